Context: an optimization exercise on an open-source flow, tuned for small area. The choices shown serve that exercise and are no tape-out recipe.
RTL that was checked went through simulation tests only; none was proved equivalent to the original.
Runs are listed by start time; runs that overlapped did not see each other's results, and the first one shown may already differ from the original design.
The series may have gaps, and a smaller design here may also do less where the tests do not look.
Only the layout flow was run in runs 2, 7 and 10; the RTL was not checked for function there.
Power is estimated from default activity; no workload was simulated.

**flow/run.sh**
```bash
#!/bin/bash
# synth_recipe.tcl (not shown) runs the flow's synth.tcl, then flattens the netlist and writes it again
# the make line also repeats each setting of config.mk as NAME=value (left out here)
make -C /OpenROAD-flow-scripts/flow DESIGN_CONFIG=/design/flow/config.mk WORK_HOME=/design/flow/orfs CLKGATE_MAP_FILE= SYNTH_SCRIPT=/design/flow/synth_recipe.tcl finish
```
**flow/config.mk**
```make
export PLATFORM = sky130hd
export DESIGN_NAME = executeStage
export DESIGN_NICKNAME = executeStage
export VERILOG_FILES = /design/flow/design.v
export SDC_FILE = /design/flow/constraint.sdc
export NUM_CORES = 4
export LEC_CHECK = 0
export CAP_MARGIN = 20
export CORE_MARGIN = 2
export CORE_UTILIZATION = 40
export SLEW_MARGIN = 20
```
**flow/constraint.sdc**
```tcl
create_clock -name core_clock -period 8.0 [get_ports {clk}]
set_input_delay 1.6000 -clock core_clock [delete_from_list [all_inputs] [get_ports {clk}]]
set_output_delay 1.6000 -clock core_clock [all_outputs]
set_load 0.01 [all_outputs]
```
**flow/design.v**
```verilog
package rvPkg;
    typedef logic [31:0] dataWord;
    typedef logic [4:0] regAddr;
    typedef enum logic [2:0] {
        aluAdd = 3'd0,
        aluSub = 3'd1,
        aluAnd = 3'd2,
        aluOr  = 3'd3,
        aluXor = 3'd4,
        aluSlt = 3'd5,
        aluSll = 3'd6,
        aluSrl = 3'd7
    } aluOp;
    typedef enum logic [1:0] {
        brNone = 2'd0,
        brBeq  = 2'd1,
        brBne  = 2'd2,
        brBlt  = 2'd3
    } branchKind;
    typedef enum logic [1:0] {
        jmpNone = 2'd0,
        jmpJal  = 2'd1,
        jmpJalr = 2'd2
    } jumpKind;
    typedef enum logic [1:0] {
        resAlu     = 2'd0,
        resMem     = 2'd1,
        resPcPlus4 = 2'd2
    } resultKind;
    typedef enum logic [1:0] {
        fwdRegFile = 2'd0,
        fwdFromMem = 2'd1,
        fwdFromWb  = 2'd2
    } fwdSel;
endpackage
module executeStage #(
    parameter int dataWidth    = 32,
    parameter int regAddrWidth = 5
) (
    input  logic              clk,
    input  logic              rstN,
    input  logic              clr,
    input  logic              regWriteD,
    input  logic [1:0]        resultSrcD,
    input  logic              memWriteD,
    input  logic              byteAddrD,
    input  logic [1:0]       jumpTypeD,
    input  logic [1:0]       branchTypeD,
    input  logic [2:0]       aluControlD,
    input  logic              aluSrcD,
    input  logic [31:0]      rd1D,
    input  logic [31:0]      rd2D,
    input  logic [31:0]      pcD,
    input  logic [4:0]       rs1D,
    input  logic [4:0]       rs2D,
    input  logic [4:0]       rdD,
    input  logic [31:0]      immExtD,
    input  logic [31:0]      pcPlus4D,
    input  logic [4:0]       rdW,
    input  logic              regWriteW,
    input  logic [31:0]      resultW,
    output logic              pcSrcE,
    output logic [31:0]      pcTargetE,
    output logic              regWriteM,
    output logic [1:0]        resultSrcM,
    output logic              memWriteM,
    output logic              byteAddrM,
    output logic [31:0]      aluResultM,
    output logic [31:0]      writeDataM,
    output logic [4:0]       rdM,
    output logic [31:0]      pcPlus4M
);
    logic        regWriteE, memWriteE;
    logic [1:0]  jumpTypeE, branchTypeE;
    logic [1:0]  resultSrcE;
    logic        byteAddrE, aluSrcE;
    logic [2:0]  aluControlE;
    logic [31:0] rd1E, rd2E, pcE, immExtE, pcPlus4E;
    logic [4:0]  rs1E, rs2E, rdE;
    always_ff @(posedge clk or negedge rstN) begin
        if (!rstN) begin
            regWriteE   <= 1'b0;
            memWriteE   <= 1'b0;
            jumpTypeE   <= 2'd0;
            branchTypeE <= 2'd0;
        end else begin
            regWriteE   <= regWriteD & ~clr;
            memWriteE   <= memWriteD & ~clr;
            jumpTypeE   <= jumpTypeD & {2{~clr}};
            branchTypeE <= branchTypeD & {2{~clr}};
        end
    end
    always_ff @(posedge clk) begin
        resultSrcE  <= resultSrcD;
        byteAddrE   <= byteAddrD;
        aluSrcE     <= aluSrcD;
        aluControlE <= aluControlD;
        rd1E        <= rd1D;
        rd2E        <= rd2D;
        pcE         <= pcD;
        immExtE     <= immExtD;
        pcPlus4E    <= pcPlus4D;
        rs1E        <= rs1D;
        rs2E        <= rs2D;
        rdE         <= rdD;
    end
    logic        fwdMOk, fwdWOk;
    logic        aFromM, aFromW, bFromM, bFromW;
    logic [31:0] srcA, wdE;
    assign fwdMOk = regWriteM & (resultSrcM == 2'd0) & (|rdM);
    assign fwdWOk = regWriteW & (|rdW);
    assign aFromM = fwdMOk & (rdM == rs1E);
    assign bFromM = fwdMOk & (rdM == rs2E);
    assign aFromW = fwdWOk & (rdW == rs1E);
    assign bFromW = fwdWOk & (rdW == rs2E);
    assign srcA   = aFromM ? aluResultM : (aFromW ? resultW : rd1E);
    assign wdE    = bFromM ? aluResultM : (bFromW ? resultW : rd2E);
    logic [31:0] srcB, bx, aluG, aluP, aluSum, shIn, shOut, aluResultE;
    logic        isSub, sltBit;
    assign srcB  = aluSrcE ? immExtE : wdE;
    assign isSub = (aluControlE == 3'd1) | (aluControlE == 3'd5);
    assign bx    = srcB ^ {32{isSub}};
    assign aluG  = srcA & bx;
    assign aluP  = srcA ^ bx;
    bkAdd32 uAluAdd (.g(aluG), .p(aluP), .cin(isSub), .s(aluSum));
    assign sltBit = (srcA[31] ^ srcB[31]) ? srcA[31] : aluSum[31];
    always_comb begin
        for (int i = 0; i < 32; i++) shIn[i] = aluControlE[0] ? srcA[31-i] : srcA[i];
    end
    assign shOut = shIn << srcB[4:0];
    always_comb begin
        case (aluControlE)
            3'd0, 3'd1: aluResultE = aluSum;
            3'd2:       aluResultE = aluG;              
            3'd3:       aluResultE = aluG | aluP;       
            3'd4:       aluResultE = aluP;              
            3'd5:       aluResultE = {31'd0, sltBit};
            3'd6:       aluResultE = shOut;
            default: begin
                for (int i = 0; i < 32; i++) aluResultE[i] = shOut[31-i];
            end
        endcase
    end
    logic        brEq, brLt, takeBranch, isJalr;
    logic [31:0] tBase, tSum;
    cmp32 uCmp (.a(srcA), .b(wdE), .eq(brEq), .lt(brLt));
    always_comb begin
        case (branchTypeE)
            2'd1:    takeBranch = brEq;
            2'd2:    takeBranch = ~brEq;
            2'd3:    takeBranch = brLt;
            default: takeBranch = 1'b0;
        endcase
    end
    assign isJalr = jumpTypeE[1];
    assign pcSrcE = (jumpTypeE != 2'd0) | takeBranch;
    assign tBase = isJalr ? srcA : pcE;
    bkAdd32 uTgtAdd (.g(tBase & immExtE), .p(tBase ^ immExtE), .cin(1'b0), .s(tSum));
    assign pcTargetE = {tSum[31:1], tSum[0] & ~isJalr};
    always_ff @(posedge clk or negedge rstN) begin
        if (!rstN) begin
            regWriteM <= 1'b0;
            memWriteM <= 1'b0;
        end else begin
            regWriteM <= regWriteE;
            memWriteM <= memWriteE;
        end
    end
    always_ff @(posedge clk) begin
        resultSrcM <= resultSrcE;
        byteAddrM  <= byteAddrE;
        aluResultM <= aluResultE;
        writeDataM <= wdE;
        rdM        <= rdE;
        pcPlus4M   <= pcPlus4E;
    end
endmodule
module bkAdd32 (
    input  logic [31:0] g,
    input  logic [31:0] p,
    input  logic        cin,
    output logic [31:0] s
);
    logic [31:0] G, P;
    always_comb begin
        G = g;
        P = p;
        G[0] = g[0] | (p[0] & cin);
        for (int l = 0; l < 5; l++) begin
            for (int i = 0; i < 32; i++) begin
                if ((i + 1) % (2 << l) == 0) begin
                    G[i] = G[i] | (P[i] & G[i - (1 << l)]);
                    P[i] = P[i] & P[i - (1 << l)];
                end
            end
        end
        for (int l = 3; l >= 0; l--) begin
            for (int i = 0; i < 32; i++) begin
                if ((i + 1) % (2 << l) == (1 << l) && i >= (2 << l)) begin
                    G[i] = G[i] | (P[i] & G[i - (1 << l)]);
                    P[i] = P[i] & P[i - (1 << l)];
                end
            end
        end
        s[0] = p[0] ^ cin;
        for (int i = 1; i < 32; i++) s[i] = p[i] ^ G[i-1];
    end
endmodule
module cmp32 (
    input  logic [31:0] a,
    input  logic [31:0] b,
    output logic        eq,
    output logic        lt
);
    logic [31:0] E, L;
    always_comb begin
        E = ~(a ^ b);
        L = ~a & b;
        L[31] = a[31] & ~b[31];
        for (int l = 0; l < 5; l++) begin
            for (int i = 0; i < 32; i++) begin
                if ((i + 1) % (2 << l) == 0) begin
                    L[i] = L[i] | (E[i] & L[i - (1 << l)]);
                    E[i] = E[i] & E[i - (1 << l)];
                end
            end
        end
        eq = E[31];
        lt = L[31];
    end
endmodule
```
==> impl_metrics.ini, run 1 <==
[synthesis]
ys_ff_latch = 294
synth_compound_area_share_pct = 16.3
syn_inst = 1611
synth_comb_area_leader = compound AO/OA/AOI/OAI gates
ys_seq_area_share_pct = 37.2
syn_area_per_cell_um2 = 9.88
synth_fp_nets = 1997
yosysUniqueCellTypes = 72
synth-xor-area-share_pct = 4.62
synthMuxAreaShare_pct = 14.9
synth_ff_type = dfxtp_1
synth_adder_area_share_pct = 13.9
synth_warnings = 3
synth_area_um2 = 15900
synthArstFlopShare_pct = 2.72
synthSimpleGateAreaFrac_pct = 8.15
synth-edff-count = 0

[power_and_ir_drop]
intPower_mw = 3.22
p_seq_share_pct = 35.3
p_per_area_nw_per_um2 = 204
combPwrFrac_pct = 30.9
clockPowerShare_pct = 33.8
p_sw_share_pct = 30.8
p_leak_nw = 9.72
max-vdd-ir-drop_uv = 208
p_total_mw = 4.65
p_sw_mw = 1.43

[route]
drcViolationCount = 0
avgRoutedWirePerCell_um = 22.0
dr.pass1.iters = 5
vias = 14300
routed_wl_um = 59100
routed_via_density = 5.35
initialDrtViolationCount = 960
ant_nets = 0

[worst_setup_path]
criticalPathCategory = input port to output pin
worst-r2r-cell-count = 27
crit_fanout = 2
critPathLaunchType = input port
cp-end-kind = output pin
cp.required_ns = 6.40
cp.arrival_ns = 6.55

[sta]
setup_viol = 4
min_period_over_period_pct = 102
tightest_slew_ns = 1.17
skew_ns = 0.0211
fmax_ghz = 0.123
finalHoldViolCount = 0
fin_hold_ws_ns = 0.325
tns_ns = -0.379
timing.final.ws_setup_ns = -0.151
relSlewSlack_pct = 21.6
maxSlewViolCount = 0
layout_min_cycle_time_ns = 8.15
rsz0062_at_grt = yes

[hold_path]
min_path_cells = 0
hold_class = flip-flop to flip-flop

[grt]
grt_pass1_vias = 14800
grt_start_max_net_pins = 51
grt_usage_pct = 28.4
grt_pass1_wl_um = 88800
antenna_found_initial = 1
grt_overflow = 0

[die]
coreArea_um2 = 39500
die-area_um2 = 41400
io_pins = 368
rows = 73
fp.dieH_um = 203
start_util_pct = 40.3
die_w_um = 203

[cells_and_area]
fillers = 3497
final_cells = 2683
ff_latch_area_um2 = 5930
final_common_cell = clkdlybuf4s50_1
final_area_um2 = 22700
syn2layout_area_growth_pct = 42.8
nNetsFinal = 2520
most-common-layout-cells = clkdlybuf4s50_1 (346), dfxtp_1 (285), buf_4 (189)
multiInputGateArea_um2 = 9430
drive_above_1_share_pct = 18.0

[outcome]
status = finished with violations
so.violations = negative setup slack

[clocking]
clk_latency_ns = 0.55
cts_buffer_depth = 3
holdBufCountCts = 0
path_clk_slew_ns = 0.06
htreeDepth = 2
cts_sinks = 294
cts-root-buf = clkbuf_16
cts_buffers = 34
cts_tree = built

[placed_design]
place_inst = 2608
place_area_um2 = 21300
place_hpwl_um = 46000
gp_congestion = 0.962
port_buffers = 367

[job]
maxCapViolCount = 0
-- worst paths after layout --
| path | start | endpoint | slack, ns |
|---|---|---|---|
| worst max-delay path | rdW[4] | pcTargetE[31] | -0.15 |
| worst min-delay path | pcPlus4E[9] | pcPlus4M[9] | 0.32 |
| worst max register to register | rdM[1] | aluResultM[0] | 1.26 |
| worst min register to register | pcPlus4E[9] | pcPlus4M[9] | 0.32 |
| max in group asynchronous | rstN | jumpTypeE[0] | 6.43 |
| min in group asynchronous | rstN | memWriteM | 1.32 |
-- cell usage after synthesis (12+ instances only) --
cell type / count / area, um^2
dfxtp_1: 286 / 5730
a21oi_1: 145 / 726
ha_1: 125 / 1560
mux2i_1: 121 / 1210
inv_1: 119 / 447
nor2_1: 107 / 402
xnor2_1: 78 / 683
nand2_1: 69 / 259
o21ai_0: 69 / 345
clkbuf_1: 52 / 195
mux2_2: 37 / 417
fa_1: 32 / 641
mux4_2: 30 / 676
a21o_1: 27 / 203
a211oi_1: 25 / 188
nor3_1: 20 / 100
a221oi_1: 19 / 166
a31oi_1: 19 / 119
o22ai_1: 18 / 113
nor2b_1: 16 / 100
nand4_1: 15 / 93.8
a22oi_1: 12 / 90.1
nand3_1: 12 / 60.1
-- final cells by class --
| class | count | area share, % |
|---|---|---|
| clock buffers | 47 | 4.18 |
| clock inverters | 12 | 0.732 |
| multi-input cells | 1120 | 41.5 |
| repair buffers | 564 | 22.7 |
| well taps | 525 | 2.89 |
| flip-flops and latches | 294 | 26.1 |
| diodes | 1 | 0.0110 |
| inverters | 120 | 1.98 |
-- power groups by stage --
stage	combinational [mW]	sequential, mW	clock [mW]
2_1_floorplan	0.707	1.67	0
3_3_place_gp	1.39	1.67	0
3_5_place_dp	1.40	1.67	0
4_1_cts	1.41	1.64	1.61
5_1_grt	1.55	1.65	1.67
6_report	1.44	1.64	1.57
-- per-layer routing --
metal  wire, um  track usage [%]  vias up
li1           -                -     6795
met1      26500             38.4     6916
met2      26600             45.4      548
met3       4660             6.97       88
met4       1280             7.22        0
met5          0                0        -
-- cell families after synthesis --
| kind of cell | after synthesis |
|---|---|
| compound gates | 405 |
| xor+xnor | 84 |
| fa+ha+maj | 158 |
| buf+inv | 197 |
| flops | 294 |
| mux | 192 |
| simple gates | 281 |
-- worst max-delay path, stage by stage --
cell,delay [ns]
buf_8,0.10
or4_4,0.55
o211ai_4,0.20
buf_6,0.13
nor2_4,0.04
buf_6,0.11
mux2i_2,0.19
a21oi_2,0.09
mux2_4,0.28
fa_2,0.39
a21o_1,0.20
a21oi_2,0.15
o211ai_1,0.10
a31oi_1,0.14
buf_4,0.17
o31a_1,0.24
o31ai_4,0.09
buf_6,0.17
a211oi_4,0.33
o31ai_4,0.10
a21o_1,0.18
a21oi_2,0.14
o21a_1,0.23
fa_2,0.25
xnor2_2,0.11
xnor2_1,0.13
buf_2,0.15
-- state kept, by name (all words and copies together), names as in the netlist, 2 cells and up --
register,flops
pcPlus4E,32
rs1E,5
writeDataM,32
rd2E,32
pcPlus4M,32
rdE,5
pcE,32
aluResultM,32
branchTypeE,2
rd1E,32
rs2E,5
rdM,5
resultSrcM,2
immExtE,32
resultSrcE,2
jumpTypeE,2
aluControlE,3
-- timing repair --
item,in CTS,in global routing
endpoints found under the hold margin,0,0
setup buffers,11,10
gates resized for setup,79,33
setup endpoints to repair,19,15
pin swaps,26,18
-- stage by stage --
| stage | setup WS (ns) | util [%] |
|---|---|---|
| after floorplan | 0.0579 | - |
| after global placement | -1.19 | 53.9 |
| after detailed placement | -1.25 | 53.9 |
| after CTS | -0.274 | 57.2 |
| after global routing | -0.379 | 57.5 |
| final | -0.151 | 57.5 |
==> run 2: changes to the inputs <==
--- a/flow/design.v
+++ b/flow/design.v
@@ -104,17 +104,22 @@
         rs2E        <= rs2D;
         rdE         <= rdD;
     end
-    logic        fwdMOk, fwdWOk;
+    logic        fwdMOk;
     logic        aFromM, aFromW, bFromM, bFromW;
     logic [31:0] srcA, wdE;
-    assign fwdMOk = regWriteM & (resultSrcM == 2'd0) & (|rdM);
-    assign fwdWOk = regWriteW & (|rdW);
-    assign aFromM = fwdMOk & (rdM == rs1E);
-    assign bFromM = fwdMOk & (rdM == rs2E);
-    assign aFromW = fwdWOk & (rdW == rs1E);
-    assign bFromW = fwdWOk & (rdW == rs2E);
-    assign srcA   = aFromM ? aluResultM : (aFromW ? resultW : rd1E);
-    assign wdE    = bFromM ? aluResultM : (bFromW ? resultW : rd2E);
+    logic        rs1Nz, rs2Nz;
+    logic [31:0] aEarly, bEarly;
+    assign rs1Nz  = |rs1E;
+    assign rs2Nz  = |rs2E;
+    assign fwdMOk = regWriteM & (resultSrcM == 2'd0);
+    assign aFromM = fwdMOk & rs1Nz & (rdM == rs1E);
+    assign bFromM = fwdMOk & rs2Nz & (rdM == rs2E);
+    assign aFromW = regWriteW & rs1Nz & ~aFromM & (rdW == rs1E);
+    assign bFromW = regWriteW & rs2Nz & ~bFromM & (rdW == rs2E);
+    assign aEarly = aFromM ? aluResultM : rd1E;
+    assign bEarly = bFromM ? aluResultM : rd2E;
+    assign srcA   = aFromW ? resultW : aEarly;
+    assign wdE    = bFromW ? resultW : bEarly;
     logic [31:0] srcB, bx, aluG, aluP, aluSum, shIn, shOut, aluResultE;
     logic        isSub, sltBit;
     assign srcB  = aluSrcE ? immExtE : wdE;
==> flow/flow/run.sh (new file) <==
#!/bin/bash
# Layout flow: the standard ORFS flow (standard synthesis unchanged),
# with the smallest buffer on every port instead of the delay cell that
# buffer_ports picks by default. Each tool's output goes to its own log here.
set -euo pipefail
export BUFFER_PORTS_ARGS="-buffer_cell sky130_fd_sc_hd__buf_1"
bash standard.sh synth > synth.log 2>&1
bash standard.sh finish > layout.log 2>&1
==> flow/standard.sh (new file) <==
#!/bin/bash
# synth_recipe.tcl (not shown) runs the flow's synth.tcl, then flattens the netlist and writes it again
# the make line also repeats each setting of config.mk as NAME=value (left out here)
make -C /OpenROAD-flow-scripts/flow DESIGN_CONFIG=/design/flow/config.mk WORK_HOME=/design/flow/orfs CLKGATE_MAP_FILE= SYNTH_SCRIPT=/design/flow/synth_recipe.tcl "${@:-finish}"
removed: flow/run.sh
==> impl_metrics.ini, run 2 <==
[outcome]
status = finished with violations
so.violations = negative setup slack

[die]
io_pins = 368
die-area_um2 = 41200
fp.dieH_um = 203
coreArea_um2 = 38900
start_util_pct = 40.7
rows = 72
die_w_um = 203

[cells_and_area]
syn2layout_area_growth_pct = 25.2
diodes = 0
multiInputGateArea_um2 = 9330
drive_above_1_share_pct = 14.7
final_common_cell = buf_1
most-common-layout-cells = buf_1 (360), dfxtp_1 (284), a21oi_1 (161)
ff_latch_area_um2 = 5930
nNetsFinal = 2482
fillers = 3712

[power_and_ir_drop]
max-vdd-ir-drop_uv = 226
p_sw_share_pct = 32.3
p_per_area_nw_per_um2 = 216
p_sw_mw = 1.38
clockPowerShare_pct = 33.2
intPower_mw = 2.89
combPwrFrac_pct = 28.3
p_leak_nw = 8.47
p_seq_share_pct = 38.5

[worst_setup_path]
r2r_end = aluResultM[30]
crit_fanout = 2
worst-r2r-cell-count = 28
setup.worst_path.end = pcTargetE[30]
cp-end-kind = output pin
r2r_slack_ns = 1.35
crit_cells = 27
critPathLaunchType = input port
critPathBufInv = 7
max_stage_delay_ns = 0.42
crit_start = rdW[4]
cp.arrival_ns = 6.43
worst_path_max_delay_cell = fa_2
cp.required_ns = 6.40
r2r-start = regWriteM
criticalPathCategory = input port to output pin
critPathTopFamily = compound AO/OA/AOI/OAI gates

[route]
ant_nets = 0
met1_length_um = 24000
top_layer = met4
wl_met2_um = 27300
dr.pass1.iters = 7
avgRoutedWirePerCell_um = 22.0
routed_via_density = 5.48
initialDrtViolationCount = 1033
routed_wl_um = 58100
route.met3.wl_um = 4620
drcViolationCount = 0
vias = 14500

[sta]
finalHoldViolCount = 0
setup_viol = 2
fmax_ghz = 0.124
tightest_slew_ns = 1.09
timing.final.ws_setup_ns = -0.0326
maxSlewViolCount = 0
relSlewSlack_pct = 26.9
layout_min_cycle_time_ns = 8.03
min_period_over_period_pct = 100
tns_ns = -0.0558
skew_ns = 0.0379
rsz0062_at_grt = yes

[grt]
grt_pass1_vias = 14600
grt_pass1_wl_um = 86500
grt_overflow = 0
grt_usage_pct = 27.5
antenna_found_initial = 1
grt_start_max_net_pins = 65

[clocking]
htreeDepth = 1
holdBufCountCts = 0
cts-root-buf = clkbuf_16
cts_buffers = 30
clk_latency_ns = 0.60
cts_tree = built
cts_buffer_depth = 3
cts_sinks = 294
path_clk_slew_ns = 0.06

[synthesis]
synth_fp_nets = 2028
ys_seq_area_share_pct = 37.4
synth_ff_type = dfxtp_1
netlist.area_leader.share_pct = 36.1
synthArstFlopShare_pct = 2.72
ys_ff_latch = 294
synth_common_cells = dfxtp_1 (286), a21oi_1 (168), ha_1 (125)
yosysTopAreaCell = dfxtp_1
synth_area_um2 = 15900
syn_inst = 1642
synth-edff-count = 0
syn_area_per_cell_um2 = 9.65
synth_warnings = 3
synth_most_common_cell = dfxtp_1
synth.area.top_cells = dfxtp_1 (36%), ha_1 (9.9%), mux2i_1 (5.6%)
yosysUniqueCellTypes = 78

[placed_design]
post-place-ws_ns = -0.323
port_buffers = 367
gp_congestion = 0.938
place_hpwl_um = 45300

[hold_path]
hp-start = pcPlus4E[28]
hold_class = flip-flop to flip-flop

[job]
maxCapViolCount = 0
-- run 2: cell count changes after synthesis, moves of 9 or more --
cell      previous run  this run
a21o_1              27        37
a21oi_1            145       168
mux2i_1            121        89
clkbuf_1            52        61
o21ai_0             69        58
nand2_1             69        95
-- run 2: power by group through the flow --
| stage | clock network [mW] | registers (mW) | logic (mW) |
|---|---|---|---|
| 2_1_floorplan | 0 | 1.67 | 0.700 |
| 3_3_place_gp | 0 | 1.68 | 1.15 |
| 3_5_place_dp | 0 | 1.68 | 1.16 |
| 4_1_cts | 1.46 | 1.65 | 1.19 |
| 5_1_grt | 1.51 | 1.66 | 1.32 |
| 6_report | 1.42 | 1.65 | 1.21 |
-- run 2: repair_timing --
item | CTS | global route
endpoints found under the setup margin | 3 | 5
gates cloned | 0 | 0
resized for setup | 29 | 15
pin swaps | 10 | 4
setup buffers | 11 | 3
-- run 2: worst min path at each step --
stage	end	cells after the start	slack, ns
3_3_place_gp	rdM[4]	0	0.31
2_1_floorplan	byteAddrM	0	0.31
3_5_place_dp	pcPlus4M[9]	0	0.31
5_1_grt	pcPlus4M[9]	0	0.33
4_1_cts	pcPlus4M[1]	0	0.33
6_report	pcPlus4M[28]	0	0.33
-- run 2: kinds of logic after synthesis --
family,after synthesis,synth area share (%)
flops,294,37.4
fa+ha+maj,158,14.0
compound gates,432,17.2
buf+inv,200,4.89
mux,160,12.9
xor+xnor,80,4.42
simple gates,318,9.24
-- run 2: stage by stage --
| stage | instances | instance area, um^2 | power, mW | util (%) | hold WS, ns |
|---|---|---|---|---|---|
| final | 2638 | 19800 | 4.28 | 51.0 | 0.326 |
| after CTS | 2635 | 19800 | 4.30 | 50.8 | 0.326 |
| after global routing | 2638 | 19800 | 4.49 | 51.0 | 0.330 |
| after detailed placement | 2569 | 18500 | 2.84 | 47.7 | 0.313 |
| after global placement | 2569 | 18500 | 2.83 | 47.6 | 0.310 |
| after floorplan | 1642 | 15900 | 2.37 | - | 0.310 |
-- run 2: area by class of cell --
type | count | area share, %
tap | 518 | 3.27
clock inverter | 18 | 1.01
multi-input combinational | 1148 | 47.0
sequential | 294 | 29.9
clock buffer | 38 | 4.08
timing repair buffer | 506 | 12.6
inverter | 116 | 2.19
-- run 2: per-layer routing --
layer / vias up / global-route usage [%]
li1: 6749 / -
met1: 6963 / 35.1
met2: 633 / 45.6
met3: 107 / 6.40
met4: 0 / 9.80
met5: - / 0
==> run 3: changes to the inputs <==
--- a/flow/design.v
+++ b/flow/design.v
@@ -122,7 +122,7 @@
     assign wdE    = bFromW ? resultW : bEarly;
     logic [31:0] srcB, bx, aluG, aluP, aluSum, shIn, shOut, aluResultE;
     logic        isSub, sltBit;
-    assign srcB  = aluSrcE ? immExtE : wdE;
+    assign srcB  = (bFromW & ~aluSrcE) ? resultW : (aluSrcE ? immExtE : bEarly);
     assign isSub = (aluControlE == 3'd1) | (aluControlE == 3'd5);
     assign bx    = srcB ^ {32{isSub}};
     assign aluG  = srcA & bx;
@@ -159,7 +159,7 @@
     end
     assign isJalr = jumpTypeE[1];
     assign pcSrcE = (jumpTypeE != 2'd0) | takeBranch;
-    assign tBase = isJalr ? srcA : pcE;
+    assign tBase = (aFromW & isJalr) ? resultW : (isJalr ? aEarly : pcE);
     bkAdd32 uTgtAdd (.g(tBase & immExtE), .p(tBase ^ immExtE), .cin(1'b0), .s(tSum));
     assign pcTargetE = {tSum[31:1], tSum[0] & ~isJalr};
     always_ff @(posedge clk or negedge rstN) begin
--- a/flow/config.mk
+++ b/flow/config.mk
@@ -7,5 +7,6 @@
 export LEC_CHECK = 0
 export CAP_MARGIN = 20
 export CORE_MARGIN = 2
-export CORE_UTILIZATION = 40
+export CORE_UTILIZATION = 50
+export SETUP_SLACK_MARGIN = 0.2
 export SLEW_MARGIN = 20
==> impl_metrics.ini, run 3 <==
[sta]
fmax_ghz = 0.127
relSlewSlack_pct = 14.0
tightest_slew_ns = 1.29
min_period_over_period_pct = 98.1
setup_viol = 0
maxSlewViolCount = 0
tns_ns = 0
finalHoldViolCount = 0
rsz0062_at_grt = yes
layout_min_cycle_time_ns = 7.85
skew_ns = 0.0216

[hold_path]
hold_class = flip-flop to flip-flop
min_path_cells = 0
holdPathEnd = pcPlus4M[28]
hp-start = pcPlus4E[28]

[synthesis]
syn_area_per_cell_um2 = 9.77
synth_area_um2 = 15900
synth_ff_type = dfxtp_1
synth_common_cells = dfxtp_1 (286), nor2_1 (126), ha_1 (125), inv_1 (125), a21oi_1 (116)
ys_seq_area_share_pct = 37.3
syn_inst = 1627
synth_fp_nets = 2013
ys_ff_latch = 294
synth_warnings = 3
synth_most_common_cell = dfxtp_1
yosysUniqueCellTypes = 71
synth-edff-count = 0
netlist.area_leader.share_pct = 36.0
synth.area.top_cells = dfxtp_1 (36%), ha_1 (9.8%), mux2i_1 (6.3%)
yosysTopAreaCell = dfxtp_1
synthArstFlopShare_pct = 2.72

[cells_and_area]
nNetsFinal = 2481
final_area_um2 = 19900
most-common-layout-cells = buf_1 (361), dfxtp_1 (284), buf_4 (142)
postLayoutCoreUtil_pct = 63.5
drive_above_1_share_pct = 15.5
final_cells = 2519
final_common_cell = buf_1
syn2layout_area_growth_pct = 25.5

[die]
fp.dieH_um = 182
coreArea_um2 = 31400
rows = 65
die_w_um = 182
io_pins = 368
die-area_um2 = 33200
start_util_pct = 50.6

[grt]
antenna_found_initial = 4
grt_start_max_net_pins = 46
grt_pass1_wl_um = 84500
grt_usage_pct = 33.4
use_met1_pct = 46.7
top_usage_layer = met2
grt_overflow = 0
grt_pass1_vias = 14300
grtUsageMet2_pct = 51.9
met3_usage_pct = 6.98

[clocking]
htreeDepth = 1
clk_latency_ns = 0.58
cts_sinks = 294
cts_tree = built
path_clk_slew_ns = 0.06
cts_buffers = 29
cts_buffer_depth = 3
cts-root-buf = clkbuf_16
holdBufCountCts = 0

[worst_setup_path]
critPathTopFamily = compound AO/OA/AOI/OAI gates
cp-end-kind = output pin
r2r_end = aluResultM[0]
critPathBufInv = 6
worst_path_max_delay_cell = a211o_1
r2r-start = rs2E[4]
criticalPathCategory = input port to output pin
cp.arrival_ns = 6.25
worst-r2r-cell-count = 25
critPathLaunchType = input port
cp.required_ns = 6.40
critPathMostFrequentCell = buf_4
crit_fanout = 5
max_stage_delay_ns = 0.33
r2r_slack_ns = 1.17

[route]
ant_nets = 0
avgRoutedWirePerCell_um = 22.6
routed_via_density = 5.83
vias = 14700
initialDrtViolationCount = 1439
routed_wl_um = 56900
dr.pass1.iters = 8
drcViolationCount = 0

[placed_design]
gp_congestion = 0.965
place_inst = 2450
port_buffers = 367
place_hpwl_um = 44600
place_area_um2 = 18500

[job]
maxCapViolCount = 0

[power_and_ir_drop]
max-vdd-ir-drop_uv = 231
p_per_area_nw_per_um2 = 216
p_leak_nw = 8.62
p_total_mw = 4.30

[outcome]
status = timing/DRC/antenna clean
==> run 3: stage by stage <==
| stage | worst slack (ns) | hold slack (ns) |
|---|---|---|
| floorplan | 0.346 | 0.310 |
| global placement | -0.0170 | 0.310 |
| detailed placement | -0.141 | 0.312 |
| CTS | 0.218 | 0.325 |
| global route | -0.0964 | 0.331 |
| finish | 0.150 | 0.324 |
==> run 3: cell type report <==
class	count	area, um^2
Antenna cell	1	2.50
Clock buffer	41	841
Clock inverter	11	176
Fill cell	2685	11500
Inverter	127	477
Multi-Input combinational cell	1127	9430
Sequential cell	294	5930
Tap cell	402	503
Timing Repair Buffer	516	2580
==> run 3: how the worst max path moves through the flow <==
stage / from / end / slack, ns / depth (start not counted)
3_3_place_gp: rdW[1] / pcTargetE[30] / -0.02 / 26
2_1_floorplan: rdW[3] / pcTargetE[31] / 0.35 / 23
5_1_grt: rdW[0] / pcTargetE[31] / -0.1 / 30
3_5_place_dp: rdW[1] / pcTargetE[30] / -0.14 / 26
6_report: rdW[4] / pcTargetE[31] / 0.15 / 27
4_1_cts: rdW[3] / pcTargetE[31] / 0.22 / 27
==> run 3: what timing repair did <==
item / in CTS / in global routing
resized for setup: 29 / 38
pin swaps: 13 / 27
endpoints found under the setup margin: 3 / 5
setup buffers: 5 / 10
==> run 3: logic make-up (layout without fill, tap and decap cells) <==
| logic type | after synthesis | in the layout | synth area share, % |
|---|---|---|---|
| compound gates | 380 | 380 | 16.0 |
| simple gates | 335 | 335 | 9.52 |
| flops | 294 | 294 | 37.3 |
| buf+inv | 206 | 695 | 5.17 |
| mux | 169 | 169 | 13.4 |
| fa+ha+maj | 158 | 158 | 13.9 |
| xor+xnor | 85 | 85 | 4.69 |
| other cells | 0 | 1 | 0 |
==> run 3: per-layer routing <==
layer  up-vias  wire (um)
met2       806      25000
met3       118       5670
li1       6725          -
met4         2       2080
met1      7039      24100
met5         -         12
==> run 3: report_power, final <==
group	leakage (nW)	total (mW)	internal, mW	switching, mW
logic	5.61	1.23	0.514	0.720
clock network	0.500	1.43	0.861	0.565
registers	2.52	1.64	1.57	0.0726
==> run 3: worst register-to-register path: cells and delay by family, from the launching register on <==
family,cells,cell delay [ns]
AO/OA/AOI/OAI,14,2.94
XOR/XNOR,3,0.60
adder cells (fa/ha/maj),3,1.18
buffers and inverters,1,0.18
flip-flops,1,0.49
multiplexers,1,0.08
AND/OR/NAND/NOR,3,1.27
==> run 4: changes to the inputs <==
--- a/flow/config.mk
+++ b/flow/config.mk
@@ -7,6 +7,6 @@
 export LEC_CHECK = 0
 export CAP_MARGIN = 20
 export CORE_MARGIN = 2
-export CORE_UTILIZATION = 50
+export CORE_UTILIZATION = 40
 export SETUP_SLACK_MARGIN = 0.2
 export SLEW_MARGIN = 20
==> impl_metrics.ini, run 4 <==
[route]
drcViolationCount = 0
routed_wl_um = 61900
dr.pass1.iters = 5
ant_nets = 0
initialDrtViolationCount = 1075
avgRoutedWirePerCell_um = 23.3
vias = 14600
routed_via_density = 5.51

[synthesis]
synth_common_cells = dfxtp_1 (286), nor2_1 (126), ha_1 (125), inv_1 (125), a21oi_1 (116)
synth.area.top_cells = dfxtp_1 (36%), ha_1 (9.8%), mux2i_1 (6.3%)
ys_ff_latch = 294
yosysTopAreaCell = dfxtp_1
synth_fp_nets = 2013
syn_area_per_cell_um2 = 9.77
synthArstFlopShare_pct = 2.72
synth_area_um2 = 15900
syn_inst = 1627
synth_ff_type = dfxtp_1
ys_seq_area_share_pct = 37.3
yosysUniqueCellTypes = 71
netlist.area_leader.share_pct = 36.0
synth_most_common_cell = dfxtp_1
synth-edff-count = 0
synth_warnings = 3

[job]
maxCapViolCount = 0

[worst_setup_path]
worst_path_max_delay_cell = mux2_2
critPathLaunchType = input port
critPathTopFamily = compound AO/OA/AOI/OAI gates
max_stage_delay_ns = 0.32
crit_fanout = 7
r2r-start = rs1E[1]
cp.required_ns = 6.40
cp.arrival_ns = 6.33
criticalPathCategory = input port to output pin
worst-r2r-cell-count = 27
critPathMostFrequentCell = buf_4
r2r_end = aluResultM[0]
r2r_slack_ns = 0.97
critPathBufInv = 6
cp-end-kind = output pin

[clocking]
path_clk_slew_ns = 0.06
cts_sinks = 294
holdBufCountCts = 0
cts_tree = built
cts_buffer_depth = 3
cts-root-buf = clkbuf_16
htreeDepth = 1
cts_buffers = 31
clk_latency_ns = 0.59

[sta]
min_period_over_period_pct = 99.1
fmax_ghz = 0.126
relSlewSlack_pct = 28.5
rsz0062_at_grt = yes
maxSlewViolCount = 0
tightest_slew_ns = 1.07
finalHoldViolCount = 0
setup_viol = 0
layout_min_cycle_time_ns = 7.93
skew_ns = 0.00896

[placed_design]
port_buffers = 367
gp_congestion = 0.937
place_area_um2 = 18800
place_hpwl_um = 49000

[outcome]
status = timing/DRC/antenna clean

[grt]
grt_pass1_wl_um = 90400
grt_pass1_vias = 14800
grt_start_max_net_pins = 46
grt_usage_pct = 29.1
grt_overflow = 0
antenna_found_initial = 2

[power_and_ir_drop]
p_total_mw = 4.38
max-vdd-ir-drop_uv = 174
p_per_area_nw_per_um2 = 217
p_leak_nw = 8.69

[die]
die-area_um2 = 41300
io_pins = 368
fp.dieH_um = 203
coreArea_um2 = 39500
start_util_pct = 40.3
rows = 73
die_w_um = 203

[hold_path]
holdPathEnd = pcPlus4M[15]
hold_class = flip-flop to flip-flop
hp-start = pcPlus4E[15]
min_path_cells = 0

[cells_and_area]
final_common_cell = buf_1
most-common-layout-cells = buf_1 (361), dfxtp_1 (284), buf_4 (150)
final_area_um2 = 20200
postLayoutCoreUtil_pct = 51.2
nNetsFinal = 2493
drive_above_1_share_pct = 16.2
syn2layout_area_growth_pct = 27.1
fillers = 3785
## run 4: cell count changes in the layout (fill, tap and decap cells not counted), moves of 2 or more
cell        delta
buf_4          +8
a31oi_1        +4
clkinvlp_4     +4
a31oi_2        -3
clkbuf_1       -3
clkinv_2       +3
a21oi_1        -2
a21oi_2        +2
buf_2          +2
clkbuf_16      +2
nand2_2        -2
## run 4: how the worst max path moves through the flow
stage / from / end / slack [ns] / cells past startpoint
floorplan: rdW[3] / pcTargetE[31] / 0.35 / 23
global placement: rdW[1] / pcTargetE[31] / -0.07 / 29
detailed placement: rdW[4] / pcTargetE[31] / -0.14 / 27
CTS: rdW[3] / pcTargetE[30] / 0.21 / 29
global route: rdW[3] / pcTargetE[31] / -0.11 / 28
finish: rdW[3] / pcTargetE[31] / 0.07 / 27
## run 4: layout make-up
class | count | area, um^2 | area share (%)
flip-flops and latches | 294 | 5930 | 29.4
repair buffers | 526 | 2650 | 13.1
clock buffers | 39 | 866 | 4.29
multi-input cells | 1127 | 9410 | 46.6
diodes | 1 | 2.50 | 0.0124
well taps | 525 | 657 | 3.25
clock inverters | 18 | 200 | 0.992
inverters | 127 | 477 | 2.36
## run 4: through the flow
stage / hold slack, ns / setup slack [ns] / instances / TNS [ns]
floorplan: 0.310 / 0.346 / 1627 / 0
global placement: 0.310 / -0.0721 / 2592 / -0.134
detailed placement: 0.312 / -0.140 / 2592 / -0.277
CTS: 0.325 / 0.207 / 2652 / 0
global route: 0.328 / -0.107 / 2656 / -0.176
finish: 0.324 / 0.0745 / 2657 / 0
## run 4: kinds of logic after synthesis
family / Yosys count / synth area share, %
mux: 169 / 13.4
flops: 294 / 37.3
xor+xnor: 85 / 4.69
buf+inv: 206 / 5.17
compound gates: 380 / 16.0
simple gates: 335 / 9.52
fa+ha+maj: 158 / 13.9
## run 4: routing by layer
layer | share of wire, % | GRT usage, %
met1 | 43 | 39.5
met3 | 7.8 | 5.75
met5 | 0.021 | 0
met4 | 3.7 | 10.2
met2 | 45 | 46.0
## run 4: timing repair
item / in CTS / in global routing
cloned: 0 / 0
setup buffers: 3 / 4
resized for setup: 30 / 32
pin swaps: 15 / 26
endpoints found under the setup margin: 4 / 5
## run 4: power breakdown
part           switching (mW)  total [mW]  internal, mW
clock network           0.611        1.48         0.866
logic                   0.730        1.25         0.524
registers              0.0798        1.65          1.57
total                    1.42        4.38          2.96
==> run 5: changes to the inputs <==
--- a/flow/config.mk
+++ b/flow/config.mk
@@ -7,6 +7,7 @@
 export LEC_CHECK = 0
 export CAP_MARGIN = 20
 export CORE_MARGIN = 2
-export CORE_UTILIZATION = 40
+export CORE_UTILIZATION = 50
+export GPL_TIMING_DRIVEN = 0
 export SETUP_SLACK_MARGIN = 0.2
 export SLEW_MARGIN = 20
==> impl_metrics.ini, run 5 <==
[outcome]
status = timing/DRC/antenna clean

[sta]
relSlewSlack_pct = 17.2
tns_ns = 0
rsz0062_at_grt = yes
tightest_slew_ns = 1.24
min_period_over_period_pct = 99.0
setup_viol = 0
layout_min_cycle_time_ns = 7.92
finalHoldViolCount = 0
fin_hold_ws_ns = 0.324
timing.final.ws_setup_ns = 0.0779
fmax_ghz = 0.126
skew_ns = 0.0304
maxSlewViolCount = 0

[synthesis]
ys_seq_area_share_pct = 37.3
synthArstFlopShare_pct = 2.72
synth_common_cells = dfxtp_1 (286), nor2_1 (126), ha_1 (125), inv_1 (125), a21oi_1 (116)
synth_most_common_cell = dfxtp_1
synth_fp_nets = 2013
yosysTopAreaCell = dfxtp_1
syn_area_per_cell_um2 = 9.77
synth-edff-count = 0
yosysUniqueCellTypes = 71
syn_inst = 1627
synth_area_um2 = 15900
netlist.area_leader.share_pct = 36.0
ys_ff_latch = 294
synth_warnings = 3
synth_ff_type = dfxtp_1
synth.area.top_cells = dfxtp_1 (36%), ha_1 (9.8%), mux2i_1 (6.3%)

[power_and_ir_drop]
intPower_mw = 2.85
p_leak_nw = 8.29
p_seq_share_pct = 38.4
clockPowerShare_pct = 32.9
max-vdd-ir-drop_uv = 249
p_per_area_nw_per_um2 = 217
p_sw_mw = 1.42
p_total_mw = 4.27
combPwrFrac_pct = 28.7
p_sw_share_pct = 33.2

[die]
io_pins = 368
rows = 65
coreArea_um2 = 31400
start_util_pct = 50.6
die-area_um2 = 33200
fp.dieH_um = 182
die_w_um = 182

[cells_and_area]
syn2layout_area_growth_pct = 24.1
most-common-layout-cells = buf_1 (368), dfxtp_1 (286), inv_1 (124), nor2_1 (124), ha_1 (123)
postLayoutCoreUtil_pct = 62.8
ff_latch_area_um2 = 5930
fillers = 2661
multiInputGateArea_um2 = 9690
final_cells = 2483
drive_above_1_share_pct = 12.5
nNetsFinal = 2443
final_area_um2 = 19700
final_common_cell = buf_1

[clocking]
cts_tree = built
cts_buffers = 30
path_clk_slew_ns = 0.06
clk_latency_ns = 0.60
cts_sinks = 294
htreeDepth = 1
cts-root-buf = clkbuf_16
holdBufCountCts = 0
cts_buffer_depth = 3

[placed_design]
gp_congestion = 0.999
post-place-ws_ns = -2.11
place_inst = 2396
port_buffers = 367
place_hpwl_um = 47200
place_area_um2 = 17800

[worst_setup_path]
critPathLaunchType = input port
criticalPathCategory = input port to output pin
cp-end-kind = output pin
crit_fanout = 7
cp.required_ns = 6.40
cp.arrival_ns = 6.32

[job]
maxCapViolCount = 0

[grt]
grt_usage_pct = 36.0
grt_pass1_wl_um = 88900
antenna_found_initial = 0
grt_pass1_vias = 14700
grt_start_max_net_pins = 17
grt_overflow = 0

[route]
dr.pass1.iters = 6
ant_nets = 0
routed_wl_um = 61500
vias = 14800
drcViolationCount = 0
routed_via_density = 5.97
initialDrtViolationCount = 1647
avgRoutedWirePerCell_um = 24.8

[hold_path]
hold_class = flip-flop to flip-flop
run 5: cell counts after synthesis:
Identical to the previous run, type by type.
run 5: what timing repair did:
action / CTS / global route
setup endpoints to repair: 33 / 8
resized for setup: 105 / 23
pin swaps: 32 / 14
setup buffers: 24 / 7
run 5: layout make-up:
class	instances	area share, %
clock buffer	38	4.16
antenna	1	0.0127
sequential	294	30.0
multi-input combinational	1127	49.1
buffer	77	2.21
timing repair buffer	400	8.55
tap	402	2.55
clock inverter	17	0.939
inverter	127	2.42
run 5: power groups by stage:
stage               Clock (mW)  Combinational (mW)  Sequential, mW
CTS                       1.42                1.18            1.64
detailed placement           0                1.12            1.66
floorplan                    0               0.705            1.67
global placement             0                1.12            1.66
global route              1.49                1.31            1.65
finish                    1.41                1.23            1.64
run 5: metal layers:
layer	part of all wire, %	wire, um	GRT usage, %
met1	41	25000	47.0
met4	5.0	3050	15.3
met3	10	6370	8.70
met2	44	27200	57.3
met5	0	0	0
run 5: worst max-delay path, stage by stage:
cell and delay (ns):
buf_8 0.11, xnor2_4 0.12, nand4_1 0.16, or2_4 0.30, buf_12 0.15, buf_12 0.15
nand2_8 0.06, a31oi_4 0.10, mux2_4 0.29, fa_2 0.34, a21o_1 0.21, a21oi_4 0.27
o21bai_4 0.13, a21oi_4 0.30, o31ai_4 0.11, a21oi_4 0.24, o2111ai_4 0.16, a31oi_4 0.23
nor2b_1 0.07, o21a_1 0.21, o41ai_4 0.27, fa_2 0.29, xnor2_2 0.13, xnor2_1 0.13
buf_2 0.16
run 5: cells by family after synthesis:
family          count (synthesis)  share of synthesized area [%]
compound gates                380                           16.0
mux                           169                           13.4
xor+xnor                       85                           4.69
flops                         294                           37.3
simple gates                  335                           9.52
buf+inv                       206                           5.17
fa+ha+maj                     158                           13.9
run 5: worst paths after layout:
path,start,to,slack [ns],cells after the start
max,rdW[2],pcTargetE[31],0.08,25
min,pcPlus4E[9],pcPlus4M[9],0.32,0
max reg2reg,rs2E[1],aluResultM[0],0.45,27
min reg2reg,pcPlus4E[9],pcPlus4M[9],0.32,0
max in group asynchronous,rstN,jumpTypeE[0],6.79,1
min in group asynchronous,rstN,memWriteM,0.91,1
==> run 6: changes to the inputs <==
==> flow/flow/run.sh (replaced) <==
#!/bin/bash
# Layout flow: the standard ORFS flow (standard synthesis unchanged),
# with the smallest buffer on every port instead of the delay cell that
# buffer_ports picks by default, and a clock tree of smaller buffers without
# dummy loads. Each tool's output goes to its own log here.
set -euo pipefail
export BUFFER_PORTS_ARGS="-buffer_cell sky130_fd_sc_hd__buf_1"
export CTS_ARGS="-sink_clustering_enable -repair_clock_nets -dont_use_dummy_load -buf_list sky130_fd_sc_hd__clkbuf_8"
bash standard.sh synth > synth.log 2>&1
bash standard.sh finish > layout.log 2>&1
--- a/flow/config.mk
+++ b/flow/config.mk
@@ -8,6 +8,5 @@
 export CAP_MARGIN = 20
 export CORE_MARGIN = 2
 export CORE_UTILIZATION = 50
-export GPL_TIMING_DRIVEN = 0
 export SETUP_SLACK_MARGIN = 0.2
 export SLEW_MARGIN = 20
==> impl_metrics.ini, run 6 <==
[outcome]
status = timing/DRC/antenna clean

[worst_setup_path]
cp.arrival_ns = 6.23
criticalPathCategory = input port to output pin
critPathLaunchType = input port
cp.required_ns = 6.40
cp-end-kind = output pin
worst-r2r-cell-count = 25
r2r_slack_ns = 1.16
setup.worst_path.end = pcTargetE[31]
r2r_end = aluResultM[0]
r2r-start = rs2E[4]
crit_fanout = 4
crit_start = rdW[3]

[synthesis]
synth-edff-count = 0
synth.area.top_cells = dfxtp_1 (36%), ha_1 (9.8%), mux2i_1 (6.3%)
synth_fp_nets = 2013
synthArstFlopShare_pct = 2.72
synth_most_common_cell = dfxtp_1
yosysUniqueCellTypes = 71
synthMuxAreaShare_pct = 13.4
syn_area_per_cell_um2 = 9.77
synth_common_cells = dfxtp_1 (286), nor2_1 (126), ha_1 (125), inv_1 (125), a21oi_1 (116)
netlist.area_leader.share_pct = 36.0
syn_inst = 1627
synth_warnings = 3
yosysTopAreaCell = dfxtp_1
synth_comb_area_leader = compound AO/OA/AOI/OAI gates
synth_compound_area_share_pct = 16.0
synth-xor-area-share_pct = 4.69
synthSimpleGateAreaFrac_pct = 9.52
synth_ff_type = dfxtp_1
ys_seq_area_share_pct = 37.3
synth_adder_area_share_pct = 13.9
ys_ff_latch = 294
synth_area_um2 = 15900

[die]
die-area_um2 = 33200
coreArea_um2 = 31400
fp.dieH_um = 182
die_w_um = 182
rows = 65
io_pins = 368
start_util_pct = 50.6

[placed_design]
place_area_um2 = 18500
port_buffers = 367
post-place-ws_ns = -0.141
place_hpwl_um = 44600
place_inst = 2450
gp_congestion = 0.965

[cells_and_area]
postLayoutCoreUtil_pct = 62.6
nNetsFinal = 2499
fillers = 2739
final_area_um2 = 19600
final_cells = 2514
final_common_cell = buf_1
drive_above_1_share_pct = 15.7
syn2layout_area_growth_pct = 23.6
most-common-layout-cells = buf_1 (360), dfxtp_1 (284), buf_4 (141)

[route]
ant_nets = 0
routed_via_density = 5.82
drcViolationCount = 0
initialDrtViolationCount = 1482
vias = 14600
routed_wl_um = 57000
dr.pass1.iters = 5
avgRoutedWirePerCell_um = 22.7

[power_and_ir_drop]
clockPowerShare_pct = 26.3
p_leak_nw = 8.48
p_per_area_nw_per_um2 = 199
combPwrFrac_pct = 31.6
intPower_mw = 2.60
p_sw_mw = 1.31
p_total_mw = 3.91
p_seq_share_pct = 42.1
p_sw_share_pct = 33.4
max-vdd-ir-drop_uv = 245

[job]
maxCapViolCount = 0

[grt]
grt_pass1_wl_um = 84700
grt_pass1_vias = 14400
grt_start_max_net_pins = 46
antenna_found_initial = 2
grt_usage_pct = 33.6
grt_overflow = 0

[clocking]
cts_tree = built
cts_buffers = 47
cts_sinks = 294
cts-root-buf = clkbuf_8
path_clk_slew_ns = 0.05
clk_latency_ns = 0.61
htreeDepth = 2
cts_buffer_depth = 3

[sta]
finalHoldViolCount = 0
maxSlewViolCount = 0
setup_viol = 0
relSlewSlack_pct = 18.0
layout_min_cycle_time_ns = 7.83
skew_ns = 0.0975
tns_ns = 0
timing.final.ws_setup_ns = 0.171
rsz0062_at_grt = yes
fmax_ghz = 0.128
fin_hold_ws_ns = 0.324
min_period_over_period_pct = 97.9
tightest_slew_ns = 1.23

[hold_path]
hold_class = flip-flop to flip-flop
hp-start = byteAddrE
==> run 6: cell types whose count changed in the layout (fill, tap and decap cells not counted), sizes merged <==
| cell | delta |
|---|---|
| buf | +87 |
| clkbuf | -37 |
| clkinv | -10 |
| clkinvlp | -3 |
| bufinv | -2 |
| clkdlybuf4s15 | -2 |
| inv | -2 |
==> run 6: worst min-delay path by stage <==
stage          cells after the start  slack (ns)             to
5_1_grt                            0        0.33   pcPlus4M[28]
3_5_place_dp                       0        0.31  resultSrcM[0]
3_3_place_gp                       0        0.31   pcPlus4M[20]
2_1_floorplan                      0        0.31      byteAddrM
6_report                           0        0.32      byteAddrM
4_1_cts                            0        0.32   pcPlus4M[25]
==> run 6: logic make-up (layout without fill, tap and decap cells) <==
kind of cell,count (synthesis),after routing
AO/OA/AOI/OAI,380,380
XOR/XNOR,85,85
adder cells (fa/ha/maj),158,158
buffers and inverters,206,690
flip-flops,294,294
multiplexers,169,169
other,0,1
AND/OR/NAND/NOR,335,335
==> run 6: per-layer routing <==
metal	routed length, um	GRT usage, %	vias to the layer above
met5	0	0	-
met4	1890	10.9	0
met3	5810	7.12	119
met2	25100	52.2	774
met1	24200	46.9	7014
li1	-	-	6732
==> run 6: what timing repair did <==
action,in CTS,in global routing
gates resized for setup,28,42
setup buffers,5,9
hold endpoints to repair,0,0
endpoints found under the setup margin,3,5
gates cloned,0,1
pin swaps,11,29
hold buffers,0,0
==> run 6: power groups by stage <==
| stage | clock network, mW | logic [mW] | registers, mW |
|---|---|---|---|
| 2_1_floorplan | 0 | 0.705 | 1.67 |
| 3_3_place_gp | 0 | 1.17 | 1.67 |
| 3_5_place_dp | 0 | 1.18 | 1.67 |
| 4_1_cts | 1.05 | 1.20 | 1.64 |
| 5_1_grt | 1.11 | 1.34 | 1.65 |
| 6_report | 1.03 | 1.24 | 1.65 |
==> run 6: cell type report <==
| class | instances | area, um^2 | share of cell area, % |
|---|---|---|---|
| multi-input cells | 1127 | 9460 | 48.2 |
| flip-flops and latches | 294 | 5930 | 30.2 |
| repair buffers | 516 | 2620 | 13.3 |
| clock buffers | 47 | 647 | 3.29 |
| well taps | 402 | 503 | 2.56 |
| inverters | 127 | 477 | 2.43 |
| diodes | 1 | 2.50 | 0.0127 |
==> run 6: worst max-delay path: stages <==
cell	delay, ns
buf_6	0.10
xnor2_2	0.10
nand4_1	0.23
buf_4	0.22
o21ai_4	0.15
a31oi_4	0.11
mux2_4	0.30
ha_4	0.16
fa_2	0.34
a21o_1	0.19
a21oi_2	0.18
o21bai_1	0.10
a21oi_1	0.13
buf_4	0.18
o31ai_4	0.08
a21oi_2	0.14
buf_4	0.15
o2111ai_4	0.11
a31oi_1	0.19
buf_4	0.14
nor2b_1	0.04
o21a_1	0.19
o41ai_2	0.30
buf_4	0.18
fa_2	0.22
xnor2_2	0.12
xnor2_1	0.13
buf_2	0.15
==> run 7: changes to the inputs <==
--- a/flow/design.v
+++ b/flow/design.v
@@ -133,19 +133,24 @@
         for (int i = 0; i < 32; i++) shIn[i] = aluControlE[0] ? srcA[31-i] : srcA[i];
     end
     assign shOut = shIn << srcB[4:0];
-    always_comb begin
-        case (aluControlE)
-            3'd0, 3'd1: aluResultE = aluSum;
-            3'd2:       aluResultE = aluG;              
-            3'd3:       aluResultE = aluG | aluP;       
-            3'd4:       aluResultE = aluP;              
-            3'd5:       aluResultE = {31'd0, sltBit};
-            3'd6:       aluResultE = shOut;
-            default: begin
-                for (int i = 0; i < 32; i++) aluResultE[i] = shOut[31-i];
-            end
-        endcase
-    end
+    logic selArith, selAnd, selOr, selXor, selSlt, selSll, selSrl;
+    logic [31:0] shRev;
+    assign selArith = aluControlE[2:1] == 2'd0;
+    assign selAnd   = aluControlE == 3'd2;
+    assign selOr    = aluControlE == 3'd3;
+    assign selXor   = aluControlE == 3'd4;
+    assign selSlt   = aluControlE == 3'd5;
+    assign selSll   = aluControlE == 3'd6;
+    assign selSrl   = aluControlE == 3'd7;
+    always_comb begin
+        for (int i = 0; i < 32; i++) shRev[i] = shOut[31-i];
+    end
+    assign aluResultE = ({32{selArith}} & aluSum)
+                      | ({32{selAnd | selOr}} & aluG)
+                      | ({32{selXor | selOr}} & aluP)
+                      | ({32{selSll}} & shOut)
+                      | ({32{selSrl}} & shRev)
+                      | {31'd0, selSlt & sltBit};
     logic        brEq, brLt, takeBranch, isJalr;
     logic [31:0] tBase, tSum;
     cmp32 uCmp (.a(srcA), .b(wdE), .eq(brEq), .lt(brLt));
@@ -160,7 +165,7 @@
     assign isJalr = jumpTypeE[1];
     assign pcSrcE = (jumpTypeE != 2'd0) | takeBranch;
     assign tBase = (aFromW & isJalr) ? resultW : (isJalr ? aEarly : pcE);
-    bkAdd32 uTgtAdd (.g(tBase & immExtE), .p(tBase ^ immExtE), .cin(1'b0), .s(tSum));
+    ksAdd32 uTgtAdd (.g(tBase & immExtE), .p(tBase ^ immExtE), .cin(1'b0), .s(tSum));
     assign pcTargetE = {tSum[31:1], tSum[0] & ~isJalr};
     always_ff @(posedge clk or negedge rstN) begin
         if (!rstN) begin
@@ -180,6 +185,60 @@
         pcPlus4M   <= pcPlus4E;
     end
 endmodule
+module ksAdd32 (
+    input  logic [31:0] g,
+    input  logic [31:0] p,
+    input  logic        cin,
+    output logic [31:0] s
+);
+    logic [31:0] G, P, Gn, Pn;
+    always_comb begin
+        G = g;
+        P = p;
+        G[0] = g[0] | (p[0] & cin);
+        for (int l = 0; l < 5; l++) begin
+            Gn = G;
+            Pn = P;
+            for (int i = 0; i < 32; i++) begin
+                if (i >= (1 << l)) begin
+                    Gn[i] = G[i] | (P[i] & G[i - (1 << l)]);
+                    Pn[i] = P[i] & P[i - (1 << l)];
+                end
+            end
+            G = Gn;
+            P = Pn;
+        end
+        s[0] = p[0] ^ cin;
+        for (int i = 1; i < 32; i++) s[i] = p[i] ^ G[i-1];
+    end
+endmodule
+module skAdd32 (
+    input  logic [31:0] g,
+    input  logic [31:0] p,
+    input  logic        cin,
+    output logic [31:0] s
+);
+    logic [31:0] G, P, Gn, Pn;
+    always_comb begin
+        G = g;
+        P = p;
+        G[0] = g[0] | (p[0] & cin);
+        for (int l = 0; l < 5; l++) begin
+            Gn = G;
+            Pn = P;
+            for (int i = 0; i < 32; i++) begin
+                if (((i >> l) & 1) == 1) begin
+                    Gn[i] = G[i] | (P[i] & G[((i >> l) << l) - 1]);
+                    Pn[i] = P[i] & P[((i >> l) << l) - 1];
+                end
+            end
+            G = Gn;
+            P = Pn;
+        end
+        s[0] = p[0] ^ cin;
+        for (int i = 1; i < 32; i++) s[i] = p[i] ^ G[i-1];
+    end
+endmodule
 module bkAdd32 (
     input  logic [31:0] g,
     input  logic [31:0] p,
==> flow/flow/run.sh (replaced) <==
#!/bin/bash
# Layout flow: the standard ORFS flow with two changes.
#  - synthesis: the standard script, but ABC maps for area (map -a) and
#    then sizes gates for delay (flow/abc_area.script); registers are
#    untouched, so they keep the standard synthesis's names and cells.
#  - placement: the smallest buffer on every port instead of the delay
#    cell that buffer_ports picks by default.
# Each tool's output goes to its own log in this folder.
set -euo pipefail
W=$PWD
rm -rf "$W/scripts_abc"
cp -r "$FLOW_HOME/scripts" "$W/scripts_abc"
cp "$W/flow/abc_area.script" "$W/scripts_abc/abc_area.script"
export BUFFER_PORTS_ARGS="-buffer_cell sky130_fd_sc_hd__buf_1"
bash standard.sh SCRIPTS_DIR="$W/scripts_abc" ABC_AREA=1 synth > synth.log 2>&1
bash standard.sh finish > layout.log 2>&1
==> flow/flow/abc_area.script (new file) <==
strash
dch
map -a
topo
upsize
dnsize
--- a/flow/config.mk
+++ b/flow/config.mk
@@ -8,5 +8,6 @@
 export CAP_MARGIN = 20
 export CORE_MARGIN = 2
 export CORE_UTILIZATION = 50
+export GPL_TIMING_DRIVEN = 0
 export SETUP_SLACK_MARGIN = 0.2
 export SLEW_MARGIN = 20
==> impl_metrics.ini, run 7 <==
[sta]
layout_min_cycle_time_ns = 7.49
min_period_over_period_pct = 93.6
tightest_slew_ns = 1.09
skew_ns = 0.0444
maxSlewViolCount = 0
fmax_ghz = 0.134
finalHoldViolCount = 0
rsz0062_at_grt = no
setup_viol = 0
tns_ns = 0
fin_hold_ws_ns = 0.325
relSlewSlack_pct = 27.1

[route]
avgRoutedWirePerCell_um = 19.4
routed_wl_um = 50700
drcViolationCount = 0
routed_via_density = 5.49
ant_nets = 0
vias = 14300
dr.pass1.iters = 5
initialDrtViolationCount = 1143

[placed_design]
port_buffers = 367
place_hpwl_um = 35400
gp_congestion = 0.962

[synthesis]
synth_most_common_cell = nand2_1
ys_seq_area_share_pct = 41.1
yosysUniqueCellTypes = 47
yosysTopAreaCell = dfxtp_1
synth-edff-count = 0
synth_warnings = 4
syn_area_per_cell_um2 = 8.22
synth_fp_nets = 2094
netlist.area_leader.share_pct = 39.7
synth_ff_type = dfxtp_1
synthArstFlopShare_pct = 2.72
ys_ff_latch = 294
synth_common_cells = nand2_1 (358), dfxtp_1 (286), nor2_1 (154)
syn_inst = 1753
synth_area_um2 = 14400
synth.area.top_cells = dfxtp_1 (40%), nand2_1 (9.3%), ha_1 (8.2%)

[power_and_ir_drop]
p_sw_mw = 1.33
p_leak_nw = 7.37
max-vdd-ir-drop_uv = 191
p_seq_share_pct = 39.8
p_per_area_nw_per_um2 = 228
intPower_mw = 2.82
clockPowerShare_pct = 34.8
combPwrFrac_pct = 25.4
p_sw_share_pct = 32.1

[cells_and_area]
multiInputGateArea_um2 = 8280
syn2layout_area_growth_pct = 26.3
drive_above_1_share_pct = 9.61
ff_latch_area_um2 = 5930
nNetsFinal = 2547
diodes = 0
fillers = 2634
most-common-layout-cells = buf_1 (362), nand2_1 (341), dfxtp_1 (285)
final_common_cell = buf_1

[clocking]
cts_buffer_depth = 3
path_clk_slew_ns = 0.06
cts_tree = built
cts_sinks = 294
htreeDepth = 1
clk_latency_ns = 0.59
holdBufCountCts = 0
cts-root-buf = clkbuf_16
cts_buffers = 30

[die]
start_util_pct = 50.5
coreArea_um2 = 28500
die_w_um = 174
fp.dieH_um = 174
rows = 62
io_pins = 368
die-area_um2 = 30200

[worst_setup_path]
max_stage_delay_ns = 0.31
worst-r2r-cell-count = 29
critPathMostFrequentCell = nand3_1
criticalPathCategory = input port to output pin
crit_fanout = 6
cp.required_ns = 6.40
worst_path_max_delay_cell = o22ai_1
critPathLaunchType = input port
cp-end-kind = output pin
cp.arrival_ns = 5.89

[hold_path]
min_path_cells = 0
hold_class = flip-flop to flip-flop

[grt]
grt_pass1_wl_um = 76500
grt_overflow = 0
grt_pass1_vias = 13800
grt_usage_pct = 32.4
grt_start_max_net_pins = 67
antenna_found_initial = 0

[outcome]
status = timing/DRC/antenna clean

[job]
maxCapViolCount = 0
[run 7: cell types whose count changed after synthesis, moves of 51 or more]
cell and delta:
nand2_1 +260, clkinv_1 +130, inv_1 -121, o21ai_0 +91, mux2i_1 -64, xnor2_1 -58
xor2_1 +58, nand3_1 +57, o21ai_1 +51
[run 7: worst paths after layout]
check,from,end,slack [ns]
setup / recovery,rdW[1],pcTargetE[31],0.51
max in group asynchronous,rstN,jumpTypeE[1],6.69
hold / removal,pcPlus4E[28],pcPlus4M[28],0.32
min in group asynchronous,rstN,memWriteM,0.94
setup reg to reg,aluControlE[0],aluResultM[0],0.97
hold reg to reg,pcPlus4E[28],pcPlus4M[28],0.32
[run 7: worst max-delay path, delay by kind of cell]
kind | cells | cell delay, ns
simple gates | 23 | 2.29
buf+inv | 6 | 0.81
compound gates | 5 | 0.80
fa+ha+maj | 1 | 0.21
xor+xnor | 1 | 0.15
[run 7: what timing repair did]
| action | 4_1_cts | 5_1_grt |
|---|---|---|
| resized for setup | 43 | 46 |
| endpoints found under the hold margin | 0 | 0 |
| setup buffers | 20 | 15 |
| gates cloned | 10 | 0 |
| endpoints found under the setup margin | 26 | 19 |
| pin swaps | 15 | 16 |
[run 7: logic make-up (layout without fill, tap and decap cells)]
group	count (synthesis)	count (layout)	share of synthesized area (%)
flip-flops	294	294	41.1
AO/OA/AOI/OAI	442	446	18.0
adder cells (fa/ha/maj)	112	112	10.6
multiplexers	36	36	2.50
AND/OR/NAND/NOR	622	628	18.0
XOR/XNOR	85	85	5.17
buffers and inverters	162	625	4.59
[run 7: area by class of cell]
type	count	area share, %
sequential	294	32.6
clock buffer	42	4.59
tap	384	2.64
clock inverter	10	1.01
timing repair buffer	411	9.99
multi-input combinational	1307	45.5
inverter	162	3.68
[run 7: routing by layer]
| metal | track usage, % | part of all wire, % | vias to the layer above |
|---|---|---|---|
| li1 | - | - | 6967 |
| met1 | 42.0 | 42 | 6685 |
| met2 | 55.1 | 47 | 555 |
| met3 | 5.04 | 6.9 | 111 |
| met4 | 10.9 | 3.9 | 0 |
| met5 | 0 | 0 | - |
[run 7: through the flow]
stage / instance area, um^2 / total power [mW] / instances / utilization [%] / setup slack [ns]
floorplan: 14400 / 2.31 / 1753 / - / 0.204
global placement: 16300 / 2.62 / 2504 / 57.0 / -2.03
detailed placement: 16400 / 2.64 / 2513 / 57.6 / -1.36
CTS: 17900 / 4.13 / 2595 / 62.7 / 0.172
global route: 18200 / 4.36 / 2610 / 63.7 / 0.173
finish: 18200 / 4.15 / 2610 / 63.7 / 0.511
[run 7: power groups by stage]
stage | Sequential [mW] | Clock, mW | Combinational, mW
2_1_floorplan | 1.69 | 0 | 0.619
3_3_place_gp | 1.68 | 0 | 0.941
6_report | 1.65 | 1.44 | 1.06
5_1_grt | 1.66 | 1.53 | 1.17
4_1_cts | 1.65 | 1.47 | 1.01
3_5_place_dp | 1.68 | 0 | 0.964
==> run 8: changes to the inputs <==
--- a/flow/design.v
+++ b/flow/design.v
@@ -122,7 +122,7 @@
     assign wdE    = bFromW ? resultW : bEarly;
     logic [31:0] srcB, bx, aluG, aluP, aluSum, shIn, shOut, aluResultE;
     logic        isSub, sltBit;
-    assign srcB  = (bFromW & ~aluSrcE) ? resultW : (aluSrcE ? immExtE : bEarly);
+    assign srcB  = aluSrcE ? immExtE : wdE;
     assign isSub = (aluControlE == 3'd1) | (aluControlE == 3'd5);
     assign bx    = srcB ^ {32{isSub}};
     assign aluG  = srcA & bx;
@@ -164,7 +164,7 @@
     end
     assign isJalr = jumpTypeE[1];
     assign pcSrcE = (jumpTypeE != 2'd0) | takeBranch;
-    assign tBase = (aFromW & isJalr) ? resultW : (isJalr ? aEarly : pcE);
+    assign tBase = isJalr ? srcA : pcE;
     ksAdd32 uTgtAdd (.g(tBase & immExtE), .p(tBase ^ immExtE), .cin(1'b0), .s(tSum));
     assign pcTargetE = {tSum[31:1], tSum[0] & ~isJalr};
     always_ff @(posedge clk or negedge rstN) begin
--- a/flow/flow/run.sh
+++ b/flow/flow/run.sh
@@ -3,6 +3,7 @@
 #  - synthesis: the standard script, but ABC maps for area (map -a) and
 #    then sizes gates for delay (flow/abc_area.script); registers are
 #    untouched, so they keep the standard synthesis's names and cells.
+#  - clock tree: smaller buffers, larger sink clusters, no dummy loads.
 #  - placement: the smallest buffer on every port instead of the delay
 #    cell that buffer_ports picks by default.
 # Each tool's output goes to its own log in this folder.
@@ -12,5 +13,6 @@
 cp -r "$FLOW_HOME/scripts" "$W/scripts_abc"
 cp "$W/flow/abc_area.script" "$W/scripts_abc/abc_area.script"
 export BUFFER_PORTS_ARGS="-buffer_cell sky130_fd_sc_hd__buf_1"
+export CTS_ARGS="-sink_clustering_enable -repair_clock_nets -dont_use_dummy_load -buf_list sky130_fd_sc_hd__clkbuf_8 -sink_clustering_size 14 -sink_clustering_max_diameter 60"
 bash standard.sh SCRIPTS_DIR="$W/scripts_abc" ABC_AREA=1 synth > synth.log 2>&1
 bash standard.sh finish > layout.log 2>&1
==> impl_metrics.ini, run 8 <==
[cells_and_area]
final_common_cell = nand2_1
syn2layout_area_growth_pct = 23.1
fillers = 2557
postLayoutCoreUtil_pct = 62.9
final_cells = 2578
ff_latch_area_um2 = 5930
final_area_um2 = 17600
drive_above_1_share_pct = 9.96
nNetsFinal = 2542
most-common-layout-cells = nand2_1 (413), buf_1 (359), dfxtp_1 (284)
multiInputGateArea_um2 = 8270

[synthesis]
synth.area.top_cells = dfxtp_1 (40%), nand2_1 (11%), ha_1 (8.3%)
synth_ff_type = dfxtp_1
synth_area_um2 = 14300
ys_seq_area_share_pct = 41.5
synth-edff-count = 0
yosysUniqueCellTypes = 52
synth_warnings = 4
synth_most_common_cell = nand2_1
ys_ff_latch = 294
synthArstFlopShare_pct = 2.72
yosysTopAreaCell = dfxtp_1
netlist.area_leader.share_pct = 40.1
syn_inst = 1734
synth_common_cells = nand2_1 (429), dfxtp_1 (286), o21ai_0 (145)
syn_area_per_cell_um2 = 8.23
synth_fp_nets = 2075

[route]
met1_length_um = 20500
routed_wl_um = 49500
vias = 14300
wl_met2_um = 23000
route.met3.wl_um = 4150
dr.pass1.iters = 5
top_layer = met4
initialDrtViolationCount = 1048
avgRoutedWirePerCell_um = 19.2
ant_nets = 0
routed_via_density = 5.54
drcViolationCount = 0

[sta]
finalHoldViolCount = 0
min_period_over_period_pct = 92.9
maxSlewViolCount = 0
layout_min_cycle_time_ns = 7.43
setup_viol = 0
tightest_slew_ns = 1.16
skew_ns = 0.0465
timing.final.ws_setup_ns = 0.570
relSlewSlack_pct = 22.8
rsz0062_at_grt = no
fmax_ghz = 0.135

[grt]
grt_usage_pct = 30.7
grt_pass1_wl_um = 73300
grt_start_max_net_pins = 38
antenna_found_initial = 1
grt_overflow = 0
grt_pass1_vias = 13500

[clocking]
holdBufCountCts = 0
cts_sinks = 294
cts_buffers = 29
path_clk_slew_ns = 0.08
cts_buffer_depth = 3
cts-root-buf = clkbuf_8
clk_latency_ns = 0.61
htreeDepth = 1
cts_tree = built

[outcome]
status = timing/DRC/antenna clean

[worst_setup_path]
r2r_end = aluResultM[0]
cp.required_ns = 6.40
crit_fanout = 3
critPathMostFrequentCell = nand2_2
critPathBufInv = 7
r2r_slack_ns = 0.69
cp-end-kind = output pin
worst_path_max_delay_cell = fa_2
r2r-start = rs2E[2]
max_stage_delay_ns = 0.36
critPathTopFamily = simple AND/OR/NAND/NOR gates
worst-r2r-cell-count = 37
critPathLaunchType = input port
cp.arrival_ns = 5.83
criticalPathCategory = input port to output pin

[hold_path]
hp-start = resultSrcE[0]
holdPathEnd = resultSrcM[0]
min_path_cells = 0
hold_class = flip-flop to flip-flop

[die]
die_w_um = 173
coreArea_um2 = 27900
fp.dieH_um = 173
start_util_pct = 51.1
die-area_um2 = 29900
rows = 61
io_pins = 368

[placed_design]
port_buffers = 367
post-place-ws_ns = -1.80
place_area_um2 = 16300
place_hpwl_um = 34700
place_inst = 2487
gp_congestion = 0.939

[job]
maxCapViolCount = 0

[power_and_ir_drop]
p_per_area_nw_per_um2 = 199
p_total_mw = 3.50
max-vdd-ir-drop_uv = 177
p_leak_nw = 7.28
==> run 8: cell types whose count changed in the layout (fill, tap and decap cells not counted), moves of 28 or more <==
cell / change
nand2_1: +72
a21oi_1: -41
clkinv_1: -32
clkbuf_16: -30
nor2_1: -28
==> run 8: cells by family (layout without fill, tap and decap cells) <==
group | Yosys count | after routing | share of synthesized area [%]
compound gates | 419 | 424 | 17.6
flops | 294 | 294 | 41.5
fa+ha+maj | 112 | 112 | 10.7
xor+xnor | 84 | 84 | 5.16
buf+inv | 125 | 581 | 3.50
other cells | 0 | 1 | 0
mux | 30 | 30 | 2.10
simple gates | 670 | 674 | 19.4
==> run 8: power by group <==
| group | internal [mW] | leakage (nW) | switching, mW |
|---|---|---|---|
| combinational | 0.395 | 4.56 | 0.662 |
| clock | 0.320 | 0.209 | 0.477 |
| sequential | 1.58 | 2.51 | 0.0697 |
| total | 2.29 | 7.28 | 1.21 |
==> run 8: area by class of cell <==
class | count | area share [%]
clock buffer | 29 | 2.27
timing repair inverter | 4 | 0.200
inverter | 125 | 3.06
sequential | 294 | 33.8
antenna | 1 | 0.0143
timing repair buffer | 423 | 10.9
multi-input combinational | 1324 | 47.1
tap | 378 | 2.69
==> run 8: how the worst max path moves through the flow <==
stage               depth (start not counted)            end       from
floorplan                                  39  aluResultM[0]     rdW[3]
finish                                     38  pcTargetE[26]  regWriteW
global route                               38  pcTargetE[26]  regWriteW
global placement                           37  aluResultM[0]     rdW[3]
CTS                                        34  pcTargetE[31]     rdW[2]
detailed placement                         39  aluResultM[0]     rdW[1]
==> run 8: routing by layer <==
layer	global-route usage (%)	vias to the layer above
met5	0	-
li1	-	6908
met4	9.25	0
met2	51.8	655
met1	40.8	6601
met3	4.51	110
==> run 8: through the flow <==
stage	hold slack (ns)	setup TNS [ns]
global placement	0.309	-18.14
floorplan	0.310	0
CTS	0.318	0
detailed placement	0.312	-20.42
global route	0.333	0
finish	0.320	0
==> run 8: timing repair <==
item,CTS,global route
pin swaps,18,32
setup endpoints to repair,26,18
resized for setup,48,66
cloned,9,4
setup buffers,21,27
==> run 9: changes to the inputs <==
--- a/flow/config.mk
+++ b/flow/config.mk
@@ -7,7 +7,7 @@
 export LEC_CHECK = 0
 export CAP_MARGIN = 20
 export CORE_MARGIN = 2
-export CORE_UTILIZATION = 50
+export CORE_UTILIZATION = 65
 export GPL_TIMING_DRIVEN = 0
-export SETUP_SLACK_MARGIN = 0.2
+export SETUP_SLACK_MARGIN = 0.05
 export SLEW_MARGIN = 20
==> impl_metrics.ini, run 9 <==
[placed_design]
port_buffers = 367
place_hpwl_um = 35300
gp_congestion = 0.965

[synthesis]
synth_ff_type = dfxtp_1
synth.area.top_cells = dfxtp_1 (40%), nand2_1 (11%), ha_1 (8.3%)
netlist.area_leader.share_pct = 40.1
ys_ff_latch = 294
synth_fp_nets = 2075
yosysTopAreaCell = dfxtp_1
syn_area_per_cell_um2 = 8.23
syn_inst = 1734
synth_most_common_cell = nand2_1
synth-edff-count = 0
synth_area_um2 = 14300
synth_warnings = 4
synth_common_cells = nand2_1 (429), dfxtp_1 (286), o21ai_0 (145)
yosysUniqueCellTypes = 52
synthArstFlopShare_pct = 2.72
ys_seq_area_share_pct = 41.5

[worst_setup_path]
cp.arrival_ns = 8.22
cp-end-kind = flip-flop
max_stage_delay_ns = 0.44
worst_path_max_delay_cell = fa_1
criticalPathCategory = input port to flip-flop
cp.required_ns = 8.41
crit_fanout = 14
critPathMostFrequentCell = nand3_1
critPathLaunchType = input port

[cells_and_area]
final_common_cell = nand2_1
drive_above_1_share_pct = 9.34
nNetsFinal = 2528
syn2layout_area_growth_pct = 20.8
most-common-layout-cells = nand2_1 (411), buf_1 (359), dfxtp_1 (284)
diodes = 0

[sta]
rsz0062_at_grt = yes
maxSlewViolCount = 0
min_period_over_period_pct = 97.7
relSlewSlack_pct = 25.8
layout_min_cycle_time_ns = 7.81
fin_hold_ws_ns = 0.324
tightest_slew_ns = 1.11
skew_ns = 0.0381
finalHoldViolCount = 0
fmax_ghz = 0.128
setup_viol = 0

[die]
die_w_um = 152
rows = 54
coreArea_um2 = 21700
fp.dieH_um = 152
io_pins = 368
die-area_um2 = 23200
start_util_pct = 65.8

[power_and_ir_drop]
max-vdd-ir-drop_uv = 235
p_per_area_nw_per_um2 = 203
p_leak_nw = 7.21
p_seq_share_pct = 47.4
p_total_mw = 3.49
clockPowerShare_pct = 21.4
combPwrFrac_pct = 31.1
p_sw_mw = 1.25
intPower_mw = 2.24
p_sw_share_pct = 35.8

[route]
avgRoutedWirePerCell_um = 22.3
drcViolationCount = 0
dr.pass1.iters = 12
ant_nets = 0
vias = 15700
initialDrtViolationCount = 1970
routed_wl_um = 55000
routed_via_density = 6.38

[clocking]
cts_tree = built
holdBufCountCts = 0
cts_buffer_depth = 3
cts_sinks = 294
cts-root-buf = clkbuf_8
path_clk_slew_ns = 0.09
cts_buffers = 25
htreeDepth = 1
clk_latency_ns = 0.59

[grt]
grt_usage_pct = 42.4
grt_overflow = 0
grt_pass1_wl_um = 79400
grt_start_max_net_pins = 38
antenna_found_initial = 0
grt_pass1_vias = 15000

[outcome]
status = timing/DRC/antenna clean

[hold_path]
hold_class = flip-flop to flip-flop

[job]
maxCapViolCount = 0
run 9: cell counts after synthesis:
No cell type changed its count.
run 9: metal layers:
| metal | GRT usage [%] | routed length, um | vias to the layer above |
|---|---|---|---|
| li1 | - | - | 6881 |
| met1 | 51.9 | 19500 | 7193 |
| met2 | 71.1 | 25200 | 1299 |
| met3 | 8.13 | 6220 | 343 |
| met4 | 22.9 | 4120 | 0 |
| met5 | 0 | 0 | - |
run 9: critical path, delay by kind of cell:
kind | cells | cell delay [ns]
buffers and inverters | 5 | 0.63
AND/OR/NAND/NOR | 14 | 2.21
AO/OA/AOI/OAI | 16 | 2.47
adder cells (fa/ha/maj) | 2 | 0.86
XOR/XNOR | 2 | 0.43
run 9: repair_timing:
action                                  CTS  global route
setup buffers                            15            26
pin swaps                                15            26
cloned                                    7             4
resized for setup                        59            48
endpoints found under the setup margin   27            19
run 9: worst paths after layout:
| check | start | to | slack [ns] | cells past startpoint |
|---|---|---|---|---|
| min in group asynchronous | rstN | regWriteM | 0.93 | 1 |
| max reg2reg | regWriteM | aluResultM[0] | 0.23 | 38 |
| max | rdW[3] | aluResultM[0] | 0.19 | 39 |
| min reg2reg | pcPlus4E[17] | pcPlus4M[17] | 0.32 | 0 |
| max in group asynchronous | rstN | memWriteE | 6.75 | 1 |
| min | pcPlus4E[17] | pcPlus4M[17] | 0.32 | 0 |
run 9: cell type report:
class                      count  area, um^2
sequential                   294        5930
timing repair inverter         3        26.3
fill                        1388        4450
tap                          280         350
multi-input combinational   1323        8230
timing repair buffer         415        1820
clock buffer                  25         344
inverter                     125         536
run 9: kinds of logic after synthesis:
| family | synth area share (%) |
|---|---|
| and+or+nand+nor | 19.4 |
| AOI/OAI and AO/OA | 17.6 |
| muxes | 2.10 |
| adders and majority gates | 10.7 |
| DFF | 41.5 |
| buffers and inverters | 3.50 |
| xor gates and xnor gates | 5.16 |
run 9: per-stage QoR:
step | cell area, um^2 | std cells | setup WS (ns) | setup TNS (ns) | util [%]
detailed placement | 16100 | 2388 | -1.86 | -22.42 | 74.3
CTS | 16800 | 2435 | 0.0532 | 0 | 77.7
global placement | 16000 | 2381 | -1.58 | -14.30 | 73.8
floorplan | 14300 | 1734 | 0.107 | 0 | -
finish | 17200 | 2465 | 0.187 | 0 | 79.5
global route | 17200 | 2465 | -0.276 | -0.916 | 79.5
run 9: power groups by stage:
| stage | sequential [mW] | combinational [mW] | clock, mW |
|---|---|---|---|
| 3_3_place_gp | 1.67 | 0.912 | 0 |
| 5_1_grt | 1.66 | 1.18 | 0.793 |
| 4_1_cts | 1.65 | 0.999 | 0.737 |
| 6_report | 1.66 | 1.09 | 0.748 |
| 2_1_floorplan | 1.69 | 0.602 | 0 |
| 3_5_place_dp | 1.68 | 0.952 | 0 |
==> run 10: changes to the inputs <==
--- a/flow/design.v
+++ b/flow/design.v
@@ -165,7 +165,7 @@
     assign isJalr = jumpTypeE[1];
     assign pcSrcE = (jumpTypeE != 2'd0) | takeBranch;
     assign tBase = isJalr ? srcA : pcE;
-    ksAdd32 uTgtAdd (.g(tBase & immExtE), .p(tBase ^ immExtE), .cin(1'b0), .s(tSum));
+    bkAdd32 uTgtAdd (.g(tBase & immExtE), .p(tBase ^ immExtE), .cin(1'b0), .s(tSum));
     assign pcTargetE = {tSum[31:1], tSum[0] & ~isJalr};
     always_ff @(posedge clk or negedge rstN) begin
         if (!rstN) begin
--- a/flow/config.mk
+++ b/flow/config.mk
@@ -7,7 +7,7 @@
 export LEC_CHECK = 0
 export CAP_MARGIN = 20
 export CORE_MARGIN = 2
-export CORE_UTILIZATION = 65
+export CORE_UTILIZATION = 58
 export GPL_TIMING_DRIVEN = 0
-export SETUP_SLACK_MARGIN = 0.05
+export SETUP_SLACK_MARGIN = 0.1
 export SLEW_MARGIN = 20
==> impl_metrics.ini, run 10 <==
[outcome]
status = finished with violations
so.violations = negative setup slack

[synthesis]
synthArstFlopShare_pct = 2.72
yosysTopAreaCell = dfxtp_1
synthMuxAreaShare_pct = 1.18
synth_most_common_cell = nand2_1
synthSimpleGateAreaFrac_pct = 18.8
synth_fp_nets = 2109
syn_inst = 1755
synth_compound_area_share_pct = 17.5
synth_comb_area_leader = simple AND/OR/NAND/NOR gates
netlist.area_leader.share_pct = 39.8
ys_seq_area_share_pct = 41.2
synth_warnings = 3
yosysUniqueCellTypes = 55
synth-edff-count = 0
ys_ff_latch = 294
syn_area_per_cell_um2 = 8.20
synth_adder_area_share_pct = 12.5
synth_ff_type = dfxtp_1
synth-xor-area-share_pct = 3.65
synth_common_cells = nand2_1 (384), dfxtp_1 (286), o21ai_0 (195)
synth.area.top_cells = dfxtp_1 (40%), nand2_1 (10%), ha_1 (8.1%)
synth_area_um2 = 14400

[sta]
relSlewSlack_pct = 25.1
maxSlewViolCount = 0
finalHoldViolCount = 0
skew_ns = 0.0682
rsz0062_at_grt = yes
fmax_ghz = 0.116
min_period_over_period_pct = 108
setup_viol = 8
tightest_slew_ns = 1.12
timing.final.ws_setup_ns = -0.632
layout_min_cycle_time_ns = 8.63

[placed_design]
place_area_um2 = 16400
port_buffers = 367
post-place-ws_ns = -2.42
gp_congestion = 0.966
place_hpwl_um = 34400
place_inst = 2454

[worst_setup_path]
critPathLaunchType = input port
critPathMostFrequentCell = nor2_4
worst_path_max_delay_cell = fa_2
cp.arrival_ns = 7.03
criticalPathCategory = input port to output pin
crit_fanout = 6
max_stage_delay_ns = 0.42
cp.required_ns = 6.40
cp-end-kind = output pin

[route]
ant_nets = 0
initialDrtViolationCount = 1650
vias = 15000
routed_wl_um = 52300
avgRoutedWirePerCell_um = 20.5
drcViolationCount = 0
routed_via_density = 5.88
dr.pass1.iters = 6

[job]
maxCapViolCount = 0

[power_and_ir_drop]
p_leak_nw = 7.32
max-vdd-ir-drop_uv = 221
p_per_area_nw_per_um2 = 197
p_total_mw = 3.51

[grt]
grt_overflow = 0
grt_start_max_net_pins = 53
grt_pass1_wl_um = 76800
grt_pass1_vias = 14300
grt_usage_pct = 37.9
antenna_found_initial = 1

[die]
io_pins = 368
die_w_um = 161
die-area_um2 = 26100
rows = 57
coreArea_um2 = 24300
fp.dieH_um = 161
start_util_pct = 59.2

[cells_and_area]
drive_above_1_share_pct = 11.1
syn2layout_area_growth_pct = 23.5
diodes = 0
final_area_um2 = 17800
nNetsFinal = 2579
final_cells = 2547
final_common_cell = nand2_1
fillers = 1911
most-common-layout-cells = nand2_1 (380), buf_1 (349), dfxtp_1 (284)

[clocking]
cts-root-buf = clkbuf_8
cts_buffer_depth = 3
cts_sinks = 294
cts_buffers = 26
cts_tree = built
htreeDepth = 1
path_clk_slew_ns = 0.08
clk_latency_ns = 0.60

[hold_path]
hold_class = flip-flop to flip-flop
-- run 10: cell families (layout without fill, tap and decap cells) --
family / after synthesis / in the layout
AO/OA/AOI/OAI: 430 / 436
XOR/XNOR: 60 / 60
adder cells (fa/ha/maj): 125 / 125
buffers and inverters: 175 / 635
flip-flops: 294 / 294
multiplexers: 17 / 17
AND/OR/NAND/NOR: 654 / 656
-- run 10: per-stage QoR --
step | util (%) | TNS (ns) | hold slack (ns)
2_1_floorplan | - | 0 | 0.310
3_3_place_gp | 66.7 | -45.96 | 0.309
3_5_place_dp | 67.3 | -38.07 | 0.312
4_1_cts | 71.9 | -4.42 | 0.329
5_1_grt | 73.1 | -4.75 | 0.332
6_report | 73.1 | -2.73 | 0.326
-- run 10: worst max-delay path, delay by kind of cell --
family,cells,cell delay [ns]
compound gates,12,1.96
simple gates,12,1.37
buf+inv,11,1.10
fa+ha+maj,2,0.71
xor+xnor,2,0.27
-- run 10: layout make-up --
class | instances | area [um^2] | area share (%)
Tap cell | 324 | 405 | 2.28
Clock buffer | 26 | 358 | 2.01
Timing Repair Buffer | 431 | 2040 | 11.5
Multi-Input combinational cell | 1294 | 8230 | 46.3
Sequential cell | 294 | 5930 | 33.4
Inverter | 175 | 785 | 4.41
Timing Repair inverter | 3 | 26.3 | 0.148
-- run 10: final timing paths --
kind,slack [ns],depth (start not counted),startpoint,end
worst min register to register,0.33,0,pcPlus4E[22],pcPlus4M[22]
min in group asynchronous,0.94,1,rstN,regWriteE
max in group asynchronous,6.77,1,rstN,branchTypeE[1]
worst max-delay path,-0.63,39,rdW[3],pcTargetE[31]
worst min-delay path,0.33,0,pcPlus4E[22],pcPlus4M[22]
worst max register to register,0.42,31,aluControlE[0],aluResultM[0]
-- run 10: power breakdown --
group / internal [mW] / switching (mW) / leakage (nW)
Combinational: 0.420 / 0.688 / 4.62
Sequential: 1.58 / 0.0722 / 2.51
Clock: 0.289 / 0.462 / 0.187
-- run 10: timing repair --
item	4_1_cts	5_1_grt
pin swaps	41	37
gates resized for setup	101	57
endpoints found under the hold margin	0	0
setup buffers	45	22
setup endpoints to repair	34	20
cloned	10	1
hold buffers	0	0
-- run 10: metal layers --
metal  global-route usage [%]  share of wire (%)  vias to the layer above  routed length [um]
li1                         -                  -                     6891                   -
met1                     48.1                 39                     6928               20200
met2                     60.7                 45                      956               23400
met3                     9.99                 12                      191                6210
met4                     17.1                4.8                        2                2500
met5                        0              0.025                        -                  13
==> run 11: changes to the inputs <==
--- a/flow/design.v
+++ b/flow/design.v
@@ -165,7 +165,7 @@
     assign isJalr = jumpTypeE[1];
     assign pcSrcE = (jumpTypeE != 2'd0) | takeBranch;
     assign tBase = isJalr ? srcA : pcE;
-    bkAdd32 uTgtAdd (.g(tBase & immExtE), .p(tBase ^ immExtE), .cin(1'b0), .s(tSum));
+    ksAdd32 uTgtAdd (.g(tBase & immExtE), .p(tBase ^ immExtE), .cin(1'b0), .s(tSum));
     assign pcTargetE = {tSum[31:1], tSum[0] & ~isJalr};
     always_ff @(posedge clk or negedge rstN) begin
         if (!rstN) begin
--- a/flow/config.mk
+++ b/flow/config.mk
@@ -5,9 +5,9 @@
 export SDC_FILE = /design/flow/constraint.sdc
 export NUM_CORES = 4
 export LEC_CHECK = 0
-export CAP_MARGIN = 20
+export CAP_MARGIN = 5
 export CORE_MARGIN = 2
 export CORE_UTILIZATION = 58
 export GPL_TIMING_DRIVEN = 0
 export SETUP_SLACK_MARGIN = 0.1
-export SLEW_MARGIN = 20
+export SLEW_MARGIN = 5
==> impl_metrics.ini, run 11 <==
[synthesis]
synth_ff_type = dfxtp_1
yosysUniqueCellTypes = 52
ys_seq_area_share_pct = 41.5
synthSimpleGateAreaFrac_pct = 19.4
synth-xor-area-share_pct = 5.16
syn_inst = 1734
synth_area_um2 = 14300
synth-edff-count = 0
netlist.area_leader.share_pct = 40.1
syn_area_per_cell_um2 = 8.23
synthArstFlopShare_pct = 2.72
synth_warnings = 4
ys_ff_latch = 294
synth_common_cells = nand2_1 (429), dfxtp_1 (286), o21ai_0 (145)
synth_compound_area_share_pct = 17.6
synth_comb_area_leader = simple AND/OR/NAND/NOR gates
synth_most_common_cell = nand2_1
synth_adder_area_share_pct = 10.7
synth.area.top_cells = dfxtp_1 (40%), nand2_1 (11%), ha_1 (8.3%)
synth_fp_nets = 2075
synthMuxAreaShare_pct = 2.10
yosysTopAreaCell = dfxtp_1

[cells_and_area]
nNetsFinal = 2530
final_common_cell = nand2_1
most-common-layout-cells = nand2_1 (411), buf_1 (362), dfxtp_1 (284)
syn2layout_area_growth_pct = 21.6
fillers = 1951
final_area_um2 = 17400
drive_above_1_share_pct = 9.28
postLayoutCoreUtil_pct = 71.6
diodes = 0

[sta]
setup_viol = 0
rsz0062_at_grt = yes
finalHoldViolCount = 0
relSlewSlack_pct = 28.7
tns_ns = 0
layout_min_cycle_time_ns = 7.74
timing.final.ws_setup_ns = 0.256
maxSlewViolCount = 0
tightest_slew_ns = 1.07
min_period_over_period_pct = 96.8
skew_ns = 0.0481
fmax_ghz = 0.129

[worst_setup_path]
critPathTopFamily = simple AND/OR/NAND/NOR gates
worst_path_max_delay_cell = nor4_2
critPathBufInv = 6
r2r-start = rs2E[2]
criticalPathCategory = input port to output pin
critPathMostFrequentCell = nand2_2
cp-end-kind = output pin
critPathLaunchType = input port
cp.required_ns = 6.40
crit_fanout = 5
cp.arrival_ns = 6.14
crit_start = rdW[2]
max_stage_delay_ns = 0.35

[job]
maxCapViolCount = 0

[die]
die_w_um = 161
coreArea_um2 = 24200
io_pins = 368
die-area_um2 = 25900
start_util_pct = 58.8
rows = 57
fp.dieH_um = 161

[route]
vias = 14600
drcViolationCount = 0
routed_wl_um = 49000
initialDrtViolationCount = 1450
avgRoutedWirePerCell_um = 19.5
dr.pass1.iters = 5
routed_via_density = 5.80
ant_nets = 0

[clocking]
clk_latency_ns = 0.60
cts_tree = built
htreeDepth = 1
cts_sinks = 294
cts_buffers = 26
cts-root-buf = clkbuf_8
cts_buffer_depth = 3
path_clk_slew_ns = 0.08
holdBufCountCts = 0

[power_and_ir_drop]
max-vdd-ir-drop_uv = 190
combPwrFrac_pct = 30.6
p_seq_share_pct = 47.6
p_sw_share_pct = 34.9
clockPowerShare_pct = 21.8
p_leak_nw = 7.19
p_per_area_nw_per_um2 = 200
intPower_mw = 2.25
p_sw_mw = 1.21
p_total_mw = 3.46

[placed_design]
place_area_um2 = 16100
post-place-ws_ns = -1.71
port_buffers = 367
place_hpwl_um = 33300
gp_congestion = 0.946

[hold_path]
hp-start = pcPlus4E[12]
hold_class = flip-flop to flip-flop

[outcome]
status = timing/DRC/antenna clean

[grt]
grt_pass1_vias = 13800
grt_overflow = 0
grt_pass1_wl_um = 72800
antenna_found_initial = 0
grt_usage_pct = 35.3
grt_start_max_net_pins = 63
-- run 11: changes by cell type after synthesis, sizes merged, moves of 7 or more --
| cell | change |
|---|---|
| o21ai | -44 |
| fa | -15 |
| nand2 | +42 |
| clkinv | -50 |
| mux2i | +13 |
| o2111ai | +7 |
| xor2 | +27 |
| nor2 | -36 |
| a21oi | +20 |
| o21a | +11 |
| a31oi | -11 |
| a22oi | +14 |
| nand3 | +11 |
-- run 11: cell type report --
| cell class | count | area (um^2) | share of cell area [%] |
|---|---|---|---|
| Tap cell | 324 | 405 | 2.34 |
| Inverter | 125 | 534 | 3.08 |
| Timing Repair Buffer | 415 | 1800 | 10.4 |
| Clock buffer | 26 | 358 | 2.06 |
| Multi-Input combinational cell | 1323 | 8290 | 47.8 |
| Sequential cell | 294 | 5930 | 34.2 |
| Timing Repair inverter | 4 | 37.5 | 0.216 |
-- run 11: layer usage --
layer / up-vias / global-route usage (%) / part of all wire, %
met5: - / 0 / 0
met4: 0 / 11.7 / 3.9
met3: 149 / 5.73 / 8.6
met2: 753 / 61.5 / 48
met1: 6785 / 44.7 / 40
li1: 6884 / - / -
-- run 11: cells by family (layout without fill, tap and decap cells) --
| family | Yosys count | in the layout |
|---|---|---|
| buffers and inverters | 125 | 570 |
| AOI/OAI and AO/OA | 419 | 424 |
| muxes | 30 | 30 |
| and+or+nand+nor | 670 | 673 |
| adders and majority gates | 112 | 112 |
| DFF | 294 | 294 |
| xor gates and xnor gates | 84 | 84 |
-- run 11: per-stage QoR --
stage,hold WS [ns],std cells
floorplan,0.310,1734
global placement,0.310,2425
detailed placement,0.312,2430
CTS,0.280,2480
global route,0.285,2511
finish,0.282,2511
-- run 11: final timing paths --
kind	slack, ns	endpoint	cells past startpoint
worst max-delay path	0.26	pcTargetE[28]	36
worst min-delay path	0.28	pcPlus4M[12]	0
worst max register to register	0.80	aluResultM[0]	40
worst min register to register	0.28	pcPlus4M[12]	0
max in group asynchronous	6.77	memWriteE	1
min in group asynchronous	0.92	regWriteE	1
-- run 11: power by group through the flow --
| stage | registers, mW | clock network, mW | logic (mW) |
|---|---|---|---|
| after CTS | 1.64 | 0.762 | 0.977 |
| after detailed placement | 1.68 | 0 | 0.944 |
| after global routing | 1.66 | 0.811 | 1.16 |
| after floorplan | 1.69 | 0 | 0.602 |
| after global placement | 1.68 | 0 | 0.918 |
| final | 1.65 | 0.755 | 1.06 |
-- run 11: repair_timing --
action                                  4_1_cts  5_1_grt
pin swaps                                    11       30
setup buffers                                15       28
gates cloned                                  9        3
resized for setup                            31       77
endpoints found under the setup margin       25       18
==> run 12: changes to the inputs <==
--- a/flow/config.mk
+++ b/flow/config.mk
@@ -5,9 +5,10 @@
 export SDC_FILE = /design/flow/constraint.sdc
 export NUM_CORES = 4
 export LEC_CHECK = 0
-export CAP_MARGIN = 5
+export CAP_MARGIN = 20
 export CORE_MARGIN = 2
 export CORE_UTILIZATION = 58
 export GPL_TIMING_DRIVEN = 0
+export PLACE_DENSITY = 0.75
 export SETUP_SLACK_MARGIN = 0.1
-export SLEW_MARGIN = 5
+export SLEW_MARGIN = 20
==> impl_metrics.ini, run 12 <==
[sta]
skew_ns = 0.0372
fmax_ghz = 0.130
relSlewSlack_pct = 27.1
setup_viol = 0
min_period_over_period_pct = 96.4
finalHoldViolCount = 0
rsz0062_at_grt = yes
tightest_slew_ns = 1.09
layout_min_cycle_time_ns = 7.71
maxSlewViolCount = 0

[clocking]
path_clk_slew_ns = 0.08
cts_buffer_depth = 3
clk_latency_ns = 0.59
htreeDepth = 1
cts_sinks = 294
cts-root-buf = clkbuf_8
holdBufCountCts = 0
cts_tree = built
cts_buffers = 27

[power_and_ir_drop]
p_leak_nw = 7.16
p_per_area_nw_per_um2 = 200
p_total_mw = 3.45
max-vdd-ir-drop_uv = 229
p_sw_share_pct = 34.7
intPower_mw = 2.26
p_sw_mw = 1.20
clockPowerShare_pct = 22.2
p_seq_share_pct = 47.8
combPwrFrac_pct = 30.0

[placed_design]
gp_congestion = 0.962
place_hpwl_um = 33900
port_buffers = 367

[worst_setup_path]
r2r_slack_ns = 0.45
criticalPathCategory = flip-flop to output pin
max_stage_delay_ns = 0.50
r2r-start = regWriteM
worst-r2r-cell-count = 34
cp.required_ns = 6.40
critPathMostFrequentCell = nand3_1
r2r_end = aluResultM[0]
cp.arrival_ns = 6.11
cp-end-kind = output pin
crit_fanout = 22
worst_path_max_delay_cell = nand4_1
critPathLaunchType = flip-flop

[synthesis]
synth_comb_area_leader = simple AND/OR/NAND/NOR gates
synth-edff-count = 0
synth_compound_area_share_pct = 17.6
synthMuxAreaShare_pct = 2.10
yosysUniqueCellTypes = 52
synth_common_cells = nand2_1 (429), dfxtp_1 (286), o21ai_0 (145)
netlist.area_leader.share_pct = 40.1
synth.area.top_cells = dfxtp_1 (40%), nand2_1 (11%), ha_1 (8.3%)
synth_ff_type = dfxtp_1
synthArstFlopShare_pct = 2.72
synth_adder_area_share_pct = 10.7
synth_warnings = 4
synth-xor-area-share_pct = 5.16
synth_fp_nets = 2075
yosysTopAreaCell = dfxtp_1
ys_ff_latch = 294
ys_seq_area_share_pct = 41.5
synthSimpleGateAreaFrac_pct = 19.4
synth_area_um2 = 14300
synth_most_common_cell = nand2_1
syn_inst = 1734
syn_area_per_cell_um2 = 8.23

[grt]
grt_usage_pct = 34.9
grt_overflow = 0
grt_pass1_wl_um = 72200
grt_pass1_vias = 13700
grt_start_max_net_pins = 38
antenna_found_initial = 1

[die]
io_pins = 368
fp.dieH_um = 161
start_util_pct = 58.8
coreArea_um2 = 24200
rows = 57
die-area_um2 = 25900
die_w_um = 161

[cells_and_area]
drive_above_1_share_pct = 8.49
final_common_cell = nand2_1
postLayoutCoreUtil_pct = 71.1
nNetsFinal = 2521
most-common-layout-cells = nand2_1 (416), buf_1 (362), dfxtp_1 (284)
syn2layout_area_growth_pct = 20.9

[route]
drcViolationCount = 0
avgRoutedWirePerCell_um = 19.3
routed_via_density = 5.83
ant_nets = 0
dr.pass1.iters = 6
routed_wl_um = 48300
vias = 14600
initialDrtViolationCount = 1410

[hold_path]
min_path_cells = 0
hp-start = pcPlus4E[10]
holdPathEnd = pcPlus4M[10]
hold_class = flip-flop to flip-flop

[job]
maxCapViolCount = 0

[outcome]
status = timing/DRC/antenna clean
==> run 12: through the flow <==
step	setup WS, ns	area (um^2)	TNS (ns)	instances	hold WS (ns)
4_1_cts	0.101	16900	0	2485	0.283
3_3_place_gp	-1.60	16100	-15.67	2425	0.310
2_1_floorplan	0.107	14300	0	1734	0.310
6_report	0.285	17200	0	2503	0.284
5_1_grt	0.0105	17200	0	2503	0.300
3_5_place_dp	-1.77	16200	-21.02	2432	0.312
==> run 12: power by group through the flow <==
stage	clock [mW]	sequential [mW]	combinational, mW
final	0.768	1.65	1.04
after global routing	0.828	1.66	1.14
after CTS	0.773	1.65	0.982
after detailed placement	0	1.68	0.940
after global placement	0	1.68	0.916
after floorplan	0	1.69	0.602
==> run 12: how the worst max path moves through the flow <==
| stage | startpoint | end | cells past startpoint |
|---|---|---|---|
| CTS | rdW[2] | pcTargetE[28] | 36 |
| floorplan | rdW[4] | aluResultM[0] | 37 |
| detailed placement | rdW[4] | aluResultM[0] | 38 |
| global route | rdW[3] | aluResultM[0] | 39 |
| global placement | rdW[4] | aluResultM[0] | 36 |
| finish | regWriteM | pcTargetE[31] | 31 |
==> run 12: layout make-up <==
class | instances | area [um^2]
Multi-Input combinational cell | 1323 | 8220
Fill cell | 1994 | 7000
Sequential cell | 294 | 5930
Timing Repair Buffer | 405 | 1740
Inverter | 125 | 536
Tap cell | 324 | 405
Clock buffer | 27 | 372
Timing Repair inverter | 4 | 37.5
Antenna cell | 1 | 2.50
==> run 12: routing by layer <==
layer	global-route usage [%]	up-vias	share of wire [%]
met2	59.5	802	47
met3	6.48	149	9.4
met4	11.9	0	4.0
met5	0	-	0
met1	44.5	6758	40
li1	-	6871	-
==> run 12: critical path, delay by kind of cell, from the launching register on <==
family / cells / cell delay (ns)
adder cells (fa/ha/maj): 1 / 0.37
AND/OR/NAND/NOR: 22 / 3.49
AO/OA/AOI/OAI: 5 / 0.63
buffers and inverters: 2 / 0.52
XOR/XNOR: 1 / 0.14
flip-flops: 1 / 0.36
==> run 12: kinds of logic (layout without fill, tap and decap cells) <==
| family | after synthesis | count (layout) |
|---|---|---|
| fa+ha+maj | 112 | 112 |
| other cells | 0 | 1 |
| compound gates | 419 | 424 |
| xor+xnor | 84 | 84 |
| flops | 294 | 294 |
| buf+inv | 125 | 561 |
| mux | 30 | 30 |
| simple gates | 670 | 673 |
==> run 12: what timing repair did <==
action | in CTS | in global routing
setup buffers | 19 | 12
resized for setup | 47 | 50
pin swaps | 15 | 21
setup endpoints to repair | 27 | 19
cloned | 7 | 5
==> run 13: changes to the inputs <==
--- a/flow/config.mk
+++ b/flow/config.mk
@@ -9,6 +9,5 @@
 export CORE_MARGIN = 2
 export CORE_UTILIZATION = 58
 export GPL_TIMING_DRIVEN = 0
-export PLACE_DENSITY = 0.75
 export SETUP_SLACK_MARGIN = 0.1
 export SLEW_MARGIN = 20
==> impl_metrics.ini, run 13 <==
[outcome]
status = timing/DRC/antenna clean

[synthesis]
synthSimpleGateAreaFrac_pct = 19.4
synth_compound_area_share_pct = 17.6
synth_ff_type = dfxtp_1
synth-xor-area-share_pct = 5.16
ys_seq_area_share_pct = 41.5
syn_area_per_cell_um2 = 8.23
yosysTopAreaCell = dfxtp_1
yosysUniqueCellTypes = 52
synth_area_um2 = 14300
synth-edff-count = 0
netlist.area_leader.share_pct = 40.1
synthArstFlopShare_pct = 2.72
synth.area.top_cells = dfxtp_1 (40%), nand2_1 (11%), ha_1 (8.3%)
ys_ff_latch = 294
synth_warnings = 4
synth_adder_area_share_pct = 10.7
synth_common_cells = nand2_1 (429), dfxtp_1 (286), o21ai_0 (145)
synth_comb_area_leader = simple AND/OR/NAND/NOR gates
synth_most_common_cell = nand2_1
syn_inst = 1734
synth_fp_nets = 2075
synthMuxAreaShare_pct = 2.10

[sta]
tightest_slew_ns = 1.08
setup_viol = 0
timing.final.ws_setup_ns = 0.364
min_period_over_period_pct = 95.4
relSlewSlack_pct = 28.2
layout_min_cycle_time_ns = 7.64
finalHoldViolCount = 0
maxSlewViolCount = 0
skew_ns = 0.0587
fmax_ghz = 0.131

[route]
routed_via_density = 5.76
dr.pass1.iters = 6
ant_nets = 0
routed_wl_um = 49000
vias = 14400
drcViolationCount = 0
initialDrtViolationCount = 1416
avgRoutedWirePerCell_um = 19.6

[clocking]
holdBufCountCts = 0
cts_tree = built
cts_buffer_depth = 3
cts_sinks = 294
clk_latency_ns = 0.60
htreeDepth = 1
cts-root-buf = clkbuf_8
path_clk_slew_ns = 0.09
cts_buffers = 25

[hold_path]
min_path_cells = 0
holdPathEnd = pcPlus4M[20]
hold_class = flip-flop to flip-flop
hp-start = pcPlus4E[20]

[worst_setup_path]
cp.required_ns = 6.40
worst-r2r-cell-count = 36
worst_path_max_delay_cell = ha_1
crit_fanout = 16
critPathMostFrequentCell = nand3_1
r2r-start = regWriteM
r2r_end = aluResultM[0]
max_stage_delay_ns = 0.31
cp.arrival_ns = 6.04
cp-end-kind = output pin
r2r_slack_ns = 0.62
critPathLaunchType = input port
criticalPathCategory = input port to output pin

[grt]
grt_usage_pct = 35.3
grt_pass1_wl_um = 72800
grt_start_max_net_pins = 38
grt_overflow = 0
grt_pass1_vias = 13700
antenna_found_initial = 0

[cells_and_area]
nNetsFinal = 2524
most-common-layout-cells = nand2_1 (417), buf_1 (361), dfxtp_1 (284)
final_common_cell = nand2_1
multiInputGateArea_um2 = 8220
diodes = 0
final_cells = 2505
fillers = 1985
postLayoutCoreUtil_pct = 71.1
syn2layout_area_growth_pct = 20.8
drive_above_1_share_pct = 8.67
ff_latch_area_um2 = 5930

[power_and_ir_drop]
p_leak_nw = 7.15
p_per_area_nw_per_um2 = 199
max-vdd-ir-drop_uv = 184

[die]
io_pins = 368
coreArea_um2 = 24200
die-area_um2 = 25900
start_util_pct = 58.8
rows = 57
fp.dieH_um = 161
die_w_um = 161

[placed_design]
place_hpwl_um = 33800
post-place-ws_ns = -1.74
place_inst = 2432
gp_congestion = 0.946
port_buffers = 367

[job]
maxCapViolCount = 0
-- run 13: how the worst max path moves through the flow --
stage / start / to / slack [ns] / depth (start not counted)
2_1_floorplan: rdW[4] / aluResultM[0] / 0.11 / 37
3_3_place_gp: rdW[4] / aluResultM[0] / -1.63 / 36
3_5_place_dp: rdW[3] / aluResultM[0] / -1.74 / 36
4_1_cts: rdW[2] / pcTargetE[28] / 0.1 / 36
5_1_grt: rdW[4] / aluResultM[0] / -0.02 / 39
6_report: rdW[2] / pcTargetE[27] / 0.36 / 33
-- run 13: where the power goes --
group	internal, mW	total [mW]	switching (mW)
combinational	0.384	1.05	0.664
clock	0.278	0.741	0.463
sequential	1.58	1.65	0.0713
-- run 13: cell type report --
cell class | count | area share [%]
Tap cell | 324 | 2.35
Timing Repair inverter | 4 | 0.218
Clock buffer | 25 | 2.00
Inverter | 125 | 3.02
Multi-Input combinational cell | 1323 | 47.7
Sequential cell | 294 | 34.4
Timing Repair Buffer | 410 | 10.3
-- run 13: kinds of logic after synthesis --
group	Yosys count
AND/OR/NAND/NOR	670
AO/OA/AOI/OAI	419
flip-flops	294
buffers and inverters	125
adder cells (fa/ha/maj)	112
XOR/XNOR	84
multiplexers	30
-- run 13: stage by stage --
stage | total power, mW | area (um^2) | TNS [ns] | hold slack, ns
2_1_floorplan | 2.29 | 14300 | 0 | 0.310
3_3_place_gp | 2.59 | 16100 | -14.94 | 0.310
3_5_place_dp | 2.62 | 16200 | -19.01 | 0.312
4_1_cts | 3.37 | 16800 | 0 | 0.329
5_1_grt | 3.60 | 17200 | -0.0192 | 0.335
6_report | 3.44 | 17200 | 0 | 0.326
-- run 13: worst max-delay path: cells and delay by family --
| family | cells | cell delay [ns] |
|---|---|---|
| buffers and inverters | 8 | 0.95 |
| AOI/OAI and AO/OA | 7 | 1.07 |
| adders and majority gates | 1 | 0.31 |
| xor gates and xnor gates | 1 | 0.18 |
| and+or+nand+nor | 16 | 1.90 |
-- run 13: layer usage --
metal	GRT usage, %	share of wire, %	vias up
met5	0	0	-
met3	6.77	8.9	139
met4	14.0	4.4	0
met1	44.6	40	6676
li1	-	-	6879
met2	59.9	47	731
-- run 13: repair_timing --
item                                    4_1_cts  5_1_grt
cloned                                        9        3
resized for setup                            31       71
endpoints found under the setup margin       25       18
setup buffers                                12       24
pin swaps                                    10       23
==> run 14: changes to the inputs <==
==> flow/flow/abc_area.script (replaced) <==
strash
dch
map -a
topo
==> impl_metrics.ini, run 14 <==
[placed_design]
place_inst = 2435
port_buffers = 367
post-place-ws_ns = -1.89
place_hpwl_um = 34900
gp_congestion = 0.960
place_area_um2 = 16300

[synthesis]
synthArstFlopShare_pct = 2.72
synth-edff-count = 0
syn_inst = 1734
synth_compound_area_share_pct = 17.3
synth_fp_nets = 2075
ys_seq_area_share_pct = 42.0
synthSimpleGateAreaFrac_pct = 19.1
netlist.area_leader.share_pct = 40.6
synth_warnings = 4
synth.area.top_cells = dfxtp_1 (41%), nand2_1 (11%), ha_1 (8.4%)
yosysTopAreaCell = dfxtp_1
synth-xor-area-share_pct = 5.22
syn_area_per_cell_um2 = 8.13
synthMuxAreaShare_pct = 2.13
synth_common_cells = nand2_1 (429), dfxtp_1 (286), o21ai_0 (195)
yosysUniqueCellTypes = 36
synth_area_um2 = 14100
synth_comb_area_leader = simple AND/OR/NAND/NOR gates
synth_ff_type = dfxtp_1
synth_adder_area_share_pct = 10.8
synth_most_common_cell = nand2_1
ys_ff_latch = 294

[route]
routed_wl_um = 47900
met1_length_um = 18900
avgRoutedWirePerCell_um = 19.1
initialDrtViolationCount = 1256
dr.pass1.iters = 7
drcViolationCount = 0
wl_met2_um = 22400
top_layer = met4
route.met3.wl_um = 4560
vias = 14400
routed_via_density = 5.76
ant_nets = 0

[cells_and_area]
final_area_um2 = 17200
multiInputGateArea_um2 = 8120
final_cells = 2501
fillers = 1964
diodes = 0
most-common-layout-cells = nand2_1 (415), buf_1 (361), dfxtp_1 (284)
ff_latch_area_um2 = 5930
syn2layout_area_growth_pct = 21.8
final_common_cell = nand2_1
drive_above_1_share_pct = 7.49
nNetsFinal = 2520

[worst_setup_path]
crit_fanout = 7
cp.arrival_ns = 6.03
criticalPathCategory = input port to output pin
cp-end-kind = output pin
cp.required_ns = 6.40
critPathMostFrequentCell = nand3_1
worst_path_max_delay_cell = ha_1
critPathLaunchType = input port
max_stage_delay_ns = 0.37

[power_and_ir_drop]
p_leak_nw = 7.05
max-vdd-ir-drop_uv = 227
p_per_area_nw_per_um2 = 200

[clocking]
holdBufCountCts = 0
cts_sinks = 294
path_clk_slew_ns = 0.09
cts_tree = built
cts_buffers = 27
htreeDepth = 1
clk_latency_ns = 0.60
cts-root-buf = clkbuf_8
cts_buffer_depth = 3

[sta]
rsz0062_at_grt = yes
min_period_over_period_pct = 95.4
maxSlewViolCount = 0
fmax_ghz = 0.131
timing.final.ws_setup_ns = 0.367
tightest_slew_ns = 1.12
finalHoldViolCount = 0
fin_hold_ws_ns = 0.311
setup_viol = 0
skew_ns = 0.0751
relSlewSlack_pct = 24.7
layout_min_cycle_time_ns = 7.63

[job]
maxCapViolCount = 0

[die]
fp.dieH_um = 160
start_util_pct = 58.5
die_w_um = 160
coreArea_um2 = 24100
io_pins = 368
rows = 57
die-area_um2 = 25600

[grt]
antenna_found_initial = 0
grt_overflow = 0
grt_start_max_net_pins = 38
grt_pass1_wl_um = 73000
grt_pass1_vias = 13900
grt_usage_pct = 35.8

[hold_path]
hold_class = flip-flop to flip-flop

[outcome]
status = timing/DRC/antenna clean
## run 14: logic make-up (layout without fill, tap and decap cells)
kind of cell,count (synthesis),after routing
xor gates and xnor gates,84,84
DFF,294,294
and+or+nand+nor,670,671
muxes,30,30
adders and majority gates,112,112
buffers and inverters,125,563
AOI/OAI and AO/OA,419,423
## run 14: layout make-up
type	instances	share of cell area, %
clock buffers	27	2.16
inverters	125	2.90
multi-input cells	1320	47.3
flip-flops and latches	294	34.5
well taps	324	2.36
repair buffers	407	10.6
repair inverters	4	0.160
## run 14: worst max-delay path: cells and delay by family
family / cells / cell delay (ns)
and+or+nand+nor: 20 / 2.34
AOI/OAI and AO/OA: 6 / 0.85
buffers and inverters: 5 / 0.71
adders and majority gates: 1 / 0.37
xor gates and xnor gates: 1 / 0.14
## run 14: through the flow
step / utilization (%) / TNS [ns] / power [mW]
after global placement: 66.4 / -94.15 / 2.59
after CTS: 70.2 / 0 / 3.40
after detailed placement: 67.5 / -32.36 / 2.63
final: 71.2 / 0 / 3.44
after global routing: 71.2 / 0 / 3.61
after floorplan: - / -1.30 / 2.29
## run 14: path summary, 6_finish.rpt
kind / start / to / slack [ns] / cells after the start
hold reg to reg: pcPlus4E[4] / pcPlus4M[4] / 0.31 / 0
hold / removal: pcPlus4E[4] / pcPlus4M[4] / 0.31 / 0
max in group asynchronous: rstN / branchTypeE[1] / 6.74 / 1
setup reg to reg: aluControlE[0] / aluResultM[0] / 0.63 / 30
setup / recovery: regWriteW / pcTargetE[31] / 0.37 / 33
min in group asynchronous: rstN / memWriteM / 0.95 / 1
## run 14: what timing repair did
action	in CTS	in global routing
gates resized for setup	49	40
pin swaps	11	15
endpoints found under the setup margin	34	19
setup buffers	14	16
gates cloned	7	2
## run 14: power breakdown
group	switching, mW	internal [mW]	leakage (nW)
sequential	0.0715	1.58	2.51
clock	0.460	0.299	0.194
combinational	0.651	0.379	4.34
## run 14: metal layers
metal / vias up / GRT usage (%)
li1: 6862 / -
met2: 744 / 60.4
met3: 129 / 7.43
met1: 6677 / 45.0
met5: - / 0
met4: 0 / 14.3
==> run 15: changes to the inputs <==
--- a/flow/flow/run.sh
+++ b/flow/flow/run.sh
@@ -13,6 +13,6 @@
 cp -r "$FLOW_HOME/scripts" "$W/scripts_abc"
 cp "$W/flow/abc_area.script" "$W/scripts_abc/abc_area.script"
 export BUFFER_PORTS_ARGS="-buffer_cell sky130_fd_sc_hd__buf_1"
-export CTS_ARGS="-sink_clustering_enable -repair_clock_nets -dont_use_dummy_load -buf_list sky130_fd_sc_hd__clkbuf_8 -sink_clustering_size 14 -sink_clustering_max_diameter 60"
+export CTS_ARGS="-sink_clustering_enable -repair_clock_nets -dont_use_dummy_load -buf_list sky130_fd_sc_hd__clkbuf_8 -sink_clustering_size 17 -sink_clustering_max_diameter 70"
 bash standard.sh SCRIPTS_DIR="$W/scripts_abc" ABC_AREA=1 synth > synth.log 2>&1
 bash standard.sh finish > layout.log 2>&1
==> flow/flow/abc_area.script (replaced) <==
strash
dch
map -a
topo
upsize
dnsize
--- a/flow/config.mk
+++ b/flow/config.mk
@@ -9,5 +9,5 @@
 export CORE_MARGIN = 2
 export CORE_UTILIZATION = 58
 export GPL_TIMING_DRIVEN = 0
-export SETUP_SLACK_MARGIN = 0.1
+export SETUP_SLACK_MARGIN = 0
 export SLEW_MARGIN = 20
==> impl_metrics.ini, run 15 <==
[grt]
grt_usage_pct = 34.6
grt_pass1_wl_um = 71100
grt_overflow = 0
grt_start_max_net_pins = 38
grt_pass1_vias = 13500
antenna_found_initial = 1

[die]
die-area_um2 = 25900
die_w_um = 161
rows = 57
fp.dieH_um = 161
coreArea_um2 = 24200
start_util_pct = 58.8
io_pins = 368

[route]
drcViolationCount = 0
vias = 14300
initialDrtViolationCount = 1424
routed_via_density = 5.74
ant_nets = 0
dr.pass1.iters = 6
avgRoutedWirePerCell_um = 19.1
routed_wl_um = 47400

[clocking]
clk_latency_ns = 0.57
cts_sinks = 294
cts_buffers = 21
holdBufCountCts = 0
cts-root-buf = clkbuf_8
path_clk_slew_ns = 0.10
cts_buffer_depth = 3
htreeDepth = 1
cts_tree = built

[worst_setup_path]
worst_path_max_delay_cell = ha_1
r2r_slack_ns = 0.69
crit_fanout = 6
cp.required_ns = 6.40
max_stage_delay_ns = 0.37
criticalPathCategory = input port to output pin
r2r_end = aluResultM[0]
worst-r2r-cell-count = 35
critPathLaunchType = input port
critPathMostFrequentCell = nand3_1
r2r-start = regWriteM
cp-end-kind = output pin
cp.arrival_ns = 6.09

[placed_design]
port_buffers = 367
gp_congestion = 0.946
place_hpwl_um = 33800

[power_and_ir_drop]
max-vdd-ir-drop_uv = 229
p_leak_nw = 7.06
p_per_area_nw_per_um2 = 197

[synthesis]
ys_ff_latch = 294
synth.area.top_cells = dfxtp_1 (40%), nand2_1 (11%), ha_1 (8.3%)
synthArstFlopShare_pct = 2.72
synth_most_common_cell = nand2_1
synth_warnings = 4
syn_area_per_cell_um2 = 8.23
yosysUniqueCellTypes = 52
yosysTopAreaCell = dfxtp_1
ys_seq_area_share_pct = 41.5
syn_inst = 1734
synth_area_um2 = 14300
netlist.area_leader.share_pct = 40.1
synth_fp_nets = 2075
synth_ff_type = dfxtp_1
synth-edff-count = 0
synth_common_cells = nand2_1 (429), dfxtp_1 (286), o21ai_0 (145)

[sta]
relSlewSlack_pct = 28.0
maxSlewViolCount = 0
fin_hold_ws_ns = 0.305
layout_min_cycle_time_ns = 7.69
finalHoldViolCount = 0
fmax_ghz = 0.130
min_period_over_period_pct = 96.1
skew_ns = 0.0380
setup_viol = 0
tightest_slew_ns = 1.08

[hold_path]
holdPathEnd = pcPlus4M[10]
hp-start = pcPlus4E[10]
min_path_cells = 0
hold_class = flip-flop to flip-flop

[cells_and_area]
diodes = 0
drive_above_1_share_pct = 7.62
syn2layout_area_growth_pct = 19.7
nNetsFinal = 2508
final_common_cell = nand2_1
postLayoutCoreUtil_pct = 70.4
most-common-layout-cells = nand2_1 (420), buf_1 (364), dfxtp_1 (284)

[job]
maxCapViolCount = 0

[outcome]
status = timing/DRC/antenna clean
## run 15: cells by family after synthesis
logic type               count (synthesis)  share of synthesized area (%)
AO/OA/AOI/OAI                          419                           17.6
flip-flops                             294                           41.5
buffers and inverters                  125                           3.50
adder cells (fa/ha/maj)                112                           10.7
multiplexers                            30                           2.10
AND/OR/NAND/NOR                        670                           19.4
XOR/XNOR                                84                           5.16
## run 15: repair_timing
action                                  CTS  global route
setup buffers                             9            16
endpoints found under the setup margin   24            18
gates cloned                              8             3
pin swaps                                 9            14
gates resized for setup                  23            64
## run 15: through the flow
step / cells / worst slack (ns) / TNS, ns / total power [mW] / area (um^2)
detailed placement: 2432 / -1.74 / -19.01 / 2.62 / 16200
global route: 2489 / -0.0449 / -0.188 / 3.54 / 17100
finish: 2489 / 0.312 / 0 / 3.36 / 17100
floorplan: 1734 / 0.107 / 0 / 2.29 / 14300
CTS: 2470 / 0.00565 / 0 / 3.31 / 16700
global placement: 2425 / -1.63 / -14.94 / 2.59 / 16100
## run 15: power breakdown
part / switching (mW) / internal, mW / leakage (nW)
sequential: 0.0702 / 1.58 / 2.51
clock: 0.443 / 0.236 / 0.151
combinational: 0.659 / 0.377 / 4.40
total: 1.17 / 2.19 / 7.06
## run 15: worst max-delay path, delay by kind of cell
family | cells | cell delay, ns
and+or+nand+nor | 20 | 2.31
AOI/OAI and AO/OA | 6 | 0.92
buffers and inverters | 6 | 0.66
adders and majority gates | 1 | 0.37
xor gates and xnor gates | 1 | 0.23
## run 15: worst max-delay path by stage
stage / end / cells after the start / from / slack (ns)
after global routing: pcTargetE[31] / 34 / rdW[2] / -0.04
after floorplan: aluResultM[0] / 37 / rdW[4] / 0.11
after CTS: aluResultM[0] / 39 / rdW[3] / 0.006
after global placement: aluResultM[0] / 36 / rdW[4] / -1.63
final: pcTargetE[29] / 34 / rdW[2] / 0.31
after detailed placement: aluResultM[0] / 36 / rdW[3] / -1.74
## run 15: metal layers
| metal | GRT usage [%] | share of wire, % | routed length, um |
|---|---|---|---|
| met1 | 43.8 | 39 | 18700 |
| met3 | 7.05 | 9.8 | 4640 |
| met2 | 57.9 | 46 | 22000 |
| met5 | 0 | 0 | 0 |
| met4 | 13.9 | 4.5 | 2130 |
## run 15: cell type report
| type | count | area [um^2] |
|---|---|---|
| Clock buffer | 21 | 289 |
| Fill cell | 2027 | 7170 |
| Inverter | 125 | 532 |
| Multi-Input combinational cell | 1323 | 8210 |
| Sequential cell | 294 | 5930 |
| Tap cell | 324 | 405 |
| Timing Repair Buffer | 399 | 1690 |
| Timing Repair inverter | 3 | 28.8 |
==> run 16: changes to the inputs <==
--- a/flow/flow/run.sh
+++ b/flow/flow/run.sh
@@ -13,6 +13,6 @@
 cp -r "$FLOW_HOME/scripts" "$W/scripts_abc"
 cp "$W/flow/abc_area.script" "$W/scripts_abc/abc_area.script"
 export BUFFER_PORTS_ARGS="-buffer_cell sky130_fd_sc_hd__buf_1"
-export CTS_ARGS="-sink_clustering_enable -repair_clock_nets -dont_use_dummy_load -buf_list sky130_fd_sc_hd__clkbuf_8 -sink_clustering_size 17 -sink_clustering_max_diameter 70"
+export CTS_ARGS="-sink_clustering_enable -repair_clock_nets -dont_use_dummy_load -buf_list sky130_fd_sc_hd__clkbuf_8 -sink_clustering_size 14 -sink_clustering_max_diameter 60"
 bash standard.sh SCRIPTS_DIR="$W/scripts_abc" ABC_AREA=1 synth > synth.log 2>&1
 bash standard.sh finish > layout.log 2>&1
==> flow/flow/abc_area.script (replaced) <==
strash
dch
map -a
topo
==> impl_metrics.ini, run 16 <==
[outcome]
status = timing/DRC/antenna clean

[cells_and_area]
diodes = 0
final_common_cell = nand2_1
nNetsFinal = 2517
final_cells = 2498
drive_above_1_share_pct = 7.13
syn2layout_area_growth_pct = 21.4
postLayoutCoreUtil_pct = 71.0
most-common-layout-cells = nand2_1 (420), buf_1 (364), dfxtp_1 (284)
fillers = 1987

[clocking]
holdBufCountCts = 0
clk_latency_ns = 0.59
cts_buffer_depth = 3
cts_sinks = 294
cts_buffers = 26
cts_tree = built
cts-root-buf = clkbuf_8
path_clk_slew_ns = 0.08
htreeDepth = 1

[grt]
grt_usage_pct = 35.0
grt_pass1_wl_um = 72200
grt_overflow = 0
grt_pass1_vias = 14100
grt_start_max_net_pins = 38
antenna_found_initial = 0

[worst_setup_path]
cp.arrival_ns = 6.15
cp.required_ns = 6.40
max_stage_delay_ns = 0.35
criticalPathCategory = input port to output pin
critPathMostFrequentCell = nand3_1
crit_fanout = 4
cp-end-kind = output pin
worst_path_max_delay_cell = fa_2
critPathLaunchType = input port

[synthesis]
synth_most_common_cell = nand2_1
ys_ff_latch = 294
yosysTopAreaCell = dfxtp_1
synth_fp_nets = 2075
syn_inst = 1734
netlist.area_leader.share_pct = 40.6
synth-edff-count = 0
synth_ff_type = dfxtp_1
synth_area_um2 = 14100
synth.area.top_cells = dfxtp_1 (41%), nand2_1 (11%), ha_1 (8.4%)
syn_area_per_cell_um2 = 8.13
ys_seq_area_share_pct = 42.0
synthArstFlopShare_pct = 2.72
synth_warnings = 4
yosysUniqueCellTypes = 36
synth_common_cells = nand2_1 (429), dfxtp_1 (286), o21ai_0 (195)

[sta]
tightest_slew_ns = 0.991
fmax_ghz = 0.129
min_period_over_period_pct = 96.9
fin_hold_ws_ns = 0.328
relSlewSlack_pct = 33.5
maxSlewViolCount = 0
skew_ns = 0.0529
tns_ns = 0
finalHoldViolCount = 0
layout_min_cycle_time_ns = 7.75
setup_viol = 0

[route]
initialDrtViolationCount = 1239
drcViolationCount = 0
routed_via_density = 5.71
vias = 14300
avgRoutedWirePerCell_um = 18.8
ant_nets = 0
routed_wl_um = 46900
dr.pass1.iters = 6

[placed_design]
port_buffers = 367
gp_congestion = 0.944
place_inst = 2437
place_hpwl_um = 34500

[hold_path]
hold_class = flip-flop to flip-flop

[die]
rows = 57
fp.dieH_um = 160
io_pins = 368
start_util_pct = 58.5
die_w_um = 160
coreArea_um2 = 24100
die-area_um2 = 25600

[power_and_ir_drop]
p_total_mw = 3.40
p_per_area_nw_per_um2 = 199
max-vdd-ir-drop_uv = 245
p_leak_nw = 7.02

[job]
maxCapViolCount = 0
-- run 16: final timing paths --
| kind | start | to | slack, ns | cells past startpoint |
|---|---|---|---|---|
| min in group asynchronous | rstN | memWriteM | 0.92 | 1 |
| min | pcPlus4E[6] | pcPlus4M[6] | 0.33 | 0 |
| max in group asynchronous | rstN | memWriteE | 6.77 | 1 |
| max | regWriteW | pcTargetE[28] | 0.25 | 38 |
| max reg2reg | aluControlE[0] | aluResultM[0] | 0.73 | 30 |
| min reg2reg | pcPlus4E[6] | pcPlus4M[6] | 0.33 | 0 |
-- run 16: through the flow --
stage | cell area, um^2 | setup WS, ns
floorplan | 14200 | -0.550
global placement | 16000 | -3.76
detailed placement | 16300 | -2.01
CTS | 16800 | 0.00231
global route | 17100 | -0.0802
finish | 17100 | 0.251
-- run 16: area by class of cell --
class                           instances  area [um^2]  area share (%)
Clock buffer                           26          358            2.09
Inverter                              125          497            2.90
Multi-Input combinational cell       1319         8120            47.4
Sequential cell                       294         5930            34.6
Tap cell                              324          405            2.37
Timing Repair Buffer                  406         1790            10.5
Timing Repair inverter                  4         21.3           0.124
-- run 16: power by group --
part / internal (mW) / leakage [nW] / total (mW) / switching, mW
clock network: 0.289 / 0.187 / 0.747 / 0.458
registers: 1.58 / 2.51 / 1.64 / 0.0687
logic: 0.372 / 4.32 / 1.01 / 0.641
total: 2.24 / 7.02 / 3.40 / 1.17
-- run 16: what timing repair did --
| action | in CTS | in global routing |
|---|---|---|
| pin swaps | 7 | 17 |
| resized for setup | 33 | 53 |
| gates cloned | 6 | 2 |
| setup endpoints to repair | 34 | 20 |
| setup buffers | 8 | 18 |
-- run 16: per-layer routing --
metal	track usage [%]	part of all wire, %	up-vias	wire (um)
met3	7.12	9.3	143	4350
met2	59.8	47	719	21900
li1	-	-	6848	-
met4	14.9	4.5	0	2120
met5	0	0	-	0
met1	43.2	39	6556	18500
-- run 16: kinds of logic after synthesis --
family / after synthesis / share of synthesized area (%)
fa+ha+maj: 112 / 10.8
mux: 30 / 2.13
compound gates: 419 / 17.3
flops: 294 / 42.0
simple gates: 670 / 19.1
xor+xnor: 84 / 5.22
buf+inv: 125 / 3.33
-- run 16: critical path, delay by kind of cell --
kind	cells	cell delay (ns)
AOI/OAI and AO/OA	6	0.78
xor gates and xnor gates	1	0.15
adders and majority gates	2	0.58
buffers and inverters	6	0.67
and+or+nand+nor	23	2.35
==> run 17: changes to the inputs <==
--- a/flow/flow/run.sh
+++ b/flow/flow/run.sh
@@ -13,6 +13,6 @@
 cp -r "$FLOW_HOME/scripts" "$W/scripts_abc"
 cp "$W/flow/abc_area.script" "$W/scripts_abc/abc_area.script"
 export BUFFER_PORTS_ARGS="-buffer_cell sky130_fd_sc_hd__buf_1"
-export CTS_ARGS="-sink_clustering_enable -repair_clock_nets -dont_use_dummy_load -buf_list sky130_fd_sc_hd__clkbuf_8 -sink_clustering_size 14 -sink_clustering_max_diameter 60"
+export CTS_ARGS="-sink_clustering_enable -repair_clock_nets -dont_use_dummy_load -buf_list sky130_fd_sc_hd__clkbuf_8 -sink_clustering_size 16 -sink_clustering_max_diameter 65"
 bash standard.sh SCRIPTS_DIR="$W/scripts_abc" ABC_AREA=1 synth > synth.log 2>&1
 bash standard.sh finish > layout.log 2>&1
==> impl_metrics.ini, run 17 <==
[synthesis]
synth-xor-area-share_pct = 5.22
yosysTopAreaCell = dfxtp_1
synth_fp_nets = 2075
ys_seq_area_share_pct = 42.0
synth.area.top_cells = dfxtp_1 (41%), nand2_1 (11%), ha_1 (8.4%)
synth_ff_type = dfxtp_1
yosysUniqueCellTypes = 36
synth_comb_area_leader = simple AND/OR/NAND/NOR gates
synth_compound_area_share_pct = 17.3
synth-edff-count = 0
synth_common_cells = nand2_1 (429), dfxtp_1 (286), o21ai_0 (195)
synth_area_um2 = 14100
ys_ff_latch = 294
syn_area_per_cell_um2 = 8.13
synth_most_common_cell = nand2_1
synthArstFlopShare_pct = 2.72
syn_inst = 1734
synth_adder_area_share_pct = 10.8
synth_warnings = 4
synthSimpleGateAreaFrac_pct = 19.1
netlist.area_leader.share_pct = 40.6
synthMuxAreaShare_pct = 2.13

[sta]
min_period_over_period_pct = 96.2
skew_ns = 0.0577
tns_ns = 0
fmax_ghz = 0.130
tightest_slew_ns = 0.979
timing.final.ws_setup_ns = 0.306
finalHoldViolCount = 0
layout_min_cycle_time_ns = 7.69
maxSlewViolCount = 0
setup_viol = 0
fin_hold_ws_ns = 0.312
relSlewSlack_pct = 34.3

[die]
die-area_um2 = 25600
rows = 57
coreArea_um2 = 24100
start_util_pct = 58.5
io_pins = 368
die_w_um = 160
fp.dieH_um = 160

[grt]
antenna_found_initial = 0
grt_start_max_net_pins = 38
grt_pass1_vias = 14000
grt_pass1_wl_um = 72400
grt_overflow = 0
grt_usage_pct = 35.1

[worst_setup_path]
r2r_slack_ns = 0.71
worst-r2r-cell-count = 35
cp.required_ns = 6.40
max_stage_delay_ns = 0.38
criticalPathCategory = input port to output pin
r2r-start = regWriteM
critPathMostFrequentCell = nand3_1
crit_fanout = 6
critPathLaunchType = input port
cp-end-kind = output pin
crit_start = regWriteW
worst_path_max_delay_cell = ha_1
cp.arrival_ns = 6.09
r2r_end = aluResultM[0]

[placed_design]
gp_congestion = 0.944
port_buffers = 367
post-place-ws_ns = -2.01
place_hpwl_um = 34500

[cells_and_area]
postLayoutCoreUtil_pct = 70.8
diodes = 0
nNetsFinal = 2515
syn2layout_area_growth_pct = 21.0
final_common_cell = nand2_1
most-common-layout-cells = nand2_1 (420), buf_1 (363), dfxtp_1 (284)
drive_above_1_share_pct = 7.00

[route]
initialDrtViolationCount = 1271
routed_wl_um = 46800
route.met3.wl_um = 4050
avgRoutedWirePerCell_um = 18.7
routed_via_density = 5.72
dr.pass1.iters = 6
drcViolationCount = 0
met1_length_um = 18700
vias = 14300
wl_met2_um = 22000
top_layer = met4
ant_nets = 0

[hold_path]
holdPathEnd = pcPlus4M[6]
hp-start = pcPlus4E[6]
hold_class = flip-flop to flip-flop
min_path_cells = 0

[power_and_ir_drop]
p_total_mw = 3.38
max-vdd-ir-drop_uv = 232
p_per_area_nw_per_um2 = 198
p_leak_nw = 7.01

[clocking]
clk_latency_ns = 0.58
cts_tree = built
path_clk_slew_ns = 0.09
cts_buffer_depth = 3
cts_buffers = 24
cts_sinks = 294
holdBufCountCts = 0
cts-root-buf = clkbuf_8
htreeDepth = 1

[job]
maxCapViolCount = 0

[outcome]
status = timing/DRC/antenna clean
run 17: kinds of logic (layout without fill, tap and decap cells):
kind of cell	count (synthesis)	in the layout
AND/OR/NAND/NOR	670	671
AO/OA/AOI/OAI	419	422
flip-flops	294	294
buffers and inverters	125	559
adder cells (fa/ha/maj)	112	112
XOR/XNOR	84	84
multiplexers	30	30
run 17: where the power goes:
group | total (mW) | internal, mW | leakage [nW] | switching, mW
Combinational | 1.01 | 0.370 | 4.32 | 0.639
Sequential | 1.64 | 1.58 | 2.51 | 0.0688
Clock | 0.726 | 0.268 | 0.173 | 0.458
Total | 3.38 | 2.21 | 7.01 | 1.17
run 17: worst max-delay path: cells and delay by family:
family          cells  cell delay (ns)
buf+inv             5             0.62
xor+xnor            1             0.15
simple gates       20             2.39
fa+ha+maj           1             0.38
compound gates      6             0.93
run 17: final cells by class:
| type | instances | area (um^2) |
|---|---|---|
| Multi-Input combinational cell | 1319 | 8080 |
| Fill cell | 2006 | 7040 |
| Sequential cell | 294 | 5930 |
| Timing Repair Buffer | 406 | 1800 |
| Inverter | 125 | 497 |
| Tap cell | 324 | 405 |
| Clock buffer | 24 | 330 |
| Timing Repair inverter | 4 | 21.3 |
run 17: how the worst max path moves through the flow:
| stage | endpoint | slack [ns] | cells after the start |
|---|---|---|---|
| 2_1_floorplan | aluResultM[0] | -0.55 | 37 |
| 3_3_place_gp | aluResultM[0] | -3.76 | 35 |
| 3_5_place_dp | aluResultM[0] | -2.01 | 36 |
| 4_1_cts | pcTargetE[27] | 0.0006 | 30 |
| 5_1_grt | pcTargetE[31] | -0.01 | 33 |
| 6_report | pcTargetE[31] | 0.31 | 33 |
run 17: stage by stage:
stage          instance area, um^2  instances
5_1_grt                      17100       2496
6_report                     17100       2496
4_1_cts                      16800       2476
3_3_place_gp                 16000       2425
2_1_floorplan                14200       1734
3_5_place_dp                 16300       2437
run 17: per-layer routing:
metal / vias to the layer above / GRT usage [%]
met2: 702 / 60.1
li1: 6850 / -
met3: 127 / 6.70
met1: 6600 / 43.7
met5: - / 0
met4: 0 / 14.2
run 17: repair_timing:
action / CTS / global route
pin swaps: 8 / 18
endpoints found under the setup margin: 34 / 19
gates resized for setup: 36 / 43
cloned: 6 / 2
setup buffers: 9 / 18
==> run 18: changes to the inputs <==
--- a/flow/design.v
+++ b/flow/design.v
@@ -212,33 +212,6 @@
         for (int i = 1; i < 32; i++) s[i] = p[i] ^ G[i-1];
     end
 endmodule
-module skAdd32 (
-    input  logic [31:0] g,
-    input  logic [31:0] p,
-    input  logic        cin,
-    output logic [31:0] s
-);
-    logic [31:0] G, P, Gn, Pn;
-    always_comb begin
-        G = g;
-        P = p;
-        G[0] = g[0] | (p[0] & cin);
-        for (int l = 0; l < 5; l++) begin
-            Gn = G;
-            Pn = P;
-            for (int i = 0; i < 32; i++) begin
-                if (((i >> l) & 1) == 1) begin
-                    Gn[i] = G[i] | (P[i] & G[((i >> l) << l) - 1]);
-                    Pn[i] = P[i] & P[((i >> l) << l) - 1];
-                end
-            end
-            G = Gn;
-            P = Pn;
-        end
-        s[0] = p[0] ^ cin;
-        for (int i = 1; i < 32; i++) s[i] = p[i] ^ G[i-1];
-    end
-endmodule
 module bkAdd32 (
     input  logic [31:0] g,
     input  logic [31:0] p,
==> flow/flow/run.sh (replaced) <==
#!/bin/bash
# Layout flow: the standard ORFS flow with three changes.
#  - synthesis: the standard script, but ABC maps the logic for area
#    (flow/abc_area.script, used through ABC_AREA=1); the resizer later sizes
#    what the timing needs. Registers are untouched, so they keep the
#    standard synthesis's names and cells.
#  - clock tree: clkbuf_8 buffers, sink clusters of up to 16, no dummy loads.
#  - placement: the smallest buffer (buf_1) on every port instead of the
#    delay cell that buffer_ports picks by default.
# Each tool's output goes to its own log in this folder.
set -euo pipefail
W=$PWD
rm -rf "$W/scripts_abc"
cp -r "$FLOW_HOME/scripts" "$W/scripts_abc"
cp "$W/flow/abc_area.script" "$W/scripts_abc/abc_area.script"
export BUFFER_PORTS_ARGS="-buffer_cell sky130_fd_sc_hd__buf_1"
export CTS_ARGS="-sink_clustering_enable -repair_clock_nets -dont_use_dummy_load -buf_list sky130_fd_sc_hd__clkbuf_8 -sink_clustering_size 16 -sink_clustering_max_diameter 65"
bash standard.sh SCRIPTS_DIR="$W/scripts_abc" ABC_AREA=1 synth > synth.log 2>&1
bash standard.sh finish > layout.log 2>&1
==> impl_metrics.ini, run 18 <==
[outcome]
status = timing/DRC/antenna clean

[cells_and_area]
syn2layout_area_growth_pct = 21.0
drive_above_1_share_pct = 7.00
fillers = 2006
diodes = 0
final_area_um2 = 17100
most-common-layout-cells = nand2_1 (420), buf_1 (363), dfxtp_1 (284)
final_common_cell = nand2_1
postLayoutCoreUtil_pct = 70.8
nNetsFinal = 2515

[clocking]
cts_buffers = 24
cts_buffer_depth = 3
clk_latency_ns = 0.58
cts_tree = built
htreeDepth = 1
cts-root-buf = clkbuf_8
path_clk_slew_ns = 0.09
cts_sinks = 294

[power_and_ir_drop]
max-vdd-ir-drop_uv = 232
p_per_area_nw_per_um2 = 198
p_sw_share_pct = 34.5
intPower_mw = 2.21
combPwrFrac_pct = 29.9
p_seq_share_pct = 48.7
p_sw_mw = 1.17
p_total_mw = 3.38
p_leak_nw = 7.01
clockPowerShare_pct = 21.5

[synthesis]
synth_ff_type = dfxtp_1
synth_warnings = 4
synth-edff-count = 0
synthArstFlopShare_pct = 2.72
ys_seq_area_share_pct = 42.0
yosysTopAreaCell = dfxtp_1
synth_area_um2 = 14100
ys_ff_latch = 294
netlist.area_leader.share_pct = 40.6
synth_most_common_cell = nand2_1
syn_area_per_cell_um2 = 8.13
synth_fp_nets = 2075
syn_inst = 1734
synth_common_cells = nand2_1 (429), dfxtp_1 (286), o21ai_0 (195)
yosysUniqueCellTypes = 36
synth.area.top_cells = dfxtp_1 (41%), nand2_1 (11%), ha_1 (8.4%)

[die]
io_pins = 368
fp.dieH_um = 160
die_w_um = 160
coreArea_um2 = 24100
rows = 57
die-area_um2 = 25600
start_util_pct = 58.5

[worst_setup_path]
critPathMostFrequentCell = nand3_1
critPathBufInv = 5
r2r_slack_ns = 0.71
cp.arrival_ns = 6.09
worst_path_max_delay_cell = ha_1
crit_fanout = 6
critPathTopFamily = simple AND/OR/NAND/NOR gates
criticalPathCategory = input port to output pin
critPathLaunchType = input port
cp-end-kind = output pin
r2r-start = regWriteM
max_stage_delay_ns = 0.38
cp.required_ns = 6.40
crit_start = regWriteW

[grt]
grt_usage_pct = 35.1
grt_pass1_vias = 14000
grt_overflow = 0
grt_start_max_net_pins = 38
antenna_found_initial = 0
grt_pass1_wl_um = 72400

[sta]
min_period_over_period_pct = 96.2
skew_ns = 0.0577
tns_ns = 0
relSlewSlack_pct = 34.3
fmax_ghz = 0.130
maxSlewViolCount = 0
finalHoldViolCount = 0
setup_viol = 0
layout_min_cycle_time_ns = 7.69
tightest_slew_ns = 0.979

[route]
vias = 14300
routed_via_density = 5.72
routed_wl_um = 46800
initialDrtViolationCount = 1271
ant_nets = 0
dr.pass1.iters = 6
drcViolationCount = 0
avgRoutedWirePerCell_um = 18.7

[placed_design]
place_hpwl_um = 34500
gp_congestion = 0.944
port_buffers = 367
place_area_um2 = 16300

[hold_path]
hp-start = pcPlus4E[6]
hold_class = flip-flop to flip-flop

[job]
maxCapViolCount = 0
## run 18: cell counts after synthesis
Identical to the previous run, type by type.
## run 18: cell type report
cell class / instances / area, um^2 / area share (%)
repair buffers: 406 / 1800 / 10.5
well taps: 324 / 405 / 2.38
repair inverters: 4 / 21.3 / 0.125
clock buffers: 24 / 330 / 1.94
multi-input cells: 1319 / 8080 / 47.4
inverters: 125 / 497 / 2.91
flip-flops and latches: 294 / 5930 / 34.7
## run 18: final timing paths
| path | end | cells after the start |
|---|---|---|
| worst min-delay path | pcPlus4M[6] | 0 |
| min in group asynchronous | regWriteE | 1 |
| worst min register to register | pcPlus4M[6] | 0 |
| worst max register to register | aluResultM[0] | 35 |
| worst max-delay path | pcTargetE[31] | 33 |
| max in group asynchronous | branchTypeE[0] | 1 |
## run 18: layer usage
metal	wire length [um]	global-route usage, %	vias up
met1	18700	43.7	6600
met4	1980	14.2	0
met2	22000	60.1	702
li1	-	-	6850
met3	4050	6.70	127
met5	0	0	-
## run 18: power groups by stage
stage / clock [mW] / combinational [mW] / sequential [mW]
6_report: 0.726 / 1.01 / 1.64
5_1_grt: 0.785 / 1.12 / 1.66
4_1_cts: 0.735 / 0.971 / 1.64
3_5_place_dp: 0 / 0.951 / 1.68
3_3_place_gp: 0 / 0.917 / 1.67
2_1_floorplan: 0 / 0.603 / 1.69
## run 18: cell families after synthesis
family | Yosys count | synth area share [%]
buf+inv | 125 | 3.33
fa+ha+maj | 112 | 10.8
flops | 294 | 42.0
xor+xnor | 84 | 5.22
compound gates | 419 | 17.3
simple gates | 670 | 19.1
mux | 30 | 2.13
## run 18: timing repair
item	in CTS	in global routing
gates resized for setup	36	43
setup buffers	9	18
pin swaps	8	18
cloned	6	2
setup endpoints to repair	34	19
hold buffers	0	0
## run 18: worst register-to-register path: cells and delay by family, from the launching register on
kind,cells,cell delay (ns)
adders and majority gates,2,0.55
AOI/OAI and AO/OA,14,3.08
buffers and inverters,2,0.46
and+or+nand+nor,15,2.38
DFF,1,0.35
xor gates and xnor gates,2,0.38
## run 18: per-stage QoR
step	cells	setup WS, ns	hold slack (ns)
3_3_place_gp	2425	-3.76	0.310
4_1_cts	2476	0.000555	0.310
2_1_floorplan	1734	-0.550	0.310
6_report	2496	0.306	0.312
5_1_grt	2496	-0.0136	0.319
3_5_place_dp	2437	-2.01	0.312
==> run 19: changes to the inputs <==
--- a/flow/config.mk
+++ b/flow/config.mk
@@ -7,7 +7,7 @@
 export LEC_CHECK = 0
 export CAP_MARGIN = 20
 export CORE_MARGIN = 2
-export CORE_UTILIZATION = 58
+export CORE_UTILIZATION = 62
 export GPL_TIMING_DRIVEN = 0
 export SETUP_SLACK_MARGIN = 0
 export SLEW_MARGIN = 20
==> impl_metrics.ini, run 19 <==
[outcome]
status = timing/DRC/antenna clean

[synthesis]
synth_common_cells = nand2_1 (429), dfxtp_1 (286), o21ai_0 (195)
syn_area_per_cell_um2 = 8.13
yosysTopAreaCell = dfxtp_1
synth_area_um2 = 14100
synth_ff_type = dfxtp_1
ys_seq_area_share_pct = 42.0
ys_ff_latch = 294
synth-edff-count = 0
yosysUniqueCellTypes = 36
synth_fp_nets = 2075
netlist.area_leader.share_pct = 40.6
synth_warnings = 4
syn_inst = 1734
synth.area.top_cells = dfxtp_1 (41%), nand2_1 (11%), ha_1 (8.4%)
synth_most_common_cell = nand2_1
synthArstFlopShare_pct = 2.72

[die]
start_util_pct = 62.7
die-area_um2 = 24000
io_pins = 368
rows = 55
coreArea_um2 = 22500
die_w_um = 155
fp.dieH_um = 155

[route]
drcViolationCount = 0
routed_via_density = 6.05
avgRoutedWirePerCell_um = 20.1
initialDrtViolationCount = 1325
ant_nets = 0
dr.pass1.iters = 6
routed_wl_um = 49300
vias = 14800

[grt]
grt_pass1_vias = 14400
grt_pass1_wl_um = 73800
grt_usage_pct = 38.6
grt_start_max_net_pins = 38
antenna_found_initial = 0
grt_overflow = 0

[sta]
fmax_ghz = 0.128
setup_viol = 0
tns_ns = 0
maxSlewViolCount = 0
tightest_slew_ns = 1.04
fin_hold_ws_ns = 0.306
layout_min_cycle_time_ns = 7.80
relSlewSlack_pct = 30.0
finalHoldViolCount = 0
min_period_over_period_pct = 97.5
skew_ns = 0.0619

[clocking]
cts_sinks = 294
cts-root-buf = clkbuf_8
htreeDepth = 1
clk_latency_ns = 0.60
holdBufCountCts = 0
path_clk_slew_ns = 0.10
cts_buffer_depth = 3
cts_tree = built
cts_buffers = 23

[placed_design]
gp_congestion = 0.946
port_buffers = 367
place_hpwl_um = 35200

[job]
maxCapViolCount = 0

[power_and_ir_drop]
clockPowerShare_pct = 21.0
max-vdd-ir-drop_uv = 201
intPower_mw = 2.21
p_seq_share_pct = 48.6
combPwrFrac_pct = 30.5
p_per_area_nw_per_um2 = 200
p_leak_nw = 7.00
p_sw_mw = 1.19
p_total_mw = 3.40
p_sw_share_pct = 35.1

[cells_and_area]
diodes = 0
final_common_cell = nand2_1
nNetsFinal = 2509
syn2layout_area_growth_pct = 20.9
most-common-layout-cells = nand2_1 (416), buf_1 (361), dfxtp_1 (284)
fillers = 1623
drive_above_1_share_pct = 7.34

[worst_setup_path]
worst_path_max_delay_cell = fa_2
cp-end-kind = output pin
critPathLaunchType = input port
crit_fanout = 4
cp.arrival_ns = 6.20
criticalPathCategory = input port to output pin
r2r_slack_ns = 0.56
max_stage_delay_ns = 0.36
cp.required_ns = 6.40

[hold_path]
hold_class = flip-flop to flip-flop
## run 19: cell counts after synthesis
No cell type changed its count.
## run 19: timing repair
action / CTS / global route
resized for setup: 34 / 61
pin swaps: 8 / 12
endpoints found under the setup margin: 33 / 20
setup buffers: 8 / 15
gates cloned: 6 / 2
## run 19: cell type report
cell class / count / area [um^2] / share of cell area (%)
Multi-Input combinational cell: 1319 / 8150 / 47.8
Timing Repair Buffer: 401 / 1770 / 10.4
Clock buffer: 23 / 317 / 1.86
Tap cell: 285 / 357 / 2.09
Inverter: 125 / 498 / 2.92
Timing Repair inverter: 4 / 20.0 / 0.117
Sequential cell: 294 / 5930 / 34.8
## run 19: final timing paths
check,cells after the start,endpoint,from
worst max-delay path,37,pcTargetE[26],regWriteW
worst min-delay path,0,pcPlus4M[30],pcPlus4E[30]
worst max register to register,30,aluResultM[0],aluControlE[0]
worst min register to register,0,pcPlus4M[30],pcPlus4E[30]
max in group asynchronous,1,branchTypeE[0],rstN
min in group asynchronous,1,regWriteE,rstN
## run 19: through the flow
step                utilization (%)  cells  setup slack, ns  instance area (um^2)
global placement               70.9   2386            -3.74                 15900
finish                         75.7   2451            0.200                 17000
detailed placement             72.1   2397            -2.08                 16200
floorplan                         -   1734           -0.550                 14200
CTS                            74.3   2434          -0.0669                 16700
global route                   75.7   2451          -0.0624                 17000
## run 19: logic make-up after synthesis
family	Yosys count	share of synthesized area, %
AO/OA/AOI/OAI	419	17.3
XOR/XNOR	84	5.22
adder cells (fa/ha/maj)	112	10.8
buffers and inverters	125	3.33
flip-flops	294	42.0
multiplexers	30	2.13
AND/OR/NAND/NOR	670	19.1
## run 19: per-layer routing
metal / vias to the layer above / share of wire [%] / track usage [%] / wire length [um]
met5: - / 0 / 0 / 0
met2: 940 / 47 / 65.7 / 23400
met3: 202 / 9.6 / 7.68 / 4720
li1: 6833 / - / - / -
met4: 0 / 5.4 / 18.3 / 2650
met1: 6848 / 38 / 47.1 / 18600
## run 19: critical path: cells and delay by family
family	cells	cell delay (ns)
compound gates	7	0.93
fa+ha+maj	2	0.59
buf+inv	6	0.72
xor+xnor	1	0.15
simple gates	21	2.20
## run 19: power groups by stage
stage,registers (mW),clock network (mW),logic [mW]
3_3_place_gp,1.67,0,0.915
4_1_cts,1.65,0.710,0.980
3_5_place_dp,1.68,0,0.957
2_1_floorplan,1.69,0,0.603
6_report,1.65,0.714,1.04
5_1_grt,1.66,0.768,1.13
==> run 20: changes to the inputs <==
--- a/flow/flow/run.sh
+++ b/flow/flow/run.sh
@@ -14,6 +14,6 @@
 cp -r "$FLOW_HOME/scripts" "$W/scripts_abc"
 cp "$W/flow/abc_area.script" "$W/scripts_abc/abc_area.script"
 export BUFFER_PORTS_ARGS="-buffer_cell sky130_fd_sc_hd__buf_1"
-export CTS_ARGS="-sink_clustering_enable -repair_clock_nets -dont_use_dummy_load -buf_list sky130_fd_sc_hd__clkbuf_8 -sink_clustering_size 16 -sink_clustering_max_diameter 65"
+export CTS_ARGS="-sink_clustering_enable -repair_clock_nets -dont_use_dummy_load -buf_list sky130_fd_sc_hd__clkbuf_16 -sink_clustering_size 28 -sink_clustering_max_diameter 90"
 bash standard.sh SCRIPTS_DIR="$W/scripts_abc" ABC_AREA=1 synth > synth.log 2>&1
 bash standard.sh finish > layout.log 2>&1
--- a/flow/config.mk
+++ b/flow/config.mk
@@ -7,7 +7,7 @@
 export LEC_CHECK = 0
 export CAP_MARGIN = 20
 export CORE_MARGIN = 2
-export CORE_UTILIZATION = 62
+export CORE_UTILIZATION = 58
 export GPL_TIMING_DRIVEN = 0
 export SETUP_SLACK_MARGIN = 0
 export SLEW_MARGIN = 20
==> impl_metrics.ini, run 20 <==
[worst_setup_path]
critPathTopFamily = simple AND/OR/NAND/NOR gates
worst_path_max_delay_cell = fa_2
criticalPathCategory = input port to output pin
cp.required_ns = 6.40
cp.arrival_ns = 6.18
critPathBufInv = 7
crit_fanout = 4
cp-end-kind = output pin
max_stage_delay_ns = 0.36
critPathLaunchType = input port

[power_and_ir_drop]
max-vdd-ir-drop_uv = 257
p_sw_share_pct = 33.8
p_sw_mw = 1.16
intPower_mw = 2.27
combPwrFrac_pct = 29.7
p_leak_nw = 7.03
clockPowerShare_pct = 22.3
p_per_area_nw_per_um2 = 200
p_seq_share_pct = 48.0

[route]
drcViolationCount = 0
routed_wl_um = 47200
initialDrtViolationCount = 1379
avgRoutedWirePerCell_um = 19.0
ant_nets = 0
dr.pass1.iters = 5
routed_via_density = 5.70
vias = 14200

[die]
start_util_pct = 58.5
rows = 57
coreArea_um2 = 24100
die-area_um2 = 25600
io_pins = 368
fp.dieH_um = 160
die_w_um = 160

[synthesis]
ys_seq_area_share_pct = 42.0
yosysTopAreaCell = dfxtp_1
synth_fp_nets = 2075
synth_warnings = 4
ys_ff_latch = 294
syn_area_per_cell_um2 = 8.13
synth_most_common_cell = nand2_1
yosysUniqueCellTypes = 36
synth.area.top_cells = dfxtp_1 (41%), nand2_1 (11%), ha_1 (8.4%)
synth_ff_type = dfxtp_1
synth_area_um2 = 14100
netlist.area_leader.share_pct = 40.6
syn_inst = 1734
synthArstFlopShare_pct = 2.72
synth_common_cells = nand2_1 (429), dfxtp_1 (286), o21ai_0 (195)
synth-edff-count = 0

[outcome]
status = timing/DRC/antenna clean

[placed_design]
gp_congestion = 0.944
port_buffers = 367
place_hpwl_um = 34500
post-place-ws_ns = -2.01

[clocking]
cts_tree = built
holdBufCountCts = 0
path_clk_slew_ns = 0.10
cts-root-buf = clkbuf_16
cts_buffers = 14
cts_sinks = 294
htreeDepth = 1
cts_buffer_depth = 3
clk_latency_ns = 0.52

[grt]
antenna_found_initial = 0
grt_overflow = 0
grt_start_max_net_pins = 38
grt_usage_pct = 35.4
grt_pass1_wl_um = 72600
grt_pass1_vias = 14000

[sta]
timing.final.ws_setup_ns = 0.222
relSlewSlack_pct = 33.9
tightest_slew_ns = 0.986
layout_min_cycle_time_ns = 7.78
skew_ns = 0.0452
finalHoldViolCount = 0
tns_ns = 0
setup_viol = 0
maxSlewViolCount = 0
min_period_over_period_pct = 97.2
fmax_ghz = 0.129

[cells_and_area]
postLayoutCoreUtil_pct = 71.1
diodes = 0
fillers = 1971
most-common-layout-cells = nand2_1 (418), buf_1 (362), dfxtp_1 (284)
drive_above_1_share_pct = 6.84
final_common_cell = nand2_1
syn2layout_area_growth_pct = 21.6
nNetsFinal = 2506

[hold_path]
hold_class = flip-flop to flip-flop

[job]
maxCapViolCount = 0
## run 20: what timing repair did
action	CTS	global route
pin swaps	7	18
setup endpoints to repair	34	20
setup buffers	8	20
gates resized for setup	35	54
gates cloned	6	2
## run 20: power groups by stage
stage / registers [mW] / logic [mW] / clock network (mW)
after detailed placement: 1.68 / 0.951 / 0
after global placement: 1.67 / 0.917 / 0
after global routing: 1.66 / 1.13 / 0.817
after floorplan: 1.69 / 0.603 / 0
final: 1.65 / 1.02 / 0.762
after CTS: 1.64 / 0.972 / 0.770
## run 20: cell type report
class	count	area [um^2]	area share, %
well taps	324	405	2.37
inverters	125	508	2.96
flip-flops and latches	294	5930	34.6
clock buffers	14	350	2.04
repair inverters	4	27.5	0.161
multi-input cells	1319	8110	47.3
repair buffers	407	1810	10.6
## run 20: path summary, 6_finish.rpt
kind                           start             end  slack (ns)  cells past startpoint
hold / removal                rdE[1]          rdM[1]        0.31                      0
max in group asynchronous       rstN    jumpTypeE[0]        6.72                      1
setup reg to reg           regWriteM   aluResultM[0]        0.78                     37
min in group asynchronous       rstN  branchTypeE[0]        0.99                      1
setup / recovery              rdW[2]   pcTargetE[28]        0.22                     39
hold reg to reg               rdE[1]          rdM[1]        0.31                      0
## run 20: metrics by stage
| step | hold WS (ns) | total power, mW | cell area, um^2 | std cells |
|---|---|---|---|---|
| 6_report | 0.311 | 3.42 | 17100 | 2487 |
| 2_1_floorplan | 0.310 | 2.29 | 14200 | 1734 |
| 3_3_place_gp | 0.310 | 2.59 | 16000 | 2425 |
| 4_1_cts | 0.309 | 3.38 | 16800 | 2465 |
| 5_1_grt | 0.306 | 3.60 | 17100 | 2487 |
| 3_5_place_dp | 0.312 | 2.63 | 16300 | 2437 |
## run 20: routing by layer
metal / routed length (um) / GRT usage [%] / up-vias
met5: 0 / 0 / -
met4: 1790 / 12.3 / 0
met3: 3970 / 6.68 / 113
met2: 22500 / 61.3 / 653
met1: 19000 / 44.2 / 6572
li1: - / - / 6838
## run 20: cell families (layout without fill, tap and decap cells)
| group | Yosys count | in the layout | synth area share, % |
|---|---|---|---|
| AO/OA/AOI/OAI | 419 | 422 | 17.3 |
| XOR/XNOR | 84 | 84 | 5.22 |
| adder cells (fa/ha/maj) | 112 | 112 | 10.8 |
| buffers and inverters | 125 | 550 | 3.33 |
| flip-flops | 294 | 294 | 42.0 |
| multiplexers | 30 | 30 | 2.13 |
| AND/OR/NAND/NOR | 670 | 671 | 19.1 |
## run 20: worst reg2reg max path, delay by kind of cell, from the launching register on
kind / cells / cell delay [ns]
compound gates: 13 / 2.13
xor+xnor: 2 / 0.41
fa+ha+maj: 2 / 0.71
buf+inv: 2 / 0.46
flops: 1 / 0.36
simple gates: 18 / 3.02
==> run 21: changes to the inputs <==
--- a/flow/flow/run.sh
+++ b/flow/flow/run.sh
@@ -14,6 +14,6 @@
 cp -r "$FLOW_HOME/scripts" "$W/scripts_abc"
 cp "$W/flow/abc_area.script" "$W/scripts_abc/abc_area.script"
 export BUFFER_PORTS_ARGS="-buffer_cell sky130_fd_sc_hd__buf_1"
-export CTS_ARGS="-sink_clustering_enable -repair_clock_nets -dont_use_dummy_load -buf_list sky130_fd_sc_hd__clkbuf_16 -sink_clustering_size 28 -sink_clustering_max_diameter 90"
+export CTS_ARGS="-sink_clustering_enable -repair_clock_nets -dont_use_dummy_load -buf_list sky130_fd_sc_hd__clkbuf_8 -sink_clustering_size 16 -sink_clustering_max_diameter 65"
 bash standard.sh SCRIPTS_DIR="$W/scripts_abc" ABC_AREA=1 synth > synth.log 2>&1
 bash standard.sh finish > layout.log 2>&1
==> flow/flow/abc_area.script (replaced) <==
strash
dch
amap
topo
upsize
dnsize
==> impl_metrics.ini, run 21 <==
[placed_design]
place_area_um2 = 16100
post-place-ws_ns = -2.39
port_buffers = 367
place_hpwl_um = 33800
gp_congestion = 0.969

[sta]
setup_viol = 17
maxSlewViolCount = 0
rsz0062_at_grt = yes
tightest_slew_ns = 1.02
timing.final.ws_setup_ns = -1.05
relSlewSlack_pct = 31.6
finalHoldViolCount = 0
skew_ns = 0.0670
min_period_over_period_pct = 113
layout_min_cycle_time_ns = 9.05
fmax_ghz = 0.111

[worst_setup_path]
worst-r2r-cell-count = 36
r2r-start = rdM[3]
crit_fanout = 8
cp.required_ns = 6.40
criticalPathCategory = input port to output pin
r2r_slack_ns = 0.12
cp-end-kind = output pin
cp.arrival_ns = 7.45
r2r_end = aluResultM[31]
critPathLaunchType = input port
max_stage_delay_ns = 0.33
worst_path_max_delay_cell = o31ai_4

[clocking]
cts_tree = built
cts-root-buf = clkbuf_8
cts_buffer_depth = 3
cts_sinks = 294
htreeDepth = 1
path_clk_slew_ns = 0.09
holdBufCountCts = 0
cts_buffers = 23
clk_latency_ns = 0.61

[die]
coreArea_um2 = 23300
fp.dieH_um = 157
die-area_um2 = 24700
die_w_um = 157
start_util_pct = 58.6
rows = 56
io_pins = 368

[power_and_ir_drop]
p_leak_nw = 6.96
p_per_area_nw_per_um2 = 198
max-vdd-ir-drop_uv = 230

[synthesis]
synth_warnings = 4
synth.area.top_cells = dfxtp_1 (42%), o22ai_1 (9.2%), ha_1 (8.7%)
netlist.area_leader.share_pct = 42.0
synthArstFlopShare_pct = 2.72
synth_common_cells = dfxtp_1 (286), o22ai_1 (200), nand2_1 (132)
yosysUniqueCellTypes = 60
synth_most_common_cell = dfxtp_1
syn_area_per_cell_um2 = 9.39
ys_ff_latch = 294
synth_fp_nets = 1792
yosysTopAreaCell = dfxtp_1
ys_seq_area_share_pct = 43.5
synth_area_um2 = 13600
syn_inst = 1451
synth_ff_type = dfxtp_1
synth-edff-count = 0

[route]
routed_wl_um = 53000
ant_nets = 0
routed_via_density = 6.51
dr.pass1.iters = 7
vias = 15000
drcViolationCount = 0
initialDrtViolationCount = 1552
avgRoutedWirePerCell_um = 23.0

[job]
maxCapViolCount = 0

[grt]
grt_pass1_vias = 14100
grt_usage_pct = 38.9
grt_pass1_wl_um = 75300
antenna_found_initial = 0
grt_overflow = 0
grt_start_max_net_pins = 38

[cells_and_area]
final_area_um2 = 18100
most-common-layout-cells = buf_1 (345), dfxtp_1 (283), o22ai_1 (179)
nNetsFinal = 2327
ff_latch_area_um2 = 5930
diodes = 0
fillers = 1527
syn2layout_area_growth_pct = 32.9
final_common_cell = buf_1
multiInputGateArea_um2 = 8160
drive_above_1_share_pct = 18.4

[outcome]
so.violations = negative setup slack
status = finished with violations

[hold_path]
holdPathEnd = resultSrcM[1]
min_path_cells = 0
hold_class = flip-flop to flip-flop
hp-start = resultSrcE[1]
run 21: cell count changes after synthesis, sizes merged, moves of 46 or more:
cell / before / now
nor2: 130 / 84
o21ai: 195 / 107
xor2: 70 / 1
nand2: 429 / 132
o22a: 1 / 54
o22ai: 16 / 206
nand3: 59 / 12
run 21: worst max-delay path by stage:
stage,from,end,slack [ns],cells after the start
floorplan,rdW[1],pcTargetE[29],-1.26,32
global placement,rdW[0],pcTargetE[29],-3.63,33
detailed placement,rdW[0],pcTargetE[31],-2.39,35
CTS,rdW[1],pcTargetE[30],-0.84,36
global route,rdW[1],pcTargetE[31],-1.30,36
finish,rdW[1],pcTargetE[26],-1.05,37
run 21: kinds of logic after synthesis:
group | after synthesis | share of synthesized area [%]
compound gates | 627 | 31.6
xor+xnor | 2 | 0.129
fa+ha+maj | 112 | 11.2
buf+inv | 136 | 4.03
flops | 294 | 43.5
simple gates | 280 | 9.51
run 21: per-stage QoR:
| stage | std cells | power, mW | util [%] | TNS [ns] | hold slack [ns] |
|---|---|---|---|---|---|
| after global routing | 2303 | 3.72 | 77.8 | -17.03 | 0.322 |
| after CTS | 2260 | 3.45 | 75.6 | -8.75 | 0.317 |
| after floorplan | 1451 | 2.32 | - | -15.90 | 0.310 |
| after global placement | 2137 | 2.60 | 68.2 | -110.65 | 0.310 |
| after detailed placement | 2152 | 2.64 | 69.3 | -57.55 | 0.312 |
| final | 2303 | 3.58 | 77.8 | -13.01 | 0.315 |
run 21: per-layer routing:
layer | GRT usage (%) | wire [um]
met2 | 64.6 | 24500
met4 | 17.0 | 2890
met3 | 8.62 | 5910
met5 | 0 | 0
met1 | 48.7 | 19800
run 21: timing repair:
action | in CTS | in global routing
pin swaps | 42 | 32
gates cloned | 6 | 2
setup buffers | 83 | 42
resized for setup | 116 | 41
endpoints found under the setup margin | 40 | 26
run 21: power breakdown:
part           total [mW]  internal [mW]  switching, mW  leakage, nW
logic                1.20          0.486          0.714         4.28
clock network       0.727          0.258          0.470        0.165
registers            1.65           1.57         0.0791         2.51
total                3.58           2.32           1.26         6.96
run 21: critical path: cells and delay by family:
kind	cells	cell delay, ns
adder cells (fa/ha/maj)	2	0.50
AO/OA/AOI/OAI	16	3.14
buffers and inverters	15	1.71
AND/OR/NAND/NOR	4	0.47
run 21: final cells by class:
class	count	share of cell area [%]
timing repair inverter	2	0.0761
inverter	136	3.72
tap	319	2.21
timing repair buffer	502	14.4
clock buffer	23	1.75
multi-input combinational	1027	45.1
sequential	294	32.8
==> run 22: changes to the inputs <==
==> flow/flow/abc_area.script (replaced) <==
strash
dch
amap
topo
==> impl_metrics.ini, run 22 <==
[sta]
relSlewSlack_pct = 29.5
layout_min_cycle_time_ns = 9.38
maxSlewViolCount = 0
timing.final.ws_setup_ns = -1.38
skew_ns = 0.0761
finalHoldViolCount = 0
fmax_ghz = 0.107
min_period_over_period_pct = 117
tightest_slew_ns = 1.05
setup_viol = 20
rsz0062_at_grt = yes

[clocking]
cts_tree = built
htreeDepth = 1
cts_buffers = 24
cts_buffer_depth = 3
path_clk_slew_ns = 0.10
clk_latency_ns = 0.61
cts_sinks = 294
cts-root-buf = clkbuf_8

[worst_setup_path]
worst-r2r-cell-count = 39
r2r_end = aluResultM[0]
r2r_slack_ns = -0.18
cp.arrival_ns = 7.78
r2r-start = rs2E[3]
crit_fanout = 8
critPathMostFrequentCell = clkinv_2
criticalPathCategory = input port to output pin
crit_start = rdW[3]
cp-end-kind = output pin
critPathLaunchType = input port
max_stage_delay_ns = 0.34
worst_path_max_delay_cell = o31ai_4
cp.required_ns = 6.40

[synthesis]
ys_seq_area_share_pct = 44.2
netlist.area_leader.share_pct = 42.7
synth-edff-count = 0
synth.area.top_cells = dfxtp_1 (43%), o22ai_1 (9.6%), ha_1 (8.9%)
synth_area_um2 = 13400
synth_most_common_cell = dfxtp_1
yosysUniqueCellTypes = 46
synth_common_cells = dfxtp_1 (286), o22ai_1 (206), clkinv_1 (136)
synthArstFlopShare_pct = 2.72
synth_warnings = 4
yosysTopAreaCell = dfxtp_1
syn_area_per_cell_um2 = 9.24
synth_fp_nets = 1792
synth_ff_type = dfxtp_1
ys_ff_latch = 294
syn_inst = 1451

[cells_and_area]
ff_latch_area_um2 = 5930
most-common-layout-cells = buf_1 (345), dfxtp_1 (283), o22ai_1 (181)
postLayoutCoreUtil_pct = 78.4
syn2layout_area_growth_pct = 32.4
fillers = 1435
final_common_cell = buf_1
drive_above_1_share_pct = 16.8
diodes = 0
nNetsFinal = 2299
multiInputGateArea_um2 = 8040
final_cells = 2241

[hold_path]
hp-start = pcPlus4E[0]
min_path_cells = 0
holdPathEnd = pcPlus4M[0]
hold_class = flip-flop to flip-flop

[placed_design]
place_hpwl_um = 34400
port_buffers = 367
post-place-ws_ns = -3.01
place_inst = 2118
gp_congestion = 0.969

[die]
die_w_um = 156
start_util_pct = 59.2
rows = 55
coreArea_um2 = 22600
fp.dieH_um = 156
io_pins = 368
die-area_um2 = 24400

[route]
route.met3.wl_um = 6220
wl_met2_um = 24500
vias = 15100
drcViolationCount = 0
met1_length_um = 19600
initialDrtViolationCount = 1746
ant_nets = 0
avgRoutedWirePerCell_um = 23.8
routed_wl_um = 53400
dr.pass1.iters = 7
top_layer = met4
routed_via_density = 6.74

[grt]
grt_usage_pct = 40.1
grt_pass1_wl_um = 76800
grt_overflow = 0
grt_start_max_net_pins = 38
antenna_found_initial = 0
grt_pass1_vias = 14400

[power_and_ir_drop]
p_total_mw = 3.57
max-vdd-ir-drop_uv = 203
p_leak_nw = 6.77
p_per_area_nw_per_um2 = 201

[outcome]
status = finished with violations
so.violations = negative setup slack

[job]
maxCapViolCount = 0
## run 22: critical path, delay by kind of cell
family / cells / cell delay [ns]
buffers and inverters: 18 / 2.29
adder cells (fa/ha/maj): 1 / 0.19
AO/OA/AOI/OAI: 14 / 2.89
AND/OR/NAND/NOR: 5 / 0.77
## run 22: worst max path at each step
stage	end	slack, ns	depth (start not counted)
after global routing	pcTargetE[31]	-1.65	38
after floorplan	pcTargetE[28]	-1.61	33
after global placement	pcTargetE[29]	-4.41	34
after detailed placement	pcTargetE[29]	-3.01	36
final	pcTargetE[31]	-1.38	38
after CTS	pcTargetE[31]	-1.18	37
## run 22: logic make-up after synthesis
| family | after synthesis | share of synthesized area [%] |
|---|---|---|
| compound gates | 627 | 31.5 |
| flops | 294 | 44.2 |
| simple gates | 280 | 8.94 |
| buf+inv | 136 | 3.81 |
| fa+ha+maj | 112 | 11.4 |
| xor+xnor | 2 | 0.131 |
## run 22: layout make-up
type	instances	share of cell area (%)
Multi-Input combinational cell	1026	45.3
Clock buffer	24	1.86
Sequential cell	294	33.4
Timing Repair Buffer	473	13.4
Timing Repair inverter	3	0.169
Tap cell	285	2.01
Inverter	136	3.84
## run 22: what timing repair did
| item | in CTS | in global routing |
|---|---|---|
| hold buffers | 0 | 0 |
| endpoints found under the setup margin | 48 | 33 |
| gates cloned | 7 | 1 |
| gates resized for setup | 100 | 56 |
| pin swaps | 33 | 29 |
| setup buffers | 58 | 33 |
## run 22: through the flow
stage               TNS [ns]  cell area, um^2  hold slack, ns
floorplan             -24.18            14000           0.310
global placement     -158.25            15700           0.310
detailed placement    -73.05            16000           0.313
CTS                   -12.96            17300           0.320
global route          -22.90            17800           0.315
finish                -17.51            17800           0.306
## run 22: power breakdown
| group | leakage (nW) | switching, mW | total [mW] | internal, mW |
|---|---|---|---|---|
| combinational | 4.08 | 0.712 | 1.18 | 0.465 |
| clock | 0.173 | 0.469 | 0.737 | 0.268 |
| sequential | 2.51 | 0.0795 | 1.65 | 1.57 |
## run 22: metal layers
metal | track usage, % | vias up
met2 | 66.8 | 1172
met5 | 0 | -
met3 | 8.78 | 283
met4 | 19.4 | 0
met1 | 49.4 | 6991
li1 | - | 6667

[separate check: timing with driven ports]
The flow's constraints put no driver on any port. The routed layouts listed below were extracted and timed again, unchanged, in two steps.
Step 1 (the two cells are an assumption about what drives the block):
set clk [get_ports {clk}]
set_driving_cell -lib_cell sky130_fd_sc_hd__clkbuf_16 $clk
set_driving_cell -lib_cell sky130_fd_sc_hd__buf_2 [delete_from_list [all_inputs] $clk]
Step 2 also shifts input and output timing later by t, the mid clock arrival at the registers, as if the neighbouring blocks saw the same clock.
a / b / c = ideal ports / drivers / drivers and shift; a / b = the first two.
| run | t, ns | setup slack, ns | worst hold slack (ns) | worst setup path at the end | latest minus earliest clock arrival (ns) |
|---|---|---|---|---|---|
| run 1 | 0.595 | -0.151 / -0.191 / -0.191 | 0.325 / 0.325 / 0.325 | input to output | 0.021 / 0.021 |
| run 2 | 0.638 | -0.033 / -0.066 / -0.066 | 0.326 / 0.326 / 0.326 | input to output | 0.038 / 0.038 |
| run 3 | 0.625 | 0.150 / 0.109 / 0.109 | 0.324 / 0.324 / 0.324 | input to output | 0.022 / 0.021 |
| run 4 | 0.647 | 0.074 / 0.047 / 0.047 | 0.324 / 0.324 / 0.324 | input to output | 0.009 / 0.010 |
| run 5 | 0.638 | 0.078 / 0.024 / -0.293 | 0.324 / 0.324 / 0.324 | input to register | 0.032 / 0.032 |
| run 6 | 0.614 | 0.171 / 0.136 / 0.136 | 0.324 / 0.324 / 0.324 | input to output | 0.103 / 0.103 |
| run 7 | 0.621 | 0.511 / 0.489 / -0.062 | 0.325 / 0.325 / 0.325 | input to register | 0.045 / 0.045 |
| run 8 | 0.631 | 0.570 / 0.545 / 0.039 | 0.320 / 0.320 / 0.320 | input to register | 0.047 / 0.046 |
| run 9 | 0.611 | 0.187 / 0.172 / -0.405 | 0.324 / 0.324 / 0.324 | input to register | 0.040 / 0.039 |
| run 10 | 0.609 | -0.632 / -0.685 / -0.685 | 0.326 / 0.326 / 0.326 | input to output | 0.068 / 0.069 |
| run 11 | 0.619 | 0.256 / 0.228 / -0.153 | 0.282 / 0.282 / 0.282 | input to register | 0.057 / 0.057 |
| run 12 | 0.619 | 0.285 / 0.240 / -0.212 | 0.284 / 0.284 / 0.284 | input to register | 0.042 / 0.042 |
| run 13 | 0.615 | 0.364 / 0.337 / -0.200 | 0.326 / 0.326 / 0.326 | input to register | 0.058 / 0.058 |
| run 14 | 0.611 | 0.367 / 0.339 / -0.080 | 0.311 / 0.311 / 0.311 | input to register | 0.075 / 0.075 |
| run 15 | 0.598 | 0.312 / 0.285 / -0.221 | 0.305 / 0.305 / 0.305 | input to register | 0.038 / 0.038 |
| run 16 | 0.611 | 0.251 / 0.229 / -0.179 | 0.328 / 0.328 / 0.328 | input to register | 0.052 / 0.053 |
| run 17 | 0.602 | 0.306 / 0.284 / -0.146 | 0.312 / 0.312 / 0.312 | input to register | 0.058 / 0.058 |
| run 18 | 0.602 | 0.306 / 0.284 / -0.146 | 0.312 / 0.312 / 0.312 | input to register | 0.058 / 0.058 |
| run 19 | 0.607 | 0.200 / 0.176 / -0.333 | 0.306 / 0.306 / 0.306 | input to register | 0.072 / 0.072 |
| run 20 | 0.547 | 0.222 / 0.198 / -0.102 | 0.311 / 0.311 / 0.311 | input to register | 0.045 / 0.045 |
| run 21 | 0.619 | -1.048 / -1.097 / -1.097 | 0.315 / 0.315 / 0.315 | input to output | 0.067 / 0.067 |
| run 22 | 0.615 | -1.379 / -1.422 / -1.422 | 0.306 / 0.306 / 0.306 | input to output | 0.077 / 0.076 |
With both steps, setup timing fails in 13 of these runs, where it was met with ideal ports. The setup slack of run 9, which loses most, moves by -0.015 ns with the drivers and by -0.592 ns with both steps.
